Background: an optimization exercise with open tools, aiming at small area and a short achievable clock period. Do not read the settings as production practice. Only simulation tests tie the RTL to the original design; equivalence was not proved. Runs are listed by start time; runs that overlapped did not see each other's results, and the first one shown may already differ from the original design. Not every run is shown, and edits may drop behaviour that the tests do not exercise. No driver is modelled on the clock port, so clocking that relies on it looks cheaper here than on a real chip. Power and IR drop assume default switching activity.

$ cat flow/constraint.sdc
create_clock -name core_clock -period 5.5 [get_ports {CB}]
set_input_delay 1.1000 -clock core_clock [delete_from_list [all_inputs] [get_ports {CB}]]
set_output_delay 1.1000 -clock core_clock [all_outputs]
set_load 0.01 [all_outputs]
$ cat flow/design.v
package sprPkg;
  typedef union packed {
    logic [32-1:0] data;
    struct packed {
      logic [30-1:0]          word;
      logic [32-30-1:0] pad;
    } addr;
  } sprWordU;
  typedef struct packed {
    logic                  mtspr;
    logic                  mfspr;
    logic [10-1:0] sprf;
    logic                  branchAndLink;
    logic                  bcDecr;
    sprWordU               data;
  } exeOpT;
  typedef struct packed {
    logic swap01;
    logic swap23;
    logic swapEnable;
    logic wbRfci;
  } exceptT;
  typedef struct packed {
    logic                   lr;
    logic                   ctr;
    logic                   ctrDecr;
    logic                   evpr;
    logic [8-1:0] sprg;
    logic                   srr0;
    logic                   srr2;
    logic [1:0]             srrSwap;
  } sprWrEnT;
  typedef enum logic [3:0] {
    rdBypass = 4'd0,
    rdCr     = 4'd1,
    rdLr     = 4'd2,
    rdCtr    = 4'd3,
    rdEvpr   = 4'd4,
    rdSprg0  = 4'd8,
    rdSprg1  = 4'd9,
    rdSprg2  = 4'd10,
    rdSprg3  = 4'd11,
    rdSprg4  = 4'd12,
    rdSprg5  = 4'd13,
    rdSprg6  = 4'd14,
    rdSprg7  = 4'd15,
    rdSrr0   = 4'd5,
    rdSrr2   = 4'd6
  } sprRdSrcE;
endpackage
`timescale 1ns/1ps
module sprDecode (
  input  sprPkg::exeOpT    exeOp,
  input  sprPkg::exceptT   exception,
  input  logic             sprHold,
  output sprPkg::sprWrEnT  wrEn,
  output sprPkg::sprRdSrcE rdSrc,
  output logic             exeMtLr,
  output logic             exeMtCtr
);
  localparam int SprgIdxW = $clog2(8);
  logic [10-1:0] sprn;
  logic                   crSel, lrSel, ctrSel, evprSel, srr0Sel, srr2Sel;
  logic                   sprgSel, sprgRoSel;
  logic                   mtOk;
  logic [SprgIdxW-1:0]    rdIdx;
  assign sprn = {exeOp.sprf[4:0], exeOp.sprf[9:5]};
  assign crSel   = (sprn == 10'h000);
  assign lrSel   = (sprn == 10'h008);
  assign ctrSel  = (sprn == 10'h009);
  assign evprSel = (sprn == 10'h3D6);
  assign srr0Sel = (sprn == 10'h01A);
  assign srr2Sel = (sprn == 10'h3DE);
  assign sprgSel = (sprn >= 10'h110) &&
                   (sprn < 10'h110 + 8);
  assign sprgRoSel = (sprn >= 10'h104) &&
                     (sprn < 10'h104 + 8 / 2);
  assign rdIdx = sprgSel ? sprn[SprgIdxW-1:0] : {1'b1, sprn[SprgIdxW-2:0]};
  assign mtOk = exeOp.mtspr & ~sprHold;
  always_comb begin
    wrEn = '0;
    wrEn.lr      = ~sprHold & (exeOp.branchAndLink | (exeOp.mtspr & lrSel));
    wrEn.ctr     = mtOk & ctrSel;
    wrEn.ctrDecr = ~sprHold & exeOp.bcDecr;
    wrEn.evpr    = mtOk & evprSel;
    if (mtOk && sprgSel) begin
      wrEn.sprg[sprn[SprgIdxW-1:0]] = 1'b1;
    end
    wrEn.srr0 = mtOk & srr0Sel;
    wrEn.srr2 = mtOk & srr2Sel;
    wrEn.srrSwap[0] = exception.swap01 & exception.swapEnable;
    wrEn.srrSwap[1] = exception.swap23 & exception.swapEnable;
  end
  always_comb begin
    rdSrc = sprPkg::rdBypass;
    if (exeOp.mfspr) begin
      if (crSel) begin
        rdSrc = sprPkg::rdCr;
      end else if (lrSel) begin
        rdSrc = sprPkg::rdLr;
      end else if (ctrSel) begin
        rdSrc = sprPkg::rdCtr;
      end else if (evprSel) begin
        rdSrc = sprPkg::rdEvpr;
      end else if (srr0Sel) begin
        rdSrc = sprPkg::rdSrr0;
      end else if (srr2Sel) begin
        rdSrc = sprPkg::rdSrr2;
      end else if (sprgSel || sprgRoSel) begin
        rdSrc = sprPkg::sprRdSrcE'({1'b1, rdIdx});
      end
    end
  end
  assign exeMtLr  = exeOp.mtspr & lrSel;
  assign exeMtCtr = exeOp.mtspr & ctrSel;
endmodule
`timescale 1ns/1ps
module branchRegs (
  input  logic                      CB,
  input  logic                      rstN,
  input  sprPkg::sprWrEnT           wrEn,
  input  sprPkg::exeOpT             exeOp,
  output logic [32-1:0]     link,
  output logic [32-1:0]     ctr,
  output logic                      ctrEq1,
  output logic                      ctrEq2
);
  logic [30-1:0] linkInc;
  logic [32-1:0]      linkNext;
  logic [32-1:0]      ctrNext;
  logic                       ctrUpd;
  assign linkInc = exeOp.data.addr.word + 1'b1;
  assign linkNext = exeOp.branchAndLink ? {linkInc, 2'b00} : exeOp.data.data;
  assign ctrNext = wrEn.ctrDecr ? ctr - 1'b1 : exeOp.data.data;
  assign ctrUpd  = wrEn.ctr | wrEn.ctrDecr;
  always_ff @(posedge CB) begin
    if (!rstN) begin
      link <= '0;
    end else if (wrEn.lr) begin
      link <= linkNext;
    end
  end
  always_ff @(posedge CB) begin
    if (!rstN) begin
      ctr    <= 32'hFFFF_FFFF;
      ctrEq1 <= 1'b0;
      ctrEq2 <= 1'b0;
    end else if (ctrUpd) begin
      ctr    <= ctrNext;
      ctrEq1 <= (ctrNext == 32'd1);
      ctrEq2 <= (ctrNext == 32'd2);
    end
  end
endmodule
`timescale 1ns/1ps
module generalSprs (
  input  logic                                    CB,
  input  logic                                    rstN,
  input  sprPkg::sprWrEnT                         wrEn,
  input  sprPkg::sprWordU                         writeData,
  output logic [8-1:0][32-1:0]  sprg
);
  for (genvar i = 0; i < 8; i++) begin : gSprg
    always_ff @(posedge CB) begin
      if (!rstN) begin
        sprg[i] <= '0;
      end else if (wrEn.sprg[i]) begin
        sprg[i] <= writeData.data;
      end
    end
  end
endmodule
`timescale 1ns/1ps
module exceptionRegs (
  input  logic                       CB,
  input  logic                       rstN,
  input  sprPkg::sprWrEnT            wrEn,
  input  sprPkg::sprWordU            writeData,
  input  logic [30-1:0] refetchAddr,
  input  logic                       wbRfci,
  input  logic                       srr2Read,
  output logic [16-1:0]     evpr,
  output logic [30-1:0] srr0,
  output logic [30-1:0] srr2,
  output logic [30-1:0] returnAddr
);
  logic [1:0]                       srrMt;
  logic [1:0][30-1:0]  srrQ;
  always_ff @(posedge CB) begin
    if (!rstN) begin
      evpr <= '0;
    end else if (wrEn.evpr) begin
      evpr <= writeData.data[32-1 -: 16];
    end
  end
  assign srrMt = {wrEn.srr2, wrEn.srr0};
  for (genvar i = 0; i < 2; i++) begin : gSrr
    always_ff @(posedge CB) begin
      if (!rstN) begin
        srrQ[i] <= '0;
      end else if (wrEn.srrSwap[i]) begin
        srrQ[i] <= refetchAddr;
      end else if (srrMt[i]) begin
        srrQ[i] <= writeData.addr.word;
      end
    end
  end
  assign srr0 = srrQ[0];
  assign srr2 = srrQ[1];
  assign returnAddr = (wbRfci | srr2Read) ? srr2 : srr0;
endmodule
`timescale 1ns/1ps
module sprReadMux (
  input  sprPkg::sprRdSrcE                        rdSrc,
  input  sprPkg::sprWordU                         writeData,
  input  logic [32-1:0]                   crIn,
  input  logic [32-1:0]                   link,
  input  logic [32-1:0]                   ctr,
  input  logic [16-1:0]                  evpr,
  input  logic [8-1:0][32-1:0]  sprg,
  input  logic [30-1:0]              srr0,
  input  logic [30-1:0]              srr2,
  output sprPkg::sprWordU                         readData
);
  always_comb begin
    readData = writeData;
    if (rdSrc[3]) begin
      readData.data = sprg[rdSrc[2:0]];
    end else begin
      case (rdSrc)
        sprPkg::rdCr:   readData.data = crIn;
        sprPkg::rdLr:   readData.data = link;
        sprPkg::rdCtr:  readData.data = ctr;
        sprPkg::rdEvpr: readData.data = {evpr, {(32-16){1'b0}}};
        sprPkg::rdSrr0: begin
          readData.addr.word = srr0;
          readData.addr.pad  = '0;
        end
        sprPkg::rdSrr2: begin
          readData.addr.word = srr2;
          readData.addr.pad  = '0;
        end
        default:        readData = writeData;
      endcase
    end
  end
endmodule
`timescale 1ns/1ps
module sprUnit (
  input  logic                       CB,
  input  logic                       rstN,
  input  sprPkg::exeOpT              exeOp,
  input  sprPkg::exceptT             exception,
  input  logic                       sprHold,
  input  logic [30-1:0] refetchAddr,
  input  logic [32-1:0]      crIn,
  output sprPkg::sprWordU            readData,
  output logic [32-1:0]      link,
  output logic [32-1:0]      ctr,
  output logic                       ctrEq1,
  output logic                       ctrEq2,
  output logic [16-1:0]     evpr,
  output logic [30-1:0] returnAddr,
  output logic                       exeMtLr,
  output logic                       exeMtCtr
);
  sprPkg::sprWrEnT                        wrEn;
  sprPkg::sprRdSrcE                       rdSrc;
  logic [8-1:0][32-1:0] sprg;
  logic [30-1:0]             srr0;
  logic [30-1:0]             srr2;
  logic                                   srr2Read;
  assign srr2Read = (rdSrc == sprPkg::rdSrr2);
  sprDecode sprDecode_i (
    .exeOp(exeOp), .exception(exception), .sprHold(sprHold),
    .wrEn(wrEn), .rdSrc(rdSrc), .exeMtLr(exeMtLr), .exeMtCtr(exeMtCtr)
  );
  branchRegs branchRegs_i (
    .CB(CB), .rstN(rstN), .wrEn(wrEn), .exeOp(exeOp),
    .link(link), .ctr(ctr), .ctrEq1(ctrEq1), .ctrEq2(ctrEq2)
  );
  generalSprs generalSprs_i (
    .CB(CB), .rstN(rstN), .wrEn(wrEn), .writeData(exeOp.data), .sprg(sprg)
  );
  exceptionRegs exceptionRegs_i (
    .CB(CB), .rstN(rstN), .wrEn(wrEn), .writeData(exeOp.data),
    .refetchAddr(refetchAddr), .wbRfci(exception.wbRfci), .srr2Read(srr2Read),
    .evpr(evpr), .srr0(srr0), .srr2(srr2), .returnAddr(returnAddr)
  );
  sprReadMux sprReadMux_i (
    .rdSrc(rdSrc), .writeData(exeOp.data), .crIn(crIn), .link(link),
    .ctr(ctr), .evpr(evpr), .sprg(sprg), .srr0(srr0), .srr2(srr2),
    .readData(readData)
  );
endmodule
`timescale 1ns/1ps
module sprUnitTop (
  input  logic                       CB,
  input  logic                       rstN,
  input  logic                       exeMtspr,
  input  logic                       exeMfspr,
  input  logic [10-1:0]     exeSprf,
  input  logic                       exeBranchAndLink,
  input  logic                       exeBcDecr,
  input  logic [32-1:0]      exeData,
  input  logic                       excSwap01,
  input  logic                       excSwap23,
  input  logic                       excSwapEnable,
  input  logic                       excWbRfci,
  input  logic                       sprHold,
  input  logic [30-1:0] refetchAddr,
  input  logic [32-1:0]      crIn,
  output logic [32-1:0]      readData,
  output logic [32-1:0]      link,
  output logic [32-1:0]      ctr,
  output logic                       ctrEq1,
  output logic                       ctrEq2,
  output logic [16-1:0]     evpr,
  output logic [30-1:0] returnAddr,
  output logic                       exeMtLr,
  output logic                       exeMtCtr
);
  sprPkg::exeOpT   exeOp;
  sprPkg::exceptT  exception;
  sprPkg::sprWordU readWord;
  assign exeOp.mtspr         = exeMtspr;
  assign exeOp.mfspr         = exeMfspr;
  assign exeOp.sprf          = exeSprf;
  assign exeOp.branchAndLink = exeBranchAndLink;
  assign exeOp.bcDecr        = exeBcDecr;
  assign exeOp.data.data     = exeData;
  assign exception.swap01     = excSwap01;
  assign exception.swap23     = excSwap23;
  assign exception.swapEnable = excSwapEnable;
  assign exception.wbRfci     = excWbRfci;
  assign readData = readWord.data;
  sprUnit sprUnit_i (
    .CB(CB), .rstN(rstN), .exeOp(exeOp), .exception(exception), .sprHold(sprHold),
    .refetchAddr(refetchAddr), .crIn(crIn), .readData(readWord), .link(link),
    .ctr(ctr), .ctrEq1(ctrEq1), .ctrEq2(ctrEq2), .evpr(evpr),
    .returnAddr(returnAddr), .exeMtLr(exeMtLr), .exeMtCtr(exeMtCtr)
  );
endmodule
$ cat flow/run.sh
#!/bin/bash
# synth_recipe.tcl (not shown) runs the flow's synth.tcl, then flattens the netlist and writes it again
# the make line also repeats each setting of config.mk as NAME=value (left out here)
make -C /OpenROAD-flow-scripts/flow DESIGN_CONFIG=/design/flow/config.mk WORK_HOME=/design/flow/orfs CLKGATE_MAP_FILE= SYNTH_SCRIPT=/design/flow/synth_recipe.tcl finish
$ cat flow/config.mk
export PLATFORM = sky130hd
export DESIGN_NAME = sprUnitTop
export DESIGN_NICKNAME = sprUnitTop
export VERILOG_FILES = /design/flow/design.v
export SDC_FILE = /design/flow/constraint.sdc
export NUM_CORES = 4
export LEC_CHECK = 0
export CAP_MARGIN = 20
export CORE_MARGIN = 2
export CORE_UTILIZATION = 40
export SETUP_SLACK_MARGIN = 0.3
export SLEW_MARGIN = 20
==> impl_metrics.tcl, run 1 <==
set metrics [dict create \
    outcome "finished clean" \
    final_layout_size_suffix_gt1_share_pct 17.70 \
    clock_sinks 398 \
    first_iter_violations 2497 \
    dp_hpwl_um 59940 \
    place_inst 3632 \
    max_stage_delay_ns 0.55 \
    grt_pass1_vias 21899 \
    vias 22666 \
    ios 261 \
    vias_per_cell 6.077 \
    synthCells 2732 \
    ir_drop_mv 0.2302 \
    drt-total-wl_um 88840 \
    report.final.hold_viol_count 0 \
    fin_area_mm2 0.02733 \
    fp.dieH_um 230.6 \
    crit_type "in -> out" \
    die_area_mm2 0.05318 \
    switching_power_uw 1829 \
    ant_nets 0 \
    drc 0 \
    routabilityCongestion 0.9654 \
    layout_commonest_cell "nand2_1" \
    seq_area_mm2 0.007968 \
    instances_no_fill 3730 \
    maxSlewViolCount 0 \
    netlist-cell-type-count 80 \
    synth-async-reset-ratio_pct 0 \
    p_per_area_mw_per_mm2 250.6 \
    synth_area_leaders "dfxtp_1 (39%), nand2_1 (13%), a21oi_1 (8.0%)" \
    worstMarginPinSlew_ns 1.132 \
    power_frac_seq_pct 44.2 \
    p_int_uw 5018 \
    antenna-diode-count 0 \
    switching_share_pct 26.71 \
    dr.pass1.iters 6 \
    grt-ovfl-total 0 \
    rsz0062_at_grt "true" \
    num_rows 83 \
    crit_chain "buf_2 > or4_4 > buf_6 > buf_6 > nor3_1 > and3_2 > buf_4 > a221o_1 > a2111oi_4 > buf_4 > a2111oi_4 > buf_2" \
    h-tree-depth 2 \
    dp_worst_setup_slack_ns -0.4912 \
    finalClockSkew_ns 0.008138 \
    arrival_ns 4.11 \
    hold_buffers 0 \
    die_w_um 230.6 \
    synthFlopType "dfxtp_1" \
    worstRegToRegCells 9 \
    post-route-min-period_ns 5.206 \
    drv_cap 0 \
    setup_viol 0 \
    clockBufferDepth 3 \
    fmaxAchievable_ghz 0.1921 \
    initial_core_util_pct 40.28 \
    ys_seq_area_share_pct 38.79 \
    clock-root-buffer "clkbuf_16" \
    tritoncts "built" \
    portBuffers 260 \
    power_leakage_uw 0.009342 \
    grt_max_degree 238 \
    placed_area_mm2 0.02507 \
    cp-start-kind "input port" \
    cts_buffers 45 \
    nets 3138 \
    fin_crit_sh_pct 94.65 \
    path_clk_slew_ns 0.06 \
    clk_latency_ns 0.59 \
    synth_edf_count 0 \
    antenna_found_initial 1 \
    clkPwrFrac_pct 43.7 \
    hold_class "reg -> reg" \
    slew_headroom_pct 24.52 \
    avgSynthCellArea_um2 7.519 \
    synth_nets 2853 \
    setup_slack_ns 0.2942 \
    synth_top_area_share_pct 38.79 \
    total_power_uw 6847 \
    core_mm2 0.05099 \
    ys_ff_latch 398 \
    critPathCaptureType "output pin" \
    combPwrFrac_pct 12.1 \
    critPathSlowestCell "or4_4" \
    areaGrowthSynthToFinish_pct 33.04 \
    hold_depth 2 \
    mostFrequentLayoutCells "nand2_1 (725), dfxtp_1 (398), a21oi_1 (325), clkdlybuf4s50_1 (217), buf_4 (209)" \
    reg2reg_slack_ns 1.83 \
    path_max_fanout 16 \
    multi_input_area_mm2 0.01211 \
    synth_area_mm2 0.02054 \
    fillCellCount 4720 \
    required_ns 4.40 \
    track_usage_pct 32.22 \
    yosysWarnings 5 \
    yosys.area.top_type "dfxtp_1" \
    grt_pass1_wl_um 132600 \
    wl_per_cell_um 23.82 \
]
## critical path, delay by kind of cell
family | cells | cell delay (ns)
simple gates | 3 | 1.30
buf+inv | 6 | 1.00
compound gates | 3 | 0.70
## cells in the mapped netlist (all sizes together), types with 5 or more instances
master  count
nand3     100
nand2b      8
nor2      153
nor4       16
a221o      27
clkbuf    252
ha          6
a21oi     328
buf        28
a211oi     30
o211ai     21
a221oi     56
a31oi      15
or2         6
dfxtp     398
a311oi     60
a21o       17
and2       13
or3         9
o31ai       7
xnor2      13
nor2b       5
a22oi      16
mux2       43
o21a        5
or4        13
nand2     726
nand3b      5
o22ai      45
xor2       23
nor3       22
a31o        6
mux4       12
and4        8
o21ai      91
and3       12
inv        12
nand4      17
mux2i      66
## power groups by stage
| stage | clock [µW] | combinational (µW) | sequential (µW) |
|---|---|---|---|
| finish | 2990 | 831 | 3030 |
| global placement | 0 | 795 | 3080 |
| global route | 3130 | 875 | 3030 |
| detailed placement | 0 | 804 | 3080 |
| floorplan | 0 | 367 | 3060 |
| CTS | 3020 | 816 | 3020 |
## path summary, 6_finish.rpt
kind / to / startpoint
worst max-delay path: readData[7] / exeSprf[2]
worst min-delay path: sprUnit_i.generalSprs_i.sprg[89] / sprUnit_i.generalSprs_i.sprg[89]
worst max register to register: sprUnit_i.branchRegs_i.ctrEq2 / sprUnit_i.branchRegs_i.ctr[0]
worst min register to register: sprUnit_i.generalSprs_i.sprg[89] / sprUnit_i.generalSprs_i.sprg[89]
## per-stage QoR
| step | setup TNS [ns] | hold WS, ns | utilization [%] |
|---|---|---|---|
| after floorplan | 0 | 0.4273 | - |
| after global placement | -8.547 | 0.4352 | 49.16 |
| after detailed placement | -9.466 | 0.4433 | 49.16 |
| after CTS | 0 | 0.4520 | 53.25 |
| after global routing | 0 | 0.4662 | 53.60 |
| final | 0 | 0.4504 | 53.60 |
## flip-flops by register name, summed over array words and instances, names as in the netlist
signal / cells
sprUnit_i.branchRegs_i.ctr: 32
sprUnit_i.branchRegs_i.ctrEq1: 1
sprUnit_i.branchRegs_i.ctrEq2: 1
sprUnit_i.branchRegs_i.link: 32
sprUnit_i.exceptionRegs_i.evpr: 16
sprUnit_i.exceptionRegs_i.srrQ: 60
sprUnit_i.generalSprs_i.sprg: 256
## timing repair
item / CTS / global route
pin swaps: 30 / 18
cloned: 3 / 0
setup endpoints to repair: 62 / 36
setup buffers: 11 / 4
resized for setup: 245 / 49
## area by class of cell
cell class                 instances  area share [%]
tap                              680           3.113
timing repair buffer             518           17.95
multi-input combinational       2042           44.30
clock inverter                    13          0.4349
inverter                          12          0.1923
sequential                       398           29.15
clock buffer                      67           4.862
## routing by layer
layer | wire (µm) | up-vias | GRT usage, % | share of wire [%]
met5 | 12 | - | 0 | 0.014
met4 | 5732 | 2 | 19.70 | 6.5
met3 | 7713 | 279 | 5.398 | 8.7
met2 | 39290 | 1277 | 50.36 | 44
met1 | 36090 | 10865 | 41.58 | 41
li1 | - | 10243 | - | -
## cells by family after synthesis
logic type	count (synthesis)	synth area share (%)
simple gates	1125	23.29
compound gates	754	23.48
flops	398	38.79
buf+inv	292	5.653
mux	121	6.889
xor+xnor	36	1.535
fa+ha+maj	6	0.3655
==> inputs of run 2 (changes only) <==
==> flow/design.v (replaced) <==
`timescale 1ns/1ps
module wordInc #(parameter int W = 30) (
  input  logic [W-1:0] a,
  output logic [W-1:0] y
);
  assign y = a + 1'b1;
endmodule
module wordDec #(parameter int W = 32) (
  input  logic [W-1:0] a,
  output logic [W-1:0] y
);
  assign y = a - 1'b1;
endmodule
`timescale 1ns/1ps
module sg_inv (input logic a, output logic y);
  assign y = ~a;
endmodule
module sg_nand2 (input logic a, b, output logic y);
  assign y = ~(a & b);
endmodule
module sg_nand3 (input logic a, b, c, output logic y);
  assign y = ~(a & b & c);
endmodule
module sg_nand4 (input logic a, b, c, d, output logic y);
  assign y = ~(a & b & c & d);
endmodule
module sg_nor2 (input logic a, b, output logic y);
  assign y = ~(a | b);
endmodule
module sg_nor3 (input logic a, b, c, output logic y);
  assign y = ~(a | b | c);
endmodule
module sg_and2 (input logic a, b, output logic y);
  assign y = a & b;
endmodule
module sg_a22oi (input logic a, b, c, d, output logic y);
  assign y = ~((a & b) | (c & d));
endmodule
module sg_a222oi (input logic a, b, c, d, e, f, output logic y);
  assign y = ~((a & b) | (c & d) | (e & f));
endmodule
module sg_a211o (input logic a, b, c, d, output logic y);
  assign y = (a & b) | c | d;
endmodule
module sg_mux2 (input logic a0, a1, s, output logic y);
  assign y = s ? a1 : a0;
endmodule
module sg_a22o (input logic a, b, c, d, output logic y);
  assign y = (a & b) | (c & d);
endmodule
module sg_a221o (input logic a, b, c, d, e, output logic y);
  assign y = (a & b) | (c & d) | e;
endmodule
module sprReadMux (
  input  logic            mfspr,
  input  logic            mtspr,
  input  logic            wbRfci,
  input  logic [9:0]      sprn,
  input  logic [31:0]     exeData, crIn, link, ctr,
  input  logic [15:0]     evpr,
  input  logic [29:0]     srr0, srr2,
  input  logic [7:0][31:0] sprg,
  output logic [31:0]     readData,
  output logic [29:0]     returnAddr,
  output logic            exeMtLr,
  output logic            exeMtCtr
);
  logic n1;
  sg_inv u1 (.a(sprn[0]), .y(n1));
  logic n2;
  sg_inv u2 (.a(sprn[1]), .y(n2));
  logic n3;
  sg_inv u3 (.a(sprn[2]), .y(n3));
  logic n4;
  sg_inv u4 (.a(sprn[3]), .y(n4));
  logic n5;
  sg_inv u5 (.a(sprn[4]), .y(n5));
  logic n6;
  sg_inv u6 (.a(sprn[5]), .y(n6));
  logic n7;
  sg_inv u7 (.a(sprn[6]), .y(n7));
  logic n8;
  sg_inv u8 (.a(sprn[7]), .y(n8));
  logic n9;
  sg_inv u9 (.a(sprn[8]), .y(n9));
  logic n10;
  sg_inv u10 (.a(sprn[9]), .y(n10));
  logic n11;
  sg_nand4 u11 (.a(mfspr), .b(n10), .c(n9), .d(n8), .y(n11));
  logic n12;
  sg_nand4 u12 (.a(n7), .b(n6), .c(n5), .d(n4), .y(n12));
  logic n13;
  sg_nand3 u13 (.a(n3), .b(n2), .c(n1), .y(n13));
  logic n14;
  sg_nor3 u14 (.a(n11), .b(n12), .c(n13), .y(n14));
  logic n15;
  sg_nand4 u15 (.a(mfspr), .b(n10), .c(n9), .d(n8), .y(n15));
  logic n16;
  sg_nand4 u16 (.a(n7), .b(n6), .c(n5), .d(n4), .y(n16));
  logic n17;
  sg_nand3 u17 (.a(n3), .b(n2), .c(n1), .y(n17));
  logic n18;
  sg_nor3 u18 (.a(n15), .b(n16), .c(n17), .y(n18));
  logic n19;
  sg_nand4 u19 (.a(n7), .b(n6), .c(n5), .d(sprn[3]), .y(n19));
  logic n20;
  sg_nor3 u20 (.a(n11), .b(n19), .c(n13), .y(n20));
  logic n21;
  sg_nand4 u21 (.a(n7), .b(n6), .c(n5), .d(sprn[3]), .y(n21));
  logic n22;
  sg_nor3 u22 (.a(n15), .b(n21), .c(n17), .y(n22));
  logic n23;
  sg_nand3 u23 (.a(n3), .b(n2), .c(sprn[0]), .y(n23));
  logic n24;
  sg_nor3 u24 (.a(n11), .b(n19), .c(n23), .y(n24));
  logic n25;
  sg_nand3 u25 (.a(n3), .b(n2), .c(sprn[0]), .y(n25));
  logic n26;
  sg_nor3 u26 (.a(n15), .b(n21), .c(n25), .y(n26));
  logic n27;
  sg_nand4 u27 (.a(n7), .b(n6), .c(sprn[4]), .d(sprn[3]), .y(n27));
  logic n28;
  sg_nand3 u28 (.a(n3), .b(sprn[1]), .c(n1), .y(n28));
  logic n29;
  sg_nor3 u29 (.a(n11), .b(n27), .c(n28), .y(n29));
  logic n30;
  sg_nand4 u30 (.a(n7), .b(n6), .c(sprn[4]), .d(sprn[3]), .y(n30));
  logic n31;
  sg_nand3 u31 (.a(n3), .b(sprn[1]), .c(n1), .y(n31));
  logic n32;
  sg_nor3 u32 (.a(n15), .b(n30), .c(n31), .y(n32));
  logic n33;
  sg_nand4 u33 (.a(mfspr), .b(sprn[9]), .c(sprn[8]), .d(sprn[7]), .y(n33));
  logic n34;
  sg_nand4 u34 (.a(sprn[6]), .b(n6), .c(sprn[4]), .d(sprn[3]), .y(n34));
  logic n35;
  sg_nand3 u35 (.a(sprn[2]), .b(sprn[1]), .c(n1), .y(n35));
  logic n36;
  sg_nor3 u36 (.a(n33), .b(n34), .c(n35), .y(n36));
  logic n37;
  sg_nand4 u37 (.a(mfspr), .b(sprn[9]), .c(sprn[8]), .d(sprn[7]), .y(n37));
  logic n38;
  sg_nand4 u38 (.a(sprn[6]), .b(n6), .c(sprn[4]), .d(sprn[3]), .y(n38));
  logic n39;
  sg_nand3 u39 (.a(sprn[2]), .b(sprn[1]), .c(n1), .y(n39));
  logic n40;
  sg_nor3 u40 (.a(n37), .b(n38), .c(n39), .y(n40));
  logic n41;
  sg_nand4 u41 (.a(sprn[6]), .b(n6), .c(sprn[4]), .d(n4), .y(n41));
  logic n42;
  sg_nor3 u42 (.a(n33), .b(n41), .c(n35), .y(n42));
  logic n43;
  sg_nand4 u43 (.a(sprn[6]), .b(n6), .c(sprn[4]), .d(n4), .y(n43));
  logic n44;
  sg_nor3 u44 (.a(n37), .b(n43), .c(n39), .y(n44));
  logic n45;
  sg_nand4 u45 (.a(mfspr), .b(n10), .c(sprn[8]), .d(n8), .y(n45));
  logic n46;
  sg_nand4 u46 (.a(n7), .b(n6), .c(sprn[4]), .d(n4), .y(n46));
  logic n47;
  sg_nor3 u47 (.a(n45), .b(n46), .c(n13), .y(n47));
  logic n48;
  sg_nand4 u48 (.a(mfspr), .b(n10), .c(sprn[8]), .d(n8), .y(n48));
  logic n49;
  sg_nand4 u49 (.a(n7), .b(n6), .c(sprn[4]), .d(n4), .y(n49));
  logic n50;
  sg_nor3 u50 (.a(n48), .b(n49), .c(n17), .y(n50));
  logic n51;
  sg_nor3 u51 (.a(n45), .b(n46), .c(n23), .y(n51));
  logic n52;
  sg_nor3 u52 (.a(n48), .b(n49), .c(n25), .y(n52));
  logic n53;
  sg_nor3 u53 (.a(n45), .b(n46), .c(n28), .y(n53));
  logic n54;
  sg_nor3 u54 (.a(n48), .b(n49), .c(n31), .y(n54));
  logic n55;
  sg_nand3 u55 (.a(n3), .b(sprn[1]), .c(sprn[0]), .y(n55));
  logic n56;
  sg_nor3 u56 (.a(n45), .b(n46), .c(n55), .y(n56));
  logic n57;
  sg_nand3 u57 (.a(n3), .b(sprn[1]), .c(sprn[0]), .y(n57));
  logic n58;
  sg_nor3 u58 (.a(n48), .b(n49), .c(n57), .y(n58));
  logic n59;
  sg_nand3 u59 (.a(n7), .b(n6), .c(n4), .y(n59));
  logic n60;
  sg_nand3 u60 (.a(sprn[2]), .b(n2), .c(n1), .y(n60));
  logic n61;
  sg_nor3 u61 (.a(n45), .b(n59), .c(n60), .y(n61));
  logic n62;
  sg_nand3 u62 (.a(n7), .b(n6), .c(n4), .y(n62));
  logic n63;
  sg_nand3 u63 (.a(sprn[2]), .b(n2), .c(n1), .y(n63));
  logic n64;
  sg_nor3 u64 (.a(n48), .b(n62), .c(n63), .y(n64));
  logic n65;
  sg_nand3 u65 (.a(sprn[2]), .b(n2), .c(sprn[0]), .y(n65));
  logic n66;
  sg_nor3 u66 (.a(n45), .b(n59), .c(n65), .y(n66));
  logic n67;
  sg_nand3 u67 (.a(sprn[2]), .b(n2), .c(sprn[0]), .y(n67));
  logic n68;
  sg_nor3 u68 (.a(n48), .b(n62), .c(n67), .y(n68));
  logic n69;
  sg_nor3 u69 (.a(n45), .b(n59), .c(n35), .y(n69));
  logic n70;
  sg_nor3 u70 (.a(n48), .b(n62), .c(n39), .y(n70));
  logic n71;
  sg_nand3 u71 (.a(sprn[2]), .b(sprn[1]), .c(sprn[0]), .y(n71));
  logic n72;
  sg_nor3 u72 (.a(n45), .b(n59), .c(n71), .y(n72));
  logic n73;
  sg_nand3 u73 (.a(sprn[2]), .b(sprn[1]), .c(sprn[0]), .y(n73));
  logic n74;
  sg_nor3 u74 (.a(n48), .b(n62), .c(n73), .y(n74));
  logic n75;
  sg_nor3 u75 (.a(n11), .b(n12), .c(n13), .y(n75));
  logic n76;
  sg_nand2 u76 (.a(n3), .b(n2), .y(n76));
  logic n77;
  sg_nor3 u77 (.a(n11), .b(n19), .c(n76), .y(n77));
  logic n78;
  sg_nor3 u78 (.a(n11), .b(n27), .c(n28), .y(n78));
  logic n79;
  sg_nor2 u79 (.a(n45), .b(n46), .y(n79));
  logic n80;
  sg_nand4 u80 (.a(n7), .b(n6), .c(n4), .d(sprn[2]), .y(n80));
  logic n81;
  sg_nor2 u81 (.a(n45), .b(n80), .y(n81));
  logic n82;
  sg_nand3 u82 (.a(sprn[6]), .b(n6), .c(sprn[4]), .y(n82));
  logic n83;
  sg_nor3 u83 (.a(n33), .b(n82), .c(n35), .y(n83));
  logic n84;
  sg_nor3 u84 (.a(n75), .b(n77), .c(n78), .y(n84));
  logic n85;
  sg_nor3 u85 (.a(n79), .b(n81), .c(n83), .y(n85));
  logic n86;
  sg_and2 u86 (.a(n84), .b(n85), .y(n86));
  logic n87;
  sg_a22oi u87 (.a(n14), .b(crIn[0]), .c(n20), .d(link[0]), .y(n87));
  logic n88;
  sg_a22oi u88 (.a(n24), .b(ctr[0]), .c(n47), .d(sprg[0][0]), .y(n88));
  logic n89;
  sg_a22oi u89 (.a(n51), .b(sprg[1][0]), .c(n53), .d(sprg[2][0]), .y(n89));
  logic n90;
  sg_a22oi u90 (.a(n56), .b(sprg[3][0]), .c(n61), .d(sprg[4][0]), .y(n90));
  logic n91;
  sg_a22oi u91 (.a(n66), .b(sprg[5][0]), .c(n69), .d(sprg[6][0]), .y(n91));
  logic n92;
  sg_nand2 u92 (.a(n72), .b(sprg[7][0]), .y(n92));
  logic n93;
  sg_nand3 u93 (.a(n87), .b(n88), .c(n89), .y(n93));
  logic n94;
  sg_nand3 u94 (.a(n90), .b(n91), .c(n92), .y(n94));
  logic n95;
  sg_nor2 u95 (.a(n93), .b(n94), .y(n95));
  logic n96;
  sg_nand2 u96 (.a(exeData[0]), .b(n86), .y(n96));
  logic n97;
  sg_nand2 u97 (.a(n95), .b(n96), .y(n97));
  assign readData[0] = n97;
  logic n98;
  sg_a22oi u98 (.a(n14), .b(crIn[1]), .c(n20), .d(link[1]), .y(n98));
  logic n99;
  sg_a22oi u99 (.a(n24), .b(ctr[1]), .c(n47), .d(sprg[0][1]), .y(n99));
  logic n100;
  sg_a22oi u100 (.a(n51), .b(sprg[1][1]), .c(n53), .d(sprg[2][1]), .y(n100));
  logic n101;
  sg_a22oi u101 (.a(n56), .b(sprg[3][1]), .c(n61), .d(sprg[4][1]), .y(n101));
  logic n102;
  sg_a22oi u102 (.a(n66), .b(sprg[5][1]), .c(n69), .d(sprg[6][1]), .y(n102));
  logic n103;
  sg_nand2 u103 (.a(n72), .b(sprg[7][1]), .y(n103));
  logic n104;
  sg_nand3 u104 (.a(n98), .b(n99), .c(n100), .y(n104));
  logic n105;
  sg_nand3 u105 (.a(n101), .b(n102), .c(n103), .y(n105));
  logic n106;
  sg_nor2 u106 (.a(n104), .b(n105), .y(n106));
  logic n107;
  sg_nand2 u107 (.a(exeData[1]), .b(n86), .y(n107));
  logic n108;
  sg_nand2 u108 (.a(n106), .b(n107), .y(n108));
  assign readData[1] = n108;
  logic n109;
  sg_a22oi u109 (.a(n14), .b(crIn[2]), .c(n20), .d(link[2]), .y(n109));
  logic n110;
  sg_a22oi u110 (.a(n24), .b(ctr[2]), .c(n29), .d(srr0[0]), .y(n110));
  logic n111;
  sg_a22oi u111 (.a(n36), .b(srr2[0]), .c(n47), .d(sprg[0][2]), .y(n111));
  logic n112;
  sg_a22oi u112 (.a(n51), .b(sprg[1][2]), .c(n53), .d(sprg[2][2]), .y(n112));
  logic n113;
  sg_a22oi u113 (.a(n56), .b(sprg[3][2]), .c(n61), .d(sprg[4][2]), .y(n113));
  logic n114;
  sg_a22oi u114 (.a(n66), .b(sprg[5][2]), .c(n69), .d(sprg[6][2]), .y(n114));
  logic n115;
  sg_nand2 u115 (.a(n72), .b(sprg[7][2]), .y(n115));
  logic n116;
  sg_nand4 u116 (.a(n109), .b(n110), .c(n111), .d(n112), .y(n116));
  logic n117;
  sg_nand3 u117 (.a(n113), .b(n114), .c(n115), .y(n117));
  logic n118;
  sg_nor2 u118 (.a(n116), .b(n117), .y(n118));
  logic n119;
  sg_nand2 u119 (.a(exeData[2]), .b(n86), .y(n119));
  logic n120;
  sg_nand2 u120 (.a(n118), .b(n119), .y(n120));
  assign readData[2] = n120;
  logic n121;
  sg_a22oi u121 (.a(n14), .b(crIn[3]), .c(n20), .d(link[3]), .y(n121));
  logic n122;
  sg_a22oi u122 (.a(n24), .b(ctr[3]), .c(n29), .d(srr0[1]), .y(n122));
  logic n123;
  sg_a22oi u123 (.a(n36), .b(srr2[1]), .c(n47), .d(sprg[0][3]), .y(n123));
  logic n124;
  sg_a22oi u124 (.a(n51), .b(sprg[1][3]), .c(n53), .d(sprg[2][3]), .y(n124));
  logic n125;
  sg_a22oi u125 (.a(n56), .b(sprg[3][3]), .c(n61), .d(sprg[4][3]), .y(n125));
  logic n126;
  sg_a22oi u126 (.a(n66), .b(sprg[5][3]), .c(n69), .d(sprg[6][3]), .y(n126));
  logic n127;
  sg_nand2 u127 (.a(n72), .b(sprg[7][3]), .y(n127));
  logic n128;
  sg_nand4 u128 (.a(n121), .b(n122), .c(n123), .d(n124), .y(n128));
  logic n129;
  sg_nand3 u129 (.a(n125), .b(n126), .c(n127), .y(n129));
  logic n130;
  sg_nor2 u130 (.a(n128), .b(n129), .y(n130));
  logic n131;
  sg_nand2 u131 (.a(exeData[3]), .b(n86), .y(n131));
  logic n132;
  sg_nand2 u132 (.a(n130), .b(n131), .y(n132));
  assign readData[3] = n132;
  logic n133;
  sg_a22oi u133 (.a(n14), .b(crIn[4]), .c(n20), .d(link[4]), .y(n133));
  logic n134;
  sg_a22oi u134 (.a(n24), .b(ctr[4]), .c(n29), .d(srr0[2]), .y(n134));
  logic n135;
  sg_a22oi u135 (.a(n36), .b(srr2[2]), .c(n47), .d(sprg[0][4]), .y(n135));
  logic n136;
  sg_a22oi u136 (.a(n51), .b(sprg[1][4]), .c(n53), .d(sprg[2][4]), .y(n136));
  logic n137;
  sg_a22oi u137 (.a(n56), .b(sprg[3][4]), .c(n61), .d(sprg[4][4]), .y(n137));
  logic n138;
  sg_a22oi u138 (.a(n66), .b(sprg[5][4]), .c(n69), .d(sprg[6][4]), .y(n138));
  logic n139;
  sg_nand2 u139 (.a(n72), .b(sprg[7][4]), .y(n139));
  logic n140;
  sg_nand4 u140 (.a(n133), .b(n134), .c(n135), .d(n136), .y(n140));
  logic n141;
  sg_nand3 u141 (.a(n137), .b(n138), .c(n139), .y(n141));
  logic n142;
  sg_nor2 u142 (.a(n140), .b(n141), .y(n142));
  logic n143;
  sg_nand2 u143 (.a(exeData[4]), .b(n86), .y(n143));
  logic n144;
  sg_nand2 u144 (.a(n142), .b(n143), .y(n144));
  assign readData[4] = n144;
  logic n145;
  sg_a22oi u145 (.a(n14), .b(crIn[5]), .c(n20), .d(link[5]), .y(n145));
  logic n146;
  sg_a22oi u146 (.a(n24), .b(ctr[5]), .c(n29), .d(srr0[3]), .y(n146));
  logic n147;
  sg_a22oi u147 (.a(n36), .b(srr2[3]), .c(n47), .d(sprg[0][5]), .y(n147));
  logic n148;
  sg_a22oi u148 (.a(n51), .b(sprg[1][5]), .c(n53), .d(sprg[2][5]), .y(n148));
  logic n149;
  sg_a22oi u149 (.a(n56), .b(sprg[3][5]), .c(n61), .d(sprg[4][5]), .y(n149));
  logic n150;
  sg_a22oi u150 (.a(n66), .b(sprg[5][5]), .c(n69), .d(sprg[6][5]), .y(n150));
  logic n151;
  sg_nand2 u151 (.a(n72), .b(sprg[7][5]), .y(n151));
  logic n152;
  sg_nand4 u152 (.a(n145), .b(n146), .c(n147), .d(n148), .y(n152));
  logic n153;
  sg_nand3 u153 (.a(n149), .b(n150), .c(n151), .y(n153));
  logic n154;
  sg_nor2 u154 (.a(n152), .b(n153), .y(n154));
  logic n155;
  sg_nand2 u155 (.a(exeData[5]), .b(n86), .y(n155));
  logic n156;
  sg_nand2 u156 (.a(n154), .b(n155), .y(n156));
  assign readData[5] = n156;
  logic n157;
  sg_a22oi u157 (.a(n14), .b(crIn[6]), .c(n20), .d(link[6]), .y(n157));
  logic n158;
  sg_a22oi u158 (.a(n24), .b(ctr[6]), .c(n29), .d(srr0[4]), .y(n158));
  logic n159;
  sg_a22oi u159 (.a(n36), .b(srr2[4]), .c(n47), .d(sprg[0][6]), .y(n159));
  logic n160;
  sg_a22oi u160 (.a(n51), .b(sprg[1][6]), .c(n53), .d(sprg[2][6]), .y(n160));
  logic n161;
  sg_a22oi u161 (.a(n56), .b(sprg[3][6]), .c(n61), .d(sprg[4][6]), .y(n161));
  logic n162;
  sg_a22oi u162 (.a(n66), .b(sprg[5][6]), .c(n69), .d(sprg[6][6]), .y(n162));
  logic n163;
  sg_nand2 u163 (.a(n72), .b(sprg[7][6]), .y(n163));
  logic n164;
  sg_nand4 u164 (.a(n157), .b(n158), .c(n159), .d(n160), .y(n164));
  logic n165;
  sg_nand3 u165 (.a(n161), .b(n162), .c(n163), .y(n165));
  logic n166;
  sg_nor2 u166 (.a(n164), .b(n165), .y(n166));
  logic n167;
  sg_nand2 u167 (.a(exeData[6]), .b(n86), .y(n167));
  logic n168;
  sg_nand2 u168 (.a(n166), .b(n167), .y(n168));
  assign readData[6] = n168;
  logic n169;
  sg_a22oi u169 (.a(n14), .b(crIn[7]), .c(n20), .d(link[7]), .y(n169));
  logic n170;
  sg_a22oi u170 (.a(n24), .b(ctr[7]), .c(n29), .d(srr0[5]), .y(n170));
  logic n171;
  sg_a22oi u171 (.a(n36), .b(srr2[5]), .c(n47), .d(sprg[0][7]), .y(n171));
  logic n172;
  sg_a22oi u172 (.a(n51), .b(sprg[1][7]), .c(n53), .d(sprg[2][7]), .y(n172));
  logic n173;
  sg_a22oi u173 (.a(n56), .b(sprg[3][7]), .c(n61), .d(sprg[4][7]), .y(n173));
  logic n174;
  sg_a22oi u174 (.a(n66), .b(sprg[5][7]), .c(n69), .d(sprg[6][7]), .y(n174));
  logic n175;
  sg_nand2 u175 (.a(n72), .b(sprg[7][7]), .y(n175));
  logic n176;
  sg_nand4 u176 (.a(n169), .b(n170), .c(n171), .d(n172), .y(n176));
  logic n177;
  sg_nand3 u177 (.a(n173), .b(n174), .c(n175), .y(n177));
  logic n178;
  sg_nor2 u178 (.a(n176), .b(n177), .y(n178));
  logic n179;
  sg_nand2 u179 (.a(exeData[7]), .b(n86), .y(n179));
  logic n180;
  sg_nand2 u180 (.a(n178), .b(n179), .y(n180));
  assign readData[7] = n180;
  logic n181;
  sg_a22oi u181 (.a(n14), .b(crIn[8]), .c(n20), .d(link[8]), .y(n181));
  logic n182;
  sg_a22oi u182 (.a(n24), .b(ctr[8]), .c(n29), .d(srr0[6]), .y(n182));
  logic n183;
  sg_a22oi u183 (.a(n36), .b(srr2[6]), .c(n47), .d(sprg[0][8]), .y(n183));
  logic n184;
  sg_a22oi u184 (.a(n51), .b(sprg[1][8]), .c(n53), .d(sprg[2][8]), .y(n184));
  logic n185;
  sg_a22oi u185 (.a(n56), .b(sprg[3][8]), .c(n61), .d(sprg[4][8]), .y(n185));
  logic n186;
  sg_a22oi u186 (.a(n66), .b(sprg[5][8]), .c(n69), .d(sprg[6][8]), .y(n186));
  logic n187;
  sg_nand2 u187 (.a(n72), .b(sprg[7][8]), .y(n187));
  logic n188;
  sg_nand4 u188 (.a(n181), .b(n182), .c(n183), .d(n184), .y(n188));
  logic n189;
  sg_nand3 u189 (.a(n185), .b(n186), .c(n187), .y(n189));
  logic n190;
  sg_nor2 u190 (.a(n188), .b(n189), .y(n190));
  logic n191;
  sg_nand2 u191 (.a(exeData[8]), .b(n86), .y(n191));
  logic n192;
  sg_nand2 u192 (.a(n190), .b(n191), .y(n192));
  assign readData[8] = n192;
  logic n193;
  sg_a22oi u193 (.a(n14), .b(crIn[9]), .c(n20), .d(link[9]), .y(n193));
  logic n194;
  sg_a22oi u194 (.a(n24), .b(ctr[9]), .c(n29), .d(srr0[7]), .y(n194));
  logic n195;
  sg_a22oi u195 (.a(n36), .b(srr2[7]), .c(n47), .d(sprg[0][9]), .y(n195));
  logic n196;
  sg_a22oi u196 (.a(n51), .b(sprg[1][9]), .c(n53), .d(sprg[2][9]), .y(n196));
  logic n197;
  sg_a22oi u197 (.a(n56), .b(sprg[3][9]), .c(n61), .d(sprg[4][9]), .y(n197));
  logic n198;
  sg_a22oi u198 (.a(n66), .b(sprg[5][9]), .c(n69), .d(sprg[6][9]), .y(n198));
  logic n199;
  sg_nand2 u199 (.a(n72), .b(sprg[7][9]), .y(n199));
  logic n200;
  sg_nand4 u200 (.a(n193), .b(n194), .c(n195), .d(n196), .y(n200));
  logic n201;
  sg_nand3 u201 (.a(n197), .b(n198), .c(n199), .y(n201));
  logic n202;
  sg_nor2 u202 (.a(n200), .b(n201), .y(n202));
  logic n203;
  sg_nand2 u203 (.a(exeData[9]), .b(n86), .y(n203));
  logic n204;
  sg_nand2 u204 (.a(n202), .b(n203), .y(n204));
  assign readData[9] = n204;
  logic n205;
  sg_a22oi u205 (.a(n14), .b(crIn[10]), .c(n20), .d(link[10]), .y(n205));
  logic n206;
  sg_a22oi u206 (.a(n24), .b(ctr[10]), .c(n29), .d(srr0[8]), .y(n206));
  logic n207;
  sg_a22oi u207 (.a(n36), .b(srr2[8]), .c(n47), .d(sprg[0][10]), .y(n207));
  logic n208;
  sg_a22oi u208 (.a(n51), .b(sprg[1][10]), .c(n53), .d(sprg[2][10]), .y(n208));
  logic n209;
  sg_a22oi u209 (.a(n56), .b(sprg[3][10]), .c(n61), .d(sprg[4][10]), .y(n209));
  logic n210;
  sg_a22oi u210 (.a(n66), .b(sprg[5][10]), .c(n69), .d(sprg[6][10]), .y(n210));
  logic n211;
  sg_nand2 u211 (.a(n72), .b(sprg[7][10]), .y(n211));
  logic n212;
  sg_nand4 u212 (.a(n205), .b(n206), .c(n207), .d(n208), .y(n212));
  logic n213;
  sg_nand3 u213 (.a(n209), .b(n210), .c(n211), .y(n213));
  logic n214;
  sg_nor2 u214 (.a(n212), .b(n213), .y(n214));
  logic n215;
  sg_nand2 u215 (.a(exeData[10]), .b(n86), .y(n215));
  logic n216;
  sg_nand2 u216 (.a(n214), .b(n215), .y(n216));
  assign readData[10] = n216;
  logic n217;
  sg_a22oi u217 (.a(n14), .b(crIn[11]), .c(n20), .d(link[11]), .y(n217));
  logic n218;
  sg_a22oi u218 (.a(n24), .b(ctr[11]), .c(n29), .d(srr0[9]), .y(n218));
  logic n219;
  sg_a22oi u219 (.a(n36), .b(srr2[9]), .c(n47), .d(sprg[0][11]), .y(n219));
  logic n220;
  sg_a22oi u220 (.a(n51), .b(sprg[1][11]), .c(n53), .d(sprg[2][11]), .y(n220));
  logic n221;
  sg_a22oi u221 (.a(n56), .b(sprg[3][11]), .c(n61), .d(sprg[4][11]), .y(n221));
  logic n222;
  sg_a22oi u222 (.a(n66), .b(sprg[5][11]), .c(n69), .d(sprg[6][11]), .y(n222));
  logic n223;
  sg_nand2 u223 (.a(n72), .b(sprg[7][11]), .y(n223));
  logic n224;
  sg_nand4 u224 (.a(n217), .b(n218), .c(n219), .d(n220), .y(n224));
  logic n225;
  sg_nand3 u225 (.a(n221), .b(n222), .c(n223), .y(n225));
  logic n226;
  sg_nor2 u226 (.a(n224), .b(n225), .y(n226));
  logic n227;
  sg_nand2 u227 (.a(exeData[11]), .b(n86), .y(n227));
  logic n228;
  sg_nand2 u228 (.a(n226), .b(n227), .y(n228));
  assign readData[11] = n228;
  logic n229;
  sg_a22oi u229 (.a(n14), .b(crIn[12]), .c(n20), .d(link[12]), .y(n229));
  logic n230;
  sg_a22oi u230 (.a(n24), .b(ctr[12]), .c(n29), .d(srr0[10]), .y(n230));
  logic n231;
  sg_a22oi u231 (.a(n36), .b(srr2[10]), .c(n47), .d(sprg[0][12]), .y(n231));
  logic n232;
  sg_a22oi u232 (.a(n51), .b(sprg[1][12]), .c(n53), .d(sprg[2][12]), .y(n232));
  logic n233;
  sg_a22oi u233 (.a(n56), .b(sprg[3][12]), .c(n61), .d(sprg[4][12]), .y(n233));
  logic n234;
  sg_a22oi u234 (.a(n66), .b(sprg[5][12]), .c(n69), .d(sprg[6][12]), .y(n234));
  logic n235;
  sg_nand2 u235 (.a(n72), .b(sprg[7][12]), .y(n235));
  logic n236;
  sg_nand4 u236 (.a(n229), .b(n230), .c(n231), .d(n232), .y(n236));
  logic n237;
  sg_nand3 u237 (.a(n233), .b(n234), .c(n235), .y(n237));
  logic n238;
  sg_nor2 u238 (.a(n236), .b(n237), .y(n238));
  logic n239;
  sg_nand2 u239 (.a(exeData[12]), .b(n86), .y(n239));
  logic n240;
  sg_nand2 u240 (.a(n238), .b(n239), .y(n240));
  assign readData[12] = n240;
  logic n241;
  sg_a22oi u241 (.a(n14), .b(crIn[13]), .c(n20), .d(link[13]), .y(n241));
  logic n242;
  sg_a22oi u242 (.a(n24), .b(ctr[13]), .c(n29), .d(srr0[11]), .y(n242));
  logic n243;
  sg_a22oi u243 (.a(n36), .b(srr2[11]), .c(n47), .d(sprg[0][13]), .y(n243));
  logic n244;
  sg_a22oi u244 (.a(n51), .b(sprg[1][13]), .c(n53), .d(sprg[2][13]), .y(n244));
  logic n245;
  sg_a22oi u245 (.a(n56), .b(sprg[3][13]), .c(n61), .d(sprg[4][13]), .y(n245));
  logic n246;
  sg_a22oi u246 (.a(n66), .b(sprg[5][13]), .c(n69), .d(sprg[6][13]), .y(n246));
  logic n247;
  sg_nand2 u247 (.a(n72), .b(sprg[7][13]), .y(n247));
  logic n248;
  sg_nand4 u248 (.a(n241), .b(n242), .c(n243), .d(n244), .y(n248));
  logic n249;
  sg_nand3 u249 (.a(n245), .b(n246), .c(n247), .y(n249));
  logic n250;
  sg_nor2 u250 (.a(n248), .b(n249), .y(n250));
  logic n251;
  sg_nand2 u251 (.a(exeData[13]), .b(n86), .y(n251));
  logic n252;
  sg_nand2 u252 (.a(n250), .b(n251), .y(n252));
  assign readData[13] = n252;
  logic n253;
  sg_a22oi u253 (.a(n14), .b(crIn[14]), .c(n20), .d(link[14]), .y(n253));
  logic n254;
  sg_a22oi u254 (.a(n24), .b(ctr[14]), .c(n29), .d(srr0[12]), .y(n254));
  logic n255;
  sg_a22oi u255 (.a(n36), .b(srr2[12]), .c(n47), .d(sprg[0][14]), .y(n255));
  logic n256;
  sg_a22oi u256 (.a(n51), .b(sprg[1][14]), .c(n53), .d(sprg[2][14]), .y(n256));
  logic n257;
  sg_a22oi u257 (.a(n56), .b(sprg[3][14]), .c(n61), .d(sprg[4][14]), .y(n257));
  logic n258;
  sg_a22oi u258 (.a(n66), .b(sprg[5][14]), .c(n69), .d(sprg[6][14]), .y(n258));
  logic n259;
  sg_nand2 u259 (.a(n72), .b(sprg[7][14]), .y(n259));
  logic n260;
  sg_nand4 u260 (.a(n253), .b(n254), .c(n255), .d(n256), .y(n260));
  logic n261;
  sg_nand3 u261 (.a(n257), .b(n258), .c(n259), .y(n261));
  logic n262;
  sg_nor2 u262 (.a(n260), .b(n261), .y(n262));
  logic n263;
  sg_nand2 u263 (.a(exeData[14]), .b(n86), .y(n263));
  logic n264;
  sg_nand2 u264 (.a(n262), .b(n263), .y(n264));
  assign readData[14] = n264;
  logic n265;
  sg_a22oi u265 (.a(n14), .b(crIn[15]), .c(n20), .d(link[15]), .y(n265));
  logic n266;
  sg_a22oi u266 (.a(n24), .b(ctr[15]), .c(n29), .d(srr0[13]), .y(n266));
  logic n267;
  sg_a22oi u267 (.a(n36), .b(srr2[13]), .c(n47), .d(sprg[0][15]), .y(n267));
  logic n268;
  sg_a22oi u268 (.a(n51), .b(sprg[1][15]), .c(n53), .d(sprg[2][15]), .y(n268));
  logic n269;
  sg_a22oi u269 (.a(n56), .b(sprg[3][15]), .c(n61), .d(sprg[4][15]), .y(n269));
  logic n270;
  sg_a22oi u270 (.a(n66), .b(sprg[5][15]), .c(n69), .d(sprg[6][15]), .y(n270));
  logic n271;
  sg_nand2 u271 (.a(n72), .b(sprg[7][15]), .y(n271));
  logic n272;
  sg_nand4 u272 (.a(n265), .b(n266), .c(n267), .d(n268), .y(n272));
  logic n273;
  sg_nand3 u273 (.a(n269), .b(n270), .c(n271), .y(n273));
  logic n274;
  sg_nor2 u274 (.a(n272), .b(n273), .y(n274));
  logic n275;
  sg_nand2 u275 (.a(exeData[15]), .b(n86), .y(n275));
  logic n276;
  sg_nand2 u276 (.a(n274), .b(n275), .y(n276));
  assign readData[15] = n276;
  logic n277;
  sg_a22oi u277 (.a(n18), .b(crIn[16]), .c(n22), .d(link[16]), .y(n277));
  logic n278;
  sg_a22oi u278 (.a(n26), .b(ctr[16]), .c(n44), .d(evpr[0]), .y(n278));
  logic n279;
  sg_a22oi u279 (.a(n32), .b(srr0[14]), .c(n40), .d(srr2[14]), .y(n279));
  logic n280;
  sg_a22oi u280 (.a(n50), .b(sprg[0][16]), .c(n52), .d(sprg[1][16]), .y(n280));
  logic n281;
  sg_a22oi u281 (.a(n54), .b(sprg[2][16]), .c(n58), .d(sprg[3][16]), .y(n281));
  logic n282;
  sg_a22oi u282 (.a(n64), .b(sprg[4][16]), .c(n68), .d(sprg[5][16]), .y(n282));
  logic n283;
  sg_a22oi u283 (.a(n70), .b(sprg[6][16]), .c(n74), .d(sprg[7][16]), .y(n283));
  logic n284;
  sg_nand4 u284 (.a(n277), .b(n278), .c(n279), .d(n280), .y(n284));
  logic n285;
  sg_nand3 u285 (.a(n281), .b(n282), .c(n283), .y(n285));
  logic n286;
  sg_nor2 u286 (.a(n284), .b(n285), .y(n286));
  logic n287;
  sg_nand2 u287 (.a(exeData[16]), .b(n86), .y(n287));
  logic n288;
  sg_nand2 u288 (.a(n286), .b(n287), .y(n288));
  assign readData[16] = n288;
  logic n289;
  sg_a22oi u289 (.a(n18), .b(crIn[17]), .c(n22), .d(link[17]), .y(n289));
  logic n290;
  sg_a22oi u290 (.a(n26), .b(ctr[17]), .c(n44), .d(evpr[1]), .y(n290));
  logic n291;
  sg_a22oi u291 (.a(n32), .b(srr0[15]), .c(n40), .d(srr2[15]), .y(n291));
  logic n292;
  sg_a22oi u292 (.a(n50), .b(sprg[0][17]), .c(n52), .d(sprg[1][17]), .y(n292));
  logic n293;
  sg_a22oi u293 (.a(n54), .b(sprg[2][17]), .c(n58), .d(sprg[3][17]), .y(n293));
  logic n294;
  sg_a22oi u294 (.a(n64), .b(sprg[4][17]), .c(n68), .d(sprg[5][17]), .y(n294));
  logic n295;
  sg_a22oi u295 (.a(n70), .b(sprg[6][17]), .c(n74), .d(sprg[7][17]), .y(n295));
  logic n296;
  sg_nand4 u296 (.a(n289), .b(n290), .c(n291), .d(n292), .y(n296));
  logic n297;
  sg_nand3 u297 (.a(n293), .b(n294), .c(n295), .y(n297));
  logic n298;
  sg_nor2 u298 (.a(n296), .b(n297), .y(n298));
  logic n299;
  sg_nand2 u299 (.a(exeData[17]), .b(n86), .y(n299));
  logic n300;
  sg_nand2 u300 (.a(n298), .b(n299), .y(n300));
  assign readData[17] = n300;
  logic n301;
  sg_a22oi u301 (.a(n18), .b(crIn[18]), .c(n22), .d(link[18]), .y(n301));
  logic n302;
  sg_a22oi u302 (.a(n26), .b(ctr[18]), .c(n44), .d(evpr[2]), .y(n302));
  logic n303;
  sg_a22oi u303 (.a(n32), .b(srr0[16]), .c(n40), .d(srr2[16]), .y(n303));
  logic n304;
  sg_a22oi u304 (.a(n50), .b(sprg[0][18]), .c(n52), .d(sprg[1][18]), .y(n304));
  logic n305;
  sg_a22oi u305 (.a(n54), .b(sprg[2][18]), .c(n58), .d(sprg[3][18]), .y(n305));
  logic n306;
  sg_a22oi u306 (.a(n64), .b(sprg[4][18]), .c(n68), .d(sprg[5][18]), .y(n306));
  logic n307;
  sg_a22oi u307 (.a(n70), .b(sprg[6][18]), .c(n74), .d(sprg[7][18]), .y(n307));
  logic n308;
  sg_nand4 u308 (.a(n301), .b(n302), .c(n303), .d(n304), .y(n308));
  logic n309;
  sg_nand3 u309 (.a(n305), .b(n306), .c(n307), .y(n309));
  logic n310;
  sg_nor2 u310 (.a(n308), .b(n309), .y(n310));
  logic n311;
  sg_nand2 u311 (.a(exeData[18]), .b(n86), .y(n311));
  logic n312;
  sg_nand2 u312 (.a(n310), .b(n311), .y(n312));
  assign readData[18] = n312;
  logic n313;
  sg_a22oi u313 (.a(n18), .b(crIn[19]), .c(n22), .d(link[19]), .y(n313));
  logic n314;
  sg_a22oi u314 (.a(n26), .b(ctr[19]), .c(n44), .d(evpr[3]), .y(n314));
  logic n315;
  sg_a22oi u315 (.a(n32), .b(srr0[17]), .c(n40), .d(srr2[17]), .y(n315));
  logic n316;
  sg_a22oi u316 (.a(n50), .b(sprg[0][19]), .c(n52), .d(sprg[1][19]), .y(n316));
  logic n317;
  sg_a22oi u317 (.a(n54), .b(sprg[2][19]), .c(n58), .d(sprg[3][19]), .y(n317));
  logic n318;
  sg_a22oi u318 (.a(n64), .b(sprg[4][19]), .c(n68), .d(sprg[5][19]), .y(n318));
  logic n319;
  sg_a22oi u319 (.a(n70), .b(sprg[6][19]), .c(n74), .d(sprg[7][19]), .y(n319));
  logic n320;
  sg_nand4 u320 (.a(n313), .b(n314), .c(n315), .d(n316), .y(n320));
  logic n321;
  sg_nand3 u321 (.a(n317), .b(n318), .c(n319), .y(n321));
  logic n322;
  sg_nor2 u322 (.a(n320), .b(n321), .y(n322));
  logic n323;
  sg_nand2 u323 (.a(exeData[19]), .b(n86), .y(n323));
  logic n324;
  sg_nand2 u324 (.a(n322), .b(n323), .y(n324));
  assign readData[19] = n324;
  logic n325;
  sg_a22oi u325 (.a(n18), .b(crIn[20]), .c(n22), .d(link[20]), .y(n325));
  logic n326;
  sg_a22oi u326 (.a(n26), .b(ctr[20]), .c(n44), .d(evpr[4]), .y(n326));
  logic n327;
  sg_a22oi u327 (.a(n32), .b(srr0[18]), .c(n40), .d(srr2[18]), .y(n327));
  logic n328;
  sg_a22oi u328 (.a(n50), .b(sprg[0][20]), .c(n52), .d(sprg[1][20]), .y(n328));
  logic n329;
  sg_a22oi u329 (.a(n54), .b(sprg[2][20]), .c(n58), .d(sprg[3][20]), .y(n329));
  logic n330;
  sg_a22oi u330 (.a(n64), .b(sprg[4][20]), .c(n68), .d(sprg[5][20]), .y(n330));
  logic n331;
  sg_a22oi u331 (.a(n70), .b(sprg[6][20]), .c(n74), .d(sprg[7][20]), .y(n331));
  logic n332;
  sg_nand4 u332 (.a(n325), .b(n326), .c(n327), .d(n328), .y(n332));
  logic n333;
  sg_nand3 u333 (.a(n329), .b(n330), .c(n331), .y(n333));
  logic n334;
  sg_nor2 u334 (.a(n332), .b(n333), .y(n334));
  logic n335;
  sg_nand2 u335 (.a(exeData[20]), .b(n86), .y(n335));
  logic n336;
  sg_nand2 u336 (.a(n334), .b(n335), .y(n336));
  assign readData[20] = n336;
  logic n337;
  sg_a22oi u337 (.a(n18), .b(crIn[21]), .c(n22), .d(link[21]), .y(n337));
  logic n338;
  sg_a22oi u338 (.a(n26), .b(ctr[21]), .c(n44), .d(evpr[5]), .y(n338));
  logic n339;
  sg_a22oi u339 (.a(n32), .b(srr0[19]), .c(n40), .d(srr2[19]), .y(n339));
  logic n340;
  sg_a22oi u340 (.a(n50), .b(sprg[0][21]), .c(n52), .d(sprg[1][21]), .y(n340));
  logic n341;
  sg_a22oi u341 (.a(n54), .b(sprg[2][21]), .c(n58), .d(sprg[3][21]), .y(n341));
  logic n342;
  sg_a22oi u342 (.a(n64), .b(sprg[4][21]), .c(n68), .d(sprg[5][21]), .y(n342));
  logic n343;
  sg_a22oi u343 (.a(n70), .b(sprg[6][21]), .c(n74), .d(sprg[7][21]), .y(n343));
  logic n344;
  sg_nand4 u344 (.a(n337), .b(n338), .c(n339), .d(n340), .y(n344));
  logic n345;
  sg_nand3 u345 (.a(n341), .b(n342), .c(n343), .y(n345));
  logic n346;
  sg_nor2 u346 (.a(n344), .b(n345), .y(n346));
  logic n347;
  sg_nand2 u347 (.a(exeData[21]), .b(n86), .y(n347));
  logic n348;
  sg_nand2 u348 (.a(n346), .b(n347), .y(n348));
  assign readData[21] = n348;
  logic n349;
  sg_a22oi u349 (.a(n18), .b(crIn[22]), .c(n22), .d(link[22]), .y(n349));
  logic n350;
  sg_a22oi u350 (.a(n26), .b(ctr[22]), .c(n44), .d(evpr[6]), .y(n350));
  logic n351;
  sg_a22oi u351 (.a(n32), .b(srr0[20]), .c(n40), .d(srr2[20]), .y(n351));
  logic n352;
  sg_a22oi u352 (.a(n50), .b(sprg[0][22]), .c(n52), .d(sprg[1][22]), .y(n352));
  logic n353;
  sg_a22oi u353 (.a(n54), .b(sprg[2][22]), .c(n58), .d(sprg[3][22]), .y(n353));
  logic n354;
  sg_a22oi u354 (.a(n64), .b(sprg[4][22]), .c(n68), .d(sprg[5][22]), .y(n354));
  logic n355;
  sg_a22oi u355 (.a(n70), .b(sprg[6][22]), .c(n74), .d(sprg[7][22]), .y(n355));
  logic n356;
  sg_nand4 u356 (.a(n349), .b(n350), .c(n351), .d(n352), .y(n356));
  logic n357;
  sg_nand3 u357 (.a(n353), .b(n354), .c(n355), .y(n357));
  logic n358;
  sg_nor2 u358 (.a(n356), .b(n357), .y(n358));
  logic n359;
  sg_nand2 u359 (.a(exeData[22]), .b(n86), .y(n359));
  logic n360;
  sg_nand2 u360 (.a(n358), .b(n359), .y(n360));
  assign readData[22] = n360;
  logic n361;
  sg_a22oi u361 (.a(n18), .b(crIn[23]), .c(n22), .d(link[23]), .y(n361));
  logic n362;
  sg_a22oi u362 (.a(n26), .b(ctr[23]), .c(n44), .d(evpr[7]), .y(n362));
  logic n363;
  sg_a22oi u363 (.a(n32), .b(srr0[21]), .c(n40), .d(srr2[21]), .y(n363));
  logic n364;
  sg_a22oi u364 (.a(n50), .b(sprg[0][23]), .c(n52), .d(sprg[1][23]), .y(n364));
  logic n365;
  sg_a22oi u365 (.a(n54), .b(sprg[2][23]), .c(n58), .d(sprg[3][23]), .y(n365));
  logic n366;
  sg_a22oi u366 (.a(n64), .b(sprg[4][23]), .c(n68), .d(sprg[5][23]), .y(n366));
  logic n367;
  sg_a22oi u367 (.a(n70), .b(sprg[6][23]), .c(n74), .d(sprg[7][23]), .y(n367));
  logic n368;
  sg_nand4 u368 (.a(n361), .b(n362), .c(n363), .d(n364), .y(n368));
  logic n369;
  sg_nand3 u369 (.a(n365), .b(n366), .c(n367), .y(n369));
  logic n370;
  sg_nor2 u370 (.a(n368), .b(n369), .y(n370));
  logic n371;
  sg_nand2 u371 (.a(exeData[23]), .b(n86), .y(n371));
  logic n372;
  sg_nand2 u372 (.a(n370), .b(n371), .y(n372));
  assign readData[23] = n372;
  logic n373;
  sg_a22oi u373 (.a(n18), .b(crIn[24]), .c(n22), .d(link[24]), .y(n373));
  logic n374;
  sg_a22oi u374 (.a(n26), .b(ctr[24]), .c(n44), .d(evpr[8]), .y(n374));
  logic n375;
  sg_a22oi u375 (.a(n32), .b(srr0[22]), .c(n40), .d(srr2[22]), .y(n375));
  logic n376;
  sg_a22oi u376 (.a(n50), .b(sprg[0][24]), .c(n52), .d(sprg[1][24]), .y(n376));
  logic n377;
  sg_a22oi u377 (.a(n54), .b(sprg[2][24]), .c(n58), .d(sprg[3][24]), .y(n377));
  logic n378;
  sg_a22oi u378 (.a(n64), .b(sprg[4][24]), .c(n68), .d(sprg[5][24]), .y(n378));
  logic n379;
  sg_a22oi u379 (.a(n70), .b(sprg[6][24]), .c(n74), .d(sprg[7][24]), .y(n379));
  logic n380;
  sg_nand4 u380 (.a(n373), .b(n374), .c(n375), .d(n376), .y(n380));
  logic n381;
  sg_nand3 u381 (.a(n377), .b(n378), .c(n379), .y(n381));
  logic n382;
  sg_nor2 u382 (.a(n380), .b(n381), .y(n382));
  logic n383;
  sg_nand2 u383 (.a(exeData[24]), .b(n86), .y(n383));
  logic n384;
  sg_nand2 u384 (.a(n382), .b(n383), .y(n384));
  assign readData[24] = n384;
  logic n385;
  sg_a22oi u385 (.a(n18), .b(crIn[25]), .c(n22), .d(link[25]), .y(n385));
  logic n386;
  sg_a22oi u386 (.a(n26), .b(ctr[25]), .c(n44), .d(evpr[9]), .y(n386));
  logic n387;
  sg_a22oi u387 (.a(n32), .b(srr0[23]), .c(n40), .d(srr2[23]), .y(n387));
  logic n388;
  sg_a22oi u388 (.a(n50), .b(sprg[0][25]), .c(n52), .d(sprg[1][25]), .y(n388));
  logic n389;
  sg_a22oi u389 (.a(n54), .b(sprg[2][25]), .c(n58), .d(sprg[3][25]), .y(n389));
  logic n390;
  sg_a22oi u390 (.a(n64), .b(sprg[4][25]), .c(n68), .d(sprg[5][25]), .y(n390));
  logic n391;
  sg_a22oi u391 (.a(n70), .b(sprg[6][25]), .c(n74), .d(sprg[7][25]), .y(n391));
  logic n392;
  sg_nand4 u392 (.a(n385), .b(n386), .c(n387), .d(n388), .y(n392));
  logic n393;
  sg_nand3 u393 (.a(n389), .b(n390), .c(n391), .y(n393));
  logic n394;
  sg_nor2 u394 (.a(n392), .b(n393), .y(n394));
  logic n395;
  sg_nand2 u395 (.a(exeData[25]), .b(n86), .y(n395));
  logic n396;
  sg_nand2 u396 (.a(n394), .b(n395), .y(n396));
  assign readData[25] = n396;
  logic n397;
  sg_a22oi u397 (.a(n18), .b(crIn[26]), .c(n22), .d(link[26]), .y(n397));
  logic n398;
  sg_a22oi u398 (.a(n26), .b(ctr[26]), .c(n44), .d(evpr[10]), .y(n398));
  logic n399;
  sg_a22oi u399 (.a(n32), .b(srr0[24]), .c(n40), .d(srr2[24]), .y(n399));
  logic n400;
  sg_a22oi u400 (.a(n50), .b(sprg[0][26]), .c(n52), .d(sprg[1][26]), .y(n400));
  logic n401;
  sg_a22oi u401 (.a(n54), .b(sprg[2][26]), .c(n58), .d(sprg[3][26]), .y(n401));
  logic n402;
  sg_a22oi u402 (.a(n64), .b(sprg[4][26]), .c(n68), .d(sprg[5][26]), .y(n402));
  logic n403;
  sg_a22oi u403 (.a(n70), .b(sprg[6][26]), .c(n74), .d(sprg[7][26]), .y(n403));
  logic n404;
  sg_nand4 u404 (.a(n397), .b(n398), .c(n399), .d(n400), .y(n404));
  logic n405;
  sg_nand3 u405 (.a(n401), .b(n402), .c(n403), .y(n405));
  logic n406;
  sg_nor2 u406 (.a(n404), .b(n405), .y(n406));
  logic n407;
  sg_nand2 u407 (.a(exeData[26]), .b(n86), .y(n407));
  logic n408;
  sg_nand2 u408 (.a(n406), .b(n407), .y(n408));
  assign readData[26] = n408;
  logic n409;
  sg_a22oi u409 (.a(n18), .b(crIn[27]), .c(n22), .d(link[27]), .y(n409));
  logic n410;
  sg_a22oi u410 (.a(n26), .b(ctr[27]), .c(n44), .d(evpr[11]), .y(n410));
  logic n411;
  sg_a22oi u411 (.a(n32), .b(srr0[25]), .c(n40), .d(srr2[25]), .y(n411));
  logic n412;
  sg_a22oi u412 (.a(n50), .b(sprg[0][27]), .c(n52), .d(sprg[1][27]), .y(n412));
  logic n413;
  sg_a22oi u413 (.a(n54), .b(sprg[2][27]), .c(n58), .d(sprg[3][27]), .y(n413));
  logic n414;
  sg_a22oi u414 (.a(n64), .b(sprg[4][27]), .c(n68), .d(sprg[5][27]), .y(n414));
  logic n415;
  sg_a22oi u415 (.a(n70), .b(sprg[6][27]), .c(n74), .d(sprg[7][27]), .y(n415));
  logic n416;
  sg_nand4 u416 (.a(n409), .b(n410), .c(n411), .d(n412), .y(n416));
  logic n417;
  sg_nand3 u417 (.a(n413), .b(n414), .c(n415), .y(n417));
  logic n418;
  sg_nor2 u418 (.a(n416), .b(n417), .y(n418));
  logic n419;
  sg_nand2 u419 (.a(exeData[27]), .b(n86), .y(n419));
  logic n420;
  sg_nand2 u420 (.a(n418), .b(n419), .y(n420));
  assign readData[27] = n420;
  logic n421;
  sg_a22oi u421 (.a(n18), .b(crIn[28]), .c(n22), .d(link[28]), .y(n421));
  logic n422;
  sg_a22oi u422 (.a(n26), .b(ctr[28]), .c(n44), .d(evpr[12]), .y(n422));
  logic n423;
  sg_a22oi u423 (.a(n32), .b(srr0[26]), .c(n40), .d(srr2[26]), .y(n423));
  logic n424;
  sg_a22oi u424 (.a(n50), .b(sprg[0][28]), .c(n52), .d(sprg[1][28]), .y(n424));
  logic n425;
  sg_a22oi u425 (.a(n54), .b(sprg[2][28]), .c(n58), .d(sprg[3][28]), .y(n425));
  logic n426;
  sg_a22oi u426 (.a(n64), .b(sprg[4][28]), .c(n68), .d(sprg[5][28]), .y(n426));
  logic n427;
  sg_a22oi u427 (.a(n70), .b(sprg[6][28]), .c(n74), .d(sprg[7][28]), .y(n427));
  logic n428;
  sg_nand4 u428 (.a(n421), .b(n422), .c(n423), .d(n424), .y(n428));
  logic n429;
  sg_nand3 u429 (.a(n425), .b(n426), .c(n427), .y(n429));
  logic n430;
  sg_nor2 u430 (.a(n428), .b(n429), .y(n430));
  logic n431;
  sg_nand2 u431 (.a(exeData[28]), .b(n86), .y(n431));
  logic n432;
  sg_nand2 u432 (.a(n430), .b(n431), .y(n432));
  assign readData[28] = n432;
  logic n433;
  sg_a22oi u433 (.a(n18), .b(crIn[29]), .c(n22), .d(link[29]), .y(n433));
  logic n434;
  sg_a22oi u434 (.a(n26), .b(ctr[29]), .c(n44), .d(evpr[13]), .y(n434));
  logic n435;
  sg_a22oi u435 (.a(n32), .b(srr0[27]), .c(n40), .d(srr2[27]), .y(n435));
  logic n436;
  sg_a22oi u436 (.a(n50), .b(sprg[0][29]), .c(n52), .d(sprg[1][29]), .y(n436));
  logic n437;
  sg_a22oi u437 (.a(n54), .b(sprg[2][29]), .c(n58), .d(sprg[3][29]), .y(n437));
  logic n438;
  sg_a22oi u438 (.a(n64), .b(sprg[4][29]), .c(n68), .d(sprg[5][29]), .y(n438));
  logic n439;
  sg_a22oi u439 (.a(n70), .b(sprg[6][29]), .c(n74), .d(sprg[7][29]), .y(n439));
  logic n440;
  sg_nand4 u440 (.a(n433), .b(n434), .c(n435), .d(n436), .y(n440));
  logic n441;
  sg_nand3 u441 (.a(n437), .b(n438), .c(n439), .y(n441));
  logic n442;
  sg_nor2 u442 (.a(n440), .b(n441), .y(n442));
  logic n443;
  sg_nand2 u443 (.a(exeData[29]), .b(n86), .y(n443));
  logic n444;
  sg_nand2 u444 (.a(n442), .b(n443), .y(n444));
  assign readData[29] = n444;
  logic n445;
  sg_a22oi u445 (.a(n18), .b(crIn[30]), .c(n22), .d(link[30]), .y(n445));
  logic n446;
  sg_a22oi u446 (.a(n26), .b(ctr[30]), .c(n44), .d(evpr[14]), .y(n446));
  logic n447;
  sg_a22oi u447 (.a(n32), .b(srr0[28]), .c(n40), .d(srr2[28]), .y(n447));
  logic n448;
  sg_a22oi u448 (.a(n50), .b(sprg[0][30]), .c(n52), .d(sprg[1][30]), .y(n448));
  logic n449;
  sg_a22oi u449 (.a(n54), .b(sprg[2][30]), .c(n58), .d(sprg[3][30]), .y(n449));
  logic n450;
  sg_a22oi u450 (.a(n64), .b(sprg[4][30]), .c(n68), .d(sprg[5][30]), .y(n450));
  logic n451;
  sg_a22oi u451 (.a(n70), .b(sprg[6][30]), .c(n74), .d(sprg[7][30]), .y(n451));
  logic n452;
  sg_nand4 u452 (.a(n445), .b(n446), .c(n447), .d(n448), .y(n452));
  logic n453;
  sg_nand3 u453 (.a(n449), .b(n450), .c(n451), .y(n453));
  logic n454;
  sg_nor2 u454 (.a(n452), .b(n453), .y(n454));
  logic n455;
  sg_nand2 u455 (.a(exeData[30]), .b(n86), .y(n455));
  logic n456;
  sg_nand2 u456 (.a(n454), .b(n455), .y(n456));
  assign readData[30] = n456;
  logic n457;
  sg_a22oi u457 (.a(n18), .b(crIn[31]), .c(n22), .d(link[31]), .y(n457));
  logic n458;
  sg_a22oi u458 (.a(n26), .b(ctr[31]), .c(n44), .d(evpr[15]), .y(n458));
  logic n459;
  sg_a22oi u459 (.a(n32), .b(srr0[29]), .c(n40), .d(srr2[29]), .y(n459));
  logic n460;
  sg_a22oi u460 (.a(n50), .b(sprg[0][31]), .c(n52), .d(sprg[1][31]), .y(n460));
  logic n461;
  sg_a22oi u461 (.a(n54), .b(sprg[2][31]), .c(n58), .d(sprg[3][31]), .y(n461));
  logic n462;
  sg_a22oi u462 (.a(n64), .b(sprg[4][31]), .c(n68), .d(sprg[5][31]), .y(n462));
  logic n463;
  sg_a22oi u463 (.a(n70), .b(sprg[6][31]), .c(n74), .d(sprg[7][31]), .y(n463));
  logic n464;
  sg_nand4 u464 (.a(n457), .b(n458), .c(n459), .d(n460), .y(n464));
  logic n465;
  sg_nand3 u465 (.a(n461), .b(n462), .c(n463), .y(n465));
  logic n466;
  sg_nor2 u466 (.a(n464), .b(n465), .y(n466));
  logic n467;
  sg_nand2 u467 (.a(exeData[31]), .b(n86), .y(n467));
  logic n468;
  sg_nand2 u468 (.a(n466), .b(n467), .y(n468));
  assign readData[31] = n468;
  logic n469;
  sg_nor3 u469 (.a(n33), .b(n34), .c(n35), .y(n469));
  logic n470;
  sg_nor2 u470 (.a(wbRfci), .b(n469), .y(n470));
  logic n471;
  sg_mux2 u471 (.a0(srr2[0]), .a1(srr0[0]), .s(n470), .y(n471));
  assign returnAddr[0] = n471;
  logic n472;
  sg_mux2 u472 (.a0(srr2[1]), .a1(srr0[1]), .s(n470), .y(n472));
  assign returnAddr[1] = n472;
  logic n473;
  sg_mux2 u473 (.a0(srr2[2]), .a1(srr0[2]), .s(n470), .y(n473));
  assign returnAddr[2] = n473;
  logic n474;
  sg_mux2 u474 (.a0(srr2[3]), .a1(srr0[3]), .s(n470), .y(n474));
  assign returnAddr[3] = n474;
  logic n475;
  sg_mux2 u475 (.a0(srr2[4]), .a1(srr0[4]), .s(n470), .y(n475));
  assign returnAddr[4] = n475;
  logic n476;
  sg_mux2 u476 (.a0(srr2[5]), .a1(srr0[5]), .s(n470), .y(n476));
  assign returnAddr[5] = n476;
  logic n477;
  sg_mux2 u477 (.a0(srr2[6]), .a1(srr0[6]), .s(n470), .y(n477));
  assign returnAddr[6] = n477;
  logic n478;
  sg_mux2 u478 (.a0(srr2[7]), .a1(srr0[7]), .s(n470), .y(n478));
  assign returnAddr[7] = n478;
  logic n479;
  sg_mux2 u479 (.a0(srr2[8]), .a1(srr0[8]), .s(n470), .y(n479));
  assign returnAddr[8] = n479;
  logic n480;
  sg_mux2 u480 (.a0(srr2[9]), .a1(srr0[9]), .s(n470), .y(n480));
  assign returnAddr[9] = n480;
  logic n481;
  sg_mux2 u481 (.a0(srr2[10]), .a1(srr0[10]), .s(n470), .y(n481));
  assign returnAddr[10] = n481;
  logic n482;
  sg_mux2 u482 (.a0(srr2[11]), .a1(srr0[11]), .s(n470), .y(n482));
  assign returnAddr[11] = n482;
  logic n483;
  sg_mux2 u483 (.a0(srr2[12]), .a1(srr0[12]), .s(n470), .y(n483));
  assign returnAddr[12] = n483;
  logic n484;
  sg_mux2 u484 (.a0(srr2[13]), .a1(srr0[13]), .s(n470), .y(n484));
  assign returnAddr[13] = n484;
  logic n485;
  sg_mux2 u485 (.a0(srr2[14]), .a1(srr0[14]), .s(n470), .y(n485));
  assign returnAddr[14] = n485;
  logic n486;
  sg_mux2 u486 (.a0(srr2[15]), .a1(srr0[15]), .s(n470), .y(n486));
  assign returnAddr[15] = n486;
  logic n487;
  sg_mux2 u487 (.a0(srr2[16]), .a1(srr0[16]), .s(n470), .y(n487));
  assign returnAddr[16] = n487;
  logic n488;
  sg_mux2 u488 (.a0(srr2[17]), .a1(srr0[17]), .s(n470), .y(n488));
  assign returnAddr[17] = n488;
  logic n489;
  sg_mux2 u489 (.a0(srr2[18]), .a1(srr0[18]), .s(n470), .y(n489));
  assign returnAddr[18] = n489;
  logic n490;
  sg_mux2 u490 (.a0(srr2[19]), .a1(srr0[19]), .s(n470), .y(n490));
  assign returnAddr[19] = n490;
  logic n491;
  sg_mux2 u491 (.a0(srr2[20]), .a1(srr0[20]), .s(n470), .y(n491));
  assign returnAddr[20] = n491;
  logic n492;
  sg_mux2 u492 (.a0(srr2[21]), .a1(srr0[21]), .s(n470), .y(n492));
  assign returnAddr[21] = n492;
  logic n493;
  sg_mux2 u493 (.a0(srr2[22]), .a1(srr0[22]), .s(n470), .y(n493));
  assign returnAddr[22] = n493;
  logic n494;
  sg_mux2 u494 (.a0(srr2[23]), .a1(srr0[23]), .s(n470), .y(n494));
  assign returnAddr[23] = n494;
  logic n495;
  sg_mux2 u495 (.a0(srr2[24]), .a1(srr0[24]), .s(n470), .y(n495));
  assign returnAddr[24] = n495;
  logic n496;
  sg_mux2 u496 (.a0(srr2[25]), .a1(srr0[25]), .s(n470), .y(n496));
  assign returnAddr[25] = n496;
  logic n497;
  sg_mux2 u497 (.a0(srr2[26]), .a1(srr0[26]), .s(n470), .y(n497));
  assign returnAddr[26] = n497;
  logic n498;
  sg_mux2 u498 (.a0(srr2[27]), .a1(srr0[27]), .s(n470), .y(n498));
  assign returnAddr[27] = n498;
  logic n499;
  sg_mux2 u499 (.a0(srr2[28]), .a1(srr0[28]), .s(n470), .y(n499));
  assign returnAddr[28] = n499;
  logic n500;
  sg_mux2 u500 (.a0(srr2[29]), .a1(srr0[29]), .s(n470), .y(n500));
  assign returnAddr[29] = n500;
  logic n501;
  sg_nand4 u501 (.a(mtspr), .b(n10), .c(n9), .d(n8), .y(n501));
  logic n502;
  sg_nor3 u502 (.a(n501), .b(n19), .c(n13), .y(n502));
  assign exeMtLr = n502;
  logic n503;
  sg_nor3 u503 (.a(n501), .b(n19), .c(n23), .y(n503));
  assign exeMtCtr = n503;
endmodule
`timescale 1ns/1ps
module sprUnitTop (
  input  logic                       CB,
  input  logic                       rstN,
  input  logic                       exeMtspr,
  input  logic                       exeMfspr,
  input  logic [10-1:0]     exeSprf,
  input  logic                       exeBranchAndLink,
  input  logic                       exeBcDecr,
  input  logic [32-1:0]      exeData,
  input  logic                       excSwap01,
  input  logic                       excSwap23,
  input  logic                       excSwapEnable,
  input  logic                       excWbRfci,
  input  logic                       sprHold,
  input  logic [30-1:0] refetchAddr,
  input  logic [32-1:0]      crIn,
  output logic [32-1:0]      readData,
  output logic [32-1:0]      link,
  output logic [32-1:0]      ctr,
  output logic                       ctrEq1,
  output logic                       ctrEq2,
  output logic [16-1:0]     evpr,
  output logic [30-1:0] returnAddr,
  output logic                       exeMtLr,
  output logic                       exeMtCtr
);
  logic [9:0] sprn;
  logic       lrSel, ctrSel, evprSel, srr0Sel, srr2Sel;
  logic [7:0] sprgSel;    
  logic       mtOk;
  assign sprn = {exeSprf[4:0], exeSprf[9:5]};
  assign lrSel   = (sprn == 10'h008);
  assign ctrSel  = (sprn == 10'h009);
  assign evprSel = (sprn == 10'h3D6);
  assign srr0Sel = (sprn == 10'h01A);
  assign srr2Sel = (sprn == 10'h3DE);
  for (genvar i = 0; i < 8; i++) begin : gSel
    assign sprgSel[i] = (sprn == 10'h110 + 10'(i));
  end
  assign mtOk = exeMtspr & ~sprHold;
  logic        rst;
  assign rst = ~rstN;
  logic [31:0] dataR;
  for (genvar i = 0; i < 32; i++) begin : gDataR
    sg_and2 u (.a(exeData[i]), .b(rstN), .y(dataR[i]));
  end
  logic        lrLd, lrSelInc, lrSelDat;
  logic [29:0] linkInc;
  logic [31:0] linkD;
  assign lrLd     = rst | (~sprHold & (exeBranchAndLink | (exeMtspr & lrSel)));
  assign lrSelInc = rstN & exeBranchAndLink;
  assign lrSelDat = rstN & ~exeBranchAndLink;
  wordInc #(30) linkInc_i (.a(exeData[31:2]), .y(linkInc));
  for (genvar i = 0; i < 2; i++) begin : gLinkLo
    sg_and2 u (.a(exeData[i]), .b(lrSelDat), .y(linkD[i]));
  end
  for (genvar i = 2; i < 32; i++) begin : gLinkHi
    sg_a22o u (.a(lrSelInc), .b(linkInc[i-2]), .c(lrSelDat), .d(exeData[i]), .y(linkD[i]));
  end
  always_ff @(posedge CB) begin
    if (lrLd) link <= linkD;
  end
  logic        ctrDec, ctrNoDec, ctrLd;
  logic [31:0] ctrD, ctrDecr;
  assign ctrDec   = ~sprHold & exeBcDecr;
  assign ctrNoDec = ~ctrDec;
  assign ctrLd    = rst | ctrDec | (mtOk & ctrSel);
  wordDec #(32) ctrDec_i (.a(ctr), .y(ctrDecr));
  for (genvar i = 0; i < 32; i++) begin : gCtrD
    sg_a221o u (.a(ctrDec), .b(ctrDecr[i]), .c(ctrNoDec), .d(exeData[i]), .e(rst), .y(ctrD[i]));
  end
  always_ff @(posedge CB) begin
    if (ctrLd) ctr <= ctrD;
  end
  logic ctrHiZero;
  assign ctrHiZero = ~|ctr[31:2];
  assign ctrEq1 = ctrHiZero & ~ctr[1] &  ctr[0];
  assign ctrEq2 = ctrHiZero &  ctr[1] & ~ctr[0];
  always_ff @(posedge CB) begin
    if (rst | (mtOk & evprSel)) evpr <= dataR[31:16];
  end
  logic [7:0][31:0] sprg;
  for (genvar i = 0; i < 8; i++) begin : gSprg
    always_ff @(posedge CB) begin
      if (rst | (mtOk & sprgSel[i])) sprg[i] <= dataR;
    end
  end
  logic [29:0] srr0, srr2, srr0D, srr2D;
  logic        swap0, swap2;
  logic        srr0Ref, srr0Dat, srr2Ref, srr2Dat;
  assign swap0   = excSwap01 & excSwapEnable;
  assign swap2   = excSwap23 & excSwapEnable;
  assign srr0Ref = rstN & swap0;
  assign srr0Dat = rstN & ~swap0;
  assign srr2Ref = rstN & swap2;
  assign srr2Dat = rstN & ~swap2;
  for (genvar i = 0; i < 30; i++) begin : gSrrD
    sg_a22o u0 (.a(srr0Ref), .b(refetchAddr[i]), .c(srr0Dat), .d(exeData[i+2]), .y(srr0D[i]));
    sg_a22o u2 (.a(srr2Ref), .b(refetchAddr[i]), .c(srr2Dat), .d(exeData[i+2]), .y(srr2D[i]));
  end
  always_ff @(posedge CB) begin
    if (rst | swap0 | (mtOk & srr0Sel)) srr0 <= srr0D;
  end
  always_ff @(posedge CB) begin
    if (rst | swap2 | (mtOk & srr2Sel)) srr2 <= srr2D;
  end
  sprReadMux sprReadMux_i (
    .mfspr(exeMfspr), .mtspr(exeMtspr), .wbRfci(excWbRfci), .sprn(sprn),
    .exeData(exeData), .crIn(crIn), .link(link), .ctr(ctr), .evpr(evpr),
    .srr0(srr0), .srr2(srr2), .sprg(sprg),
    .readData(readData), .returnAddr(returnAddr),
    .exeMtLr(exeMtLr), .exeMtCtr(exeMtCtr)
  );
endmodule
==> flow/flow/run.sh (new file) <==
#!/bin/bash
# Layout flow: the standard flow (standard.sh, unchanged synthesis) with
#  - every combinational cell started at its smallest drive before floorplan
#    (flow/downsize.tcl); the repair steps size up only where timing needs it
#  - buf_1 port buffers instead of the default delay-cell buffers
# Each step's full log is in orfs/logs/; make's own output goes to flow_make.log.
set -euo pipefail
here=$(pwd)
export PRE_FLOORPLAN_TCL="$here/flow/downsize.tcl"
export BUFFER_PORTS_ARGS="-buffer_cell sky130_fd_sc_hd__buf_1"
bash standard.sh > "$here/flow_make.log" 2>&1
==> flow/flow/downsize.tcl (new file) <==
# Start the layout from the smallest drive of every combinational cell that
# synthesis upsized; the repair steps size up again only where timing needs it.
set n 0
foreach inst [get_cells *] {
  set m [get_property $inst ref_name]
  if {![regexp {^(sky130_fd_sc_hd__([a-z0-9]+))_([0-9]+)$} $m -> base fam size]} { continue }
  if {[regexp {^(df|edf|sdf|dl|sdl|ebuf|conb|tap|fill|decap|clk)} $fam]} { continue }
  set best ""
  foreach s {0 1 2} {
    set lc [get_lib_cells -quiet ${base}_$s]
    if {[llength $lc] > 0 && ![get_property [lindex $lc 0] dont_use]} { set best ${base}_$s; break }
  }
  if {$best ne "" && $best ne $m} {
    replace_cell $inst [lindex [get_lib_cells $best] 0]
    incr n
  }
}
puts "downsize.tcl: resized $n cells to their smallest drive"
==> flow/standard.sh (new file) <==
#!/bin/bash
# synth_recipe.tcl (not shown) runs the flow's synth.tcl, then flattens the netlist and writes it again
# the make line also repeats each setting of config.mk as NAME=value (left out here)
make -C /OpenROAD-flow-scripts/flow DESIGN_CONFIG=/design/flow/config.mk WORK_HOME=/design/flow/orfs CLKGATE_MAP_FILE= SYNTH_SCRIPT=/design/flow/synth_recipe.tcl "${@:-finish}"
--- a/flow/config.mk
+++ b/flow/config.mk
@@ -8,5 +8,9 @@
 export CAP_MARGIN = 20
 export CORE_MARGIN = 2
-export CORE_UTILIZATION = 40
-export SETUP_SLACK_MARGIN = 0.3
+export CORE_UTILIZATION = 60
+export CTS_BUF_LIST = sky130_fd_sc_hd__clkbuf_16
+export CTS_CLUSTER_DIAMETER = 80
+export CTS_CLUSTER_SIZE = 20
+export SETUP_SLACK_MARGIN = 2.0
 export SLEW_MARGIN = 20
+export SYNTH_HIERARCHICAL = 1
removed: flow/run.sh
==> run 2 against run 1 <==
  * Still clean
  * Utilization increased by 23 points
  * Synthesized cell count decreased by 51%
  * Register-to-register slack improved by 0.34 ns
  * Sequential share of layout area increased by 23 points
  * Die area decreased by 41%
  * Fmax increased by 34%
  * Clock skew increased by 0.0050 ns
  * Critical endpoint is now readData[2]
==> impl_metrics.tcl, run 2 <==
set metrics [dict create \
    whs_ns 0.8373 \
    dp_hpwl_um 39800 \
    crit_type "in -> out" \
    fin_area_mm2 0.02270 \
    report.final.hold_viol_count 0 \
    fp.dieH_um 177.4 \
    yosysWarnings 7 \
    clockBufferDepth 3 \
    die_area_mm2 0.03145 \
    core_mm2 0.02964 \
    final_layout_size_suffix_gt1_share_pct 23.97 \
    grt_max_degree 46 \
    clock_sinks 396 \
    clock-root-buffer "clkbuf_16" \
    place_inst 1988 \
    path_max_fanout 8 \
    nets 1815 \
    regMostFlops "sprg" \
    h-tree-depth 1 \
    worstMarginPinSlew_ns 1.144 \
    finalClockSkew_ns 0.01312 \
    grt-ovfl-total 0 \
    power_leakage_uw 0.007800 \
    routabilityCongestion 0.9526 \
    ir_drop_mv 0.3614 \
    drt-total-wl_um 63570 \
    synth_nets 1466 \
    synthCells 1349 \
    grt_pass1_wl_um 88730 \
    initial_core_util_pct 60.83 \
    ant_nets 0 \
    path_clk_slew_ns 0.09 \
    wl_per_cell_um 30.45 \
    num_rows 63 \
    arrival_ns 2.77 \
    outcome "finished clean" \
    vias_per_cell 7.165 \
    maxSlewViolCount 0 \
    die_w_um 177.4 \
    rsz0062_at_grt "true" \
    final_util_pct 76.59 \
    track_usage_pct 38.88 \
    mostFrequentLayoutCells "edfxtp_1 (396), buf_1 (187), a22oi_1 (173), a22o_1 (90), buf_6 (75)" \
    cp-start-kind "input port" \
    post-route-min-period_ns 3.873 \
    setup_viol 0 \
    antenna-diode-count 0 \
    grt_pass1_vias 13645 \
    fmaxAchievable_ghz 0.2582 \
    portBuffers 260 \
    dr.pass1.iters 6 \
    cts_buffers 23 \
    largest_reg_flops 256 \
    antenna_found_initial 1 \
    drv_cap 0 \
    ios 261 \
    tritoncts "built" \
    hold_class "reg -> reg" \
    placed_area_mm2 0.02001 \
    layout_commonest_cell "edfxtp_1" \
    first_iter_violations 2100 \
    reg_top3 "sprg (256), ctr (32), link (32)" \
    p_per_area_mw_per_mm2 276.0 \
    drc 0 \
    critPathCaptureType "output pin" \
    required_ns 4.40 \
    instances_no_fill 2088 \
    hold_buffers 0 \
    clk_latency_ns 0.56 \
    vias 14961 \
    slew_headroom_pct 23.07 \
    fin_setup_tns_ns 0 \
    fin_crit_sh_pct 70.41 \
]
[run 2: metal layers]
layer	global-route usage (%)	wire length [µm]
met5	0	0
met1	50.89	22090
met3	5.548	6859
met4	19.88	4288
met2	63.96	30330
[run 2: path summary, 6_finish.rpt]
path / startpoint / to / slack (ns) / depth (start not counted)
worst max register to register: ctr[9] / ctr[30] / 2.17 / 5
worst min-delay path: ctr[15] / ctr[15] / 0.84 / 2
worst min register to register: ctr[15] / ctr[15] / 0.84 / 2
worst max-delay path: exeSprf[8] / readData[2] / 1.63 / 11
[run 2: per-stage QoR]
step                      power [µW]  worst slack (ns)
final                           6264             1.627
after global routing            6423             1.645
after CTS                       6121             1.795
after detailed placement        4409             1.071
after global placement          4387             1.077
after floorplan                 4081             1.595
[run 2: layout make-up]
cell class | instances | area (µm²)
Tap cell | 390 | 488.0
Timing Repair Buffer | 385 | 2748
Clock buffer | 23 | 575.6
Multi-Input combinational cell | 870 | 6798
Inverter | 18 | 135.1
Timing Repair inverter | 4 | 26.28
Fill cell | 1876 | 6938
Sequential cell | 396 | 11890
Clock inverter | 2 | 38.79
[run 2: repair_timing]
| item | in CTS | in global routing |
|---|---|---|
| cloned | 12 | 5 |
| gates resized for setup | 198 | 226 |
| setup buffers | 42 | 16 |
| pin swaps | 55 | 33 |
| setup endpoints to repair | 62 | 65 |
[run 2: report_power, final]
part | total (µW) | internal (µW) | switching [µW] | leakage, µW
registers | 3790 | 3620 | 177 | 0.00384
logic | 745 | 298 | 448 | 0.00366
clock network | 1720 | 795 | 929 | 0.000302
total | 6260 | 4710 | 1550 | 0.00780
[run 2: critical path: stages]
cell and delay, ns:
buf_12 0.12, clkinv_8 0.06, buf_6 0.09, nand4_1 0.21, nor3_4 0.39, buf_6 0.24, a22oi_2 0.11, nand4_1 0.13
nor2_1 0.07, nand2_1 0.11, buf_2 0.14
==> inputs of run 3 (changes only) <==
--- a/flow/flow/run.sh
+++ b/flow/flow/run.sh
@@ -4,8 +4,15 @@
 #    (flow/downsize.tcl); the repair steps size up only where timing needs it
 #  - buf_1 port buffers instead of the default delay-cell buffers
+#  - area recovery by gate sizing after CTS and after global routing
+#    (flow/post_cts.tcl, flow/post_grt.tcl, flow/recover_area.tcl): a cell is
+#    made smaller only where the worst setup slack stays as it was; after
+#    global routing the cells of the worst path are also sized for speed,
+#    and repair_design restores the slew and capacitance headroom
 # Each step's full log is in orfs/logs/; make's own output goes to flow_make.log.
 set -euo pipefail
 here=$(pwd)
 export PRE_FLOORPLAN_TCL="$here/flow/downsize.tcl"
+export POST_CTS_TCL="$here/flow/post_cts.tcl"
+export POST_GLOBAL_ROUTE_TCL="$here/flow/post_grt.tcl"
 export BUFFER_PORTS_ARGS="-buffer_cell sky130_fd_sc_hd__buf_1"
 bash standard.sh > "$here/flow_make.log" 2>&1
==> flow/flow/post_cts.tcl (new file) <==
# After CTS and its timing repair: recover area by gate sizing
# (flow/recover_area.tcl) with placement parasitics.
source [file join [file dirname [info script]] recover_area.tcl]
set ::ra_reestimate 1
estimate_parasitics -placement
recover_area 0.1
detailed_placement
==> flow/flow/post_grt.tcl (new file) <==
# After global routing and its timing repair:
#  1. recover area by gate sizing (flow/recover_area.tcl), placement
#     parasitics re-estimated after each change
#  2. repair_design puts back the slew and capacitance headroom
#  3. size the cells of the worst path for speed, global-route parasitics
#     re-estimated after each change
# then legalize, update the global routes of the changed nets and the guides.
source [file join [file dirname [info script]] recover_area.tcl]
set ::ra_reestimate 1
estimate_parasitics -placement
global_route -start_incremental
recover_area 0.1
estimate_parasitics -global_routing
repair_design -cap_margin 20 -slew_margin 20
detailed_placement
global_route -end_incremental
set ::ra_reestimate 2
estimate_parasitics -global_routing
global_route -start_incremental
improve_wns 30
detailed_placement
global_route -end_incremental
estimate_parasitics -global_routing
puts "post_grt: worst setup slack [worst_slack -max], hold [worst_slack -min], slew violations [sta::max_slew_violation_count], cap violations [sta::max_capacitance_violation_count]"
write_guides $::env(RESULTS_DIR)/route.guide
==> flow/flow/recover_area.tcl (new file) <==
# Area recovery by gate sizing: try each combinational cell and buffer at a
# smaller drive, biggest first, and keep the smaller one only when the worst
# setup slack of the design stays where it was, the cell's own pins keep a
# guard band above it, and no slew or capacitance limit is broken.
proc ra_area {} {
  set a 0
  foreach i [[ord::get_db_block] getInsts] {
    set m [$i getMaster]
    if {[$m getType] eq "CORE"} { set a [expr {$a + [$m getWidth] * [$m getHeight] / 1e6}] }
  }
  return $a
}
proc ra_smaller {master} {
  # smaller drives of the same family, smallest first
  if {![regexp {^(sky130_fd_sc_hd__[a-z0-9]+)_([0-9]+)$} $master -> base size]} { return {} }
  set out {}
  foreach s {0 1 2 3 4 6 8 12 16} {
    if {$s >= $size} { break }
    set lc [get_lib_cells -quiet ${base}_$s]
    if {[llength $lc] == 0} { continue }
    if {[get_property [lindex $lc 0] dont_use]} { continue }
    lappend out [lindex $lc 0]
  }
  return $out
}
proc ra_pin_slack_ok {inst guard} {
  foreach p [get_pins -of_objects [get_cells [$inst getName]]] {
    set s [get_property $p slack_max]
    if {[string is double -strict $s] && $s < $guard} { return 0 }
  }
  return 1
}
set ::ra_reestimate 0
# parasitics after each trial change: 0 none, 1 placement estimate,
# 2 global-route estimate (needs global routes for every net)
proc ra_reest {} {
  if {$::ra_reestimate == 1} { estimate_parasitics -placement }
  if {$::ra_reestimate == 2} { estimate_parasitics -global_routing }
}
proc recover_area {guard_band} {
  set ws0 [worst_slack -max]
  set slew0 [sta::max_slew_violation_count]
  set cap0 [sta::max_capacitance_violation_count]
  set a0 [ra_area]
  set cands {}
  foreach inst [[ord::get_db_block] getInsts] {
    set m [$inst getMaster]
    if {[$m getType] ne "CORE"} { continue }
    set n [$m getName]
    if {[regexp {__(df|edf|sdf|dl|sdl|conb|tap|fill|decap|clkbuf|clkinv|clkdly)} $n]} { continue }
    if {[$inst isDoNotTouch]} { continue }
    lappend cands [list [expr {[$m getWidth] * [$m getHeight]}] $inst]
  }
  set n 0
  foreach c [lsort -integer -decreasing -index 0 $cands] {
    set inst [lindex $c 1]
    set orig [[$inst getMaster] getName]
    foreach lc [ra_smaller $orig] {
      replace_cell [get_cells [$inst getName]] $lc
      ra_reest
      if {[worst_slack -max] >= $ws0 - 1e-4
          && [ra_pin_slack_ok $inst [expr {$ws0 + $guard_band}]]
          && [sta::max_slew_violation_count] <= $slew0
          && [sta::max_capacitance_violation_count] <= $cap0} {
        incr n
        break
      }
      replace_cell [get_cells [$inst getName]] [lindex [get_lib_cells $orig] 0]
    }
  }
  ra_reest
  puts "recover_area: resized $n cells, area [format %.1f $a0] -> [format %.1f [ra_area]], worst slack [format %.3f $ws0] -> [format %.3f [worst_slack -max]]"
}

# Speed up the worst path by gate sizing: for each cell on the worst setup
# path try every drive of its family and keep the one that gives the best
# worst slack; repeat while the worst slack improves.
proc ra_family {master} {
  if {![regexp {^(sky130_fd_sc_hd__[a-z0-9]+)_([0-9]+)$} $master -> base size]} { return {} }
  set out {}
  foreach s {0 1 2 3 4 6 8 12 16} {
    set lc [get_lib_cells -quiet ${base}_$s]
    if {[llength $lc] == 0} { continue }
    if {[get_property [lindex $lc 0] dont_use]} { continue }
    lappend out [lindex $lc 0]
  }
  return $out
}
proc improve_wns {passes} {
  set slew0 [sta::max_slew_violation_count]
  set cap0 [sta::max_capacitance_violation_count]
  set ws_start [worst_slack -max]
  set a0 [ra_area]
  for {set k 0} {$k < $passes} {incr k} {
    set ws_pass [worst_slack -max]
    set pe [lindex [find_timing_paths -path_delay max -group_path_count 1] 0]
    set insts {}
    foreach pt [get_property $pe points] {
      set pin [get_property $pt pin]
      if {[get_property $pin is_port]} { continue }
      set name [get_full_name [get_cells -of_objects $pin]]
      if {[lsearch -exact $insts $name] < 0} { lappend insts $name }
    }
    foreach name $insts {
      set cell [get_cells $name]
      set orig [get_property [get_property $cell liberty_cell] name]
      if {[regexp {__(df|edf|sdf|dl|sdl|conb|clkbuf|clkinv|clkdly)} $orig]} { continue }
      set best $orig
      set bestws [worst_slack -max]
      foreach lc [ra_family $orig] {
        set lcn [get_property $lc name]
        if {$lcn eq $orig} { continue }
        replace_cell $cell $lc
        ra_reest
        set ws [worst_slack -max]
        if {$ws > $bestws + 1e-4
            && [sta::max_slew_violation_count] <= $slew0
            && [sta::max_capacitance_violation_count] <= $cap0} {
          set best $lcn
          set bestws $ws
        }
      }
      replace_cell $cell [lindex [get_lib_cells $best] 0]
      ra_reest
    }
    if {[worst_slack -max] <= $ws_pass + 1e-4} { break }
  }
  ra_reest
  puts "improve_wns: worst slack [format %.3f $ws_start] -> [format %.3f [worst_slack -max]], area [format %.1f $a0] -> [format %.1f [ra_area]]"
}
==> run 3 against run 2 <==
  * Still clean
  * Cell area decreased by 4.4%
  * Wire length is 0.31% higher
  * Clock skew rose by 0.00069 ns
  * Non-clock buffer count rose by 7
  * Sequential share of layout area up 2.4 points
  * Combinational power down 14%
  * Clock-buffer cell count did not move
  * Global-route usage about the same
  * First-iteration DRC count rose by 17%
==> impl_metrics.tcl, run 3 <==
set metrics [dict create \
    outcome "finished clean" \
    placed_area_mm2 0.02001 \
    ios 261 \
    clk_latency_ns 0.54 \
    maxSlewViolCount 0 \
    drt-total-wl_um 63770 \
    largest_reg_flops 256 \
    grt-ovfl-total 0 \
    required_ns 4.40 \
    vias 15183 \
    layout_commonest_cell "edfxtp_1" \
    antenna-diode-count 0 \
    drc 0 \
    crit_type "in -> out" \
    dp_hpwl_um 39800 \
    antenna_found_initial 0 \
    first_iter_violations 2467 \
    whs_ns 0.8479 \
    core_mm2 0.02964 \
    grt_pass1_wl_um 88600 \
    power_leakage_uw 0.007337 \
    die_w_um 177.4 \
    portBuffers 260 \
    routabilityCongestion 0.9526 \
    clock_sinks 396 \
    fmaxAchievable_ghz 0.2633 \
    final_layout_size_suffix_gt1_share_pct 15.30 \
    instances_no_fill 2096 \
    vias_per_cell 7.244 \
    synthCells 1349 \
    initial_core_util_pct 60.83 \
    multi_input_area_mm2 0.006342 \
    critPathCaptureType "output pin" \
    fin_area_mm2 0.02170 \
    post-route-min-period_ns 3.798 \
    track_usage_pct 38.84 \
    dr.pass1.iters 5 \
    hold_class "reg -> reg" \
    drv_cap 0 \
    final_util_pct 73.20 \
    grt_max_degree 46 \
    wl_per_cell_um 30.42 \
    cp-start-kind "input port" \
    finalClockSkew_ns 0.01381 \
    regMostFlops "sprg" \
    mostFrequentLayoutCells "edfxtp_1 (396), buf_1 (257), a22oi_1 (194), a22o_1 (90), nand2_1 (76)" \
    fin_crit_sh_pct 69.06 \
    slew_headroom_pct 25.85 \
    num_rows 63 \
    report.final.hold_viol_count 0 \
    seq_area_mm2 0.01189 \
    nets 1823 \
    die_area_mm2 0.03145 \
    grt_pass1_vias 13631 \
    ant_nets 0 \
    worstMarginPinSlew_ns 1.112 \
    ir_drop_mv 0.3638 \
    yosysWarnings 7 \
    p_per_area_mw_per_mm2 281.9 \
    tritoncts "built" \
    fillCellCount 2094 \
    setup_viol 0 \
    path_clk_slew_ns 0.09 \
    synth_nets 1466 \
    fp.dieH_um 177.4 \
    fin_setup_tns_ns 0 \
    place_inst 1988 \
    reg_top3 "sprg (256), ctr (32), link (32)" \
    path_max_fanout 16 \
    arrival_ns 2.70 \
]
run 3: final cells by class:
class,instances,area share [%]
Clock buffer,23,2.653
Timing Repair inverter,4,0.1211
Multi-Input combinational cell,871,29.23
Clock inverter,2,0.09804
Sequential cell,396,54.81
Timing Repair Buffer,392,10.15
Tap cell,390,2.249
Inverter,18,0.6863
run 3: critical path: stages:
cell,delay (ns)
buf_12,0.10
clkinvlp_4,0.18
nand3_1,0.17
nor3_2,0.05
buf_4,0.21
a22oi_1,0.23
nand3_1,0.21
nor2_1,0.22
nand2_2,0.09
buf_6,0.12
run 3: stage by stage:
stage          total power (µW)  setup slack (ns)
2_1_floorplan              4081             1.595
3_3_place_gp               4387             1.077
3_5_place_dp               4409             1.071
6_report                   6115             1.702
run 3: where the power goes:
part           leakage (µW)  internal (µW)  switching [µW]
Sequential          0.00384           3620             173
Clock              0.000302            769             912
Combinational       0.00319            213             429
run 3: worst paths after layout:
path,to,cells past startpoint,from,slack (ns)
min,ctr[15],2,ctr[15],0.85
max,readData[5],10,exeSprf[7],1.70
min reg2reg,ctr[15],2,ctr[15],0.85
max reg2reg,ctr[30],7,ctr[0],2.03
run 3: routing by layer:
| layer | up-vias | share of wire (%) | GRT usage (%) |
|---|---|---|---|
| li1 | 6206 | - | - |
| met1 | 7419 | 34 | 50.34 |
| met2 | 1309 | 48 | 64.36 |
| met3 | 249 | 11 | 5.741 |
| met4 | 0 | 6.7 | 19.64 |
| met5 | - | 0 | 0 |
==> inputs of run 4 (changes only) <==
--- a/flow/config.mk
+++ b/flow/config.mk
@@ -10,6 +10,6 @@
 export CORE_UTILIZATION = 60
 export CTS_BUF_LIST = sky130_fd_sc_hd__clkbuf_16
-export CTS_CLUSTER_DIAMETER = 80
-export CTS_CLUSTER_SIZE = 20
+export CTS_CLUSTER_DIAMETER = 100
+export CTS_CLUSTER_SIZE = 30
 export SETUP_SLACK_MARGIN = 2.0
 export SLEW_MARGIN = 20
==> run 4 against run 3 <==
  * Still clean on timing, DRC and antenna
  * Sequential share of layout area is 0.98 points lower
  * Hold slack improved by 0.0039 ns
  * Clock skew decreased by 0.0026 ns
  * Wire length rose by 2.5%
  * Power shrank 3.5%
  * Register-to-register slack better by 0.09 ns
  * Combinational power is 3.7% higher
  * Cell area is 1.8% higher
  * Clock power fell by 14%
==> impl_metrics.tcl, run 4 <==
set metrics [dict create \
    largest_reg_flops 256 \
    grt_pass1_wl_um 89900 \
    first_iter_violations 2383 \
    final_layout_size_suffix_gt1_share_pct 21.75 \
    arrival_ns 2.72 \
    antenna-diode-count 0 \
    wl_per_cell_um 31.11 \
    portBuffers 260 \
    slew_headroom_pct 23.87 \
    layout_commonest_cell "edfxtp_1" \
    path_clk_slew_ns 0.12 \
    fin_crit_sh_pct 69.41 \
    final_util_pct 74.54 \
    dr.pass1.iters 7 \
    dp_hpwl_um 39800 \
    cp-start-kind "input port" \
    track_usage_pct 39.45 \
    mostFrequentLayoutCells "edfxtp_1 (396), buf_1 (244), a22oi_1 (148), a22o_1 (90), nand2_1 (88)" \
    ant_nets 0 \
    p_per_area_mw_per_mm2 267.0 \
    yosysWarnings 7 \
    synth_nets 1466 \
    hold_class "reg -> reg" \
    ios 261 \
    antenna_found_initial 0 \
    grt_max_degree 46 \
    fmaxAchievable_ghz 0.2619 \
    routabilityCongestion 0.9526 \
    regMostFlops "sprg" \
    maxSlewViolCount 0 \
    required_ns 4.40 \
    power_leakage_uw 0.007618 \
    core_mm2 0.02964 \
    drt-total-wl_um 65330 \
    total_power_uw 5900 \
    worstMarginPinSlew_ns 1.142 \
    report.final.hold_viol_count 0 \
    vias 15212 \
    clk_latency_ns 0.52 \
    setup_viol 0 \
    drv_cap 0 \
    fillCellCount 2024 \
    crit_type "in -> out" \
    fin_setup_tns_ns 0 \
    ir_drop_mv 0.2999 \
    num_rows 63 \
    clock_sinks 396 \
    nets 1826 \
    reg_top3 "sprg (256), ctr (32), link (32)" \
    drc 0 \
    die_w_um 177.4 \
    post-route-min-period_ns 3.818 \
    whs_ns 0.8518 \
    fp.dieH_um 177.4 \
    tritoncts "built" \
    initial_core_util_pct 60.83 \
    synthCells 1349 \
    grt-ovfl-total 0 \
    grt_pass1_vias 13668 \
    vias_per_cell 7.244 \
    die_area_mm2 0.03145 \
    path_max_fanout 8 \
    outcome "finished clean" \
    finalClockSkew_ns 0.01123 \
    critPathCaptureType "output pin" \
]
## run 4: critical path: stages
cell and delay, ns:
buf_12 0.10, clkinv_8 0.05, buf_4 0.13, nand4_2 0.07, buf_6 0.15, nor3_4 0.05
buf_6 0.14, buf_12 0.15, a22oi_1 0.26, nand4_1 0.15, nor2_2 0.14, nand2_1 0.07
buf_2 0.14
## run 4: layer usage
layer | share of wire, % | vias to the layer above | global-route usage [%]
li1 | - | 6215 | -
met1 | 35 | 7442 | 52.07
met2 | 48 | 1309 | 65.03
met3 | 11 | 246 | 5.548
met4 | 6.3 | 0 | 18.99
met5 | 0 | - | 0
## run 4: area by class of cell
| class | count | area, µm² | share of cell area, % |
|---|---|---|---|
| multi-input combinational | 871 | 6689 | 30.28 |
| timing repair buffer | 402 | 2426 | 10.98 |
| tap | 390 | 488.0 | 2.209 |
| inverter | 18 | 133.9 | 0.6060 |
| sequential | 396 | 11890 | 53.83 |
| clock inverter | 3 | 16.27 | 0.07363 |
| clock buffer | 17 | 425.4 | 1.926 |
| timing repair inverter | 3 | 22.52 | 0.1019 |
## run 4: where the power goes
group          internal, µW  switching (µW)
Sequential             3620             178
Clock                   567             870
Combinational           227             439
Total                  4410            1490
## run 4: final timing paths
check | cells past startpoint | to | slack (ns) | startpoint
worst min register to register | 2 | ctr[15] | 0.85 | ctr[15]
worst max register to register | 7 | ctr[30] | 2.12 | ctr[0]
worst max-delay path | 13 | readData[30] | 1.68 | exeSprf[2]
worst min-delay path | 2 | ctr[15] | 0.85 | ctr[15]
## run 4: stage by stage
stage          cells  setup WS [ns]  cell area, µm²
2_1_floorplan   1349          1.595           18220
3_3_place_gp    1986          1.077           19960
3_5_place_dp    1988          1.071           20010
6_report        2100          1.682           22090
==> inputs of run 5 (changes only) <==
==> flow/flow/downsize.tcl (replaced) <==
# Start the layout from the smallest drive of every combinational cell that
# synthesis upsized (an inverter or buffer becomes the smallest inverter or
# buffer); the repair steps size up only where timing needs it.
set n 0
# the smallest area of the family; of equal areas, the strongest drive
proc ds_smallest {fam} {
  set best ""
  set besta 1e9
  foreach s {0 1 2 3 4 6 8 12 16} {
    set lc [get_lib_cells -quiet sky130_fd_sc_hd__${fam}_$s]
    if {[llength $lc] == 0 || [get_property [lindex $lc 0] dont_use]} { continue }
    set a [get_property [lindex $lc 0] area]
    if {$a <= $besta + 1e-6} { set best sky130_fd_sc_hd__${fam}_$s; set besta $a }
    if {$a > $besta + 1e-6} { break }
  }
  return $best
}
foreach inst [get_cells *] {
  set m [get_property $inst ref_name]
  if {![regexp {^sky130_fd_sc_hd__([a-z0-9]+)_([0-9]+)$} $m -> fam size]} { continue }
  if {[regexp {^(df|edf|sdf|dl|sdl|ebuf|conb|tap|fill|decap|clkdly)} $fam]} { continue }
  if {[regexp {^(inv|clkinv|clkinvlp)$} $fam]} { set fam inv }
  if {[regexp {^(buf|clkbuf)$} $fam]} { set fam buf }
  set best [ds_smallest $fam]
  if {$best ne "" && $best ne $m} {
    replace_cell $inst [lindex [get_lib_cells $best] 0]
    incr n
  }
}
puts "downsize.tcl: resized $n cells to their smallest drive"
--- a/flow/flow/recover_area.tcl
+++ b/flow/flow/recover_area.tcl
@@ -11,16 +11,44 @@
   return $a
 }
+# cells that can replace master: every drive of its family, and for an
+# inverter or a buffer every inverter or buffer; sorted by area
+proc ra_equiv {master} {
+  if {![regexp {^(sky130_fd_sc_hd__([a-z0-9]+))_([0-9]+)$} $master -> base fam size]} { return {} }
+  if {[regexp {^(inv|clkinv|clkinvlp)$} $fam]} {
+    set bases {sky130_fd_sc_hd__inv sky130_fd_sc_hd__clkinv sky130_fd_sc_hd__clkinvlp}
+  } elseif {[regexp {^(buf|clkbuf)$} $fam]} {
+    set bases {sky130_fd_sc_hd__buf sky130_fd_sc_hd__clkbuf}
+  } else {
+    set bases [list $base]
+  }
+  set out {}
+  foreach b $bases {
+    foreach s {0 1 2 3 4 6 8 12 16} {
+      set lc [get_lib_cells -quiet ${b}_$s]
+      if {[llength $lc] == 0} { continue }
+      set lc [lindex $lc 0]
+      if {[get_property $lc dont_use]} { continue }
+      lappend out [list [get_property $lc area] $lc]
+    }
+  }
+  set res {}
+  foreach x [lsort -real -index 0 $out] { lappend res [lindex $x 1] }
+  return $res
+}
+proc ra_area_of {master} {
+  return [get_property [lindex [get_lib_cells $master] 0] area]
+}
+# smaller replacements, smallest first
 proc ra_smaller {master} {
-  # smaller drives of the same family, smallest first
-  if {![regexp {^(sky130_fd_sc_hd__[a-z0-9]+)_([0-9]+)$} $master -> base size]} { return {} }
+  set a [ra_area_of $master]
   set out {}
-  foreach s {0 1 2 3 4 6 8 12 16} {
-    if {$s >= $size} { break }
-    set lc [get_lib_cells -quiet ${base}_$s]
-    if {[llength $lc] == 0} { continue }
-    if {[get_property [lindex $lc 0] dont_use]} { continue }
-    lappend out [lindex $lc 0]
+  foreach lc [ra_equiv $master] {
+    if {[get_property $lc area] < $a - 1e-6} { lappend out $lc }
   }
   return $out
+}
+# instances of the clock network are left alone
+proc ra_is_clock {inst} {
+  return [regexp {^(clkbuf_|clkload|clone_clk|cts)} [$inst getName]]
 }
 proc ra_pin_slack_ok {inst guard} {
@@ -48,5 +76,6 @@
     if {[$m getType] ne "CORE"} { continue }
     set n [$m getName]
-    if {[regexp {__(df|edf|sdf|dl|sdl|conb|tap|fill|decap|clkbuf|clkinv|clkdly)} $n]} { continue }
+    if {[regexp {__(df|edf|sdf|dl|sdl|conb|tap|fill|decap|clkdly)} $n]} { continue }
+    if {[ra_is_clock $inst]} { continue }
     if {[$inst isDoNotTouch]} { continue }
     lappend cands [list [expr {[$m getWidth] * [$m getHeight]}] $inst]
@@ -77,13 +106,5 @@
 # worst slack; repeat while the worst slack improves.
 proc ra_family {master} {
-  if {![regexp {^(sky130_fd_sc_hd__[a-z0-9]+)_([0-9]+)$} $master -> base size]} { return {} }
-  set out {}
-  foreach s {0 1 2 3 4 6 8 12 16} {
-    set lc [get_lib_cells -quiet ${base}_$s]
-    if {[llength $lc] == 0} { continue }
-    if {[get_property [lindex $lc 0] dont_use]} { continue }
-    lappend out [lindex $lc 0]
-  }
-  return $out
+  return [ra_equiv $master]
 }
 proc improve_wns {passes} {
@@ -105,5 +126,6 @@
       set cell [get_cells $name]
       set orig [get_property [get_property $cell liberty_cell] name]
-      if {[regexp {__(df|edf|sdf|dl|sdl|conb|clkbuf|clkinv|clkdly)} $orig]} { continue }
+      if {[regexp {__(df|edf|sdf|dl|sdl|conb|clkdly)} $orig]} { continue }
+      if {[ra_is_clock [[ord::get_db_block] findInst $name]]} { continue }
       set best $orig
       set bestws [worst_slack -max]
--- a/flow/config.mk
+++ b/flow/config.mk
@@ -10,6 +10,6 @@
 export CORE_UTILIZATION = 60
 export CTS_BUF_LIST = sky130_fd_sc_hd__clkbuf_16
-export CTS_CLUSTER_DIAMETER = 100
-export CTS_CLUSTER_SIZE = 30
+export CTS_CLUSTER_DIAMETER = 80
+export CTS_CLUSTER_SIZE = 20
 export SETUP_SLACK_MARGIN = 2.0
 export SLEW_MARGIN = 20
==> run 5 against run 4 <==
  * Via count fell by 0.78%
  * Non-clock buffer count fell by 13
  * Register-to-register slack improved by 0.02 ns
  * Largest cell class unchanged
  * Largest power group unchanged
  * Highest routed layer unchanged
==> impl_metrics.tcl, run 5 <==
set metrics [dict create \
    final_layout_size_suffix_gt1_share_pct 19.52 \
    critPathCaptureType "output pin" \
    fp.dieH_um 177.4 \
    regMostFlops "sprg" \
    ios 261 \
    dr.pass1.iters 6 \
    crit_type "in -> out" \
    synth_nets 1466 \
    ant_nets 0 \
    setup_slack_ns 1.703 \
    path_max_fanout 16 \
    reg_top3 "sprg (256), ctr (32), link (32)" \
    wl_met1_um 22970 \
    fillCellCount 2023 \
    grt_pass1_vias 13581 \
    antenna_found_initial 0 \
    clock_sinks 396 \
    finalClockSkew_ns 0.01875 \
    top_layer_used "met4" \
    drc 0 \
    vias_per_cell 7.211 \
    mostFrequentLayoutCells "edfxtp_1 (396), buf_1 (256), a22oi_1 (165), nand2_1 (98), a22o_1 (90)" \
    nets 1818 \
    layout_commonest_cell "edfxtp_1" \
    path_clk_slew_ns 0.09 \
    p_per_area_mw_per_mm2 279.7 \
    required_ns 4.40 \
    setup_viol 0 \
    track_usage_pct 39.21 \
    drt-total-wl_um 64700 \
    report.final.hold_viol_count 0 \
    portBuffers 260 \
    drv_cap 0 \
    fin_setup_tns_ns 0 \
    grt-ovfl-total 0 \
    grt_max_degree 46 \
    fmaxAchievable_ghz 0.2633 \
    worstMarginPinSlew_ns 1.096 \
    synthCells 1349 \
    dp_worst_setup_slack_ns 1.057 \
    wl_met3_um 7747 \
    maxSlewViolCount 0 \
    die_w_um 177.4 \
    post-route-min-period_ns 3.797 \
    routabilityCongestion 0.8931 \
    first_iter_violations 2081 \
    wl_per_cell_um 30.91 \
    slew_headroom_pct 26.42 \
    die_area_mm2 0.03145 \
    tritoncts "built" \
    dp_hpwl_um 38960 \
    power_leakage_uw 0.007467 \
    arrival_ns 2.70 \
    fin_crit_sh_pct 69.04 \
    outcome "finished clean" \
    grt_pass1_wl_um 88760 \
    largest_reg_flops 256 \
    core_mm2 0.02964 \
    cp-start-kind "input port" \
    ir_drop_mv 0.2217 \
    vias 15093 \
    initial_core_util_pct 60.83 \
    num_rows 63 \
    hold_class "reg -> reg" \
    yosysWarnings 7 \
    clk_latency_ns 0.55 \
    wl_met2_um 30570 \
]
-- run 5: cell types whose count changed in the layout (fill, tap and decap cells not counted), sizes merged --
| cell | previous run | this run |
|---|---|---|
| buf | 381 | 383 |
| bufinv | 0 | 1 |
| clkbuf | 38 | 29 |
| clkinv | 4 | 5 |
| clkinvlp | 6 | 0 |
| diode | 0 | 2 |
| inv | 14 | 16 |
-- run 5: per-stage QoR --
stage	hold WS [ns]	total power [µW]	util (%)	instances	instance area, µm²
3_5_place_dp	0.7759	4406	67.39	1989	19970
3_3_place_gp	0.7675	4389	67.39	1989	19970
2_1_floorplan	0.7942	4090	-	1349	18200
6_report	0.8016	6142	74.09	2093	21960
-- run 5: routing by layer --
layer | global-route usage (%) | vias up
met5 | 0 | -
met4 | 18.92 | 0
met3 | 7.776 | 212
met2 | 62.82 | 1295
met1 | 51.83 | 7379
li1 | - | 6207
-- run 5: report_power, final --
group / internal [µW] / switching [µW]
logic: 220 / 439
clock network: 796 / 913
registers: 3620 / 156
-- run 5: path summary, 6_finish.rpt --
path	start	end	slack [ns]	cells past startpoint
worst max-delay path	exeSprf[7]	readData[7]	1.70	10
worst min-delay path	ctr[15]	ctr[15]	0.80	2
worst max register to register	ctr[9]	ctr[30]	2.14	5
worst min register to register	ctr[15]	ctr[15]	0.80	2
-- run 5: final cells by class --
type / instances / area (µm²) / area share (%)
timing repair buffer: 389 / 2275 / 10.36
multi-input combinational: 871 / 6526 / 29.72
clock buffer: 23 / 575.6 / 2.621
tap: 390 / 488.0 / 2.222
timing repair inverter: 2 / 17.52 / 0.07977
antenna: 2 / 5.005 / 0.02279
inverter: 18 / 142.6 / 0.6495
clock inverter: 2 / 38.79 / 0.1766
sequential: 396 / 11890 / 54.15
-- run 5: worst max-delay path, stage by stage --
cell and delay [ns]:
buf_6 0.17, inv_4 0.11, nand3_2 0.19, nor3_1 0.08, buf_6 0.17, a22oi_1 0.31, nand4_1 0.16, nor2_2 0.18
nand2_1 0.07, buf_2 0.14
==> inputs of run 6 (changes only) <==
--- a/flow/flow/run.sh
+++ b/flow/flow/run.sh
@@ -9,5 +9,6 @@
 #    global routing the cells of the worst path are also sized for speed,
 #    and repair_design restores the slew and capacitance headroom
-# Each step's full log is in orfs/logs/; make's own output goes to flow_make.log.
+# Each step's full log is in orfs/logs/; make's own output goes to
+# flow_make_cts.log (up to CTS) and flow_make.log (the rest).
 set -euo pipefail
 here=$(pwd)
@@ -16,3 +17,4 @@
 export POST_GLOBAL_ROUTE_TCL="$here/flow/post_grt.tcl"
 export BUFFER_PORTS_ARGS="-buffer_cell sky130_fd_sc_hd__buf_1"
-bash standard.sh > "$here/flow_make.log" 2>&1
+SETUP_SLACK_MARGIN=2.0 bash standard.sh cts > "$here/flow_make_cts.log" 2>&1
+SETUP_SLACK_MARGIN=1.75 bash standard.sh > "$here/flow_make.log" 2>&1
--- a/flow/config.mk
+++ b/flow/config.mk
@@ -12,5 +12,4 @@
 export CTS_CLUSTER_DIAMETER = 80
 export CTS_CLUSTER_SIZE = 20
-export SETUP_SLACK_MARGIN = 2.0
 export SLEW_MARGIN = 20
 export SYNTH_HIERARCHICAL = 1
==> run 6 against run 5 <==
  * Clock-buffer cell count stayed put
  * Critical path type unchanged
  * Highest routed layer unchanged
  * Flip-flop and latch count stayed put
  * Largest power group unchanged
  * Clock power hardly changed
  * Non-clock buffer count is 25 lower
  * Largest cell class unchanged
  * Cell area is 1.2% lower
  * Still clean on timing, DRC and antenna
==> impl_metrics.tcl, run 6 <==
set metrics [dict create \
    layout_commonest_cell "edfxtp_1" \
    reg_top3 "sprg (256), ctr (32), link (32)" \
    slew_headroom_pct 27.08 \
    dp_hpwl_um 38960 \
    dr.pass1.iters 6 \
    outcome "finished clean" \
    ir_drop_mv 0.2218 \
    portBuffers 260 \
    vias_per_cell 7.137 \
    regMostFlops "sprg" \
    arrival_ns 2.67 \
    crit_start "exeSprf[6]" \
    ios 261 \
    grt_pass1_wl_um 88760 \
    worstHoldStart "ctr[21]" \
    fmaxAchievable_ghz 0.2654 \
    core_mm2 0.02964 \
    switching_share_pct 24.51 \
    met3_usage_pct 7.776 \
    track_usage_pct 39.21 \
    worstMarginPinSlew_ns 1.086 \
    fin_setup_tns_ns 0 \
    whs_ns 0.8154 \
    synthCells 1349 \
    grt_most_used_layer "met2" \
    power_frac_seq_pct 61.8 \
    instances_no_fill 2065 \
    p_per_area_mw_per_mm2 281.9 \
    largest_reg_flops 256 \
    first_iter_violations 2152 \
    hold_class "reg -> reg" \
    ant_nets 0 \
    required_ns 4.40 \
    path_clk_slew_ns 0.08 \
    place_inst 1989 \
    maxSlewViolCount 0 \
    clock_sinks 396 \
    antenna-diode-count 0 \
    path_max_fanout 16 \
    synth_nets 1466 \
    mostFrequentLayoutCells "edfxtp_1 (396), buf_1 (240), a22oi_1 (158), nand2_1 (101), a22o_1 (90)" \
    tritoncts "built" \
    cp-start-kind "input port" \
    gr-usage-met1_pct 51.83 \
    fin_crit_sh_pct 68.50 \
    final_layout_size_suffix_gt1_share_pct 19.76 \
    grt_max_degree 46 \
    post-route-min-period_ns 3.767 \
    rr_startpoint "ctr[9]" \
    reg2reg_slack_ns 2.17 \
    initial_core_util_pct 60.83 \
    routabilityCongestion 0.8931 \
    antenna_found_initial 0 \
    wl_per_cell_um 30.47 \
    vias 14738 \
    critPathCaptureType "output pin" \
    die_w_um 177.4 \
    setup_viol 0 \
    drt-total-wl_um 62930 \
    clk_latency_ns 0.55 \
    grt_pass1_vias 13581 \
    nets 1792 \
    switching_power_uw 1500 \
    die_area_mm2 0.03145 \
    finalClockSkew_ns 0.01701 \
    fp.dieH_um 177.4 \
    drc 0 \
    grt-ovfl-total 0 \
    clkPwrFrac_pct 28.0 \
    power_leakage_uw 0.007333 \
    gr-usage-met2_pct 62.82 \
    crit_type "in -> out" \
    p_int_uw 4620 \
    yosysWarnings 7 \
    total_power_uw 6120 \
    num_rows 63 \
    drv_cap 0 \
    report.final.hold_viol_count 0 \
    combPwrFrac_pct 10.2 \
]
==> run 6: power by group through the flow <==
stage          logic, µW  registers [µW]  clock network, µW
2_1_floorplan        298            3790                  0
3_3_place_gp         573            3820                  0
3_5_place_dp         583            3820                  0
6_report             627            3780               1710
==> run 6: through the flow <==
| step | utilization (%) | setup WS [ns] | area [µm²] |
|---|---|---|---|
| 6_report | 73.24 | 1.733 | 21710 |
| 3_5_place_dp | 67.39 | 1.057 | 19970 |
| 3_3_place_gp | 67.39 | 1.140 | 19970 |
| 2_1_floorplan | - | 1.418 | 18200 |
==> run 6: path summary, 6_finish.rpt <==
| kind | endpoint | depth (start not counted) |
|---|---|---|
| worst max-delay path | readData[7] | 10 |
| worst min-delay path | ctr[21] | 2 |
| worst max register to register | ctr[30] | 5 |
| worst min register to register | ctr[21] | 2 |
==> run 6: layout make-up <==
| class | instances | area [µm²] |
|---|---|---|
| inverter | 18 | 125.1 |
| timing repair buffer | 364 | 2057 |
| timing repair inverter | 2 | 7.507 |
| clock buffer | 23 | 575.6 |
| fill | 2048 | 7931 |
| clock inverter | 2 | 38.79 |
| tap | 390 | 488.0 |
| multi-input combinational | 870 | 6524 |
| sequential | 396 | 11890 |
==> run 6: critical path: stages <==
cell and delay [ns]:
buf_4 0.19, inv_6 0.08, nand3_2 0.16, nor3_2 0.06, clkbuf_8 0.20, a22oi_1 0.32, nand4_1 0.16, nor2_2 0.17
nand2_1 0.07, buf_2 0.13
==> run 6: metal layers <==
metal	vias to the layer above	wire, µm
li1	6137	-
met1	7185	22220
met2	1215	29590
met3	201	7743
met4	0	3368
met5	-	0
==> inputs of run 7 (changes only) <==
--- a/flow/flow/run.sh
+++ b/flow/flow/run.sh
@@ -18,3 +18,3 @@
 export BUFFER_PORTS_ARGS="-buffer_cell sky130_fd_sc_hd__buf_1"
 SETUP_SLACK_MARGIN=2.0 bash standard.sh cts > "$here/flow_make_cts.log" 2>&1
-SETUP_SLACK_MARGIN=1.75 bash standard.sh > "$here/flow_make.log" 2>&1
+SETUP_SLACK_MARGIN=1.6 bash standard.sh > "$here/flow_make.log" 2>&1
==> run 7 against run 6 <==
  * First-iteration DRC count shrank 2.4%
  * Register-to-register slack is essentially flat
  * Setup slack got worse by 0.013 ns
  * Critical path depth grew 2
  * Clock power hardly changed
  * Combinational power is 2% lower
  * Non-clock buffer count shrank 4
  * Via count decreased by 0.12%
  * Largest cell class unchanged
==> impl_metrics.tcl, run 7 <==
set metrics [dict create \
    outcome "finished clean" \
    worstRegToRegCells 5 \
    cp_top_family "buffers and inverters" \
    track_usage_pct 39.21 \
    num_rows 63 \
    grt-ovfl-total 0 \
    arrival_ns 2.68 \
    critPathCaptureType "output pin" \
    die_w_um 177.4 \
    reg_top3 "sprg (256), ctr (32), link (32)" \
    crit_chain "buf_12 > inv_8 > nand4_1 > buf_4 > nor3_4 > buf_6 > buf_12 > a22oi_1 > nand3_1 > nor2_1 > nand2_1 > buf_2" \
    nets 1788 \
    seq_area_mm2 0.01189 \
    portBuffers 260 \
    maxSlewViolCount 0 \
    report.final.hold_viol_count 0 \
    worstMarginPinSlew_ns 1.093 \
    dp_worst_setup_slack_ns 1.057 \
    dp_hpwl_um 38960 \
    reg2reg_slack_ns 2.18 \
    synthCells 1349 \
    die_area_mm2 0.03145 \
    ios 261 \
    max_stage_delay_ns 0.21 \
    vias 14721 \
    antenna_found_initial 0 \
    cp-start-kind "input port" \
    fin_setup_tns_ns 0 \
    layout_commonest_cell "edfxtp_1" \
    crit_type "in -> out" \
    core_mm2 0.02964 \
    regMostFlops "sprg" \
    cpMostUsedCell "buf_12" \
    clock_sinks 396 \
    timing.rr.end "ctr[30]" \
    final_layout_size_suffix_gt1_share_pct 17.06 \
    antenna-diode-count 0 \
    grt_pass1_wl_um 88760 \
    worstSetupEndpoint "readData[30]" \
    mostFrequentLayoutCells "edfxtp_1 (396), buf_1 (241), a22oi_1 (177), nand2_1 (101), a22o_1 (90)" \
    yosysWarnings 7 \
    fp.dieH_um 177.4 \
    instances_no_fill 2061 \
    setup_slack_ns 1.719 \
    clk_latency_ns 0.55 \
    fillCellCount 2103 \
    fin_crit_sh_pct 68.74 \
    drc 0 \
    ir_drop_mv 0.2227 \
    first_iter_violations 2100 \
    place_inst 1989 \
    multi_input_area_mm2 0.006314 \
    largest_reg_flops 256 \
    crit_start "exeSprf[0]" \
    finalClockSkew_ns 0.01864 \
    ant_nets 0 \
    initial_core_util_pct 60.83 \
    synth_nets 1466 \
    vias_per_cell 7.143 \
    grt_max_degree 46 \
    crit_cells 12 \
    drt-total-wl_um 62120 \
    post-route-min-period_ns 3.781 \
    path_max_fanout 8 \
    p_per_area_mw_per_mm2 285.1 \
    hold_class "reg -> reg" \
    power_leakage_uw 0.007208 \
    final_util_pct 72.13 \
    slew_headroom_pct 27.12 \
    critPathBufInv 6 \
    setup_viol 0 \
    critPathSlowestCell "nor3_4" \
    dr.pass1.iters 6 \
    fmaxAchievable_ghz 0.2645 \
    grt_pass1_vias 13581 \
    rr_startpoint "ctr[9]" \
    wl_per_cell_um 30.14 \
    tritoncts "built" \
    drv_cap 0 \
    path_clk_slew_ns 0.09 \
    routabilityCongestion 0.8931 \
    required_ns 4.40 \
]
run 7: cell count changes in the layout (fill, tap and decap cells not counted), moves of 4 or more:
cell,previous run,this run
a22oi_1,158,177
a22oi_2,48,29
nor3_1,17,25
nor3_2,23,16
buf_6,29,24
nand3_1,52,56
nand4_1,57,61
nand4_2,4,0
nor2_1,48,52
nor2_2,10,6
run 7: routing by layer:
layer / global-route usage, % / wire length, µm
met5: 0 / 0
met4: 18.92 / 3297
met3: 7.776 / 7212
met2: 62.82 / 29300
met1: 51.83 / 22310
run 7: worst min-delay path by stage:
stage | slack, ns | to | from | cells after the start
2_1_floorplan | 0.79 | ctr[30] | ctr[30] | 2
3_3_place_gp | 0.77 | ctr[15] | ctr[15] | 2
3_5_place_dp | 0.78 | ctr[15] | ctr[15] | 2
6_report | 0.81 | ctr[15] | ctr[15] | 2
run 7: where the power goes:
part,internal (µW),switching (µW)
logic,202,414
registers,3620,158
clock network,795,909
total,4610,1480
run 7: metrics by stage:
step / instance area [µm²] / total power, µW / hold slack [ns]
floorplan: 18200 / 4090 / 0.7942
global placement: 19970 / 4389 / 0.7675
detailed placement: 19970 / 4406 / 0.7759
finish: 21380 / 6095 / 0.8054
run 7: worst reg2reg max path, stage by stage, from the launching register on:
cell and delay, ns:
edfxtp_1 0.52, or4_1 0.63, or4_1 0.82, or4_1 0.65, xnor2_1 0.14, a221o_1 0.31
run 7: final cells by class:
| class | count | share of cell area (%) |
|---|---|---|
| clock buffers | 23 | 2.692 |
| clock inverters | 2 | 0.1814 |
| inverters | 18 | 0.5501 |
| multi-input cells | 870 | 29.53 |
| flip-flops and latches | 396 | 55.62 |
| well taps | 390 | 2.282 |
| repair buffers | 360 | 9.106 |
| repair inverters | 2 | 0.03511 |
==> inputs of run 8 (changes only) <==
--- a/flow/flow/run.sh
+++ b/flow/flow/run.sh
@@ -6,5 +6,6 @@
 #  - area recovery by gate sizing after CTS and after global routing
 #    (flow/post_cts.tcl, flow/post_grt.tcl, flow/recover_area.tcl): a cell is
-#    made smaller only where the worst setup slack stays as it was; after
+#    made smaller only where the worst setup slack stays as it was (and its
+#    own pins keep 0.05 ns above it); after
 #    global routing the cells of the worst path are also sized for speed,
 #    and repair_design restores the slew and capacitance headroom
@@ -18,3 +19,3 @@
 export BUFFER_PORTS_ARGS="-buffer_cell sky130_fd_sc_hd__buf_1"
 SETUP_SLACK_MARGIN=2.0 bash standard.sh cts > "$here/flow_make_cts.log" 2>&1
-SETUP_SLACK_MARGIN=1.6 bash standard.sh > "$here/flow_make.log" 2>&1
+SETUP_SLACK_MARGIN=1.75 bash standard.sh > "$here/flow_make.log" 2>&1
--- a/flow/flow/post_cts.tcl
+++ b/flow/flow/post_cts.tcl
@@ -4,4 +4,4 @@
 set ::ra_reestimate 1
 estimate_parasitics -placement
-recover_area 0.1
+recover_area 0.05
 detailed_placement
--- a/flow/flow/post_grt.tcl
+++ b/flow/flow/post_grt.tcl
@@ -10,5 +10,5 @@
 estimate_parasitics -placement
 global_route -start_incremental
-recover_area 0.1
+recover_area 0.05
 estimate_parasitics -global_routing
 repair_design -cap_margin 20 -slew_margin 20
==> run 8 against run 7 <==
  * Still clean on timing, DRC and antenna
  * Via count grew 0.57%
  * Power about the same
  * Clock power is essentially flat
  * Global-route usage about the same
  * Non-clock buffer count is 11 higher
  * First-iteration DRC count is 2.8% higher
  * Cell count rose by 0.53%
  * Register-to-register slack got worse by 0.02 ns
  * Flip-flop and latch count stayed put
  * Critical path depth down 2
  * Wire length is 1.3% higher
  * Critical path type unchanged
  * Largest power group unchanged
==> impl_metrics.tcl, run 8 <==
set metrics [dict create \
    outcome "finished clean" \
    final_layout_size_suffix_gt1_share_pct 15.70 \
    fin_setup_tns_ns 0 \
    fmaxAchievable_ghz 0.2638 \
    fin_area_mm2 0.02129 \
    multi_input_area_mm2 0.006248 \
    die_area_mm2 0.03145 \
    mostFrequentLayoutCells "edfxtp_1 (396), buf_1 (255), a22oi_1 (188), nand2_1 (102), a22o_1 (90)" \
    dp_hpwl_um 38960 \
    path_max_fanout 16 \
    report.final.hold_viol_count 0 \
    yosysWarnings 7 \
    p_per_area_mw_per_mm2 286.5 \
    reg2reg_slack_ns 2.16 \
    arrival_ns 2.69 \
    fillCellCount 2118 \
    vias 14805 \
    instances_no_fill 2072 \
    worstMarginPinSlew_ns 1.098 \
    top_layer_used "met4" \
    grt_pass1_wl_um 88780 \
    drt-total-wl_um 62920 \
    reg_top3 "sprg (256), ctr (32), link (32)" \
    die_w_um 177.4 \
    tritoncts "built" \
    clock_sinks 396 \
    track_usage_pct 39.20 \
    regMostFlops "sprg" \
    grt_pass1_vias 13607 \
    wl_met3_um 7650 \
    ir_drop_mv 0.2223 \
    antenna_found_initial 0 \
    core_mm2 0.02964 \
    first_iter_violations 2158 \
    synth_nets 1466 \
    drv_cap 0 \
    place_inst 1989 \
    clk_latency_ns 0.55 \
    initial_core_util_pct 60.83 \
    vias_per_cell 7.145 \
    dr.pass1.iters 6 \
    final_util_pct 71.82 \
    drc 0 \
    grt_max_degree 46 \
    fin_crit_sh_pct 68.93 \
    cp-start-kind "input port" \
    setup_viol 0 \
    wl_per_cell_um 30.37 \
    post-route-min-period_ns 3.791 \
    max_stage_delay_ns 0.38 \
    cpMostUsedCell "buf_2" \
    grt-ovfl-total 0 \
    finalClockSkew_ns 0.01772 \
    power_leakage_uw 0.007192 \
    fp.dieH_um 177.4 \
    placed_area_mm2 0.01997 \
    routabilityCongestion 0.8931 \
    num_rows 63 \
    antenna-diode-count 0 \
    critPathSlowestCell "a22oi_1" \
    path_clk_slew_ns 0.09 \
    seq_area_mm2 0.01189 \
    wl_met1_um 22190 \
    crit_chain "buf_2 > nand4_1 > buf_2 > nor3_2 > buf_6 > a22oi_1 > nand4_1 > nor2_1 > nand2_1 > buf_2" \
    portBuffers 260 \
    wl_met2_um 29790 \
    nets 1799 \
    hold_class "reg -> reg" \
    ios 261 \
    synthCells 1349 \
    ant_nets 0 \
    critPathCaptureType "output pin" \
    largest_reg_flops 256 \
    slew_headroom_pct 26.82 \
    required_ns 4.40 \
    whs_ns 0.8017 \
    maxSlewViolCount 0 \
    crit_type "in -> out" \
    layout_commonest_cell "edfxtp_1" \
]
run 8: metrics by stage:
step	setup WS (ns)	power [µW]
after detailed placement	1.057	4406
after floorplan	1.418	4090
after global placement	1.140	4389
final	1.709	6099
run 8: worst paths after layout:
kind	from	end	cells after the start
hold reg to reg	ctr[15]	ctr[15]	2
setup reg to reg	ctr[11]	ctr[30]	5
hold / removal	ctr[15]	ctr[15]	2
setup / recovery	exeMfspr	readData[25]	10
run 8: report_power, final:
part	leakage (µW)	switching [µW]	total (µW)	internal [µW]
combinational	0.00305	417	616	200
sequential	0.00384	155	3770	3620
clock	0.000302	914	1710	795
run 8: worst max-delay path: cells and delay by family:
| kind | cells | cell delay, ns |
|---|---|---|
| simple gates | 5 | 0.53 |
| compound gates | 1 | 0.38 |
| buf+inv | 4 | 0.68 |
run 8: final cells by class:
class | instances | area share, %
multi-input cells | 870 | 29.35
well taps | 390 | 2.292
inverters | 18 | 0.5643
clock inverters | 2 | 0.1822
repair inverters | 2 | 0.03527
repair buffers | 371 | 9.005
clock buffers | 23 | 2.704
flip-flops and latches | 396 | 55.86
run 8: layer usage:
| metal | vias to the layer above | global-route usage, % |
|---|---|---|
| met4 | 0 | 18.85 |
| li1 | 6154 | - |
| met2 | 1205 | 62.79 |
| met1 | 7250 | 51.72 |
| met5 | - | 0 |
| met3 | 196 | 7.948 |
==> inputs of run 9 (changes only) <==
--- a/flow/flow/run.sh
+++ b/flow/flow/run.sh
@@ -19,3 +19,3 @@
 export BUFFER_PORTS_ARGS="-buffer_cell sky130_fd_sc_hd__buf_1"
 SETUP_SLACK_MARGIN=2.0 bash standard.sh cts > "$here/flow_make_cts.log" 2>&1
-SETUP_SLACK_MARGIN=1.75 bash standard.sh > "$here/flow_make.log" 2>&1
+SETUP_SLACK_MARGIN=1.6 bash standard.sh > "$here/flow_make.log" 2>&1
==> run 9 against run 8 <==
  * Combinational power fell by 0.6%
  * Sequential share of layout area is 0.21 points higher
  * Still clean on timing, DRC and antenna
  * Clock power about the same
  * Fmax up 0.66%
  * Largest power group unchanged
  * Largest cell class unchanged
  * Clock-buffer cell count unchanged
  * Die area unchanged
  * Clock skew about the same
  * Cell count down 0.58%
  * Register-to-register slack is essentially flat
  * Global-route usage did not move
  * Sequential power barely moved
  * Wire length is 1.2% lower
==> impl_metrics.tcl, run 9 <==
set metrics [dict create \
    post-route-min-period_ns 3.766 \
    slew_headroom_pct 25.79 \
    crit_type "in -> out" \
    fin_crit_sh_pct 68.48 \
    nets 1787 \
    reg_top3 "sprg (256), ctr (32), link (32)" \
    drc 0 \
    tritoncts "built" \
    yosysWarnings 7 \
    report.final.hold_viol_count 0 \
    dr.pass1.iters 6 \
    dp_worst_setup_slack_ns 1.057 \
    drt-total-wl_um 62190 \
    vias_per_cell 7.124 \
    num_rows 63 \
    fin_area_mm2 0.02121 \
    setup_viol 0 \
    worstMarginPinSlew_ns 1.113 \
    dp_hpwl_um 38960 \
    clk_latency_ns 0.55 \
    total_power_uw 6091 \
    clock_sinks 396 \
    ant_nets 0 \
    hold_class "reg -> reg" \
    required_ns 4.40 \
    arrival_ns 2.67 \
    grt_pass1_vias 13607 \
    critPathCaptureType "output pin" \
    place_inst 1989 \
    final_layout_size_suffix_gt1_share_pct 15.45 \
    mostFrequentLayoutCells "edfxtp_1 (396), buf_1 (251), a22oi_1 (186), nand2_1 (101), a22o_1 (90)" \
    portBuffers 260 \
    layout_commonest_cell "edfxtp_1" \
    grt-ovfl-total 0 \
    drv_cap 0 \
    antenna-diode-count 0 \
    grt_max_degree 46 \
    p_per_area_mw_per_mm2 287.2 \
    synth_nets 1466 \
    maxSlewViolCount 0 \
    routabilityCongestion 0.8931 \
    finalClockSkew_ns 0.01727 \
    vias 14676 \
    fp.dieH_um 177.4 \
    setup_slack_ns 1.734 \
    fmaxAchievable_ghz 0.2655 \
    track_usage_pct 39.20 \
    die_w_um 177.4 \
    placed_area_mm2 0.01997 \
    first_iter_violations 2018 \
    outcome "finished clean" \
    synthCells 1349 \
    fin_setup_tns_ns 0 \
    antenna_found_initial 0 \
    ios 261 \
    wl_per_cell_um 30.19 \
    regMostFlops "sprg" \
    instances_no_fill 2060 \
    path_max_fanout 14 \
    die_area_mm2 0.03145 \
    initial_core_util_pct 60.83 \
    largest_reg_flops 256 \
    power_leakage_uw 0.007136 \
    cp-start-kind "input port" \
    ir_drop_mv 0.2210 \
    grt_pass1_wl_um 88780 \
    core_mm2 0.02964 \
    path_clk_slew_ns 0.09 \
]
-- run 9: cell types whose count changed in the layout (fill, tap and decap cells not counted), sizes merged --
| cell | previous run | this run |
|---|---|---|
| buf | 363 | 353 |
| clkinv | 2 | 1 |
| clkbuf | 31 | 29 |
| inv | 19 | 20 |
-- run 9: final timing paths --
kind                            startpoint          end  slack, ns  depth (start not counted)
worst min-delay path               ctr[15]      ctr[15]       0.80                          2
worst max-delay path            exeSprf[0]  readData[9]       1.73                         11
worst max register to register     ctr[11]      ctr[30]       2.15                          5
worst min register to register     ctr[15]      ctr[15]       0.80                          2
-- run 9: through the flow --
step	hold WS, ns	util [%]
after floorplan	0.7942	-
after global placement	0.7675	67.39
after detailed placement	0.7759	67.39
final	0.8030	71.55
-- run 9: layout make-up --
type	count	area (µm²)
clock buffer	23	575.6
clock inverter	2	38.79
fill	2142	8433
inverter	18	120.1
multi-input combinational	870	6235
sequential	396	11890
tap	390	488.0
timing repair buffer	359	1849
timing repair inverter	2	7.507
-- run 9: worst max-delay path, cell delays in order --
cell     delay [ns]
buf_12         0.12
inv_12         0.06
buf_1          0.08
nand4_1        0.10
nor3_1         0.18
buf_2          0.43
a22oi_1        0.16
nand4_1        0.11
nor2_1         0.08
nand2_1        0.08
buf_1          0.15
-- run 9: power by group --
part | switching, µW | internal (µW)
Sequential | 156 | 3620
Combinational | 414 | 198
Clock | 909 | 795
Total | 1480 | 4610
-- run 9: routing by layer --
layer,track usage (%),wire length [µm],up-vias
li1,-,-,6134
met1,51.72,22060,7161
met2,62.79,29330,1169
met3,7.948,7402,212
met4,18.85,3400,0
met5,0,0,-
==> inputs of run 10 (changes only) <==
--- a/flow/flow/run.sh
+++ b/flow/flow/run.sh
@@ -18,4 +18,4 @@
 export POST_GLOBAL_ROUTE_TCL="$here/flow/post_grt.tcl"
 export BUFFER_PORTS_ARGS="-buffer_cell sky130_fd_sc_hd__buf_1"
-SETUP_SLACK_MARGIN=2.0 bash standard.sh cts > "$here/flow_make_cts.log" 2>&1
-SETUP_SLACK_MARGIN=1.6 bash standard.sh > "$here/flow_make.log" 2>&1
+SETUP_SLACK_MARGIN=2.2 bash standard.sh cts > "$here/flow_make_cts.log" 2>&1
+SETUP_SLACK_MARGIN=1.75 bash standard.sh > "$here/flow_make.log" 2>&1
==> run 10 against run 9 <==
  * Setup slack improved by 0.0049 ns
  * Wire length is 0.91% lower
  * Clock power barely moved
  * Combinational power up 3.8%
  * Critical endpoint is now readData[18]
  * Largest cell class unchanged
==> impl_metrics.tcl, run 10 <==
set metrics [dict create \
    core_mm2 0.02964 \
    vias_per_cell 7.118 \
    power_leakage_uw 0.007113 \
    whs_ns 0.8654 \
    worstMarginPinSlew_ns 1.241 \
    ant_nets 0 \
    synthCells 1349 \
    dr.pass1.iters 6 \
    combPwrFrac_pct 10.4 \
    timing.rr.end "ctr[19]" \
    clkPwrFrac_pct 27.9 \
    clk_latency_ns 0.55 \
    routabilityCongestion 0.9175 \
    drc 0 \
    dp_hpwl_um 38860 \
    vias 14670 \
    hold_class "reg -> reg" \
    report.final.hold_viol_count 0 \
    regMostFlops "sprg" \
    initial_core_util_pct 60.83 \
    worstRegToRegCells 6 \
    reg2reg_slack_ns 2.12 \
    ir_drop_mv 0.4059 \
    ios 261 \
    switching_share_pct 24.22 \
    num_rows 63 \
    portBuffers 260 \
    finalClockSkew_ns 0.01973 \
    fmaxAchievable_ghz 0.2659 \
    grt_pass1_vias 13710 \
    arrival_ns 2.66 \
    track_usage_pct 38.61 \
    yosysWarnings 7 \
    critPathCaptureType "output pin" \
    grt_max_degree 46 \
    maxSlewViolCount 0 \
    final_layout_size_suffix_gt1_share_pct 13.17 \
    rr_startpoint "ctr[3]" \
    placed_area_mm2 0.02010 \
    min_to "ctr[30]" \
    setup_viol 0 \
    power_frac_seq_pct 61.6 \
    wl_per_cell_um 29.90 \
    crit_type "in -> out" \
    fin_setup_tns_ns 0 \
    reg_top3 "sprg (256), ctr (32), link (32)" \
    slew_headroom_pct 17.24 \
    drv_cap 0 \
    grt-ovfl-total 0 \
    tritoncts "built" \
    total_power_uw 6081 \
    largest_reg_flops 256 \
    hold_depth 2 \
    grt_pass1_wl_um 87830 \
    antenna_found_initial 0 \
    die_area_mm2 0.03145 \
    p_per_area_mw_per_mm2 287.5 \
    path_clk_slew_ns 0.08 \
    path_max_fanout 14 \
    cp-start-kind "input port" \
    post-route-min-period_ns 3.761 \
    required_ns 4.40 \
    fin_area_mm2 0.02115 \
    crit_start "exeSprf[5]" \
    die_w_um 177.4 \
    clock_sinks 396 \
    worstHoldStart "ctr[30]" \
    switching_power_uw 1473 \
    fp.dieH_um 177.4 \
    first_iter_violations 1930 \
    layout_commonest_cell "edfxtp_1" \
    mostFrequentLayoutCells "edfxtp_1 (396), buf_1 (260), a22oi_1 (202), nand2_1 (102), a22o_1 (90)" \
    p_int_uw 4608 \
    nets 1788 \
    fin_crit_sh_pct 68.39 \
    outcome "finished clean" \
    synth_nets 1466 \
    drt-total-wl_um 61630 \
]
run 10: critical path: stages:
cell and delay (ns):
buf_8 0.13, inv_4 0.10, buf_6 0.11, nand3_2 0.11
nor3_4 0.30, buf_6 0.21, a22oi_1 0.11, nand3_1 0.18
nor2_1 0.08, nand2_1 0.07, buf_1 0.16
run 10: metrics by stage:
step	setup slack, ns	util [%]	cells
after floorplan	1.637	-	1349
after global placement	1.201	67.83	1987
after detailed placement	1.179	67.83	1987
final	1.739	71.37	2061
run 10: power by group through the flow:
stage | logic (µW) | registers [µW] | clock network (µW)
2_1_floorplan | 320 | 3790 | 0
3_3_place_gp | 592 | 3810 | 0
3_5_place_dp | 602 | 3820 | 0
6_report | 635 | 3750 | 1700
run 10: worst max-delay path by stage:
stage	endpoint	slack [ns]
2_1_floorplan	readData[10]	1.64
3_3_place_gp	readData[17]	1.20
3_5_place_dp	readData[18]	1.18
6_report	readData[18]	1.74
run 10: layout make-up:
type	count	area [µm²]
diodes	1	2.502
well taps	390	488.0
repair inverters	2	10.01
inverters	18	112.6
clock inverters	1	30.03
fillers	2154	8487
multi-input cells	870	6200
repair buffers	360	1842
flip-flops and latches	396	11890
clock buffers	23	575.6
run 10: metal layers:
layer  vias to the layer above  share of wire (%)  GRT usage (%)
li1                       6129                  -              -
met1                      7207                 36          51.26
met2                      1159                 48          63.62
met3                       175                 11          6.470
met4                         0                4.1          16.36
met5                         -                  0              0
==> inputs of run 11 (changes only) <==
--- a/flow/flow/run.sh
+++ b/flow/flow/run.sh
@@ -19,3 +19,3 @@
 export BUFFER_PORTS_ARGS="-buffer_cell sky130_fd_sc_hd__buf_1"
 SETUP_SLACK_MARGIN=2.2 bash standard.sh cts > "$here/flow_make_cts.log" 2>&1
-SETUP_SLACK_MARGIN=1.75 bash standard.sh > "$here/flow_make.log" 2>&1
+SETUP_SLACK_MARGIN=1.6 bash standard.sh > "$here/flow_make.log" 2>&1
==> run 11 against run 10 <==
  * Critical path depth unchanged
  * Non-clock buffer count down 4
  * Via count shrank 0.50%
  * Register-to-register slack better by 0.08 ns
  * Fmax is 0.69% higher
  * Critical path type unchanged
  * Critical endpoint is now readData[9]
  * Largest power group unchanged
==> impl_metrics.tcl, run 11 <==
set metrics [dict create \
    outcome "finished clean" \
    dr.pass1.iters 6 \
    grt-ovfl-total 0 \
    path_clk_slew_ns 0.08 \
    hold_class "reg -> reg" \
    layout_commonest_cell "edfxtp_1" \
    fin_setup_tns_ns 0 \
    fin_crit_sh_pct 67.92 \
    clock_sinks 396 \
    power_leakage_uw 0.007112 \
    track_usage_pct 38.61 \
    cp-start-kind "input port" \
    ios 261 \
    mostFrequentLayoutCells "edfxtp_1 (396), buf_1 (256), a22oi_1 (200), nand2_1 (102), a22o_1 (90)" \
    die_area_mm2 0.03145 \
    regMostFlops "sprg" \
    fillCellCount 2139 \
    maxSlewViolCount 0 \
    routabilityCongestion 0.9175 \
    worstHoldStart "ctr[30]" \
    place_inst 1987 \
    fp.dieH_um 177.4 \
    reg2reg_slack_ns 2.20 \
    grt_pass1_wl_um 87830 \
    nets 1784 \
    synthCells 1349 \
    post-route-min-period_ns 3.736 \
    hold_depth 2 \
    grt_max_degree 46 \
    first_iter_violations 1878 \
    p_per_area_mw_per_mm2 287.4 \
    slew_headroom_pct 19.81 \
    vias 14596 \
    report.final.hold_viol_count 0 \
    finalClockSkew_ns 0.01357 \
    clk_latency_ns 0.54 \
    rr_startpoint "ctr[3]" \
    initial_core_util_pct 60.83 \
    ant_nets 0 \
    worstMarginPinSlew_ns 1.203 \
    antenna_found_initial 0 \
    yosysWarnings 7 \
    drc 0 \
    portBuffers 260 \
    drv_cap 0 \
    final_layout_size_suffix_gt1_share_pct 13.45 \
    path_max_fanout 14 \
    worstRegToRegCells 6 \
    setup_viol 0 \
    crit_type "in -> out" \
    synth_nets 1466 \
    largest_reg_flops 256 \
    seq_area_mm2 0.01189 \
    arrival_ns 2.64 \
    die_w_um 177.4 \
    tritoncts "built" \
    ir_drop_mv 0.4061 \
    drt-total-wl_um 61010 \
    required_ns 4.40 \
    multi_input_area_mm2 0.006205 \
    fmaxAchievable_ghz 0.2677 \
    wl_per_cell_um 29.66 \
    vias_per_cell 7.096 \
    instances_no_fill 2057 \
    timing.rr.end "ctr[19]" \
    critPathCaptureType "output pin" \
    dp_hpwl_um 38860 \
    core_mm2 0.02964 \
    num_rows 63 \
    min_to "ctr[30]" \
    reg_top3 "sprg (256), ctr (32), link (32)" \
    grt_pass1_vias 13710 \
]
## run 11: worst max-delay path, stage by stage
cell,delay (ns)
buf_12,0.12
nand4_1,0.08
buf_4,0.14
buf_1,0.13
nor3_2,0.06
buf_4,0.21
a22oi_1,0.26
nand4_1,0.15
nor2_1,0.17
nand2_1,0.07
buf_2,0.14
## run 11: worst max-delay path by stage
stage | startpoint | to | slack, ns | cells past startpoint
after floorplan | exeSprf[2] | readData[10] | 1.64 | 8
after global placement | exeSprf[8] | readData[17] | 1.20 | 10
after detailed placement | exeSprf[8] | readData[18] | 1.18 | 10
final | exeSprf[4] | readData[9] | 1.76 | 11
## run 11: metal layers
layer  wire (µm)  vias to the layer above  GRT usage [%]
met1       22260                     7173          51.26
met4        2382                        0          16.36
met3        6974                      155          6.470
met2       29400                     1145          63.62
met5           0                        -              0
li1            -                     6123              -
## run 11: power by group
| group | switching, µW | internal [µW] | total (µW) |
|---|---|---|---|
| combinational | 434 | 200 | 635 |
| sequential | 132 | 3620 | 3750 |
| clock | 900 | 792 | 1690 |
| total | 1470 | 4610 | 6080 |
## run 11: area by class of cell
cell class                      count  area share [%]
Sequential cell                   396           56.25
Timing Repair inverter              2         0.04735
Antenna cell                        1         0.01184
Tap cell                          390           2.308
Clock buffer                       23           2.723
Clock inverter                      1          0.1420
Multi-Input combinational cell    870           29.35
Timing Repair Buffer              356           8.623
Inverter                           18          0.5445
## run 11: stage by stage
stage	area [µm²]	util, %	setup WS, ns	power, µW	hold WS (ns)
after floorplan	18370	-	1.637	4114	0.7942
after global placement	20100	67.83	1.201	4401	0.8446
after detailed placement	20100	67.83	1.179	4421	0.8287
final	21140	71.33	1.764	6076	0.8639

static timing again, ports no longer ideal:
Ports are ideal in the flow. The routed layouts listed here were re-timed in OpenROAD.
Step 1, drivers: a clkbuf_16 drives CB and a buf_2 each remaining input, both assumed.
Step 2 times the ports against the registers' clock, not the clock port: input delays grow and output delays shrink by t, the midpoint of the rising clock arrivals with the driver on.
Three values: ideal ports, drivers, drivers and shift; two values: the first two.
run	shift t [ns]	setup WS [ns]	worst hold slack (ns)	worst data-port slew with drivers (ns)	pins driven straight from the clock port
run 1	0.655	0.294 / 0.270 / 0.270	0.450 / 0.450 / 0.450	0.14	1
run 2	0.607	1.627 / 1.578 / 1.551	0.837 / 0.829 / 0.837	0.07	1
run 3	0.593	1.702 / 1.628 / 1.274	0.848 / 0.844 / 0.848	0.08	1
run 4	0.558	1.682 / 1.560 / 1.434	0.852 / 0.852 / 0.852	0.14	1
run 5	0.589	1.703 / 1.646 / 1.200	0.802 / 0.802 / 0.802	0.08	1
run 6	0.589	1.733 / 1.703 / 1.406	0.815 / 0.815 / 0.815	0.12	1
run 7	0.588	1.719 / 1.667 / 1.282	0.805 / 0.805 / 0.805	0.12	1
run 8	0.589	1.709 / 1.656 / 1.315	0.802 / 0.802 / 0.802	0.13	1
run 9	0.587	1.734 / 1.682 / 1.195	0.803 / 0.803 / 0.803	0.11	1
run 10	0.591	1.739 / 1.697 / 1.295	0.865 / 0.838 / 0.865	0.09	1
run 11	0.588	1.764 / 1.709 / 1.370	0.864 / 0.842 / 0.864	0.09	1
After both steps setup and hold are still met in every run listed. For run 9, which loses most, drivers alone change the setup slack by -0.052 ns; drivers and shift together by -0.539 ns.
